What follows belongs to an exercise in optimizing a design on an open flow for small area, a short achievable clock period and few clock cycles per item; a production flow would make more cautious choices.
In this exercise RTL edits were held to simulation tests only and were not proved equivalent to the original.
The runs stand in the order in which they began. Some may have run side by side, so a run need not build on the results above it, and the first need not be the original design.
Some runs may be left out. An edit can pass the tests and still lose a function that they never use.

$ cat design.v
`timescale 1ns / 1ps
module first_person_camera_pose #(
  parameter int CORDIC_STEPS = 16
) (
  input  logic                clk_i,
  input  logic                rst_ni,
  input  logic                cfg_we_i,
  input  logic [2:0]          cfg_addr_i,
  input  logic [15:0]         cfg_wdata_i,
  input  logic                in_valid_i,
  output logic                in_stall_o,
  input  logic [1:0]          req_type_i,
  input  logic [2:0]          direction_i,
  input  logic [15:0]         delta_time_i,
  input  logic signed [15:0]  x_offset_i,
  input  logic signed [15:0]  y_offset_i,
  input  logic                can_go_up_i,
  input  logic                can_go_down_i,
  input  logic signed [31:0]  set_pos_x_i,
  input  logic signed [31:0]  set_pos_y_i,
  input  logic signed [31:0]  set_pos_z_i,
  input  logic signed [24:0]  set_yaw_i,
  input  logic signed [23:0]  set_pitch_i,
  output logic                out_valid_o,
  input  logic                out_stall_i,
  output logic signed [31:0]  pos_x_o,
  output logic signed [31:0]  pos_y_o,
  output logic signed [31:0]  pos_z_o,
  output logic signed [15:0]  front_x_o,
  output logic signed [15:0]  front_y_o,
  output logic signed [15:0]  front_z_o,
  output logic signed [15:0]  right_x_o,
  output logic signed [15:0]  right_y_o,
  output logic signed [15:0]  right_z_o,
  output logic signed [15:0]  up_x_o,
  output logic signed [15:0]  up_y_o,
  output logic signed [15:0]  up_z_o
);
  localparam logic [1:0] REQ_MOVE = 2'd0;
  localparam logic [1:0] REQ_LOOK = 2'd1;
  localparam logic [1:0] REQ_SET  = 2'd2;
  localparam logic [2:0] DIR_FWD   = 3'd0;
  localparam logic [2:0] DIR_BACK  = 3'd1;
  localparam logic [2:0] DIR_LEFT  = 3'd2;
  localparam logic [2:0] DIR_RIGHT = 3'd3;
  localparam logic [2:0] DIR_UP    = 3'd4;
  localparam logic [2:0] DIR_DOWN  = 3'd5;
  localparam logic [2:0] CFG_SENS  = 3'd0;
  localparam logic [2:0] CFG_SPEED = 3'd1;
  localparam logic [2:0] CFG_FLY   = 3'd2;
  localparam logic [2:0] CFG_WUX   = 3'd3;
  localparam logic [2:0] CFG_WUY   = 3'd4;
  localparam logic [2:0] CFG_WUZ   = 3'd5;
  localparam int DEG90     = 5898240;
  localparam int DEG180    = 11796480;
  localparam int DEG360    = 23592960;
  localparam int PITCH_LIM = 5832704;
  localparam int CORDIC_GAIN = 652032874;
  localparam logic signed [15:0] ONE_Q14 = 16'sd16384;
  typedef enum logic [4:0] {
    S_IDLE, S_MVEL, S_MSEL, S_MAPPLY, S_LOOK, S_WRAP, S_CINIT, S_CORD,
    S_CEND, S_FRONT, S_NHALF, S_NSQ, S_NCHK, S_NROOT, S_DINIT, S_DIV,
    S_DEND, S_NEND, S_CROSS, S_DONE
  } state_e;
  typedef enum logic [1:0] {
    NT_HFRONT, NT_FRONT, NT_RIGHT, NT_UP
  } norm_tgt_e;
  function automatic logic signed [25:0] atan_deg(input logic [4:0] i);
    logic signed [25:0] r;
    case (i)
      5'd0:  r = 26'sd2949120;
      5'd1:  r = 26'sd1740967;
      5'd2:  r = 26'sd919879;
      5'd3:  r = 26'sd466945;
      5'd4:  r = 26'sd234379;
      5'd5:  r = 26'sd117266;
      5'd6:  r = 26'sd58666;
      5'd7:  r = 26'sd29335;
      5'd8:  r = 26'sd14668;
      5'd9:  r = 26'sd7334;
      5'd10: r = 26'sd3667;
      5'd11: r = 26'sd1833;
      5'd12: r = 26'sd917;
      5'd13: r = 26'sd458;
      5'd14: r = 26'sd229;
      5'd15: r = 26'sd115;
      5'd16: r = 26'sd57;
      5'd17: r = 26'sd29;
      5'd18: r = 26'sd14;
      5'd19: r = 26'sd7;
      5'd20: r = 26'sd4;
      5'd21: r = 26'sd2;
      5'd22: r = 26'sd1;
      default: r = 26'sd0;
    endcase
    atan_deg = r;
  endfunction
  function automatic logic [1:0] cr_a_idx(input logic [2:0] j);
    logic [1:0] r;
    case (j)
      3'd0: r = 2'd1;
      3'd1: r = 2'd2;
      3'd2: r = 2'd2;
      3'd3: r = 2'd0;
      3'd4: r = 2'd0;
      3'd5: r = 2'd1;
      default: r = 2'd0;
    endcase
    cr_a_idx = r;
  endfunction
  function automatic logic [1:0] cr_b_idx(input logic [2:0] j);
    logic [1:0] r;
    case (j)
      3'd0: r = 2'd2;
      3'd1: r = 2'd1;
      3'd2: r = 2'd0;
      3'd3: r = 2'd2;
      3'd4: r = 2'd1;
      3'd5: r = 2'd0;
      default: r = 2'd0;
    endcase
    cr_b_idx = r;
  endfunction
  function automatic logic signed [15:0] pick16(input logic signed [15:0] v0,
                                                input logic signed [15:0] v1,
                                                input logic signed [15:0] v2,
                                                input logic [1:0] i);
    logic signed [15:0] r;
    case (i)
      2'd1:    r = v1;
      2'd2:    r = v2;
      default: r = v0;
    endcase
    pick16 = r;
  endfunction
  function automatic logic signed [33:0] pick34(input logic signed [33:0] v0,
                                                input logic signed [33:0] v1,
                                                input logic signed [33:0] v2,
                                                input logic [1:0] i);
    logic signed [33:0] r;
    case (i)
      2'd1:    r = v1;
      2'd2:    r = v2;
      default: r = v0;
    endcase
    pick34 = r;
  endfunction
  function automatic logic signed [23:0] clamp_pitch(input logic signed [29:0] p);
    logic signed [23:0] r;
    if (p > 30'(PITCH_LIM)) begin
      r = 24'(PITCH_LIM);
    end else if (p < -(30'(PITCH_LIM))) begin
      r = -(24'(PITCH_LIM));
    end else begin
      r = 24'(p);
    end
    clamp_pitch = r;
  endfunction
  function automatic logic signed [31:0] sat32(input logic signed [33:0] v);
    logic signed [31:0] r;
    if (v > 34'sd2147483647) begin
      r = 32'sh7fffffff;
    end else if (v < -34'sd2147483648) begin
      r = 32'sh80000000;
    end else begin
      r = 32'(v);
    end
    sat32 = r;
  endfunction
  function automatic logic big30(input logic signed [33:0] v);
    big30 = (v >= 34'sd1073741824) || (v <= -34'sd1073741824);
  endfunction
  localparam logic [4:0] LAST_STEP = 5'(CORDIC_STEPS - 1);
  state_e state_q, state_d;
  logic [4:0] cnt_q;
  logic       in_acc, out_load, out_valid_q;
  logic [15:0]        sens_q, speed_q;
  logic               fly_q;
  logic signed [15:0] wu_q [3];
  logic signed [31:0] pos_q [3];
  logic signed [24:0] yaw_q;
  logic signed [23:0] pitch_q;
  logic signed [15:0] fv_q [3];
  logic signed [15:0] rv_q [3];
  logic signed [15:0] uv_q [3];
  logic [2:0]         dir_q;
  logic [15:0]        dt_q;
  logic signed [15:0] xo_q, yo_q;
  logic               cgu_q, cgd_q;
  logic [23:0]        vel_q;
  logic signed [15:0] mvec_q [3];
  logic               sub_q;
  logic signed [29:0] wrap_q;
  logic               phase_q, neg_q, cross_sel_q;
  logic signed [33:0] cx_q, cy_q_r, sy_q, cyw_q, sp_q, cp_q;
  logic signed [25:0] ca_q;
  logic signed [33:0] nv_q [3];
  logic signed [15:0] nres_q [3];
  norm_tgt_e          tgt_q;
  logic [61:0]        len_q, rem_q;
  logic [62:0]        res_q, bit_q;
  logic [47:0]        dnum_q;
  logic [15:0]        qt_q;
  logic [1:0]         nk_q;
  logic signed [33:0] ma, mb;
  logic signed [67:0] prod_q;
  logic signed [31:0] opos_q [3];
  logic signed [15:0] ofv_q [3];
  logic signed [15:0] orv_q [3];
  logic signed [15:0] ouv_q [3];
  logic signed [67:0] rnd14, rnd4;
  logic signed [33:0] mv_d;
  logic signed [29:0] ang_d;
  logic signed [33:0] mv_sum;
  logic signed [31:0] pos_cur;
  logic               any_big;
  logic [62:0]        trial;
  logic [48:0]        den_sh;
  logic signed [33:0] nv_sel;
  logic [29:0]        nv_abs;
  logic [15:0]        q_cl;
  logic signed [25:0] cin_a;
  logic               go_vert;
  logic [2:0]         cj;
  assign in_acc = in_valid_i && (state_q == S_IDLE);
  always_comb begin
    rnd14   = prod_q + 68'sd8192;
    rnd4    = prod_q + 68'sd8;
    mv_d    = 34'(rnd14 >>> 14);
    ang_d   = 30'(rnd4 >>> 4);
    pos_cur = pos_q[0];
    case (cnt_q)
      5'd2:    pos_cur = pos_q[1];
      5'd3:    pos_cur = pos_q[2];
      default: pos_cur = pos_q[0];
    endcase
    mv_sum  = sub_q ? (34'(pos_cur) - mv_d) : (34'(pos_cur) + mv_d);
    any_big = big30(nv_q[0]) || big30(nv_q[1]) || big30(nv_q[2]);
    trial   = res_q + bit_q;
    den_sh  = 49'({res_q[31:0], 1'b0}) << cnt_q[3:0];
    nv_sel  = pick34(nv_q[0], nv_q[1], nv_q[2], nk_q);
    nv_abs  = nv_sel[33] ? 30'(-nv_sel) : 30'(nv_sel);
    q_cl    = (qt_q > 16'd32767) ? 16'd32767 : qt_q;
    cin_a   = phase_q ? 26'(pitch_q) : 26'(yaw_q);
    go_vert = fly_q && ((dir_q == DIR_UP) ? cgu_q : cgd_q);
    cj      = cnt_q[2:0];
  end
  always_comb begin
    ma = '0;
    mb = '0;
    case (state_q)
      S_MVEL: begin
        ma = signed'(34'(speed_q));
        mb = signed'(34'(dt_q));
      end
      S_MAPPLY: begin
        ma = signed'(34'(vel_q));
        mb = 34'(pick16(mvec_q[0], mvec_q[1], mvec_q[2],
                        (cnt_q < 5'd3) ? cnt_q[1:0] : 2'd0));
      end
      S_LOOK: begin
        ma = signed'(34'(sens_q));
        mb = (cnt_q == 5'd0) ? 34'(xo_q) : 34'(yo_q);
      end
      S_FRONT: begin
        ma = (cnt_q == 5'd0) ? cyw_q : sy_q;
        mb = cp_q;
      end
      S_NSQ: begin
        ma = pick34(nv_q[0], nv_q[1], nv_q[2], (cnt_q < 5'd3) ? cnt_q[1:0] : 2'd0);
        mb = ma;
      end
      S_CROSS: begin
        if (cross_sel_q) begin
          ma = 34'(pick16(rv_q[0], rv_q[1], rv_q[2], cr_a_idx(cj)));
          mb = 34'(pick16(fv_q[0], fv_q[1], fv_q[2], cr_b_idx(cj)));
        end else begin
          ma = 34'(pick16(fv_q[0], fv_q[1], fv_q[2], cr_a_idx(cj)));
          mb = 34'(pick16(wu_q[0], wu_q[1], wu_q[2], cr_b_idx(cj)));
        end
      end
      default: begin
        ma = '0;
        mb = '0;
      end
    endcase
  end
  always_ff @(posedge clk_i) begin
    prod_q <= ma * mb;
  end
  always_comb begin
    state_d = state_q;
    case (state_q)
      S_IDLE: begin
        if (in_acc) begin
          case (req_type_i)
            REQ_MOVE: state_d = S_MVEL;
            REQ_LOOK: state_d = S_LOOK;
            REQ_SET:  state_d = S_WRAP;
            default:  state_d = S_DONE;
          endcase
        end
      end
      S_MVEL: state_d = S_MSEL;
      S_MSEL: begin
        case (dir_q)
          DIR_FWD, DIR_BACK:   state_d = S_NHALF;
          DIR_LEFT, DIR_RIGHT: state_d = S_MAPPLY;
          DIR_UP, DIR_DOWN:    state_d = go_vert ? S_MAPPLY : S_DONE;
          default:             state_d = S_DONE;
        endcase
      end
      S_MAPPLY: if (cnt_q == 5'd3) state_d = S_DONE;
      S_LOOK:   if (cnt_q == 5'd2) state_d = S_WRAP;
      S_WRAP: begin
        if (wrap_q >= 30'(DEG360) || wrap_q < 30'sd0) begin
          state_d = S_WRAP;
        end else begin
          state_d = S_CINIT;
        end
      end
      S_CINIT:  state_d = S_CORD;
      S_CORD:   if (cnt_q == LAST_STEP) state_d = S_CEND;
      S_CEND:   state_d = phase_q ? S_FRONT : S_CINIT;
      S_FRONT:  if (cnt_q == 5'd2) state_d = S_NHALF;
      S_NHALF:  if (!any_big) state_d = S_NSQ;
      S_NSQ:    if (cnt_q == 5'd3) state_d = S_NCHK;
      S_NCHK:   state_d = (len_q == '0) ? S_NEND : S_NROOT;
      S_NROOT:  if (cnt_q == 5'd31) state_d = S_DINIT;
      S_DINIT:  state_d = S_DIV;
      S_DIV:    if (cnt_q == 5'd0) state_d = S_DEND;
      S_DEND:   state_d = (nk_q == 2'd2) ? S_NEND : S_DINIT;
      S_NEND: begin
        case (tgt_q)
          NT_HFRONT: state_d = S_MAPPLY;
          NT_UP:     state_d = S_DONE;
          default:   state_d = S_CROSS;
        endcase
      end
      S_CROSS:  if (cnt_q == 5'd6) state_d = S_NHALF;
      S_DONE:   if (!out_valid_q || !out_stall_i) state_d = S_IDLE;
      default:  state_d = S_IDLE;
    endcase
  end
  always_comb begin
    in_stall_o = (state_q != S_IDLE);
    out_load   = (state_q == S_DONE) && (!out_valid_q || !out_stall_i);
  end
  always_ff @(posedge clk_i or negedge rst_ni) begin
    if (!rst_ni) begin
      state_q     <= S_IDLE;
      out_valid_q <= 1'b0;
    end else begin
      state_q     <= state_d;
      out_valid_q <= out_load || (out_valid_q && out_stall_i);
    end
  end
  always_ff @(posedge clk_i or negedge rst_ni) begin
    if (!rst_ni) begin
      sens_q  <= 16'd3932;
      speed_q <= 16'd2560;
      fly_q   <= 1'b1;
      wu_q[0] <= 16'sd0;
      wu_q[1] <= ONE_Q14;
      wu_q[2] <= 16'sd0;
    end else if (cfg_we_i) begin
      case (cfg_addr_i)
        CFG_SENS:  sens_q  <= cfg_wdata_i;
        CFG_SPEED: speed_q <= cfg_wdata_i;
        CFG_FLY:   fly_q   <= cfg_wdata_i[0];
        CFG_WUX:   wu_q[0] <= signed'(cfg_wdata_i);
        CFG_WUY:   wu_q[1] <= signed'(cfg_wdata_i);
        CFG_WUZ:   wu_q[2] <= signed'(cfg_wdata_i);
        default:   ;
      endcase
    end
  end
  always_ff @(posedge clk_i or negedge rst_ni) begin
    if (!rst_ni) begin
      pos_q[0] <= '0;
      pos_q[1] <= '0;
      pos_q[2] <= '0;
      yaw_q    <= '0;
      pitch_q  <= '0;
      fv_q[0]  <= ONE_Q14;
      fv_q[1]  <= '0;
      fv_q[2]  <= '0;
      rv_q[0]  <= '0;
      rv_q[1]  <= '0;
      rv_q[2]  <= ONE_Q14;
      uv_q[0]  <= '0;
      uv_q[1]  <= ONE_Q14;
      uv_q[2]  <= '0;
    end else begin
      if (in_acc && req_type_i == REQ_SET) begin
        pos_q[0] <= set_pos_x_i;
        pos_q[1] <= set_pos_y_i;
        pos_q[2] <= set_pos_z_i;
        pitch_q  <= clamp_pitch(30'(set_pitch_i));
      end
      if (state_q == S_MAPPLY) begin
        case (cnt_q)
          5'd1:    pos_q[0] <= sat32(mv_sum);
          5'd2:    pos_q[1] <= sat32(mv_sum);
          5'd3:    pos_q[2] <= sat32(mv_sum);
          default: ;
        endcase
      end
      if (state_q == S_LOOK && cnt_q == 5'd2) begin
        pitch_q <= clamp_pitch(30'(pitch_q) + ang_d);
      end
      if (state_q == S_WRAP && state_d == S_CINIT) begin
        yaw_q <= 25'(wrap_q - 30'(DEG180));
      end
      if (state_q == S_NEND) begin
        case (tgt_q)
          NT_FRONT: begin
            fv_q[0] <= nres_q[0];
            fv_q[1] <= nres_q[1];
            fv_q[2] <= nres_q[2];
          end
          NT_RIGHT: begin
            rv_q[0] <= nres_q[0];
            rv_q[1] <= nres_q[1];
            rv_q[2] <= nres_q[2];
          end
          NT_UP:    begin
            uv_q[0] <= nres_q[0];
            uv_q[1] <= nres_q[1];
            uv_q[2] <= nres_q[2];
          end
          default:  ;
        endcase
      end
    end
  end
  always_ff @(posedge clk_i) begin
    cnt_q <= (state_d == state_q) ? cnt_q + 5'd1 : 5'd0;
    case (state_q)
      S_IDLE: begin
        if (in_acc) begin
          dir_q  <= direction_i;
          dt_q   <= delta_time_i;
          xo_q   <= x_offset_i;
          yo_q   <= y_offset_i;
          cgu_q  <= can_go_up_i;
          cgd_q  <= can_go_down_i;
          wrap_q <= 30'(set_yaw_i) + 30'(DEG180);
        end
      end
      S_MSEL: begin
        vel_q <= prod_q[31:8];
        case (dir_q)
          DIR_FWD, DIR_BACK: begin
            nv_q[0] <= 34'(fv_q[0]);
            nv_q[1] <= '0;
            nv_q[2] <= 34'(fv_q[2]);
            tgt_q   <= NT_HFRONT;
            sub_q   <= (dir_q == DIR_BACK);
          end
          DIR_LEFT, DIR_RIGHT: begin
            mvec_q[0] <= rv_q[0];
            mvec_q[1] <= rv_q[1];
            mvec_q[2] <= rv_q[2];
            sub_q  <= (dir_q == DIR_LEFT);
          end
          default: begin
            mvec_q[0] <= wu_q[0];
            mvec_q[1] <= wu_q[1];
            mvec_q[2] <= wu_q[2];
            sub_q  <= (dir_q == DIR_DOWN);
          end
        endcase
      end
      S_LOOK: begin
        if (cnt_q == 5'd1) begin
          wrap_q <= 30'(yaw_q) + ang_d + 30'(DEG180);
        end
      end
      S_WRAP: begin
        if (wrap_q >= 30'(DEG360)) begin
          wrap_q <= wrap_q - 30'(DEG360);
        end else if (wrap_q < 30'sd0) begin
          wrap_q <= wrap_q + 30'(DEG360);
        end
        phase_q <= 1'b0;
      end
      S_CINIT: begin
        if (cin_a > 26'(DEG90)) begin
          ca_q  <= cin_a - 26'(DEG180);
          neg_q <= 1'b1;
        end else if (cin_a < -(26'(DEG90))) begin
          ca_q  <= cin_a + 26'(DEG180);
          neg_q <= 1'b1;
        end else begin
          ca_q  <= cin_a;
          neg_q <= 1'b0;
        end
        cx_q   <= 34'(CORDIC_GAIN);
        cy_q_r <= '0;
      end
      S_CORD: begin
        if (!ca_q[25]) begin
          cx_q   <= cx_q - (cy_q_r >>> cnt_q);
          cy_q_r <= cy_q_r + (cx_q >>> cnt_q);
          ca_q   <= ca_q - atan_deg(cnt_q);
        end else begin
          cx_q   <= cx_q + (cy_q_r >>> cnt_q);
          cy_q_r <= cy_q_r - (cx_q >>> cnt_q);
          ca_q   <= ca_q + atan_deg(cnt_q);
        end
      end
      S_CEND: begin
        if (phase_q) begin
          sp_q <= neg_q ? -cy_q_r : cy_q_r;
          cp_q <= neg_q ? -cx_q : cx_q;
        end else begin
          sy_q  <= neg_q ? -cy_q_r : cy_q_r;
          cyw_q <= neg_q ? -cx_q : cx_q;
        end
        phase_q <= 1'b1;
      end
      S_FRONT: begin
        if (cnt_q == 5'd1) begin
          nv_q[0] <= 34'(prod_q >>> 30);
        end
        if (cnt_q == 5'd2) begin
          nv_q[2] <= 34'(prod_q >>> 30);
          nv_q[1] <= sp_q;
          tgt_q   <= NT_FRONT;
        end
      end
      S_NHALF: begin
        if (any_big) begin
          nv_q[0] <= nv_q[0] >>> 1;
          nv_q[1] <= nv_q[1] >>> 1;
          nv_q[2] <= nv_q[2] >>> 1;
        end
      end
      S_NSQ: begin
        if (cnt_q == 5'd1) begin
          len_q <= prod_q[61:0];
        end else if (cnt_q != 5'd0) begin
          len_q <= len_q + prod_q[61:0];
        end
      end
      S_NCHK: begin
        rem_q  <= len_q;
        res_q  <= '0;
        bit_q  <= 63'(1) << 62;
        nk_q   <= 2'd0;
        nres_q[0] <= '0;
        nres_q[1] <= '0;
        nres_q[2] <= '0;
      end
      S_NROOT: begin
        if ({1'b0, rem_q} >= trial) begin
          rem_q <= rem_q - trial[61:0];
          res_q <= (res_q >> 1) + bit_q;
        end else begin
          res_q <= res_q >> 1;
        end
        bit_q <= bit_q >> 2;
      end
      S_DINIT: begin
        dnum_q <= (48'(nv_abs) << 15) + 48'(res_q[31:0]);
        qt_q   <= '0;
        cnt_q  <= 5'd15;
      end
      S_DIV: begin
        if ({1'b0, dnum_q} >= den_sh) begin
          dnum_q <= dnum_q - den_sh[47:0];
          qt_q[cnt_q[3:0]] <= 1'b1;
        end
        cnt_q <= cnt_q - 5'd1;
      end
      S_DEND: begin
        case (nk_q)
          2'd0:    nres_q[0] <= nv_sel[33] ? -signed'(q_cl) : signed'(q_cl);
          2'd1:    nres_q[1] <= nv_sel[33] ? -signed'(q_cl) : signed'(q_cl);
          default: nres_q[2] <= nv_sel[33] ? -signed'(q_cl) : signed'(q_cl);
        endcase
        nk_q <= nk_q + 2'd1;
      end
      S_NEND: begin
        case (tgt_q)
          NT_HFRONT: begin
            mvec_q[0] <= nres_q[0];
            mvec_q[1] <= nres_q[1];
            mvec_q[2] <= nres_q[2];
          end
          NT_FRONT:  cross_sel_q <= 1'b0;
          NT_RIGHT:  cross_sel_q <= 1'b1;
          default:   ;
        endcase
      end
      S_CROSS: begin
        case (cnt_q)
          5'd1: nv_q[0] <= 34'(prod_q);
          5'd2: nv_q[0] <= nv_q[0] - 34'(prod_q);
          5'd3: nv_q[1] <= 34'(prod_q);
          5'd4: nv_q[1] <= nv_q[1] - 34'(prod_q);
          5'd5: nv_q[2] <= 34'(prod_q);
          5'd6: begin
            nv_q[2] <= nv_q[2] - 34'(prod_q);
            tgt_q   <= cross_sel_q ? NT_UP : NT_RIGHT;
          end
          default: ;
        endcase
      end
      default: ;
    endcase
  end
  always_ff @(posedge clk_i) begin
    if (out_load) begin
      opos_q[0] <= pos_q[0];
      opos_q[1] <= pos_q[1];
      opos_q[2] <= pos_q[2];
      ofv_q[0] <= fv_q[0];
      ofv_q[1] <= fv_q[1];
      ofv_q[2] <= fv_q[2];
      orv_q[0] <= rv_q[0];
      orv_q[1] <= rv_q[1];
      orv_q[2] <= rv_q[2];
      ouv_q[0] <= uv_q[0];
      ouv_q[1] <= uv_q[1];
      ouv_q[2] <= uv_q[2];
    end
  end
  assign out_valid_o = out_valid_q;
  assign pos_x_o     = opos_q[0];
  assign pos_y_o     = opos_q[1];
  assign pos_z_o     = opos_q[2];
  assign front_x_o   = ofv_q[0];
  assign front_y_o   = ofv_q[1];
  assign front_z_o   = ofv_q[2];
  assign right_x_o   = orv_q[0];
  assign right_y_o   = orv_q[1];
  assign right_z_o   = orv_q[2];
  assign up_x_o      = ouv_q[0];
  assign up_y_o      = ouv_q[1];
  assign up_z_o      = ouv_q[2];
endmodule
$ cat run.sh
#!/bin/bash
# synth_recipe.tcl (not shown) runs the flow's synth.tcl, then flattens the netlist and writes it again
# the make line also repeats each setting of config.mk as NAME=value (left out here)
make -C /OpenROAD-flow-scripts/flow DESIGN_CONFIG=/design/flow/config.mk WORK_HOME=/design/flow/orfs CLKGATE_MAP_FILE= SYNTH_SCRIPT=/design/flow/synth_recipe.tcl finish
$ cat config.mk
export PLATFORM = sky130hd
export DESIGN_NAME = first_person_camera_pose
export DESIGN_NICKNAME = first_person_camera_pose
export VERILOG_FILES = /design/flow/design.v
export SDC_FILE = /design/flow/constraint.sdc
export NUM_CORES = 4
export LEC_CHECK = 0
export CAP_MARGIN = 20
export CORE_MARGIN = 2
export CORE_UTILIZATION = 40
export SLEW_MARGIN = 20
$ cat constraint.sdc
create_clock -name core_clock -period 12.0 [get_ports {clk_i}]
set_input_delay 2.4000 -clock core_clock [delete_from_list [all_inputs] [get_ports {clk_i}]]
set_output_delay 2.4000 -clock core_clock [all_outputs]
set_load 0.01 [all_outputs]
==> flow_metrics.py, run 1 <==
metrics = {
    "clocking": {
        "numCtsBuffers": 192,
        "clk_pin_slew_worst_paths_ns": 0.07,
        "cts_tree": "built",
        "clk_path_buf_depth": 4,
        "clk_latency_ns": 0.99,
        "root_buffer": "clkbuf_16",
        "cts_sinks": 1532,
        "htreeDepth": 4,
    },
    "logic_synthesis": {
        "ys_ff_latch": 1532,
        "synthAdderAreaFrac_pct": 24.0,
        "ys_seq_area_share_pct": 30.3,
        "ys_top_cells_by_area": "edfxtp_1, fa_1, ha_1",
        "ys_types": 99,
        "synthCells": 15177,
        "synthSimpleGateAreaFrac_pct": 13.8,
        "synth_comb_area_leader": "adder cells",
        "synth_warnings": 13,
        "synth.avg_cell_area_um2": 9.41,
        "synth_flop_cell": "edfxtp_1",
        "synth-compound-area-share_pct": 15.0,
        "yosysTopAreaCellShare_pct": 22.4,
        "syn_area_um2": 143000,
        "synth-xor-area-share_pct": 5.34,
        "synthMuxAreaShare_pct": 5.47,
        "synth_top_area_cell": "edfxtp_1",
        "ys_async_sr_fraction_pct": 24.5,
        "synth_edf_count": 1065,
        "synthesis.nets": 17414,
    },
    "job": {
        "drv_cap": 0,
    },
    "worst_setup_path": {
        "end_kind": "flip-flop",
        "critPathSlowestCell": "a222oi_1",
        "cp-start-kind": "flip-flop",
        "path_class": "flip-flop to flip-flop",
        "worst_ep_required_time_ns": 12.85,
        "path_buf_inv": 12,
        "cpPeakStageDelay_ns": 1.03,
        "crit_family": "adder cells",
        "crit_top_cell": "fa_1",
        "cp.arrival_ns": 12.56,
        "worst-path-max-fanout": 20,
    },
    "final_layout": {
        "layout-drive-gt1-share_pct": 9.52,
        "area_growth_syn_to_layout_pct": 13.3,
        "stdcell_area_um2": 162000,
        "layout.nets": 17780,
    },
    "placement": {
        "routabilityCongestion": 1.04,
        "place_ws_ns": -0.431,
        "numPortBuffers": 465,
        "place_hpwl_um": 439000,
        "place_area_um2": 155000,
    },
    "run_status": {
        "status": "complete, no violations",
    },
    "floorplan": {
        "dieHeight_um": 601,
        "die_area_um2": 362000,
        "rows": 219,
        "fp.dieW_um": 601,
        "start_util_pct": 40.2,
        "design.core.area_um2": 355000,
        "ioPinCount": 466,
    },
    "timing": {
        "tightest_slew_ns": 1.33,
        "maxSlewHeadroom_pct": 11.5,
        "fmax_ghz": 0.0854,
        "hold_viol": 0,
        "setup_viol": 0,
        "fin_crit_ns": 11.71,
        "rsz0062_at_grt": "no",
        "slew_violations": 0,
        "worst_slack_ns": 0.294,
        "fin_skew_ns": 0.150,
        "finalCritPeriodShare_pct": 97.5,
    },
    "grt": {
        "grt_pass1_wl_um": 812000,
        "gr-total-overflow": 0,
        "grt_start_max_net_pins": 151,
        "grt_pass1_vias": 116307,
        "grt_use_total_pct": 30.4,
        "antenna_found_initial": 53,
    },
    "routing": {
        "drtAntennaViolNets": 0,
        "avgViaCountPerCell": 5.88,
        "routed_wl_um": 564000,
        "wl_per_cell_um": 27.5,
        "drtIter0Drc": 14523,
        "vias": 120446,
        "drc": 0,
        "firstDrtPassIters": 10,
    },
    "worst_hold_path": {
        "hold_class": "flip-flop to flip-flop",
    },
}
[worst paths after layout]
path	end	slack (ns)	from	cells after the start
min in group asynchronous	uv_q[2][4]	1.46	rst_ni	1
max in group asynchronous	pos_q[0][28]	8.11	rst_ni	3
worst min register to register	opos_q[0][6]	0.41	pos_q[0][6]	0
worst min-delay path	opos_q[0][6]	0.41	pos_q[0][6]	0
worst max register to register	prod_q[61]	0.29	state_q[4]	40
worst max-delay path	prod_q[61]	0.29	state_q[4]	40
[flip-flops by register name, summed over array words and instances (netlist names), 62 cells and up, named ones only]
signal and count:
rem_q 62, pos_q 96, res_q 63, nv_q 102, prod_q 64, len_q 62
opos_q 96
[cell families after synthesis]
kind of cell | after synthesis
and+or+nand+nor | 4455
adders and majority gates | 2013
buffers and inverters | 2336
muxes | 624
xor gates and xnor gates | 869
DFF | 1532
AOI/OAI and AO/OA | 3348
[cell usage after synthesis, drive strengths merged (106+ instances only)]
cell / n
o21ai: 923
a211oi: 131
a21o: 269
and2: 106
nand2: 1796
a31oi: 173
nand3: 184
edfxtp: 1065
nor2: 1407
and3: 114
a22oi: 219
dfrtp: 361
nor3: 199
a21oi: 822
mux2: 363
buf: 130
mux2i: 173
inv: 1532
fa: 1204
clkbuf: 670
ha: 809
nor2b: 113
nor4: 107
xor2: 353
xnor2: 516
nand2b: 106
o21bai: 112
[cell usage in the layout (no fill, tap or decap), types with 481 or more instances in the layout]
master	instances
inv_1	1528
o21ai_0	861
ha_1	805
nand2_1	1779
buf_4	481
edfxtp_1	1065
nor2_1	1388
a21oi_1	802
fa_1	1204
xnor2_1	513
[worst reg2reg max path, delay by kind of cell, from the launching register on]
kind,cells,cell delay [ns]
AOI/OAI and AO/OA,11,3.20
buffers and inverters,12,1.58
xor gates and xnor gates,1,0.13
adders and majority gates,9,4.43
DFF,1,0.55
and+or+nand+nor,7,1.65
[through the flow]
stage | setup TNS, ns | hold WS, ns | cells | util [%]
6_report | 0 | 0.414 | 20487 | 45.5
5_1_grt | 0 | 0.443 | 20463 | 45.5
4_1_cts | 0 | 0.423 | 20455 | 45.5
3_5_place_dp | -1.20 | 0.429 | 20099 | 43.6
3_3_place_gp | -3.46 | 0.422 | 20099 | 43.6
2_1_floorplan | 0 | 0.419 | 15177 | -
[what timing repair did]
action | 4_1_cts | 5_1_grt
pin swaps | 0 | 3
resized for setup | 3 | 16
setup endpoints to repair | 9 | 15
setup buffers | 0 | 1
hold buffers | 0 | 0
[layer usage]
layer	vias up	wire length (um)	GRT usage [%]
li1	53259	-	-
met1	59751	223000	40.0
met2	6123	246000	46.4
met3	1271	59000	7.48
met4	42	35200	15.9
met5	-	299	0.0793
[final cells by class]
class / instances / area (um^2)
diodes: 31 / 77.6
clock buffers: 250 / 5400
clock inverters: 106 / 1170
fillers: 34204 / 194000
inverters: 1536 / 5770
multi-input cells: 11309 / 91400
flip-flops and latches: 1532 / 43200
well taps: 4751 / 5940
repair buffers: 972 / 8770
Testbench counts, summed over its fixed seeds: cycles 440,815, items 2,400.
Power of run 1 is not shown: the default activity estimate is doubtful for this run.
==> inputs of run 2 (changes only) <==
==> design.v (replaced) <==
`timescale 1ns / 1ps
module first_person_camera_pose #(
  parameter int CORDIC_STEPS = 16
) (
  input  logic                clk_i,
  input  logic                rst_ni,
  input  logic                cfg_we_i,
  input  logic [2:0]          cfg_addr_i,
  input  logic [15:0]         cfg_wdata_i,
  input  logic                in_valid_i,
  output logic                in_stall_o,
  input  logic [1:0]          req_type_i,
  input  logic [2:0]          direction_i,
  input  logic [15:0]         delta_time_i,
  input  logic signed [15:0]  x_offset_i,
  input  logic signed [15:0]  y_offset_i,
  input  logic                can_go_up_i,
  input  logic                can_go_down_i,
  input  logic signed [31:0]  set_pos_x_i,
  input  logic signed [31:0]  set_pos_y_i,
  input  logic signed [31:0]  set_pos_z_i,
  input  logic signed [24:0]  set_yaw_i,
  input  logic signed [23:0]  set_pitch_i,
  output logic                out_valid_o,
  input  logic                out_stall_i,
  output logic signed [31:0]  pos_x_o,
  output logic signed [31:0]  pos_y_o,
  output logic signed [31:0]  pos_z_o,
  output logic signed [15:0]  front_x_o,
  output logic signed [15:0]  front_y_o,
  output logic signed [15:0]  front_z_o,
  output logic signed [15:0]  right_x_o,
  output logic signed [15:0]  right_y_o,
  output logic signed [15:0]  right_z_o,
  output logic signed [15:0]  up_x_o,
  output logic signed [15:0]  up_y_o,
  output logic signed [15:0]  up_z_o
);
  localparam logic [1:0] REQ_MOVE = 2'd0;
  localparam logic [1:0] REQ_LOOK = 2'd1;
  localparam logic [1:0] REQ_SET  = 2'd2;
  localparam logic [2:0] CFG_SENS  = 3'd0;
  localparam logic [2:0] CFG_SPEED = 3'd1;
  localparam logic [2:0] CFG_FLY   = 3'd2;
  localparam logic [2:0] CFG_WUX   = 3'd3;
  localparam logic [2:0] CFG_WUY   = 3'd4;
  localparam logic [2:0] CFG_WUZ   = 3'd5;
  localparam logic signed [29:0] DEG90     = 30'sd5898240;
  localparam logic signed [29:0] DEG180    = 30'sd11796480;
  localparam logic signed [29:0] DEG360    = 30'sd23592960;
  localparam logic signed [29:0] PITCH_LIM = 30'sd5832704;
  localparam logic signed [33:0] CORDIC_GAIN = 34'sd652032874;
  localparam logic signed [15:0] ONE_Q14 = 16'sd16384;
  localparam logic [4:0] LAST_STEP = 5'(CORDIC_STEPS - 1);
  typedef enum logic [4:0] {
    S_IDLE, S_MV1, S_MV2, S_APPLY, S_LK1, S_LK2, S_LK3, S_LK4, S_ST1, S_WRAP,
    S_CORP, S_CORPX, S_CORY, S_FRONT, S_NH, S_NA, S_NSQ, S_NSKIP, S_NSQRT,
    S_NDIV, S_NFIN, S_CROSS
  } state_e;
  localparam logic [1:0] T_HF = 2'd0;
  localparam logic [1:0] T_F  = 2'd1;
  localparam logic [1:0] T_R  = 2'd2;
  localparam logic [1:0] T_U  = 2'd3;
  localparam logic [1:0] I_ACC  = 2'd0;
  localparam logic [1:0] I_0    = 2'd1;
  localparam logic [1:0] I_8    = 2'd2;
  localparam logic [1:0] I_8192 = 2'd3;
  function automatic logic signed [29:0] atan_deg(input logic [3:0] i);
    logic signed [29:0] r;
    case (i)
      4'd0:  r = 30'sd2949120;
      4'd1:  r = 30'sd1740967;
      4'd2:  r = 30'sd919879;
      4'd3:  r = 30'sd466945;
      4'd4:  r = 30'sd234379;
      4'd5:  r = 30'sd117266;
      4'd6:  r = 30'sd58666;
      4'd7:  r = 30'sd29335;
      4'd8:  r = 30'sd14668;
      4'd9:  r = 30'sd7334;
      4'd10: r = 30'sd3667;
      4'd11: r = 30'sd1833;
      4'd12: r = 30'sd917;
      4'd13: r = 30'sd458;
      4'd14: r = 30'sd229;
      default: r = 30'sd115;
    endcase
    atan_deg = r;
  endfunction
  function automatic logic signed [23:0] clamp_pitch(input logic signed [29:0] p);
    logic signed [23:0] r;
    if (p > PITCH_LIM) begin
      r = 24'(PITCH_LIM);
    end else if (p < -PITCH_LIM) begin
      r = -(24'(PITCH_LIM));
    end else begin
      r = 24'(p);
    end
    clamp_pitch = r;
  endfunction
  function automatic logic signed [31:0] sat32(input logic signed [33:0] v);
    logic signed [31:0] r;
    if (v > 34'sd2147483647) begin
      r = 32'sh7fffffff;
    end else if (v < -34'sd2147483648) begin
      r = 32'sh80000000;
    end else begin
      r = 32'(v);
    end
    sat32 = r;
  endfunction
  function automatic logic big30(input logic signed [33:0] v);
    big30 = (v >= 34'sd1073741824) || (v <= -34'sd1073741824);
  endfunction
  function automatic logic signed [15:0] pick3(input logic signed [47:0] v, input logic [1:0] i);
    logic signed [15:0] r;
    case (i)
      2'd1:    r = v[31:16];
      2'd2:    r = v[47:32];
      default: r = v[15:0];
    endcase
    pick3 = r;
  endfunction
  state_e state_q, state_d;
  logic [4:0] cnt_q, cnt_d;
  logic       out_valid_q;
  logic [15:0]        sens_q, speed_q;
  logic               fly_q;
  logic signed [47:0] wu_q;           
  logic signed [31:0] posx_q, posy_q, posz_q;
  logic signed [24:0] yaw_q;
  logic signed [23:0] pitch_q;
  logic signed [47:0] fv_q, rv_q, uv_q;    
  logic [2:0]         dir_q;
  logic               cgu_q, cgd_q;
  logic [1:0]         msel_q;
  logic               msub_q;
  logic signed [15:0] mvx_q, mvz_q;
  logic [1:0]         tgt_q;
  logic               xsel_q, neg_q;
  logic [2:0]         sgn_q;
  logic signed [29:0] w_q;
  logic [30:0]        r_q;
  logic [33:0]        rem_q;
  logic signed [33:0] p_q [3];
  logic signed [16:0] ma_q, mb_q;
  logic signed [33:0] prod_q;
  logic               c1_v, c2_v, c1_sub, c2_sub;
  logic [1:0]         c1_init, c2_init, c1_sh, c2_sh;
  logic [63:0]        acc_q;
  logic rdy, in_acc, commit;
  assign rdy        = (state_q == S_IDLE) && !out_valid_q;
  assign in_acc     = in_valid_i && rdy;
  assign in_stall_o = !rdy;
  logic signed [63:0] acc_mac, acc_base, acc_add;
  logic signed [34:0] la [3], lb [3], lres [3];
  logic               lsub [3], lcin [3];
  logic signed [23:0] pclamp;
  logic [35:0]        sq_a, sq_diff;
  logic               sq_ge;
  logic signed [29:0] wa, wb, wsum;
  logic signed [33:0] pos_sum;
  logic signed [31:0] pos_cur;
  logic signed [33:0] mv;
  logic               any_big;
  logic               cordic_d;
  logic signed [15:0] mk;
  logic [1:0]         ck;
  logic signed [33:0] fsrc;
  logic [15:0]        nq [3];
  logic               iss;
  logic [1:0]         iss_init, iss_sh;
  logic               iss_sub;
  logic signed [16:0] ma_d, mb_d;
  logic [1:0] cr_a, cr_b;
  always_comb begin
    acc_base = signed'(acc_q);
    case (c2_init)
      I_0:     acc_base = 64'sd0;
      I_8:     acc_base = 64'sd8;
      I_8192:  acc_base = 64'sd8192;
      default: ;
    endcase
    acc_add = 64'(prod_q);
    case (c2_sh)
      2'd1:    acc_add = acc_add <<< 16;
      2'd2:    acc_add = acc_add <<< 30;
      2'd3:    acc_add = acc_add <<< 32;
      default: ;
    endcase
    acc_mac = acc_base + (acc_add ^ {64{c2_sub}}) + 64'(c2_sub);
    any_big  = big30(p_q[0]) || big30(p_q[1]) || big30(p_q[2]);
    cordic_d = !w_q[29];
    sq_a    = {rem_q, acc_q[61:60]};
    sq_diff = sq_a - {3'b000, r_q, 2'b01};
    sq_ge   = !sq_diff[35];
    nq[0] = acc_q[15:0];
    nq[1] = acc_q[31:16];
    nq[2] = acc_q[47:32];
    for (int k = 0; k < 3; k++) begin
      la[k]   = 35'(p_q[k]);
      lb[k]   = 35'(signed'({4'b0000, r_q}));
      lsub[k] = 1'b1;
      case (state_q)
        S_NA: begin
          la[k] = '0;
          lb[k] = 35'(p_q[k]);
        end
        S_NFIN: begin
          la[k]   = 35'(signed'({sgn_q[k], nq[k][15:1] ^ {15{sgn_q[k]}}}));
          lb[k]   = '0;
          lsub[k] = 1'b0;
        end
        S_CORP, S_CORY: begin
          if (k == 0) begin
            lb[k]   = 35'(p_q[2] >>> cnt_q[3:0]);
            lsub[k] = cordic_d;
          end else begin
            lb[k]   = 35'(p_q[0] >>> cnt_q[3:0]);
            lsub[k] = !cordic_d;
          end
        end
        default: ;
      endcase
      lcin[k] = (state_q == S_NFIN) ? (nq[k][0] ^ sgn_q[k]) : lsub[k];
      lres[k] = la[k] + (lb[k] ^ {35{lsub[k]}}) + 35'(lcin[k]);
    end
    wa = w_q;
    wb = '0;
    case (state_q)
      S_LK3: begin
        wa = 30'(pitch_q);
        wb = acc_q[33:4];
      end
      S_LK4: begin
        wa = 30'(yaw_q);
        wb = acc_q[33:4];
      end
      S_WRAP: begin
        if (w_q >= DEG180) begin
          wb = -DEG360;
        end else if (w_q < -DEG180) begin
          wb = DEG360;
        end else begin
          wa = 30'(pitch_q);
        end
      end
      S_CORP, S_CORY: begin
        wb = cordic_d ? -atan_deg(cnt_q[3:0]) : atan_deg(cnt_q[3:0]);
      end
      S_CORPX: begin
        wa = 30'(yaw_q);
        if (30'(yaw_q) > DEG90) begin
          wb = -DEG180;
        end else if (30'(yaw_q) < -DEG90) begin
          wb = DEG180;
        end
      end
      default: ;
    endcase
    wsum = wa + wb;
    pclamp = clamp_pitch((state_q == S_ST1) ? 30'(signed'(r_q[23:0])) : w_q);
    ck = (cnt_q == 5'd4) ? 2'd0 : ((cnt_q == 5'd6) ? 2'd1 : 2'd2);
    case (ck)
      2'd0:    pos_cur = posx_q;
      2'd1:    pos_cur = posy_q;
      default: pos_cur = posz_q;
    endcase
    mv      = acc_q[47:14];
    pos_sum = 34'(pos_cur) + (mv ^ {34{msub_q}}) + 34'(msub_q);
    fsrc = cnt_q[2] ? p_q[2] : p_q[0];
    case (msel_q)
      2'd1:    mk = pick3(rv_q, cnt_q[2:1]);
      2'd2:    mk = pick3(wu_q, cnt_q[2:1]);
      default: mk = (cnt_q[2:1] == 2'd0) ? mvx_q : ((cnt_q[2:1] == 2'd2) ? mvz_q : 16'sd0);
    endcase
    case (cnt_q[2:0])
      3'd0:    begin cr_a = 2'd1; cr_b = 2'd2; end
      3'd1:    begin cr_a = 2'd2; cr_b = 2'd1; end
      3'd2:    begin cr_a = 2'd2; cr_b = 2'd0; end
      3'd3:    begin cr_a = 2'd0; cr_b = 2'd2; end
      3'd4:    begin cr_a = 2'd0; cr_b = 2'd1; end
      default: begin cr_a = 2'd1; cr_b = 2'd0; end
    endcase
  end
  always_comb begin
    iss      = 1'b0;
    iss_init = I_ACC;
    iss_sh   = 2'd0;
    iss_sub  = 1'b0;
    ma_d     = '0;
    mb_d     = '0;
    case (state_q)
      S_IDLE: begin
        if (req_type_i == REQ_LOOK) begin
          iss      = 1'b1;
          iss_init = I_8;
          ma_d     = 17'(y_offset_i);
        end else begin
          ma_d     = signed'({1'b0, delta_time_i});
        end
        mb_d = signed'({1'b0, (req_type_i == REQ_LOOK) ? sens_q : speed_q});
      end
      S_LK1: begin
        iss      = 1'b1;
        iss_init = I_8;
        ma_d     = 17'(signed'(r_q[15:0]));
        mb_d     = signed'({1'b0, sens_q});
      end
      S_APPLY: begin
        if (cnt_q <= 5'd5) begin
          iss  = 1'b1;
          ma_d = 17'(mk);
          if (cnt_q[0]) begin
            mb_d   = signed'({9'b0, w_q[23:16]});
            iss_sh = 2'd1;
          end else begin
            mb_d     = signed'({1'b0, w_q[15:0]});
            iss_init = I_8192;
          end
        end
      end
      S_FRONT: begin
        if (cnt_q <= 5'd7) begin
          iss     = 1'b1;
          iss_sub = neg_q;
          case (cnt_q[1:0])
            2'd0: begin
              ma_d = signed'({1'b0, fsrc[15:0]});
              mb_d = signed'({1'b0, rem_q[15:0]});
              iss_init = I_0;
            end
            2'd1: begin
              ma_d = 17'(signed'(fsrc[31:16]));
              mb_d = signed'({1'b0, rem_q[15:0]});
              iss_sh = 2'd1;
            end
            2'd2: begin
              ma_d = signed'({1'b0, fsrc[15:0]});
              mb_d = signed'({1'b0, rem_q[31:16]});
              iss_sh = 2'd1;
            end
            default: begin
              ma_d = 17'(signed'(fsrc[31:16]));
              mb_d = signed'({1'b0, rem_q[31:16]});
              iss_sh = 2'd3;
            end
          endcase
        end
      end
      S_NSQ: begin
        if (cnt_q <= 5'd8) begin
          logic [29:0] u;
          iss = 1'b1;
          case (cnt_q)
            5'd0, 5'd1, 5'd2: u = p_q[0][29:0];
            5'd3, 5'd4, 5'd5: u = p_q[1][29:0];
            default:          u = p_q[2][29:0];
          endcase
          case (cnt_q)
            5'd0, 5'd3, 5'd6: begin
              ma_d = signed'({2'b00, u[14:0]});
              mb_d = signed'({2'b00, u[14:0]});
              iss_init = (cnt_q == 5'd0) ? I_0 : I_ACC;
            end
            5'd1, 5'd4, 5'd7: begin
              ma_d = signed'({2'b00, u[29:15]});
              mb_d = signed'({2'b00, u[14:0]});
              iss_sh = 2'd1;
            end
            default: begin
              ma_d = signed'({2'b00, u[29:15]});
              mb_d = signed'({2'b00, u[29:15]});
              iss_sh = 2'd2;
            end
          endcase
        end
      end
      S_CROSS: begin
        if (cnt_q <= 5'd5) begin
          iss      = 1'b1;
          iss_init = cnt_q[0] ? I_ACC : I_0;
          iss_sub  = cnt_q[0];
          if (xsel_q) begin
            ma_d = 17'(pick3(rv_q, cr_a));
            mb_d = 17'(pick3(fv_q, cr_b));
          end else begin
            ma_d = 17'(pick3(fv_q, cr_a));
            mb_d = 17'(pick3(wu_q, cr_b));
          end
        end
      end
      default: ;
    endcase
  end
  always_ff @(posedge clk_i) begin
    ma_q    <= ma_d;
    mb_q    <= mb_d;
    c1_v    <= iss;
    c1_init <= iss_init;
    c1_sh   <= iss_sh;
    c1_sub  <= iss_sub;
    prod_q  <= ma_q * mb_q;
    c2_v    <= c1_v;
    c2_init <= c1_init;
    c2_sh   <= c1_sh;
    c2_sub  <= c1_sub;
  end
  always_comb begin
    state_d = state_q;
    cnt_d   = cnt_q + 5'd1;
    commit  = 1'b0;
    case (state_q)
      S_IDLE: begin
        cnt_d = '0;
        if (in_acc) begin
          case (req_type_i)
            REQ_MOVE: state_d = S_MV1;
            REQ_LOOK: state_d = S_LK1;
            REQ_SET:  state_d = S_ST1;
            default:  commit  = 1'b1;
          endcase
        end
      end
      S_MV1: state_d = S_MV2;
      S_MV2: begin
        cnt_d = '0;
        case (dir_q)
          3'd0, 3'd1: state_d = S_NH;
          3'd2, 3'd3: state_d = S_APPLY;
          3'd4:       if (fly_q && cgu_q) state_d = S_APPLY; else commit = 1'b1;
          3'd5:       if (fly_q && cgd_q) state_d = S_APPLY; else commit = 1'b1;
          default:    commit = 1'b1;
        endcase
      end
      S_APPLY: if (cnt_q == 5'd8) commit = 1'b1;
      S_LK1:   state_d = S_LK2;
      S_LK2:   state_d = S_LK3;
      S_LK3:   state_d = S_LK4;
      S_LK4:   state_d = S_WRAP;
      S_ST1:   state_d = S_WRAP;
      S_WRAP: begin
        cnt_d = '0;
        if (!(w_q >= DEG180) && !(w_q < -DEG180)) state_d = S_CORP;
      end
      S_CORP:  if (cnt_q == {1'b0, LAST_STEP[3:0]}) state_d = S_CORPX;
      S_CORPX: begin
        cnt_d   = '0;
        state_d = S_CORY;
      end
      S_CORY: if (cnt_q == {1'b0, LAST_STEP[3:0]}) begin
        cnt_d   = '0;
        state_d = S_FRONT;
      end
      S_FRONT: if (cnt_q == 5'd10) state_d = S_NH;
      S_NH:    if (!any_big) state_d = S_NA;
      S_NA: begin
        cnt_d   = '0;
        state_d = S_NSQ;
      end
      S_NSQ: if (cnt_q == 5'd11) begin
        cnt_d   = '0;
        state_d = (acc_q == '0) ? S_NFIN : S_NSKIP;
      end
      S_NSKIP: begin
        if (acc_q[61:46] == '0 && cnt_q < 5'd16) begin
          cnt_d = cnt_q + 5'd8;
        end else begin
          cnt_d   = cnt_q;
          state_d = S_NSQRT;
        end
      end
      S_NSQRT: if (cnt_q == 5'd30) begin
        cnt_d   = '0;
        state_d = S_NDIV;
      end
      S_NDIV: if (cnt_q == 5'd15) state_d = S_NFIN;
      S_NFIN: begin
        cnt_d = '0;
        case (tgt_q)
          T_HF:    state_d = S_APPLY;
          T_U:     commit  = 1'b1;
          default: state_d = S_CROSS;
        endcase
      end
      S_CROSS: if (cnt_q == 5'd8) state_d = S_NH;
      default: state_d = S_IDLE;
    endcase
    if (commit) state_d = S_IDLE;
  end
  always_ff @(posedge clk_i or negedge rst_ni) begin
    if (!rst_ni) begin
      state_q     <= S_IDLE;
      out_valid_q <= 1'b0;
    end else begin
      state_q     <= state_d;
      out_valid_q <= commit || (out_valid_q && out_stall_i);
    end
  end
  always_ff @(posedge clk_i or negedge rst_ni) begin
    if (!rst_ni) begin
      sens_q  <= 16'd3932;
      speed_q <= 16'd2560;
      fly_q   <= 1'b1;
      wu_q    <= {16'sd0, ONE_Q14, 16'sd0};
    end else if (cfg_we_i) begin
      case (cfg_addr_i)
        CFG_SENS:  sens_q  <= cfg_wdata_i;
        CFG_SPEED: speed_q <= cfg_wdata_i;
        CFG_FLY:   fly_q   <= cfg_wdata_i[0];
        CFG_WUX:   wu_q[15:0]  <= cfg_wdata_i;
        CFG_WUY:   wu_q[31:16] <= cfg_wdata_i;
        CFG_WUZ:   wu_q[47:32] <= cfg_wdata_i;
        default:   ;
      endcase
    end
  end
  logic signed [15:0] res16 [3];
  always_comb begin
    for (int k = 0; k < 3; k++) res16[k] = lres[k][15:0];
  end
  always_ff @(posedge clk_i or negedge rst_ni) begin
    if (!rst_ni) begin
      posx_q  <= '0;
      posy_q  <= '0;
      posz_q  <= '0;
      yaw_q   <= '0;
      pitch_q <= '0;
      fv_q    <= {16'sd0, 16'sd0, ONE_Q14};
      rv_q    <= {ONE_Q14, 16'sd0, 16'sd0};
      uv_q    <= {16'sd0, ONE_Q14, 16'sd0};
    end else begin
      if (state_q == S_ST1) begin
        posx_q  <= p_q[0][31:0];
        posy_q  <= p_q[1][31:0];
        posz_q  <= p_q[2][31:0];
        pitch_q <= pclamp;
      end
      if (state_q == S_LK4) pitch_q <= pclamp;
      if (state_q == S_WRAP && state_d == S_CORP) yaw_q <= w_q[24:0];
      if (state_q == S_APPLY) begin
        if (cnt_q == 5'd4) posx_q <= sat32(pos_sum);
        if (cnt_q == 5'd6) posy_q <= sat32(pos_sum);
        if (cnt_q == 5'd8) posz_q <= sat32(pos_sum);
      end
      if (state_q == S_NFIN) begin
        case (tgt_q)
          T_F:     fv_q <= {res16[2], res16[1], res16[0]};
          T_R:     rv_q <= {res16[2], res16[1], res16[0]};
          T_U:     uv_q <= {res16[2], res16[1], res16[0]};
          default: ;
        endcase
      end
    end
  end
  always_ff @(posedge clk_i) begin
    cnt_q <= cnt_d;
    if (c2_v) begin
      acc_q <= acc_mac;
    end else if (state_q == S_NSKIP && state_d == S_NSKIP) begin
      acc_q <= acc_q << 16;
    end else if (state_q == S_NSQRT) begin
      acc_q <= acc_q << 2;
    end else if (state_q == S_NDIV) begin
      acc_q[15:0]  <= {acc_q[14:0],  !lres[0][34]};
      acc_q[31:16] <= {acc_q[30:16], !lres[1][34]};
      acc_q[47:32] <= {acc_q[46:32], !lres[2][34]};
    end
    case (state_q)
      S_IDLE: begin
        if (in_acc) begin
          dir_q  <= direction_i;
          cgu_q  <= can_go_up_i;
          cgd_q  <= can_go_down_i;
          p_q[0] <= 34'(set_pos_x_i);
          p_q[1] <= 34'(set_pos_y_i);
          p_q[2] <= 34'(set_pos_z_i);
          w_q    <= 30'(set_yaw_i);
          r_q    <= (req_type_i == REQ_LOOK) ? 31'(x_offset_i) : 31'(set_pitch_i);
        end
      end
      S_MV2: begin
        w_q    <= 30'(prod_q[31:8]);
        msub_q <= (dir_q == 3'd1) || (dir_q == 3'd2) || (dir_q == 3'd5);
        msel_q <= (dir_q[2:1] == 2'd0) ? 2'd0 : ((dir_q[2:1] == 2'd1) ? 2'd1 : 2'd2);
        p_q[0] <= 34'(signed'(fv_q[15:0]));
        p_q[1] <= '0;
        p_q[2] <= 34'(signed'(fv_q[47:32]));
        tgt_q  <= T_HF;
      end
      S_LK3: w_q <= wsum;
      S_LK4: w_q <= wsum;
      S_WRAP: begin
        w_q <= wsum;
        if (state_d == S_CORP) begin
          p_q[0] <= CORDIC_GAIN;
          p_q[2] <= '0;
        end
      end
      S_CORP, S_CORY: begin
        w_q    <= wsum;
        p_q[0] <= lres[0][33:0];
        p_q[2] <= lres[2][33:0];
      end
      S_CORPX: begin
        w_q    <= wsum;
        neg_q  <= (30'(yaw_q) > DEG90) || (30'(yaw_q) < -DEG90);
        rem_q  <= p_q[0];
        p_q[1] <= p_q[2];
        p_q[0] <= CORDIC_GAIN;
        p_q[2] <= '0;
      end
      S_FRONT: begin
        if (cnt_q == 5'd6)  p_q[0] <= acc_q[63:30];
        if (cnt_q == 5'd10) begin
          p_q[2] <= acc_q[63:30];
          tgt_q  <= T_F;
        end
      end
      S_NH: begin
        if (any_big) begin
          p_q[0] <= p_q[0] >>> 1;
          p_q[1] <= p_q[1] >>> 1;
          p_q[2] <= p_q[2] >>> 1;
        end
      end
      S_NA: begin
        for (int k = 0; k < 3; k++) begin
          sgn_q[k] <= p_q[k][33];
          if (p_q[k][33]) p_q[k] <= lres[k][33:0];
        end
      end
      S_NSQ: begin
        rem_q <= '0;
        r_q   <= '0;
      end
      S_NSQRT: begin
        rem_q <= sq_ge ? sq_diff[33:0] : sq_a[33:0];
        r_q   <= {r_q[29:0], sq_ge};
      end
      S_NDIV: begin
        for (int k = 0; k < 3; k++) begin
          p_q[k] <= lres[k][34] ? {p_q[k][32:0], 1'b0} : {lres[k][32:0], 1'b0};
        end
      end
      S_NFIN: begin
        if (tgt_q == T_HF) begin
          mvx_q <= res16[0];
          mvz_q <= res16[2];
        end
        xsel_q <= (tgt_q == T_R);
      end
      S_CROSS: begin
        if (cnt_q == 5'd4) p_q[0] <= acc_q[33:0];
        if (cnt_q == 5'd6) p_q[1] <= acc_q[33:0];
        if (cnt_q == 5'd8) begin
          p_q[2] <= acc_q[33:0];
          tgt_q  <= xsel_q ? T_U : T_R;
        end
      end
      default: ;
    endcase
  end
  assign out_valid_o = out_valid_q;
  assign pos_x_o     = posx_q;
  assign pos_y_o     = posy_q;
  assign pos_z_o     = posz_q;
  assign front_x_o   = fv_q[15:0];
  assign front_y_o   = fv_q[31:16];
  assign front_z_o   = fv_q[47:32];
  assign right_x_o   = rv_q[15:0];
  assign right_y_o   = rv_q[31:16];
  assign right_z_o   = rv_q[47:32];
  assign up_x_o      = uv_q[15:0];
  assign up_y_o      = uv_q[31:16];
  assign up_z_o      = uv_q[47:32];
endmodule
==> run 2 against run 1 <==
- final area is 44% lower
- cell count is 39% lower
- sequential share of layout area is 3.9 points lower
- die area is 44% lower
- non-clock buffer count is 152 lower
- first-iteration DRC count is 6.3% lower
- critical endpoint is now p_q[1][2]
- core utilization is 0.76 points higher
- hold slack worse by 0.089 ns
==> flow_metrics.py, run 2 <==
metrics = {
    "clocking": {
        "post_cts_resized": 0,
        "numCtsBuffers": 101,
        "clk_path_buf_depth": 3,
        "clk_latency_ns": 0.82,
        "cts_sinks": 791,
        "cts_tree": "built",
        "cts_setup_buffers": 0,
        "root_buffer": "clkbuf_16",
        "clk_pin_slew_worst_paths_ns": 0.08,
        "htreeDepth": 3,
        "holdBufCountCts": 0,
    },
    "floorplan": {
        "dieHeight_um": 449,
        "rows": 163,
        "design.core.area_um2": 197000,
        "fp.dieW_um": 449,
        "ioPinCount": 466,
        "start_util_pct": 40.2,
        "die_area_um2": 202000,
    },
    "grt": {
        "gr-total-overflow": 0,
        "grt_pass1_wl_um": 659000,
        "grt_pass1_vias": 78008,
        "grt_use_total_pct": 46.6,
        "antenna_found_initial": 65,
        "grt_start_max_net_pins": 137,
    },
    "routing": {
        "drt-met1-wl_um": 183000,
        "drc": 0,
        "firstDrtPassIters": 10,
        "dr_wl_met2_um": 197000,
        "vias": 84126,
        "wl_per_cell_um": 39.0,
        "drtAntennaViolNets": 0,
        "met3WireLength_um": 59400,
        "drtIter0Drc": 13613,
        "avgViaCountPerCell": 6.74,
        "top_layer": "met5",
        "routed_wl_um": 487000,
    },
    "logic_synthesis": {
        "ys_async_sr_fraction_pct": 47.5,
        "yosysTopAreaCellShare_pct": 11.9,
        "synth_edf_count": 313,
        "synthesis.nets": 10444,
        "synth_top_area_cell": "edfxtp_1",
        "ys_top_cells_by_area": "edfxtp_1, dfrtp_1, fa_1",
        "ys_types": 110,
        "synth_most_common_cell": "nand2_1",
        "synth_common_cells": "nand2_1, a21oi_1, o21ai_0",
        "synth.avg_cell_area_um2": 8.31,
        "ys_seq_area_share_pct": 26.3,
        "synth_warnings": 9,
        "synthCells": 9545,
        "ys_ff_latch": 791,
        "synth_flop_cell": "dfrtp_1",
        "syn_area_um2": 79300,
    },
    "worst_setup_path": {
        "end_kind": "flip-flop",
        "cp-start-kind": "flip-flop",
        "worst-path-max-fanout": 50,
        "cp.arrival_ns": 9.07,
        "crit_top_cell": "buf_4",
        "worst_ep_required_time_ns": 12.50,
        "critPathSlowestCell": "a21oi_4",
        "path_class": "flip-flop to flip-flop",
        "cpPeakStageDelay_ns": 0.70,
    },
    "placement": {
        "place_area_um2": 87400,
        "place_hpwl_um": 368000,
        "numPortBuffers": 465,
        "routabilityCongestion": 1.08,
    },
    "run_status": {
        "status": "complete, no violations",
    },
    "final_layout": {
        "fill_cells": 19362,
        "stdcell_area_um2": 91300,
        "layout.nets": 10613,
        "final_cell_mix": "nand2_1, a21oi_1, o21ai_0, inv_1, nor2_1",
        "post-route-util_pct": 46.3,
        "area_growth_syn_to_layout_pct": 15.1,
        "largest_reg_flops": 102,
        "reg.largest.list": "p_q x102, acc_q x64",
        "layout-drive-gt1-share_pct": 9.97,
        "regMostFlops": "p_q",
        "layout_commonest_cell": "nand2_1",
    },
    "timing": {
        "setup_viol": 0,
        "tightest_slew_ns": 1.44,
        "fin_skew_ns": 0.0778,
        "fin_crit_ns": 8.57,
        "fmax_ghz": 0.117,
        "setup_tns_ns": 0,
        "finalCritPeriodShare_pct": 71.4,
        "holdWs_ns": 0.325,
        "rsz0062_at_grt": "no",
        "maxSlewHeadroom_pct": 2.82,
        "hold_viol": 0,
        "slew_violations": 0,
    },
    "job": {
        "drv_cap": 0,
    },
    "worst_hold_path": {
        "hold_class": "flip-flop to flip-flop",
    },
}
run 2: cell count changes after synthesis, moves of 118 or more:
cell      delta
o21ai_0    -182
xnor2_1    -261
xor2_1     -156
nor2_1     -903
fa_1       -899
nand2_1    -449
and2_1     +122
ha_1       -439
mux2_2     -170
a221oi_1   +118
edfxtp_1   -752
inv_1     -1040
run 2: layer usage:
metal  track usage (%)  up-vias
met2              65.7     6146
met5                 0        -
met1              58.0    41673
met3              16.1     1498
met4              36.1       38
li1                  -    34771
run 2: logic make-up (layout without fill, tap and decap cells):
| kind of cell | Yosys count | in the layout | synth area share (%) |
|---|---|---|---|
| AND/OR/NAND/NOR | 2889 | 2889 | 16.8 |
| flip-flops | 791 | 791 | 26.3 |
| adder cells (fa/ha/maj) | 675 | 675 | 13.5 |
| AO/OA/AOI/OAI | 2985 | 2985 | 24.4 |
| buffers and inverters | 1249 | 1506 | 6.01 |
| XOR/XNOR | 452 | 452 | 5.01 |
| multiplexers | 504 | 504 | 7.96 |
| other | 0 | 43 | 0 |
run 2: final timing paths:
| check | cells after the start | slack, ns | endpoint | startpoint |
|---|---|---|---|---|
| setup / recovery | 25 | 3.43 | p_q[1][2] | state_q[0] |
| hold / removal | 0 | 0.33 | c2_sub | c1_sub |
| setup reg to reg | 25 | 3.43 | p_q[1][2] | state_q[0] |
| hold reg to reg | 0 | 0.33 | c2_sub | c1_sub |
| max in group asynchronous | 3 | 8.04 | posy_q[3] | rst_ni |
| min in group asynchronous | 1 | 1.70 | fv_q[40] | rst_ni |
run 2: per-stage QoR:
step                      instances  setup WS, ns
after floorplan                9545          3.40
after global placement        12241          3.79
after detailed placement      12246          3.78
after CTS                     12437          3.71
after global routing          12445          3.18
final                         12485          3.43
run 2: critical path, delay by kind of cell, from the launching register on:
kind / cells / cell delay, ns
flip-flops: 1 / 0.33
AND/OR/NAND/NOR: 7 / 1.19
AO/OA/AOI/OAI: 9 / 2.63
multiplexers: 1 / 0.38
buffers and inverters: 6 / 2.51
adder cells (fa/ha/maj): 2 / 1.04
run 2: final cells by class:
| cell class | instances | area (um^2) | area share (%) |
|---|---|---|---|
| Tap cell | 2640 | 3300 | 3.62 |
| Inverter | 495 | 1860 | 2.04 |
| Clock inverter | 54 | 622 | 0.681 |
| Clock buffer | 137 | 3050 | 3.34 |
| Antenna cell | 43 | 108 | 0.118 |
| Multi-Input combinational cell | 7505 | 54100 | 59.3 |
| Sequential cell | 791 | 20900 | 22.9 |
| Timing Repair Buffer | 820 | 7360 | 8.07 |
Testbench counts for the RTL of run 2, summed over its fixed seeds: cycles 332,242, items 2,400.
Power of run 2 is not shown: the default activity estimate is doubtful for this run.
==> inputs of run 3 (changes only) <==
==> design.v (replaced) <==
`timescale 1ns / 1ps
module first_person_camera_pose #(
  parameter int CORDIC_STEPS = 16
) (
  input  logic                clk_i,
  input  logic                rst_ni,
  input  logic                cfg_we_i,
  input  logic [2:0]          cfg_addr_i,
  input  logic [15:0]         cfg_wdata_i,
  input  logic                in_valid_i,
  output logic                in_stall_o,
  input  logic [1:0]          req_type_i,
  input  logic [2:0]          direction_i,
  input  logic [15:0]         delta_time_i,
  input  logic signed [15:0]  x_offset_i,
  input  logic signed [15:0]  y_offset_i,
  input  logic                can_go_up_i,
  input  logic                can_go_down_i,
  input  logic signed [31:0]  set_pos_x_i,
  input  logic signed [31:0]  set_pos_y_i,
  input  logic signed [31:0]  set_pos_z_i,
  input  logic signed [24:0]  set_yaw_i,
  input  logic signed [23:0]  set_pitch_i,
  output logic                out_valid_o,
  input  logic                out_stall_i,
  output logic signed [31:0]  pos_x_o,
  output logic signed [31:0]  pos_y_o,
  output logic signed [31:0]  pos_z_o,
  output logic signed [15:0]  front_x_o,
  output logic signed [15:0]  front_y_o,
  output logic signed [15:0]  front_z_o,
  output logic signed [15:0]  right_x_o,
  output logic signed [15:0]  right_y_o,
  output logic signed [15:0]  right_z_o,
  output logic signed [15:0]  up_x_o,
  output logic signed [15:0]  up_y_o,
  output logic signed [15:0]  up_z_o
);
  localparam logic [1:0] REQ_MOVE = 2'd0;
  localparam logic [1:0] REQ_LOOK = 2'd1;
  localparam logic [1:0] REQ_SET  = 2'd2;
  localparam logic [2:0] CFG_SENS  = 3'd0;
  localparam logic [2:0] CFG_SPEED = 3'd1;
  localparam logic [2:0] CFG_FLY   = 3'd2;
  localparam logic [2:0] CFG_WUX   = 3'd3;
  localparam logic [2:0] CFG_WUY   = 3'd4;
  localparam logic [2:0] CFG_WUZ   = 3'd5;
  localparam logic signed [29:0] DEG90     = 30'sd5898240;
  localparam logic signed [29:0] DEG180    = 30'sd11796480;
  localparam logic signed [29:0] DEG360    = 30'sd23592960;
  localparam logic signed [29:0] PITCH_LIM = 30'sd5832704;
  localparam logic signed [33:0] CORDIC_GAIN = 34'sd652032874;
  localparam logic signed [15:0] ONE_Q14 = 16'sd16384;
  localparam logic [4:0] LAST_STEP = 5'(CORDIC_STEPS - 1);
  localparam int S_IDLE  = 0;
  localparam int S_MV1   = 1;
  localparam int S_MV2   = 2;
  localparam int S_MV3   = 3;
  localparam int S_APPLY = 4;
  localparam int S_LK1   = 5;
  localparam int S_LK2   = 6;
  localparam int S_LK3   = 7;
  localparam int S_LK4   = 8;
  localparam int S_LK5   = 9;
  localparam int S_ST1   = 10;
  localparam int S_WRAP  = 11;
  localparam int S_CORP  = 12;
  localparam int S_CORPX = 13;
  localparam int S_CORY  = 14;
  localparam int S_FRONT = 15;
  localparam int S_NH    = 16;
  localparam int S_NA    = 17;
  localparam int S_NSQ   = 18;
  localparam int S_NSKIP = 19;
  localparam int S_NSQRT = 20;
  localparam int S_NDIV  = 21;
  localparam int S_NFIN  = 22;
  localparam int S_CROSS = 23;
  localparam int NST     = 24;
  localparam logic [1:0] T_HF = 2'd0;
  localparam logic [1:0] T_F  = 2'd1;
  localparam logic [1:0] T_R  = 2'd2;
  localparam logic [1:0] T_U  = 2'd3;
  localparam logic [1:0] I_ACC  = 2'd0;
  localparam logic [1:0] I_0    = 2'd1;
  localparam logic [1:0] I_8    = 2'd2;
  localparam logic [1:0] I_8192 = 2'd3;
  function automatic logic signed [29:0] atan_deg(input logic [3:0] i);
    logic signed [29:0] r;
    case (i)
      4'd0:  r = 30'sd2949120;
      4'd1:  r = 30'sd1740967;
      4'd2:  r = 30'sd919879;
      4'd3:  r = 30'sd466945;
      4'd4:  r = 30'sd234379;
      4'd5:  r = 30'sd117266;
      4'd6:  r = 30'sd58666;
      4'd7:  r = 30'sd29335;
      4'd8:  r = 30'sd14668;
      4'd9:  r = 30'sd7334;
      4'd10: r = 30'sd3667;
      4'd11: r = 30'sd1833;
      4'd12: r = 30'sd917;
      4'd13: r = 30'sd458;
      4'd14: r = 30'sd229;
      default: r = 30'sd115;
    endcase
    atan_deg = r;
  endfunction
  function automatic logic signed [23:0] clamp_pitch(input logic signed [29:0] p);
    logic signed [23:0] r;
    if (p > PITCH_LIM) begin
      r = 24'(PITCH_LIM);
    end else if (p < -PITCH_LIM) begin
      r = -(24'(PITCH_LIM));
    end else begin
      r = 24'(p);
    end
    clamp_pitch = r;
  endfunction
  function automatic logic signed [31:0] sat32(input logic signed [33:0] v);
    logic signed [31:0] r;
    if (v > 34'sd2147483647) begin
      r = 32'sh7fffffff;
    end else if (v < -34'sd2147483648) begin
      r = 32'sh80000000;
    end else begin
      r = 32'(v);
    end
    sat32 = r;
  endfunction
  function automatic logic big30(input logic signed [33:0] v);
    big30 = (v >= 34'sd1073741824) || (v <= -34'sd1073741824);
  endfunction
  function automatic logic signed [15:0] pick3(input logic signed [47:0] v, input logic [1:0] i);
    logic signed [15:0] r;
    case (i)
      2'd1:    r = v[31:16];
      2'd2:    r = v[47:32];
      default: r = v[15:0];
    endcase
    pick3 = r;
  endfunction
  function automatic logic [67:0] csa(input logic [33:0] a, input logic [33:0] b,
                                      input logic [33:0] c);
    logic [33:0] s, cy;
    s  = a ^ b ^ c;
    cy = ((a & b) | (a & c) | (b & c)) << 1;
    csa = {cy, s};
  endfunction
  logic [NST-1:0] st_q, st_d;
  logic [4:0] cnt_q, cnt_d;
  logic [2:0] pup_q;
  logic [3:0] csh0_q, csh2_q;
  logic       whi_q, wlo_q, yhi_q, ylo_q, rdy_q;
  logic signed [29:0] w_d;
  logic       out_valid_q;
  logic [15:0]        sens_q, speed_q;
  logic               fly_q;
  logic signed [47:0] wu_q;           
  logic signed [31:0] posx_q, posy_q, posz_q;
  logic signed [24:0] yaw_q;
  logic signed [23:0] pitch_q;
  logic signed [47:0] fv_q, rv_q, uv_q;    
  logic [2:0]         dir_q;
  logic               cgu_q, cgd_q;
  logic [1:0]         msel_q;
  logic               msub_q;
  logic signed [15:0] mvx_q, mvz_q;
  logic [1:0]         tgt_q;
  logic               xsel_q, neg_q;
  logic [2:0]         sgn_q;
  logic signed [29:0] w_q;
  logic signed [29:0] atan_q;
  logic [30:0]        r_q;
  logic [33:0]        rem_q;
  logic signed [33:0] p_q [3];
  logic signed [16:0] ma_q, mb_q;
  logic [33:0]        ms_q, mc_q;
  logic [63:0]        sp_q;
  logic               c1_v, c2_v, c3_v, c1_sub, c2_sub, c3_sub;
  logic [1:0]         c1_init, c2_init, c3_init, c1_sh, c2_sh;
  logic [63:0]        acc_q;
  logic rdy, in_acc, commit;
  assign rdy        = rdy_q;
  assign in_acc     = in_valid_i && rdy;
  assign in_stall_o = !rdy;
  logic signed [63:0] acc_mac, acc_base;
  logic signed [34:0] la [3], lb [3], lres [3];
  logic               lsub [3], lcin [3];
  logic [35:0]        lsum [3];
  logic [64:0]        acc_sum;
  logic [34:0]        pos_add;
  logic signed [23:0] pclamp;
  logic [35:0]        sq_a, sq_diff;
  logic               sq_ge;
  logic signed [29:0] wa, wb, wsum;
  logic signed [33:0] pos_sum;
  logic signed [31:0] pos_cur;
  logic signed [33:0] mv;
  logic               any_big;
  logic               cordic_d;
  logic signed [15:0] mk;
  logic signed [33:0] fsrc;
  logic [15:0]        nq [3];
  logic signed [33:0] prod;
  logic signed [63:0] sp_d;
  logic [33:0]        ms_d, mc_d;
  logic               skip16;
  logic               iss;
  logic [1:0]         iss_init, iss_sh;
  logic               iss_sub;
  logic signed [16:0] ma_d, mb_d;
  logic [1:0] cr_a, cr_b;
  logic [17:0][33:0] l0;
  logic [11:0][33:0] l1;
  logic [7:0][33:0]  l2;
  logic [5:0][33:0]  l3;
  logic [3:0][33:0]  l4;
  logic [2:0][33:0]  l5;
  logic [67:0]       t;
  logic [16:0]       r;
  logic [29:0]       u;
  always_comb begin
    for (int j = 0; j < 16; j++) begin
      r = (mb_q[j] ? ma_q : 17'sd0) ^ 17'h10000;
      l0[j] = 34'(r) << j;
    end
    r = ~((mb_q[16] ? ma_q : 17'sd0) ^ 17'h10000);
    l0[16] = 34'(r) << 16;
    l0[17] = 34'h200020000;
    for (int g = 0; g < 6; g++) begin
      t = csa(l0[3*g], l0[3*g+1], l0[3*g+2]);
      l1[2*g] = t[33:0];
      l1[2*g+1] = t[67:34];
    end
    for (int g = 0; g < 4; g++) begin
      t = csa(l1[3*g], l1[3*g+1], l1[3*g+2]);
      l2[2*g] = t[33:0];
      l2[2*g+1] = t[67:34];
    end
    for (int g = 0; g < 2; g++) begin
      t = csa(l2[3*g], l2[3*g+1], l2[3*g+2]);
      l3[2*g] = t[33:0];
      l3[2*g+1] = t[67:34];
    end
    l3[4] = l2[6];
    l3[5] = l2[7];
    for (int g = 0; g < 2; g++) begin
      t = csa(l3[3*g], l3[3*g+1], l3[3*g+2]);
      l4[2*g] = t[33:0];
      l4[2*g+1] = t[67:34];
    end
    t = csa(l4[0], l4[1], l4[2]);
    l5[0] = t[33:0];
    l5[1] = t[67:34];
    l5[2] = l4[3];
    t = csa(l5[0], l5[1], l5[2]);
    ms_d = t[33:0];
    mc_d = t[67:34];
    prod = signed'(ms_q + mc_q);
    sp_d = 64'(prod);
    case (c2_sh)
      2'd1:    sp_d = sp_d <<< 16;
      2'd2:    sp_d = sp_d <<< 30;
      2'd3:    sp_d = sp_d <<< 32;
      default: ;
    endcase
    sp_d = sp_d ^ {64{c2_sub}};
    acc_base = signed'(acc_q);
    case (c3_init)
      I_0:     acc_base = 64'sd0;
      I_8:     acc_base = 64'sd8;
      I_8192:  acc_base = 64'sd8192;
      default: ;
    endcase
    acc_sum = {acc_base, 1'b1} + {sp_q, c3_sub};
    acc_mac = signed'(acc_sum[64:1]);
  end
  always_comb begin
    any_big  = big30(p_q[0]) || big30(p_q[1]) || big30(p_q[2]);
    cordic_d = !w_q[29];
    skip16   = (acc_q[61:46] == '0) && (cnt_q < 5'd16);
    sq_a    = {rem_q, acc_q[61:60]};
    sq_diff = sq_a - {3'b000, r_q, 2'b01};
    sq_ge   = !sq_diff[35];
    nq[0] = acc_q[15:0];
    nq[1] = acc_q[31:16];
    nq[2] = acc_q[47:32];
    for (int k = 0; k < 3; k++) begin
      la[k]   = 35'(p_q[k]);
      lb[k]   = 35'(signed'({4'b0000, r_q}));
      lsub[k] = 1'b1;
      lcin[k] = 1'b1;
      if (st_q[S_NA]) begin
        la[k] = '0;
        lb[k] = 35'(p_q[k]);
      end
      if (st_q[S_NFIN]) begin
        la[k]   = 35'(signed'({sgn_q[k], nq[k][15:1] ^ {15{sgn_q[k]}}}));
        lb[k]   = '0;
        lsub[k] = 1'b0;
        lcin[k] = nq[k][0] ^ sgn_q[k];
      end
      if (st_q[S_CORP] || st_q[S_CORY]) begin
        if (k == 0) begin
          lb[k]   = 35'(p_q[2] >>> csh0_q);
          lsub[k] = cordic_d;
          lcin[k] = cordic_d;
        end else begin
          lb[k]   = 35'(p_q[0] >>> csh2_q);
          lsub[k] = !cordic_d;
          lcin[k] = !cordic_d;
        end
      end
      lsum[k] = {la[k], 1'b1} + {lb[k] ^ {35{lsub[k]}}, lcin[k]};
      lres[k] = lsum[k][35:1];
    end
    wa = w_q;
    wb = '0;
    if (st_q[S_LK4]) begin
      wa = 30'(pitch_q);
      wb = acc_q[33:4];
    end
    if (st_q[S_LK5]) begin
      wa = 30'(yaw_q);
      wb = acc_q[33:4];
    end
    if (st_q[S_WRAP]) begin
      if (whi_q) begin
        wb = -DEG360;
      end else if (wlo_q) begin
        wb = DEG360;
      end else begin
        wa = 30'(pitch_q);
      end
    end
    if (st_q[S_CORP] || st_q[S_CORY]) begin
      wb = cordic_d ? -atan_q : atan_q;
    end
    if (st_q[S_CORPX]) begin
      wa = 30'(yaw_q);
      if (yhi_q) begin
        wb = -DEG180;
      end else if (ylo_q) begin
        wb = DEG180;
      end
    end
    wsum = wa + wb;
    w_d  = w_q;
    if (st_q[S_IDLE]) w_d = 30'(set_yaw_i);
    if (st_q[S_MV3]) w_d = 30'(sp_q[31:8]);
    if (st_q[S_LK4] || st_q[S_LK5] || st_q[S_WRAP] || st_q[S_CORP] || st_q[S_CORY] ||
        st_q[S_CORPX]) w_d = wsum;
    pclamp = clamp_pitch(st_q[S_ST1] ? 30'(signed'(r_q[23:0])) : w_q);
    pos_cur = posz_q;
    if (pup_q[0]) pos_cur = posx_q;
    if (pup_q[1]) pos_cur = posy_q;
    mv      = acc_q[47:14];
    pos_add = {34'(pos_cur), 1'b1} + {mv ^ {34{msub_q}}, msub_q};
    pos_sum = signed'(pos_add[34:1]);
    fsrc = cnt_q[2] ? p_q[2] : p_q[0];
    case (msel_q)
      2'd1:    mk = pick3(rv_q, cnt_q[2:1]);
      2'd2:    mk = pick3(wu_q, cnt_q[2:1]);
      default: mk = (cnt_q[2:1] == 2'd0) ? mvx_q : ((cnt_q[2:1] == 2'd2) ? mvz_q : 16'sd0);
    endcase
    case (cnt_q[2:0])
      3'd0:    begin cr_a = 2'd1; cr_b = 2'd2; end
      3'd1:    begin cr_a = 2'd2; cr_b = 2'd1; end
      3'd2:    begin cr_a = 2'd2; cr_b = 2'd0; end
      3'd3:    begin cr_a = 2'd0; cr_b = 2'd2; end
      3'd4:    begin cr_a = 2'd0; cr_b = 2'd1; end
      default: begin cr_a = 2'd1; cr_b = 2'd0; end
    endcase
  end
  always_comb begin
    iss      = 1'b0;
    iss_init = I_ACC;
    iss_sh   = 2'd0;
    iss_sub  = 1'b0;
    ma_d     = '0;
    mb_d     = '0;
    if (st_q[S_IDLE]) begin
      if (req_type_i == REQ_LOOK) begin
        iss      = in_acc;
        iss_init = I_8;
        ma_d     = 17'(y_offset_i);
        mb_d     = signed'({1'b0, sens_q});
      end else begin
        ma_d     = signed'({1'b0, delta_time_i});
        mb_d     = signed'({1'b0, speed_q});
      end
    end
    if (st_q[S_LK1]) begin
      iss      = 1'b1;
      iss_init = I_8;
      ma_d     = 17'(signed'(r_q[15:0]));
      mb_d     = signed'({1'b0, sens_q});
    end
    if (st_q[S_APPLY] && cnt_q <= 5'd5) begin
      iss  = 1'b1;
      ma_d = 17'(mk);
      if (cnt_q[0]) begin
        mb_d   = signed'({9'b0, w_q[23:16]});
        iss_sh = 2'd1;
      end else begin
        mb_d     = signed'({1'b0, w_q[15:0]});
        iss_init = I_8192;
      end
    end
    if (st_q[S_FRONT] && cnt_q <= 5'd7) begin
      iss     = 1'b1;
      iss_sub = neg_q;
      case (cnt_q[1:0])
        2'd0: begin
          ma_d = signed'({1'b0, fsrc[15:0]});
          mb_d = signed'({1'b0, rem_q[15:0]});
          iss_init = I_0;
        end
        2'd1: begin
          ma_d = 17'(signed'(fsrc[31:16]));
          mb_d = signed'({1'b0, rem_q[15:0]});
          iss_sh = 2'd1;
        end
        2'd2: begin
          ma_d = signed'({1'b0, fsrc[15:0]});
          mb_d = signed'({1'b0, rem_q[31:16]});
          iss_sh = 2'd1;
        end
        default: begin
          ma_d = 17'(signed'(fsrc[31:16]));
          mb_d = signed'({1'b0, rem_q[31:16]});
          iss_sh = 2'd3;
        end
      endcase
    end
    u = '0;
    if (st_q[S_NSQ] && cnt_q <= 5'd8) begin
      iss = 1'b1;
      case (cnt_q)
        5'd0, 5'd1, 5'd2: u = p_q[0][29:0];
        5'd3, 5'd4, 5'd5: u = p_q[1][29:0];
        default:          u = p_q[2][29:0];
      endcase
      case (cnt_q)
        5'd0, 5'd3, 5'd6: begin
          ma_d = signed'({2'b00, u[14:0]});
          mb_d = signed'({2'b00, u[14:0]});
          iss_init = (cnt_q == 5'd0) ? I_0 : I_ACC;
        end
        5'd1, 5'd4, 5'd7: begin
          ma_d = signed'({2'b00, u[29:15]});
          mb_d = signed'({2'b00, u[14:0]});
          iss_sh = 2'd1;
        end
        default: begin
          ma_d = signed'({2'b00, u[29:15]});
          mb_d = signed'({2'b00, u[29:15]});
          iss_sh = 2'd2;
        end
      endcase
    end
    if (st_q[S_CROSS] && cnt_q <= 5'd5) begin
      iss      = 1'b1;
      iss_init = cnt_q[0] ? I_ACC : I_0;
      iss_sub  = cnt_q[0];
      if (xsel_q) begin
        ma_d = 17'(pick3(rv_q, cr_a));
        mb_d = 17'(pick3(fv_q, cr_b));
      end else begin
        ma_d = 17'(pick3(fv_q, cr_a));
        mb_d = 17'(pick3(wu_q, cr_b));
      end
    end
  end
  always_ff @(posedge clk_i) begin
    ma_q    <= ma_d;
    mb_q    <= mb_d;
    c1_v    <= iss;
    c1_init <= iss_init;
    c1_sh   <= iss_sh;
    c1_sub  <= iss_sub;
    ms_q    <= ms_d;
    mc_q    <= mc_d;
    c2_v    <= c1_v;
    c2_init <= c1_init;
    c2_sh   <= c1_sh;
    c2_sub  <= c1_sub;
    sp_q    <= sp_d;
    c3_v    <= c2_v;
    c3_init <= c2_init;
    c3_sub  <= c2_sub;
  end
  always_comb begin
    st_d   = '0;
    cnt_d  = cnt_q + 5'd1;
    commit = 1'b0;
    if (st_q[S_IDLE]) begin
      cnt_d = '0;
      if (in_acc) begin
        case (req_type_i)
          REQ_MOVE: st_d[S_MV1] = 1'b1;
          REQ_LOOK: st_d[S_LK1] = 1'b1;
          REQ_SET:  st_d[S_ST1] = 1'b1;
          default:  commit = 1'b1;
        endcase
      end else begin
        st_d[S_IDLE] = 1'b1;
      end
    end
    if (st_q[S_MV1]) st_d[S_MV2] = 1'b1;
    if (st_q[S_MV2]) st_d[S_MV3] = 1'b1;
    if (st_q[S_MV3]) begin
      cnt_d = '0;
      case (dir_q)
        3'd0, 3'd1: st_d[S_NH] = 1'b1;
        3'd2, 3'd3: st_d[S_APPLY] = 1'b1;
        3'd4:       if (fly_q && cgu_q) st_d[S_APPLY] = 1'b1; else commit = 1'b1;
        3'd5:       if (fly_q && cgd_q) st_d[S_APPLY] = 1'b1; else commit = 1'b1;
        default:    commit = 1'b1;
      endcase
    end
    if (st_q[S_APPLY]) begin
      if (cnt_q == 5'd9) commit = 1'b1; else st_d[S_APPLY] = 1'b1;
    end
    if (st_q[S_LK1]) st_d[S_LK2] = 1'b1;
    if (st_q[S_LK2]) st_d[S_LK3] = 1'b1;
    if (st_q[S_LK3]) st_d[S_LK4] = 1'b1;
    if (st_q[S_LK4]) st_d[S_LK5] = 1'b1;
    if (st_q[S_LK5]) st_d[S_WRAP] = 1'b1;
    if (st_q[S_ST1]) st_d[S_WRAP] = 1'b1;
    if (st_q[S_WRAP]) begin
      cnt_d = '0;
      if (!whi_q && !wlo_q) st_d[S_CORP] = 1'b1;
      else st_d[S_WRAP] = 1'b1;
    end
    if (st_q[S_CORP]) begin
      if (cnt_q == {1'b0, LAST_STEP[3:0]}) st_d[S_CORPX] = 1'b1; else st_d[S_CORP] = 1'b1;
    end
    if (st_q[S_CORPX]) begin
      cnt_d = '0;
      st_d[S_CORY] = 1'b1;
    end
    if (st_q[S_CORY]) begin
      if (cnt_q == {1'b0, LAST_STEP[3:0]}) begin
        cnt_d = '0;
        st_d[S_FRONT] = 1'b1;
      end else begin
        st_d[S_CORY] = 1'b1;
      end
    end
    if (st_q[S_FRONT]) begin
      if (cnt_q == 5'd11) st_d[S_NH] = 1'b1; else st_d[S_FRONT] = 1'b1;
    end
    if (st_q[S_NH]) begin
      if (!any_big) st_d[S_NA] = 1'b1; else st_d[S_NH] = 1'b1;
    end
    if (st_q[S_NA]) begin
      cnt_d = '0;
      st_d[S_NSQ] = 1'b1;
    end
    if (st_q[S_NSQ]) begin
      if (cnt_q == 5'd12) begin
        cnt_d = '0;
        if (acc_q == '0) st_d[S_NFIN] = 1'b1; else st_d[S_NSKIP] = 1'b1;
      end else begin
        st_d[S_NSQ] = 1'b1;
      end
    end
    if (st_q[S_NSKIP]) begin
      if (skip16) begin
        cnt_d = cnt_q + 5'd8;
        st_d[S_NSKIP] = 1'b1;
      end else begin
        cnt_d = cnt_q;
        st_d[S_NSQRT] = 1'b1;
      end
    end
    if (st_q[S_NSQRT]) begin
      if (cnt_q == 5'd30) begin
        cnt_d = '0;
        st_d[S_NDIV] = 1'b1;
      end else begin
        st_d[S_NSQRT] = 1'b1;
      end
    end
    if (st_q[S_NDIV]) begin
      if (cnt_q == 5'd15) st_d[S_NFIN] = 1'b1; else st_d[S_NDIV] = 1'b1;
    end
    if (st_q[S_NFIN]) begin
      cnt_d = '0;
      case (tgt_q)
        T_HF:    st_d[S_APPLY] = 1'b1;
        T_U:     commit = 1'b1;
        default: st_d[S_CROSS] = 1'b1;
      endcase
    end
    if (st_q[S_CROSS]) begin
      if (cnt_q == 5'd9) st_d[S_NH] = 1'b1; else st_d[S_CROSS] = 1'b1;
    end
    if (commit) st_d[S_IDLE] = 1'b1;
  end
  always_ff @(posedge clk_i or negedge rst_ni) begin
    if (!rst_ni) begin
      st_q        <= NST'(1);
      out_valid_q <= 1'b0;
      rdy_q       <= 1'b1;
    end else begin
      st_q        <= st_d;
      out_valid_q <= commit || (out_valid_q && out_stall_i);
      rdy_q       <= st_d[S_IDLE] && !commit && !(out_valid_q && out_stall_i);
    end
  end
  always_ff @(posedge clk_i or negedge rst_ni) begin
    if (!rst_ni) begin
      sens_q  <= 16'd3932;
      speed_q <= 16'd2560;
      fly_q   <= 1'b1;
      wu_q    <= {16'sd0, ONE_Q14, 16'sd0};
    end else if (cfg_we_i) begin
      case (cfg_addr_i)
        CFG_SENS:  sens_q  <= cfg_wdata_i;
        CFG_SPEED: speed_q <= cfg_wdata_i;
        CFG_FLY:   fly_q   <= cfg_wdata_i[0];
        CFG_WUX:   wu_q[15:0]  <= cfg_wdata_i;
        CFG_WUY:   wu_q[31:16] <= cfg_wdata_i;
        CFG_WUZ:   wu_q[47:32] <= cfg_wdata_i;
        default:   ;
      endcase
    end
  end
  logic signed [15:0] res16 [3];
  always_comb begin
    for (int k = 0; k < 3; k++) res16[k] = lres[k][15:0];
  end
  always_ff @(posedge clk_i or negedge rst_ni) begin
    if (!rst_ni) begin
      posx_q  <= '0;
      posy_q  <= '0;
      posz_q  <= '0;
      yaw_q   <= '0;
      pitch_q <= '0;
      fv_q    <= {16'sd0, 16'sd0, ONE_Q14};
      rv_q    <= {ONE_Q14, 16'sd0, 16'sd0};
      uv_q    <= {16'sd0, ONE_Q14, 16'sd0};
    end else begin
      if (st_q[S_ST1]) begin
        posx_q  <= p_q[0][31:0];
        posy_q  <= p_q[1][31:0];
        posz_q  <= p_q[2][31:0];
        pitch_q <= pclamp;
      end
      if (st_q[S_LK5]) pitch_q <= pclamp;
      if (st_q[S_WRAP] && st_d[S_CORP]) yaw_q <= w_q[24:0];
      if (pup_q[0]) posx_q <= sat32(pos_sum);
      if (pup_q[1]) posy_q <= sat32(pos_sum);
      if (pup_q[2]) posz_q <= sat32(pos_sum);
      if (st_q[S_NFIN]) begin
        case (tgt_q)
          T_F:     fv_q <= {res16[2], res16[1], res16[0]};
          T_R:     rv_q <= {res16[2], res16[1], res16[0]};
          T_U:     uv_q <= {res16[2], res16[1], res16[0]};
          default: ;
        endcase
      end
    end
  end
  always_ff @(posedge clk_i) begin
    cnt_q  <= cnt_d;
    csh0_q <= (st_d[S_CORP] || st_d[S_CORY]) ? cnt_d[3:0] : 4'd0;
    if (st_d[S_CORP] || st_d[S_CORY]) csh2_q <= cnt_d[3:0];
    w_q    <= w_d;
    whi_q  <= (w_d >= DEG180);
    wlo_q  <= (w_d < -DEG180);
    if (st_q[S_WRAP]) begin
      yhi_q <= (30'(signed'(w_q[24:0])) > DEG90);
      ylo_q <= (30'(signed'(w_q[24:0])) < -DEG90);
    end
    pup_q[0] <= st_d[S_APPLY] && (cnt_d == 5'd5);
    pup_q[1] <= st_d[S_APPLY] && (cnt_d == 5'd7);
    pup_q[2] <= st_d[S_APPLY] && (cnt_d == 5'd9);
    atan_q <= atan_deg(cnt_d[3:0]);
    if (c3_v) begin
      acc_q <= acc_mac;
    end else if (st_q[S_NSKIP] && skip16) begin
      acc_q <= acc_q << 16;
    end else if (st_q[S_NSQRT]) begin
      acc_q <= acc_q << 2;
    end else if (st_q[S_NDIV]) begin
      acc_q[15:0]  <= {acc_q[14:0],  !lres[0][34]};
      acc_q[31:16] <= {acc_q[30:16], !lres[1][34]};
      acc_q[47:32] <= {acc_q[46:32], !lres[2][34]};
    end
    if (st_q[S_IDLE]) begin
      dir_q  <= direction_i;
      cgu_q  <= can_go_up_i;
      cgd_q  <= can_go_down_i;
      p_q[0] <= 34'(set_pos_x_i);
      p_q[1] <= 34'(set_pos_y_i);
      p_q[2] <= 34'(set_pos_z_i);
      r_q    <= (req_type_i == REQ_LOOK) ? 31'(x_offset_i) : 31'(set_pitch_i);
    end
    if (st_q[S_MV3]) begin
      msub_q <= (dir_q == 3'd1) || (dir_q == 3'd2) || (dir_q == 3'd5);
      msel_q <= (dir_q[2:1] == 2'd0) ? 2'd0 : ((dir_q[2:1] == 2'd1) ? 2'd1 : 2'd2);
      p_q[0] <= 34'(signed'(fv_q[15:0]));
      p_q[1] <= '0;
      p_q[2] <= 34'(signed'(fv_q[47:32]));
      tgt_q  <= T_HF;
    end
    if (st_q[S_WRAP]) begin
      if (st_d[S_CORP]) begin
        p_q[0] <= CORDIC_GAIN;
        p_q[2] <= '0;
      end
    end
    if (st_q[S_CORP] || st_q[S_CORY]) begin
      p_q[0] <= lres[0][33:0];
      p_q[2] <= lres[2][33:0];
    end
    if (st_q[S_CORPX]) begin
      neg_q  <= yhi_q || ylo_q;
      rem_q  <= p_q[0];
      p_q[1] <= p_q[2];
      p_q[0] <= CORDIC_GAIN;
      p_q[2] <= '0;
    end
    if (st_q[S_FRONT]) begin
      if (cnt_q == 5'd7)  p_q[0] <= acc_q[63:30];
      if (cnt_q == 5'd11) begin
        p_q[2] <= acc_q[63:30];
        tgt_q  <= T_F;
      end
    end
    if (st_q[S_NH] && any_big) begin
      p_q[0] <= p_q[0] >>> 1;
      p_q[1] <= p_q[1] >>> 1;
      p_q[2] <= p_q[2] >>> 1;
    end
    if (st_q[S_NA]) begin
      for (int k = 0; k < 3; k++) begin
        sgn_q[k] <= p_q[k][33];
        if (p_q[k][33]) p_q[k] <= lres[k][33:0];
      end
    end
    if (st_q[S_NSQ]) begin
      rem_q <= '0;
      r_q   <= '0;
    end
    if (st_q[S_NSQRT]) begin
      rem_q <= sq_ge ? sq_diff[33:0] : sq_a[33:0];
      r_q   <= {r_q[29:0], sq_ge};
    end
    if (st_q[S_NDIV]) begin
      for (int k = 0; k < 3; k++) begin
        p_q[k] <= lres[k][34] ? {p_q[k][32:0], 1'b0} : {lres[k][32:0], 1'b0};
      end
    end
    if (st_q[S_NFIN]) begin
      if (tgt_q == T_HF) begin
        mvx_q <= res16[0];
        mvz_q <= res16[2];
      end
      xsel_q <= (tgt_q == T_R);
    end
    if (st_q[S_CROSS]) begin
      if (cnt_q == 5'd5) p_q[0] <= acc_q[33:0];
      if (cnt_q == 5'd7) p_q[1] <= acc_q[33:0];
      if (cnt_q == 5'd9) begin
        p_q[2] <= acc_q[33:0];
        tgt_q  <= xsel_q ? T_U : T_R;
      end
    end
  end
  assign out_valid_o = out_valid_q;
  assign pos_x_o     = posx_q;
  assign pos_y_o     = posy_q;
  assign pos_z_o     = posz_q;
  assign front_x_o   = fv_q[15:0];
  assign front_y_o   = fv_q[31:16];
  assign front_z_o   = fv_q[47:32];
  assign right_x_o   = rv_q[15:0];
  assign right_y_o   = rv_q[31:16];
  assign right_z_o   = rv_q[47:32];
  assign up_x_o      = uv_q[15:0];
  assign up_y_o      = uv_q[31:16];
  assign up_z_o      = uv_q[47:32];
endmodule
==> run 3 against run 2 <==
- routed wire length shrank 4.8%
- largest cell class unchanged
- clock-buffer cell count grew 6
- non-clock buffer count shrank 43
- highest routed layer unchanged
- global-route usage shrank 3.3 points
- register-to-register slack gained 1.1 ns
- worst setup slack gained 1.1 ns
- cell count grew 2.6%
- clock skew grew 0.010 ns
==> flow_metrics.py, run 3 <==
metrics = {
    "routing": {
        "avgViaCountPerCell": 6.72,
        "firstDrtPassIters": 14,
        "drc": 0,
        "drtAntennaViolNets": 0,
        "routed_wl_um": 463000,
        "wl_per_cell_um": 36.2,
        "drtIter0Drc": 13483,
        "vias": 85995,
    },
    "placement": {
        "place_hpwl_um": 346000,
        "routabilityCongestion": 1.13,
        "dp.cells": 12517,
        "place_ws_ns": 4.99,
        "numPortBuffers": 465,
    },
    "floorplan": {
        "ioPinCount": 466,
        "design.core.area_um2": 202000,
        "dieHeight_um": 455,
        "start_util_pct": 40.2,
        "die_area_um2": 207000,
        "rows": 165,
        "fp.dieW_um": 455,
    },
    "timing": {
        "maxSlewHeadroom_pct": 12.6,
        "fmax_ghz": 0.133,
        "tightest_slew_ns": 1.31,
        "hold_viol": 0,
        "setup_viol": 0,
        "rsz0062_at_grt": "no",
        "fin_skew_ns": 0.0880,
        "finalCritPeriodShare_pct": 62.5,
        "setup_tns_ns": 0,
        "fin_crit_ns": 7.50,
        "slew_violations": 0,
        "worst_slack_ns": 4.50,
    },
    "worst_setup_path": {
        "crit_top_cell": "buf_4",
        "worst-path-max-fanout": 66,
        "cp.arrival_ns": 8.13,
        "path_cells": "or2_2 -> buf_4 -> buf_4 -> nor3b_2 -> buf_4 -> a21oi_1 -> nor2_1 -> a21oi_1 -> ha_1 -> a2111oi_0 -> a221o_1 -> a22o_1 -> o311a_1 -> nand2_1 -> a31oi_1 -> mux2i_4 -> buf_4 -> clkinv_1 -> mux2_2 -> o22ai_1 -> a21oi_1",
        "timing.rr.start": "st_q[14]",
        "cp-start-kind": "flip-flop",
        "critPathSlowestCell": "a2111oi_0",
        "ff2ff_path_depth": 21,
        "crit_path_end": "p_q[1][29]",
        "crit_start": "st_q[14]",
        "r2r-end": "p_q[1][29]",
        "end_kind": "flip-flop",
        "cpPeakStageDelay_ns": 0.70,
        "worst_ep_required_time_ns": 12.63,
        "rrSetupSlack_ns": 4.50,
        "path_class": "flip-flop to flip-flop",
    },
    "job": {
        "drv_cap": 0,
    },
    "logic_synthesis": {
        "synthesis.nets": 10756,
        "ys_top_cells_by_area": "dfrtp_1, dfxtp_1, edfxtp_1",
        "synth_warnings": 10,
        "ys_types": 100,
        "ys_ff_latch": 921,
        "synthMuxAreaShare_pct": 8.31,
        "synthCells": 9904,
        "synth_most_common_cell": "nand2_1",
        "ys_async_sr_fraction_pct": 43.0,
        "synth_top_area_cell": "dfrtp_1",
        "ys_seq_area_share_pct": 27.3,
        "synth-xor-area-share_pct": 5.18,
        "syn_area_um2": 81300,
        "synth_common_cells": "nand2_1, a21oi_1, o21ai_0",
        "synth_flop_cell": "dfrtp_1",
        "synthSimpleGateAreaFrac_pct": 15.1,
        "synthAdderAreaFrac_pct": 11.8,
        "yosysTopAreaCellShare_pct": 11.7,
        "synth_edf_count": 180,
        "synth.avg_cell_area_um2": 8.21,
        "synth_comb_area_leader": "compound AO/OA/AOI/OAI gates",
        "synth-compound-area-share_pct": 26.3,
    },
    "clocking": {
        "root_buffer": "clkbuf_16",
        "post_cts_resized": 0,
        "cts_setup_buffers": 0,
        "numCtsBuffers": 112,
        "clk_latency_ns": 0.87,
        "clk_path_buf_depth": 3,
        "htreeDepth": 3,
        "cts_sinks": 921,
        "cts_tree": "built",
        "holdBufCountCts": 0,
        "clk_pin_slew_worst_paths_ns": 0.06,
    },
    "worst_hold_path": {
        "hold_depth": 0,
        "hold_class": "flip-flop to flip-flop",
    },
    "run_status": {
        "status": "complete, no violations",
    },
    "final_layout": {
        "layout.cells.non_filler": 12804,
        "area_growth_syn_to_layout_pct": 14.4,
        "layout_commonest_cell": "nand2_1",
        "layout-drive-gt1-share_pct": 8.80,
        "fill_cells": 19755,
        "reg.largest.list": "p_q x102, acc_q x64, sp_q x64",
        "final_cell_mix": "nand2_1, a21oi_1, o21ai_0, nor2_1, clkdlybuf4s50_1",
        "multi_input_comb_area_um2": 54600,
        "layout.nets": 10814,
        "regMostFlops": "p_q",
        "largest_reg_flops": 102,
        "post-route-util_pct": 46.0,
        "seqCellArea_um2": 22300,
    },
    "grt": {
        "grt_use_total_pct": 43.3,
        "grt_pass1_vias": 79347,
        "grt_start_max_net_pins": 130,
        "grt_pass1_wl_um": 634000,
        "antenna_found_initial": 63,
        "gr-total-overflow": 0,
    },
}
-- run 3: cell types whose count changed after synthesis, moves of 76 or more --
cell / previous run / this run
nor2b_1: 83 / 159
nand3_1: 173 / 91
xor2_1: 197 / 278
clkbuf_1: 627 / 711
a21oi_1: 822 / 947
nand2_1: 1347 / 1128
dfxtp_1: 102 / 345
a211oi_1: 116 / 312
edfxtp_1: 313 / 180
and2_1: 223 / 317
mux2i_1: 229 / 323
o21ai_0: 688 / 778
-- run 3: worst min-delay path by stage --
stage,endpoint,startpoint
2_1_floorplan,c2_init[0],c1_init[0]
3_3_place_gp,c2_sh[0],c1_sh[0]
3_5_place_dp,c2_init[0],c1_init[0]
4_1_cts,c3_v,c2_v
5_1_grt,c2_v,c1_v
6_report,c3_v,c2_v
-- run 3: layout make-up --
cell class / instances / area share (%)
flip-flops and latches: 921 / 23.9
inverters: 447 / 1.80
clock inverters: 71 / 0.849
clock buffers: 143 / 3.38
multi-input cells: 7703 / 58.7
repair buffers: 777 / 7.57
diodes: 70 / 0.188
well taps: 2672 / 3.59
-- run 3: logic make-up (layout without fill, tap and decap cells) --
kind of cell | after synthesis | in the layout
flip-flops | 921 | 921
buffers and inverters | 1280 | 1438
adder cells (fa/ha/maj) | 628 | 628
multiplexers | 574 | 574
other | 0 | 70
XOR/XNOR | 479 | 479
AND/OR/NAND/NOR | 2668 | 2668
AO/OA/AOI/OAI | 3354 | 3354
-- run 3: critical path, delay by kind of cell, from the launching register on --
| kind | cells | cell delay (ns) |
|---|---|---|
| muxes | 2 | 0.66 |
| buffers and inverters | 5 | 2.35 |
| and+or+nand+nor | 4 | 1.08 |
| DFF | 1 | 0.45 |
| adders and majority gates | 1 | 0.41 |
| AOI/OAI and AO/OA | 9 | 2.30 |
-- run 3: per-layer routing --
layer / up-vias / track usage (%) / part of all wire (%)
li1: 35871 / - / -
met1: 41631 / 51.8 / 36
met2: 6525 / 58.9 / 39
met3: 1918 / 17.1 / 13
met4: 50 / 39.7 / 11
met5: - / 2.76 / 0.22
-- run 3: through the flow --
step                instance area (um^2)  hold WS (ns)
floorplan                          81300         0.310
global placement                   88800         0.317
detailed placement                 88900         0.315
CTS                                92800         0.333
global route                       92900         0.339
finish                             93000         0.331
Testbench counts for the RTL of run 3, summed over its fixed seeds: cycles 342,443, items 2,400.
Power of run 3 is not shown: default switching activity piles up to over one toggle a cycle in this logic, so the estimate is an artifact.
==> inputs of run 4 (changes only) <==
--- a/design.v
+++ b/design.v
@@ -69,7 +69,7 @@
   localparam int S_CORY  = 14;
   localparam int S_FRONT = 15;
   localparam int S_NH    = 16;
-  localparam int S_NA    = 17;
+  localparam int S_NA    = 17;   
   localparam int S_NSQ   = 18;
   localparam int S_NSKIP = 19;
   localparam int S_NSQRT = 20;
@@ -141,9 +141,9 @@
     endcase
     pick3 = r;
   endfunction
-  function automatic logic [67:0] csa(input logic [33:0] a, input logic [33:0] b,
-                                      input logic [33:0] c);
-    logic [33:0] s, cy;
+  function automatic logic [127:0] csa(input logic [63:0] a, input logic [63:0] b,
+                                       input logic [63:0] c);
+    logic [63:0] s, cy;
     s  = a ^ b ^ c;
     cy = ((a & b) | (a & c) | (b & c)) << 1;
     csa = {cy, s};
@@ -151,8 +151,10 @@
   logic [NST-1:0] st_q, st_d;
   logic [4:0] cnt_q, cnt_d;
   logic [2:0] pup_q;
+  logic       ndec_q, z16_q, z8_q, big_q, s0_q, lcord_q, ldiv_q, lfin_q;
+  logic [63:0] acc_d;
   logic [3:0] csh0_q, csh2_q;
-  logic       whi_q, wlo_q, yhi_q, ylo_q, rdy_q;
+  logic       whi_q, wlo_q, yhi_q, ylo_q, rdy_q, rdyw_q;
   logic signed [29:0] w_d;
   logic       out_valid_q;
   logic [15:0]        sens_q, speed_q;
@@ -176,13 +178,12 @@
   logic [33:0]        rem_q;
   logic signed [33:0] p_q [3];
   logic signed [16:0] ma_q, mb_q;
-  logic [33:0]        ms_q, mc_q;
-  logic [63:0]        sp_q;
-  logic               c1_v, c2_v, c3_v, c1_sub, c2_sub, c3_sub;
-  logic [1:0]         c1_init, c2_init, c3_init, c1_sh, c2_sh;
+  logic [63:0]        ms_q, mc_q;
+  logic               c1_v, c2_v, c1_sub, c2_sub;
+  logic [1:0]         c1_init, c2_init, c1_sh, c2_sh;
   logic [63:0]        acc_q;
   logic rdy, in_acc, commit;
-  assign rdy        = rdy_q;
+  assign rdy        = rdy_q || (rdyw_q && !out_stall_i);
   assign in_acc     = in_valid_i && rdy;
   assign in_stall_o = !rdy;
   logic signed [63:0] acc_mac, acc_base;
@@ -192,8 +193,11 @@
   logic [64:0]        acc_sum;
   logic [34:0]        pos_add;
   logic signed [23:0] pclamp;
-  logic [35:0]        sq_a, sq_diff;
-  logic               sq_ge;
+  logic [36:0]        sq_x;
+  logic [37:0]        sq_d1, sq_d2, sq_d3;
+  logic [1:0]         sq_dig;
+  logic [32:0]        sq_rem;
+  logic [32:0]        r3_q, r3_dn, r3_up, r3_n;
   logic signed [29:0] wa, wb, wsum;
   logic signed [33:0] pos_sum;
   logic signed [31:0] pos_cur;
@@ -203,87 +207,139 @@
   logic signed [15:0] mk;
   logic signed [33:0] fsrc;
   logic [15:0]        nq [3];
-  logic signed [33:0] prod;
-  logic signed [63:0] sp_d;
-  logic [33:0]        ms_d, mc_d;
-  logic               skip16;
+  logic [63:0]        ms_d, mc_d;
+  logic               skip16, skip8, ndec, skip_ok;
   logic               iss;
   logic [1:0]         iss_init, iss_sh;
   logic               iss_sub;
   logic signed [16:0] ma_d, mb_d;
   logic [1:0] cr_a, cr_b;
-  logic [17:0][33:0] l0;
-  logic [11:0][33:0] l1;
-  logic [7:0][33:0]  l2;
-  logic [5:0][33:0]  l3;
-  logic [3:0][33:0]  l4;
-  logic [2:0][33:0]  l5;
-  logic [67:0]       t;
+  logic [17:0][63:0] l0;
+  logic [11:0][63:0] l1;
+  logic [7:0][63:0]  l2;
+  logic [5:0][63:0]  l3;
+  logic [3:0][63:0]  l4;
+  logic [2:0][63:0]  l5;
+  logic [127:0]      t;
+  logic [63:0]       ma_s, mc_s, acc_cs, acc_cc;
   logic [16:0]       r;
-  logic [29:0]       u;
+  logic [30:0]       u;
+  logic [3:0]        sqi;
   always_comb begin
     for (int j = 0; j < 16; j++) begin
       r = (mb_q[j] ? ma_q : 17'sd0) ^ 17'h10000;
-      l0[j] = 34'(r) << j;
+      l0[j] = 64'(r) << j;
     end
     r = ~((mb_q[16] ? ma_q : 17'sd0) ^ 17'h10000);
-    l0[16] = 34'(r) << 16;
-    l0[17] = 34'h200020000;
+    l0[16] = 64'(r) << 16;
+    l0[17] = 64'hfffffffe00020000;
     for (int g = 0; g < 6; g++) begin
       t = csa(l0[3*g], l0[3*g+1], l0[3*g+2]);
-      l1[2*g] = t[33:0];
-      l1[2*g+1] = t[67:34];
+      l1[2*g] = t[63:0];
+      l1[2*g+1] = t[127:64];
     end
     for (int g = 0; g < 4; g++) begin
       t = csa(l1[3*g], l1[3*g+1], l1[3*g+2]);
-      l2[2*g] = t[33:0];
-      l2[2*g+1] = t[67:34];
+      l2[2*g] = t[63:0];
+      l2[2*g+1] = t[127:64];
     end
     for (int g = 0; g < 2; g++) begin
       t = csa(l2[3*g], l2[3*g+1], l2[3*g+2]);
-      l3[2*g] = t[33:0];
-      l3[2*g+1] = t[67:34];
+      l3[2*g] = t[63:0];
+      l3[2*g+1] = t[127:64];
     end
     l3[4] = l2[6];
     l3[5] = l2[7];
     for (int g = 0; g < 2; g++) begin
       t = csa(l3[3*g], l3[3*g+1], l3[3*g+2]);
-      l4[2*g] = t[33:0];
-      l4[2*g+1] = t[67:34];
+      l4[2*g] = t[63:0];
+      l4[2*g+1] = t[127:64];
     end
     t = csa(l4[0], l4[1], l4[2]);
-    l5[0] = t[33:0];
-    l5[1] = t[67:34];
+    l5[0] = t[63:0];
+    l5[1] = t[127:64];
     l5[2] = l4[3];
     t = csa(l5[0], l5[1], l5[2]);
-    ms_d = t[33:0];
-    mc_d = t[67:34];
-    prod = signed'(ms_q + mc_q);
-    sp_d = 64'(prod);
+    ms_d = t[63:0];
+    mc_d = t[127:64];
+    ma_s = ms_q;
+    mc_s = mc_q;
     case (c2_sh)
-      2'd1:    sp_d = sp_d <<< 16;
-      2'd2:    sp_d = sp_d <<< 30;
-      2'd3:    sp_d = sp_d <<< 32;
+      2'd1: begin
+        ma_s = ms_q << 16;
+        mc_s = mc_q << 16;
+      end
+      2'd2: begin
+        ma_s = ms_q << 30;
+        mc_s = mc_q << 30;
+      end
+      2'd3: begin
+        ma_s = ms_q << 32;
+        mc_s = mc_q << 32;
+      end
       default: ;
     endcase
-    sp_d = sp_d ^ {64{c2_sub}};
+    ma_s = ma_s ^ {64{c2_sub}};
+    mc_s = mc_s ^ {64{c2_sub}};
+    acc_d = acc_q;
+    if (c2_v) begin
+      acc_d = acc_mac;
+    end else if ((st_q[S_NSKIP] || (ndec && !any_big)) && skip_ok && skip16) begin
+      acc_d = acc_q << 16;
+    end else if ((st_q[S_NSKIP] || (ndec && !any_big)) && skip_ok && skip8) begin
+      acc_d = acc_q << 8;
+    end else if (st_q[S_NSQRT]) begin
+      acc_d = acc_q << 4;
+    end else if (st_q[S_NDIV]) begin
+      acc_d[15:0]  = {acc_q[14:0],  !lres[0][34]};
+      acc_d[31:16] = {acc_q[30:16], !lres[1][34]};
+      acc_d[47:32] = {acc_q[46:32], !lres[2][34]};
+    end
     acc_base = signed'(acc_q);
-    case (c3_init)
+    case (c2_init)
       I_0:     acc_base = 64'sd0;
       I_8:     acc_base = 64'sd8;
       I_8192:  acc_base = 64'sd8192;
       default: ;
     endcase
-    acc_sum = {acc_base, 1'b1} + {sp_q, c3_sub};
+    t       = csa(acc_base, ma_s, mc_s);
+    acc_cs  = t[63:0];
+    acc_cc  = {t[127:65], c2_sub};
+    acc_sum = {acc_cs, 1'b1} + {acc_cc, c2_sub};
     acc_mac = signed'(acc_sum[64:1]);
   end
   always_comb begin
-    any_big  = big30(p_q[0]) || big30(p_q[1]) || big30(p_q[2]);
+    any_big  = big_q;
     cordic_d = !w_q[29];
-    skip16   = (acc_q[61:46] == '0) && (cnt_q < 5'd16);
-    sq_a    = {rem_q, acc_q[61:60]};
-    sq_diff = sq_a - {3'b000, r_q, 2'b01};
-    sq_ge   = !sq_diff[35];
+    skip16   = z16_q && (ndec || cnt_q <= 5'd8);
+    skip8    = z8_q && (ndec || cnt_q <= 5'd12);
+    skip_ok  = 1'b1;
+    ndec     = ndec_q;
+    sq_x  = {rem_q[32:0], acc_q[63:60]};
+    sq_d1 = {1'b0, sq_x} - {4'b0000, r_q, 3'b001};
+    sq_d2 = {1'b0, sq_x} - {3'b000, r_q, 4'b0100};
+    sq_d3 = {1'b0, sq_x} - {2'b00, r3_q, 3'b001};
+    if (!sq_d3[37]) begin
+      sq_dig = 2'd3;
+      sq_rem = sq_d3[32:0];
+    end else if (!sq_d2[37]) begin
+      sq_dig = 2'd2;
+      sq_rem = sq_d2[32:0];
+    end else if (!sq_d1[37]) begin
+      sq_dig = 2'd1;
+      sq_rem = sq_d1[32:0];
+    end else begin
+      sq_dig = 2'd0;
+      sq_rem = sq_x[32:0];
+    end
+    r3_dn = ~((~r3_q) + 33'd1);    
+    r3_up = r3_q + 33'd1;
+    case (sq_dig)
+      2'd0:    r3_n = {r3_dn[30:0], 2'd1};
+      2'd1:    r3_n = {r3_q[30:0], 2'd0};
+      2'd2:    r3_n = {r3_q[30:0], 2'd3};
+      default: r3_n = {r3_up[30:0], 2'd2};
+    endcase
     nq[0] = acc_q[15:0];
     nq[1] = acc_q[31:16];
     nq[2] = acc_q[47:32];
@@ -292,17 +348,21 @@
       lb[k]   = 35'(signed'({4'b0000, r_q}));
       lsub[k] = 1'b1;
       lcin[k] = 1'b1;
-      if (st_q[S_NA]) begin
+      if (ldiv_q) begin
+        lsub[k] = !p_q[k][33];
+        lcin[k] = !p_q[k][33];
+      end
+      if (!ldiv_q && !lcord_q && !lfin_q) begin
         la[k] = '0;
         lb[k] = 35'(p_q[k]);
       end
-      if (st_q[S_NFIN]) begin
+      if (lfin_q) begin
         la[k]   = 35'(signed'({sgn_q[k], nq[k][15:1] ^ {15{sgn_q[k]}}}));
         lb[k]   = '0;
         lsub[k] = 1'b0;
         lcin[k] = nq[k][0] ^ sgn_q[k];
       end
-      if (st_q[S_CORP] || st_q[S_CORY]) begin
+      if (lcord_q) begin
         if (k == 0) begin
           lb[k]   = 35'(p_q[2] >>> csh0_q);
           lsub[k] = cordic_d;
@@ -318,11 +378,11 @@
     end
     wa = w_q;
     wb = '0;
-    if (st_q[S_LK4]) begin
+    if (st_q[S_LK3]) begin
       wa = 30'(pitch_q);
       wb = acc_q[33:4];
     end
-    if (st_q[S_LK5]) begin
+    if (st_q[S_LK4]) begin
       wa = 30'(yaw_q);
       wb = acc_q[33:4];
     end
@@ -349,8 +409,8 @@
     wsum = wa + wb;
     w_d  = w_q;
     if (st_q[S_IDLE]) w_d = 30'(set_yaw_i);
-    if (st_q[S_MV3]) w_d = 30'(sp_q[31:8]);
-    if (st_q[S_LK4] || st_q[S_LK5] || st_q[S_WRAP] || st_q[S_CORP] || st_q[S_CORY] ||
+    if (st_q[S_MV3]) w_d = 30'(acc_q[31:8]);
+    if (st_q[S_LK3] || st_q[S_LK4] || st_q[S_WRAP] || st_q[S_CORP] || st_q[S_CORY] ||
         st_q[S_CORPX]) w_d = wsum;
     pclamp = clamp_pitch(st_q[S_ST1] ? 30'(signed'(r_q[23:0])) : w_q);
     pos_cur = posz_q;
@@ -388,6 +448,8 @@
         ma_d     = 17'(y_offset_i);
         mb_d     = signed'({1'b0, sens_q});
       end else begin
+        iss      = in_acc;
+        iss_init = I_0;
         ma_d     = signed'({1'b0, delta_time_i});
         mb_d     = signed'({1'b0, speed_q});
       end
@@ -436,27 +498,31 @@
       endcase
     end
     u = '0;
-    if (st_q[S_NSQ] && cnt_q <= 5'd8) begin
+    sqi = 4'd15;
+    if (st_q[S_NSQ] && cnt_q <= 5'd8) sqi = cnt_q[3:0];
+    if (st_q[S_CROSS] && cnt_q >= 5'd6 && cnt_q <= 5'd14) sqi = 4'(cnt_q - 5'd6);
+    if (st_q[S_FRONT] && cnt_q >= 5'd8 && cnt_q <= 5'd16) sqi = 4'(cnt_q - 5'd8);
+    if (sqi != 4'd15) begin
       iss = 1'b1;
-      case (cnt_q)
-        5'd0, 5'd1, 5'd2: u = p_q[0][29:0];
-        5'd3, 5'd4, 5'd5: u = p_q[1][29:0];
-        default:          u = p_q[2][29:0];
+      case (sqi)
+        4'd0, 4'd1, 4'd2: u = st_q[S_FRONT] ? p_q[1][30:0] : p_q[0][30:0];
+        4'd3, 4'd4, 4'd5: u = st_q[S_FRONT] ? p_q[0][30:0] : p_q[1][30:0];
+        default:          u = p_q[2][30:0];
       endcase
-      case (cnt_q)
-        5'd0, 5'd3, 5'd6: begin
+      case (sqi)
+        4'd0, 4'd3, 4'd6: begin
           ma_d = signed'({2'b00, u[14:0]});
           mb_d = signed'({2'b00, u[14:0]});
-          iss_init = (cnt_q == 5'd0) ? I_0 : I_ACC;
+          iss_init = (sqi == 4'd0) ? I_0 : I_ACC;
         end
-        5'd1, 5'd4, 5'd7: begin
-          ma_d = signed'({2'b00, u[29:15]});
+        4'd1, 4'd4, 4'd7: begin
+          ma_d = 17'(signed'(u[30:15]));
           mb_d = signed'({2'b00, u[14:0]});
           iss_sh = 2'd1;
         end
         default: begin
-          ma_d = signed'({2'b00, u[29:15]});
-          mb_d = signed'({2'b00, u[29:15]});
+          ma_d = 17'(signed'(u[30:15]));
+          mb_d = 17'(signed'(u[30:15]));
           iss_sh = 2'd2;
         end
       endcase
@@ -487,10 +553,6 @@
     c2_init <= c1_init;
     c2_sh   <= c1_sh;
     c2_sub  <= c1_sub;
-    sp_q    <= sp_d;
-    c3_v    <= c2_v;
-    c3_init <= c2_init;
-    c3_sub  <= c2_sub;
   end
   always_comb begin
     st_d   = '0;
@@ -514,7 +576,7 @@
     if (st_q[S_MV3]) begin
       cnt_d = '0;
       case (dir_q)
-        3'd0, 3'd1: st_d[S_NH] = 1'b1;
+        3'd0, 3'd1: st_d[S_NSQ] = 1'b1;
         3'd2, 3'd3: st_d[S_APPLY] = 1'b1;
         3'd4:       if (fly_q && cgu_q) st_d[S_APPLY] = 1'b1; else commit = 1'b1;
         3'd5:       if (fly_q && cgd_q) st_d[S_APPLY] = 1'b1; else commit = 1'b1;
@@ -522,13 +584,12 @@
       endcase
     end
     if (st_q[S_APPLY]) begin
-      if (cnt_q == 5'd9) commit = 1'b1; else st_d[S_APPLY] = 1'b1;
+      if (cnt_q == 5'd8) commit = 1'b1; else st_d[S_APPLY] = 1'b1;
     end
     if (st_q[S_LK1]) st_d[S_LK2] = 1'b1;
     if (st_q[S_LK2]) st_d[S_LK3] = 1'b1;
     if (st_q[S_LK3]) st_d[S_LK4] = 1'b1;
-    if (st_q[S_LK4]) st_d[S_LK5] = 1'b1;
-    if (st_q[S_LK5]) st_d[S_WRAP] = 1'b1;
+    if (st_q[S_LK4]) st_d[S_WRAP] = 1'b1;
     if (st_q[S_ST1]) st_d[S_WRAP] = 1'b1;
     if (st_q[S_WRAP]) begin
       cnt_d = '0;
@@ -551,26 +612,36 @@
       end
     end
     if (st_q[S_FRONT]) begin
-      if (cnt_q == 5'd11) st_d[S_NH] = 1'b1; else st_d[S_FRONT] = 1'b1;
+      if (!ndec) st_d[S_FRONT] = 1'b1;
     end
     if (st_q[S_NH]) begin
-      if (!any_big) st_d[S_NA] = 1'b1; else st_d[S_NH] = 1'b1;
-    end
-    if (st_q[S_NA]) begin
       cnt_d = '0;
-      st_d[S_NSQ] = 1'b1;
+      if (!(big30(p_q[0]) || big30(p_q[1]) || big30(p_q[2]))) st_d[S_NSQ] = 1'b1;
+      else st_d[S_NH] = 1'b1;
     end
-    if (st_q[S_NSQ]) begin
-      if (cnt_q == 5'd12) begin
-        cnt_d = '0;
-        if (acc_q == '0) st_d[S_NFIN] = 1'b1; else st_d[S_NSKIP] = 1'b1;
+    if (st_q[S_NSQ] && !ndec) st_d[S_NSQ] = 1'b1;
+    if (ndec) begin
+      cnt_d = '0;
+      if (any_big) begin
+        st_d[S_NH] = 1'b1;
+      end else if (s0_q) begin
+        st_d[S_NFIN] = 1'b1;
+      end else if (skip16) begin
+        cnt_d = 5'd4;
+        st_d[S_NSKIP] = 1'b1;
+      end else if (skip8) begin
+        cnt_d = 5'd2;
+        st_d[S_NSKIP] = 1'b1;
       end else begin
-        st_d[S_NSQ] = 1'b1;
+        st_d[S_NSQRT] = 1'b1;
       end
     end
     if (st_q[S_NSKIP]) begin
       if (skip16) begin
-        cnt_d = cnt_q + 5'd8;
+        cnt_d = cnt_q + 5'd4;
+        st_d[S_NSKIP] = 1'b1;
+      end else if (skip8 && cnt_q <= 5'd12) begin
+        cnt_d = cnt_q + 5'd2;
         st_d[S_NSKIP] = 1'b1;
       end else begin
         cnt_d = cnt_q;
@@ -578,7 +649,7 @@
       end
     end
     if (st_q[S_NSQRT]) begin
-      if (cnt_q == 5'd30) begin
+      if (cnt_q == 5'd15) begin
         cnt_d = '0;
         st_d[S_NDIV] = 1'b1;
       end else begin
@@ -597,7 +668,7 @@
       endcase
     end
     if (st_q[S_CROSS]) begin
-      if (cnt_q == 5'd9) st_d[S_NH] = 1'b1; else st_d[S_CROSS] = 1'b1;
+      if (!ndec) st_d[S_CROSS] = 1'b1;
     end
     if (commit) st_d[S_IDLE] = 1'b1;
   end
@@ -606,10 +677,12 @@
       st_q        <= NST'(1);
       out_valid_q <= 1'b0;
       rdy_q       <= 1'b1;
+      rdyw_q      <= 1'b0;
     end else begin
       st_q        <= st_d;
       out_valid_q <= commit || (out_valid_q && out_stall_i);
       rdy_q       <= st_d[S_IDLE] && !commit && !(out_valid_q && out_stall_i);
+      rdyw_q      <= st_d[S_IDLE] && (commit || (out_valid_q && out_stall_i));
     end
   end
   always_ff @(posedge clk_i or negedge rst_ni) begin
@@ -651,7 +724,7 @@
         posz_q  <= p_q[2][31:0];
         pitch_q <= pclamp;
       end
-      if (st_q[S_LK5]) pitch_q <= pclamp;
+      if (st_q[S_LK4]) pitch_q <= pclamp;
       if (st_q[S_WRAP] && st_d[S_CORP]) yaw_q <= w_q[24:0];
       if (pup_q[0]) posx_q <= sat32(pos_sum);
       if (pup_q[1]) posy_q <= sat32(pos_sum);
@@ -677,21 +750,20 @@
       yhi_q <= (30'(signed'(w_q[24:0])) > DEG90);
       ylo_q <= (30'(signed'(w_q[24:0])) < -DEG90);
     end
-    pup_q[0] <= st_d[S_APPLY] && (cnt_d == 5'd5);
-    pup_q[1] <= st_d[S_APPLY] && (cnt_d == 5'd7);
-    pup_q[2] <= st_d[S_APPLY] && (cnt_d == 5'd9);
+    pup_q[0] <= st_d[S_APPLY] && (cnt_d == 5'd4);
+    pup_q[1] <= st_d[S_APPLY] && (cnt_d == 5'd6);
+    pup_q[2] <= st_d[S_APPLY] && (cnt_d == 5'd8);
     atan_q <= atan_deg(cnt_d[3:0]);
-    if (c3_v) begin
-      acc_q <= acc_mac;
-    end else if (st_q[S_NSKIP] && skip16) begin
-      acc_q <= acc_q << 16;
-    end else if (st_q[S_NSQRT]) begin
-      acc_q <= acc_q << 2;
-    end else if (st_q[S_NDIV]) begin
-      acc_q[15:0]  <= {acc_q[14:0],  !lres[0][34]};
-      acc_q[31:16] <= {acc_q[30:16], !lres[1][34]};
-      acc_q[47:32] <= {acc_q[46:32], !lres[2][34]};
-    end
+    acc_q   <= acc_d;
+    z16_q   <= (acc_d[63:48] == '0);
+    z8_q    <= (acc_d[63:56] == '0);
+    s0_q    <= (p_q[0] == '0) && (p_q[1] == '0) && (p_q[2] == '0);
+    big_q   <= big30(p_q[0]) || big30(p_q[1]) || big30(p_q[2]);
+    ndec_q  <= (st_d[S_NSQ] && cnt_d == 5'd11) || (st_d[S_FRONT] && cnt_d == 5'd19) ||
+               (st_d[S_CROSS] && cnt_d == 5'd17);
+    lcord_q <= st_d[S_CORP] || st_d[S_CORY];
+    ldiv_q  <= st_d[S_NDIV];
+    lfin_q  <= st_d[S_NFIN];
     if (st_q[S_IDLE]) begin
       dir_q  <= direction_i;
       cgu_q  <= can_go_up_i;
@@ -727,34 +799,36 @@
       p_q[2] <= '0;
     end
     if (st_q[S_FRONT]) begin
-      if (cnt_q == 5'd7)  p_q[0] <= acc_q[63:30];
-      if (cnt_q == 5'd11) begin
+      if (cnt_q == 5'd6)  p_q[0] <= acc_q[63:30];
+      if (cnt_q == 5'd10) begin
         p_q[2] <= acc_q[63:30];
         tgt_q  <= T_F;
       end
     end
-    if (st_q[S_NH] && any_big) begin
+    if (st_q[S_NH] && (big30(p_q[0]) || big30(p_q[1]) || big30(p_q[2]))) begin
       p_q[0] <= p_q[0] >>> 1;
       p_q[1] <= p_q[1] >>> 1;
       p_q[2] <= p_q[2] >>> 1;
     end
-    if (st_q[S_NA]) begin
+    if (ndec && !any_big) begin
       for (int k = 0; k < 3; k++) begin
         sgn_q[k] <= p_q[k][33];
         if (p_q[k][33]) p_q[k] <= lres[k][33:0];
       end
     end
-    if (st_q[S_NSQ]) begin
+    if (ndec) begin
       rem_q <= '0;
       r_q   <= '0;
+      r3_q  <= 33'd1;
     end
     if (st_q[S_NSQRT]) begin
-      rem_q <= sq_ge ? sq_diff[33:0] : sq_a[33:0];
-      r_q   <= {r_q[29:0], sq_ge};
+      rem_q <= {1'b0, sq_rem};
+      r_q   <= {r_q[28:0], sq_dig};
+      r3_q  <= r3_n;
     end
     if (st_q[S_NDIV]) begin
       for (int k = 0; k < 3; k++) begin
-        p_q[k] <= lres[k][34] ? {p_q[k][32:0], 1'b0} : {lres[k][32:0], 1'b0};
+        p_q[k] <= {lres[k][32:0], 1'b0};
       end
     end
     if (st_q[S_NFIN]) begin
@@ -765,9 +839,9 @@
       xsel_q <= (tgt_q == T_R);
     end
     if (st_q[S_CROSS]) begin
-      if (cnt_q == 5'd5) p_q[0] <= acc_q[33:0];
-      if (cnt_q == 5'd7) p_q[1] <= acc_q[33:0];
-      if (cnt_q == 5'd9) begin
+      if (cnt_q == 5'd4) p_q[0] <= acc_q[33:0];
+      if (cnt_q == 5'd6) p_q[1] <= acc_q[33:0];
+      if (cnt_q == 5'd8) begin
         p_q[2] <= acc_q[33:0];
         tgt_q  <= xsel_q ? T_U : T_R;
       end
--- a/config.mk
+++ b/config.mk
@@ -8,4 +8,5 @@
 export CAP_MARGIN = 20
 export CORE_MARGIN = 2
 export CORE_UTILIZATION = 40
+export SETUP_SLACK_MARGIN = 5
 export SLEW_MARGIN = 20
==> run 4 against run 3 <==
- final area rose by 8.7%
- sequential share of layout area fell by 2.3 points
- flip-flop and latch count fell by 26
- clock skew rose by 0.0095 ns
- via count grew 10%
- area after synthesis is 8.5% higher
- cell count rose by 9.8%
- highest routed layer unchanged
==> flow_metrics.py, run 4 <==
metrics = {
    "grt": {
        "gr-total-overflow": 0,
        "grt_start_max_net_pins": 117,
        "antenna_found_initial": 90,
        "grt_pass1_wl_um": 729000,
        "grt_pass1_vias": 88261,
        "grt_use_total_pct": 46.4,
    },
    "clocking": {
        "numCtsBuffers": 114,
        "htreeDepth": 3,
        "post_cts_resized": 0,
        "holdBufCountCts": 0,
        "cts_sinks": 895,
        "root_buffer": "clkbuf_16",
        "clk_latency_ns": 0.86,
        "clk_path_buf_depth": 3,
        "cts_tree": "built",
        "clk_pin_slew_worst_paths_ns": 0.06,
        "cts_setup_buffers": 0,
    },
    "logic_synthesis": {
        "syn_area_um2": 88300,
        "yosysTopAreaCellShare_pct": 10.7,
        "ys_types": 102,
        "ys_seq_area_share_pct": 24.8,
        "synth.avg_cell_area_um2": 8.11,
        "synthCells": 10890,
        "synth_comb_area_leader": "compound AO/OA/AOI/OAI gates",
        "synth_flop_cell": "dfrtp_1",
        "ys_top_cells_by_area": "dfrtp_1, dfxtp_1, edfxtp_1",
        "ys_async_sr_fraction_pct": 44.1,
        "synthMuxAreaShare_pct": 9.48,
        "synth_common_cells": "nand2_1, a21oi_1, o21ai_0",
        "ys_ff_latch": 895,
        "synth_most_common_cell": "nand2_1",
        "synthAdderAreaFrac_pct": 12.7,
        "synthesis.nets": 11840,
        "synth_warnings": 10,
        "synth_edf_count": 196,
        "synth-xor-area-share_pct": 6.25,
        "synthSimpleGateAreaFrac_pct": 15.7,
        "synth_top_area_cell": "dfrtp_1",
        "synth-compound-area-share_pct": 25.0,
    },
    "timing": {
        "rsz0062_at_grt": "no",
        "holdWs_ns": 0.326,
        "fin_skew_ns": 0.0974,
        "finalCritPeriodShare_pct": 56.2,
        "slew_violations": 0,
        "fin_crit_ns": 6.75,
        "setup_tns_ns": 0,
        "tightest_slew_ns": 1.34,
        "fmax_ghz": 0.148,
        "setup_viol": 0,
        "maxSlewHeadroom_pct": 10.1,
        "hold_viol": 0,
    },
    "worst_setup_path": {
        "crit_path_end": "p_q[2][33]",
        "cpPeakStageDelay_ns": 0.79,
        "path_buf_inv": 4,
        "crit_top_cell": "buf_4",
        "end_kind": "flip-flop",
        "worst-path-max-fanout": 67,
        "crit_start": "lcord_q",
        "cp.arrival_ns": 7.44,
        "r2r-end": "p_q[2][33]",
        "crit_family": "compound AO/OA/AOI/OAI gates",
        "timing.rr.start": "lcord_q",
        "worst_ep_required_time_ns": 12.69,
        "path_depth": 20,
        "rrSetupSlack_ns": 5.25,
        "path_cells": "buf_4 -> or2_2 -> buf_4 -> nor2_4 -> buf_4 -> nor2_4 -> buf_4 -> nand2_1 -> nand2_1 -> ha_1 -> and3_1 -> a32o_1 -> a311o_1 -> a21oi_1 -> o311a_1 -> o41ai_1 -> o2111ai_1 -> a21boi_0 -> mux2i_1 -> o21ai_0",
        "cp-start-kind": "flip-flop",
        "ff2ff_path_depth": 20,
        "path_class": "flip-flop to flip-flop",
        "critPathSlowestCell": "o41ai_1",
    },
    "floorplan": {
        "design.core.area_um2": 220000,
        "rows": 172,
        "fp.dieW_um": 474,
        "dieHeight_um": 474,
        "die_area_um2": 224000,
        "start_util_pct": 40.2,
        "ioPinCount": 466,
    },
    "final_layout": {
        "layout-drive-gt1-share_pct": 8.98,
        "layout_commonest_cell": "nand2_1",
        "stdcell_area_um2": 101000,
        "layout.nets": 11941,
        "area_growth_syn_to_layout_pct": 14.6,
        "largest_reg_flops": 102,
        "layout.cells.non_filler": 14055,
        "regMostFlops": "p_q",
        "reg.largest.list": "p_q x102, acc_q x64",
        "final_cell_mix": "nand2_1, a21oi_1, o21ai_0, nor2_1, inv_1",
        "fill_cells": 21676,
    },
    "placement": {
        "routabilityCongestion": 1.12,
        "numPortBuffers": 465,
        "place_hpwl_um": 408000,
        "dp.cells": 13738,
        "place_area_um2": 96600,
    },
    "routing": {
        "firstDrtPassIters": 7,
        "avgViaCountPerCell": 6.74,
        "drtAntennaViolNets": 0,
        "drtIter0Drc": 13769,
        "routed_wl_um": 539000,
        "wl_per_cell_um": 38.3,
        "vias": 94798,
        "drc": 0,
    },
    "worst_hold_path": {
        "hold_class": "flip-flop to flip-flop",
    },
    "job": {
        "drv_cap": 0,
    },
    "run_status": {
        "status": "complete, no violations",
    },
}
[run 4: per-layer routing]
| layer | up-vias | GRT usage, % | routed length [um] |
|---|---|---|---|
| li1 | 39410 | - | - |
| met5 | - | 0.865 | 623 |
| met3 | 2030 | 16.1 | 64100 |
| met4 | 44 | 41.2 | 56800 |
| met1 | 46404 | 54.4 | 193000 |
| met2 | 6910 | 66.9 | 225000 |
[run 4: final cells by class]
| cell class | count | area [um^2] | share of cell area (%) |
|---|---|---|---|
| multi-input cells | 8576 | 61600 | 60.9 |
| flip-flops and latches | 895 | 21900 | 21.7 |
| repair buffers | 843 | 7570 | 7.49 |
| well taps | 2871 | 3590 | 3.55 |
| clock buffers | 144 | 3250 | 3.21 |
| inverters | 561 | 2110 | 2.08 |
| clock inverters | 74 | 885 | 0.875 |
| diodes | 91 | 228 | 0.225 |
[run 4: worst min path at each step]
stage                     cells after the start  startpoint    endpoint  slack, ns
after global routing                          0      c1_sub      c2_sub       0.33
final                                         0      c1_sub      c2_sub       0.33
after floorplan                               0  c1_init[0]  c2_init[0]       0.31
after CTS                                     0  c1_init[0]  c2_init[0]       0.33
after global placement                        0      c1_sub      c2_sub       0.31
after detailed placement                      0  c1_init[0]  c2_init[0]       0.31
[run 4: through the flow]
step | util, % | setup slack [ns]
after CTS | 45.9 | 5.38
final | 46.1 | 5.25
after floorplan | - | 6.77
after global placement | 44.0 | 5.44
after detailed placement | 44.0 | 5.52
after global routing | 46.0 | 5.00
[run 4: kinds of logic (layout without fill, tap and decap cells)]
logic type,Yosys count,in the layout
compound gates,3451,3451
xor+xnor,630,630
fa+ha+maj,726,726
buf+inv,1419,1622
flops,895,895
mux,744,744
other cells,0,91
simple gates,3025,3025
Testbench counts for the RTL of run 4, summed over its fixed seeds: cycles 252,385, items 2,400.
Power of run 4 is left out for the same reason.
==> inputs of run 5 (changes only) <==
--- a/design.v
+++ b/design.v
@@ -151,7 +151,7 @@
   logic [NST-1:0] st_q, st_d;
   logic [4:0] cnt_q, cnt_d;
   logic [2:0] pup_q;
-  logic       ndec_q, z16_q, z8_q, big_q, s0_q, lcord_q, ldiv_q, lfin_q;
+  logic       ndec_q, big_q, s0_q, lcord_q, ldiv_q, lsq_q;
   logic [63:0] acc_d;
   logic [3:0] csh0_q, csh2_q;
   logic       whi_q, wlo_q, yhi_q, ylo_q, rdy_q, rdyw_q;
@@ -170,6 +170,7 @@
   logic               msub_q;
   logic signed [15:0] mvx_q, mvz_q;
   logic [1:0]         tgt_q;
+  logic               mvok_q;
   logic               xsel_q, neg_q;
   logic [2:0]         sgn_q;
   logic signed [29:0] w_q;
@@ -187,9 +188,9 @@
   assign in_acc     = in_valid_i && rdy;
   assign in_stall_o = !rdy;
   logic signed [63:0] acc_mac, acc_base;
-  logic signed [34:0] la [3], lb [3], lres [3];
+  logic signed [37:0] la [3], lb [3], lres [3];
   logic               lsub [3], lcin [3];
-  logic [35:0]        lsum [3];
+  logic [38:0]        lsum [3];
   logic [64:0]        acc_sum;
   logic [34:0]        pos_add;
   logic signed [23:0] pclamp;
@@ -291,9 +292,9 @@
     end else if (st_q[S_NSQRT]) begin
       acc_d = acc_q << 4;
     end else if (st_q[S_NDIV]) begin
-      acc_d[15:0]  = {acc_q[14:0],  !lres[0][34]};
-      acc_d[31:16] = {acc_q[30:16], !lres[1][34]};
-      acc_d[47:32] = {acc_q[46:32], !lres[2][34]};
+      acc_d[15:0]  = {acc_q[14:0],  !lres[0][37]};
+      acc_d[31:16] = {acc_q[30:16], !lres[1][37]};
+      acc_d[47:32] = {acc_q[46:32], !lres[2][37]};
     end
     acc_base = signed'(acc_q);
     case (c2_init)
@@ -311,71 +312,73 @@
   always_comb begin
     any_big  = big_q;
     cordic_d = !w_q[29];
-    skip16   = z16_q && (ndec || cnt_q <= 5'd8);
-    skip8    = z8_q && (ndec || cnt_q <= 5'd12);
+    skip16   = (acc_q[63:48] == '0) && (ndec || cnt_q <= 5'd8);
+    skip8    = (acc_q[63:56] == '0) && (ndec || cnt_q <= 5'd12);
     skip_ok  = 1'b1;
     ndec     = ndec_q;
     sq_x  = {rem_q[32:0], acc_q[63:60]};
-    sq_d1 = {1'b0, sq_x} - {4'b0000, r_q, 3'b001};
-    sq_d2 = {1'b0, sq_x} - {3'b000, r_q, 4'b0100};
-    sq_d3 = {1'b0, sq_x} - {2'b00, r3_q, 3'b001};
-    if (!sq_d3[37]) begin
-      sq_dig = 2'd3;
-      sq_rem = sq_d3[32:0];
-    end else if (!sq_d2[37]) begin
-      sq_dig = 2'd2;
-      sq_rem = sq_d2[32:0];
-    end else if (!sq_d1[37]) begin
-      sq_dig = 2'd1;
-      sq_rem = sq_d1[32:0];
-    end else begin
-      sq_dig = 2'd0;
-      sq_rem = sq_x[32:0];
-    end
-    r3_dn = ~((~r3_q) + 33'd1);    
-    r3_up = r3_q + 33'd1;
-    case (sq_dig)
-      2'd0:    r3_n = {r3_dn[30:0], 2'd1};
-      2'd1:    r3_n = {r3_q[30:0], 2'd0};
-      2'd2:    r3_n = {r3_q[30:0], 2'd3};
-      default: r3_n = {r3_up[30:0], 2'd2};
-    endcase
     nq[0] = acc_q[15:0];
     nq[1] = acc_q[31:16];
     nq[2] = acc_q[47:32];
     for (int k = 0; k < 3; k++) begin
-      la[k]   = 35'(p_q[k]);
-      lb[k]   = 35'(signed'({4'b0000, r_q}));
+      la[k]   = 38'(p_q[k]);
+      lb[k]   = 38'(signed'({4'b0000, r_q}));
       lsub[k] = 1'b1;
       lcin[k] = 1'b1;
       if (ldiv_q) begin
         lsub[k] = !p_q[k][33];
         lcin[k] = !p_q[k][33];
       end
-      if (!ldiv_q && !lcord_q && !lfin_q) begin
+      if (!ldiv_q && !lcord_q && !lsq_q) begin
         la[k] = '0;
-        lb[k] = 35'(p_q[k]);
+        lb[k] = 38'(p_q[k]);
       end
-      if (lfin_q) begin
-        la[k]   = 35'(signed'({sgn_q[k], nq[k][15:1] ^ {15{sgn_q[k]}}}));
-        lb[k]   = '0;
-        lsub[k] = 1'b0;
-        lcin[k] = nq[k][0] ^ sgn_q[k];
+      if (lsq_q) begin
+        la[k] = signed'({1'b0, sq_x});
+        case (k)
+          0:       lb[k] = signed'({4'b0000, r_q, 3'b001});
+          1:       lb[k] = signed'({3'b000, r_q, 4'b0100});
+          default: lb[k] = signed'({2'b00, r3_q, 3'b001});
+        endcase
       end
       if (lcord_q) begin
         if (k == 0) begin
-          lb[k]   = 35'(p_q[2] >>> csh0_q);
+          lb[k]   = 38'(p_q[2] >>> csh0_q);
           lsub[k] = cordic_d;
           lcin[k] = cordic_d;
         end else begin
-          lb[k]   = 35'(p_q[0] >>> csh2_q);
+          lb[k]   = 38'(p_q[0] >>> csh2_q);
           lsub[k] = !cordic_d;
           lcin[k] = !cordic_d;
         end
       end
-      lsum[k] = {la[k], 1'b1} + {lb[k] ^ {35{lsub[k]}}, lcin[k]};
-      lres[k] = lsum[k][35:1];
+      lsum[k] = {la[k], 1'b1} + {lb[k] ^ {38{lsub[k]}}, lcin[k]};
+      lres[k] = lsum[k][38:1];
     end
+    sq_d1 = lres[0];
+    sq_d2 = lres[1];
+    sq_d3 = lres[2];
+    if (!sq_d3[37]) begin
+      sq_dig = 2'd3;
+      sq_rem = sq_d3[32:0];
+    end else if (!sq_d2[37]) begin
+      sq_dig = 2'd2;
+      sq_rem = sq_d2[32:0];
+    end else if (!sq_d1[37]) begin
+      sq_dig = 2'd1;
+      sq_rem = sq_d1[32:0];
+    end else begin
+      sq_dig = 2'd0;
+      sq_rem = sq_x[32:0];
+    end
+    r3_dn = ~((~r3_q) + 33'd1);    
+    r3_up = r3_q + 33'd1;
+    case (sq_dig)
+      2'd0:    r3_n = {r3_dn[30:0], 2'd1};
+      2'd1:    r3_n = {r3_q[30:0], 2'd0};
+      2'd2:    r3_n = {r3_q[30:0], 2'd3};
+      default: r3_n = {r3_up[30:0], 2'd2};
+    endcase
     wa = w_q;
     wb = '0;
     if (st_q[S_LK3]) begin
@@ -576,7 +579,7 @@
     if (st_q[S_MV3]) begin
       cnt_d = '0;
       case (dir_q)
-        3'd0, 3'd1: st_d[S_NSQ] = 1'b1;
+        3'd0, 3'd1: if (mvok_q) st_d[S_APPLY] = 1'b1; else st_d[S_NSQ] = 1'b1;
         3'd2, 3'd3: st_d[S_APPLY] = 1'b1;
         3'd4:       if (fly_q && cgu_q) st_d[S_APPLY] = 1'b1; else commit = 1'b1;
         3'd5:       if (fly_q && cgd_q) st_d[S_APPLY] = 1'b1; else commit = 1'b1;
@@ -620,6 +623,7 @@
       else st_d[S_NH] = 1'b1;
     end
     if (st_q[S_NSQ] && !ndec) st_d[S_NSQ] = 1'b1;
+    if (st_q[S_NSQ] && cnt_q == 5'd2 && tgt_q == T_HF) cnt_d = 5'd6;
     if (ndec) begin
       cnt_d = '0;
       if (any_big) begin
@@ -676,11 +680,14 @@
     if (!rst_ni) begin
       st_q        <= NST'(1);
       out_valid_q <= 1'b0;
+      mvok_q      <= 1'b0;
       rdy_q       <= 1'b1;
       rdyw_q      <= 1'b0;
     end else begin
       st_q        <= st_d;
       out_valid_q <= commit || (out_valid_q && out_stall_i);
+      if (st_q[S_NFIN] && tgt_q == T_HF) mvok_q <= 1'b1;
+      if (st_q[S_NFIN] && tgt_q == T_F)  mvok_q <= 1'b0;
       rdy_q       <= st_d[S_IDLE] && !commit && !(out_valid_q && out_stall_i);
       rdyw_q      <= st_d[S_IDLE] && (commit || (out_valid_q && out_stall_i));
     end
@@ -705,7 +712,9 @@
   end
   logic signed [15:0] res16 [3];
   always_comb begin
-    for (int k = 0; k < 3; k++) res16[k] = lres[k][15:0];
+    for (int k = 0; k < 3; k++) begin
+      res16[k] = signed'({sgn_q[k], nq[k][15:1] ^ {15{sgn_q[k]}}}) + 16'(nq[k][0] ^ sgn_q[k]);
+    end
   end
   always_ff @(posedge clk_i or negedge rst_ni) begin
     if (!rst_ni) begin
@@ -755,15 +764,13 @@
     pup_q[2] <= st_d[S_APPLY] && (cnt_d == 5'd8);
     atan_q <= atan_deg(cnt_d[3:0]);
     acc_q   <= acc_d;
-    z16_q   <= (acc_d[63:48] == '0);
-    z8_q    <= (acc_d[63:56] == '0);
     s0_q    <= (p_q[0] == '0) && (p_q[1] == '0) && (p_q[2] == '0);
     big_q   <= big30(p_q[0]) || big30(p_q[1]) || big30(p_q[2]);
     ndec_q  <= (st_d[S_NSQ] && cnt_d == 5'd11) || (st_d[S_FRONT] && cnt_d == 5'd19) ||
                (st_d[S_CROSS] && cnt_d == 5'd17);
     lcord_q <= st_d[S_CORP] || st_d[S_CORY];
     ldiv_q  <= st_d[S_NDIV];
-    lfin_q  <= st_d[S_NFIN];
+    lsq_q   <= st_d[S_NSQRT];
     if (st_q[S_IDLE]) begin
       dir_q  <= direction_i;
       cgu_q  <= can_go_up_i;
==> flow/run.sh (new file) <==
#!/bin/bash
# Standard layout (standard.sh: standard synthesis, floorplan, place, CTS, route),
# with the timing repair aiming for a larger setup slack than the default.
set -euo pipefail
bash standard.sh SETUP_SLACK_MARGIN=6.5 finish > standard_flow.log 2>&1
==> standard.sh (new file) <==
#!/bin/bash
# synth_recipe.tcl (not shown) runs the flow's synth.tcl, then flattens the netlist and writes it again
# the make line also repeats each setting of config.mk as NAME=value (left out here)
make -C /OpenROAD-flow-scripts/flow DESIGN_CONFIG=/design/flow/config.mk WORK_HOME=/design/flow/orfs CLKGATE_MAP_FILE= SYNTH_SCRIPT=/design/flow/synth_recipe.tcl "${@:-finish}"
--- a/config.mk
+++ b/config.mk
@@ -8,5 +8,4 @@
 export CAP_MARGIN = 20
 export CORE_MARGIN = 2
 export CORE_UTILIZATION = 40
-export SETUP_SLACK_MARGIN = 5
 export SLEW_MARGIN = 20
removed: run.sh
==> run 5 against run 4 <==
- sequential share of layout area is 0.059 points lower
- still clean
- core utilization grew 2.1 points
- clock skew increased by 0.034 ns
- critical path depth down 9
- highest routed layer unchanged
- synthesized cell count fell by 4.2%
- first-iteration DRC count is 9.9% higher
- via count shrank 1.1%
- cell count fell by 2.5%
- final area grew 1.2%
- clock-buffer cell count is 22 higher
- routed wire length is 2.7% higher
- hold slack about the same
==> flow_metrics.py, run 5 <==
metrics = {
    "logic_synthesis": {
        "synthSimpleGateAreaFrac_pct": 15.6,
        "ys_top_cells_by_area": "dfrtp_1, edfxtp_1, dfxtp_1",
        "synth_edf_count": 212,
        "synthCells": 10428,
        "synth_top_area_cell": "dfrtp_1",
        "synth_flop_cell": "dfrtp_1",
        "synth_most_common_cell": "nand2_1",
        "syn_area_um2": 85500,
        "synthesis.nets": 11291,
        "ys_seq_area_share_pct": 25.8,
        "synth-compound-area-share_pct": 24.2,
        "synthMuxAreaShare_pct": 10.5,
        "synth_common_cells": "nand2_1, a21oi_1, nor2_1",
        "yosysTopAreaCellShare_pct": 11.1,
        "synth.avg_cell_area_um2": 8.20,
        "synthAdderAreaFrac_pct": 11.9,
        "ys_ff_latch": 894,
        "ys_types": 106,
        "ys_async_sr_fraction_pct": 44.3,
        "synth-xor-area-share_pct": 6.22,
        "synth_warnings": 10,
        "synth_comb_area_leader": "compound AO/OA/AOI/OAI gates",
    },
    "routing": {
        "dr_wl_met2_um": 224000,
        "top_layer": "met5",
        "vias": 93770,
        "avgViaCountPerCell": 6.84,
        "firstDrtPassIters": 15,
        "met3WireLength_um": 68800,
        "drt-met1-wl_um": 203000,
        "routed_wl_um": 553000,
        "drtAntennaViolNets": 0,
        "drc": 0,
        "wl_per_cell_um": 40.4,
        "drtIter0Drc": 15136,
    },
    "grt": {
        "antenna_found_initial": 85,
        "grt_pass1_wl_um": 734000,
        "grt_start_max_net_pins": 109,
        "grt_pass1_vias": 85097,
        "gr-total-overflow": 0,
        "grt_use_total_pct": 48.8,
    },
    "clocking": {
        "cts_tree": "built",
        "clk_path_buf_depth": 3,
        "holdBufCountCts": 0,
        "numCtsBuffers": 113,
        "htreeDepth": 3,
        "clk_pin_slew_worst_paths_ns": 0.06,
        "cts_sinks": 894,
        "root_buffer": "clkbuf_16",
        "clk_latency_ns": 0.90,
    },
    "final_layout": {
        "area_growth_syn_to_layout_pct": 19.7,
        "regMostFlops": "p_q",
        "final_cell_mix": "nand2_1, a21oi_1, nor2_1, o21ai_0, mux2i_1",
        "largest_reg_flops": 102,
        "reg.largest.list": "p_q x102, acc_q x64",
        "layout.nets": 11557,
        "layout_commonest_cell": "nand2_1",
        "layout-drive-gt1-share_pct": 14.6,
    },
    "timing": {
        "setup_tns_ns": 0,
        "maxSlewHeadroom_pct": 8.80,
        "fin_crit_ns": 5.85,
        "slew_violations": 0,
        "fin_skew_ns": 0.131,
        "setup_viol": 0,
        "rsz0062_at_grt": "yes",
        "finalCritPeriodShare_pct": 48.7,
        "hold_viol": 0,
        "fmax_ghz": 0.171,
        "tightest_slew_ns": 1.36,
    },
    "worst_setup_path": {
        "cp.arrival_ns": 6.62,
        "ff2ff_path_depth": 11,
        "cpPeakStageDelay_ns": 0.77,
        "path_cells": "buf_4 -> nor4_2 -> nand4_1 -> nor2_2 -> o21ai_0 -> a31oi_4 -> buf_6 -> o21ai_1 -> a221oi_1 -> a211oi_1 -> a21o_1",
        "critPathSlowestCell": "a31oi_4",
        "path_buf_inv": 2,
        "worst_ep_required_time_ns": 12.77,
        "rrSetupSlack_ns": 6.15,
        "cp-start-kind": "flip-flop",
        "timing.rr.start": "p_q[0][13]",
        "end_kind": "flip-flop",
        "r2r-end": "p_q[2][24]",
        "worst-path-max-fanout": 66,
        "path_class": "flip-flop to flip-flop",
        "crit_family": "compound AO/OA/AOI/OAI gates",
    },
    "worst_hold_path": {
        "hold_depth": 0,
        "hold_class": "flip-flop to flip-flop",
        "hold_end": "c2_v",
        "hold_start": "c1_v",
    },
    "placement": {
        "numPortBuffers": 465,
        "place_hpwl_um": 412000,
        "routabilityCongestion": 1.16,
    },
    "floorplan": {
        "start_util_pct": 40.3,
        "ioPinCount": 466,
        "rows": 169,
        "die_area_um2": 218000,
        "fp.dieW_um": 466,
        "design.core.area_um2": 212000,
        "dieHeight_um": 466,
    },
    "job": {
        "drv_cap": 0,
    },
    "run_status": {
        "status": "complete, no violations",
    },
}
-- run 5: changes by cell type in the layout (fill, tap and decap cells not counted), moves of 70 or more --
cell	previous run	this run
a22oi_1	202	124
ha_1	436	314
inv_1	554	441
a211oi_1	342	247
o21ai_0	816	674
a21o_1	185	283
buf_4	366	458
nand2_1	1206	1136
-- run 5: cell type report --
class | instances | area, um^2
multi-input cells | 8212 | 61100
flip-flops and latches | 894 | 22100
repair inverters | 1 | 5.00
clock buffers | 166 | 3350
fillers | 20774 | 110000
clock inverters | 49 | 641
repair buffers | 1017 | 9640
diodes | 95 | 238
well taps | 2821 | 3530
inverters | 455 | 1740
-- run 5: worst max path at each step --
stage,startpoint,end,slack (ns),cells past startpoint
floorplan,csh0_q[0],rem_q[5],6.66,23
global route,csh2_q[1],rem_q[20],6.29,22
detailed placement,lcord_q,p_q[2][32],5.26,17
global placement,lcord_q,p_q[2][32],5.32,17
CTS,csh2_q[0],rem_q[32],6.39,20
finish,p_q[0][13],p_q[2][24],6.15,11
-- run 5: cells by family (layout without fill, tap and decap cells) --
kind of cell,count (synthesis),count (layout)
compound gates,3238,3239
simple gates,2914,2914
buf+inv,1323,1688
flops,894,894
mux,815,815
fa+ha+maj,639,639
xor+xnor,605,605
other cells,0,95
-- run 5: per-layer routing --
| metal | track usage [%] | up-vias |
|---|---|---|
| li1 | - | 37832 |
| met4 | 42.0 | 36 |
| met1 | 58.7 | 46159 |
| met2 | 67.0 | 7467 |
| met5 | 1.21 | - |
| met3 | 19.4 | 2276 |
-- run 5: timing repair --
item / 4_1_cts / 5_1_grt
hold endpoints to repair: 0 / 0
pin swaps: 25 / 109
endpoints found under the setup margin: 273 / 276
setup buffers: 44 / 93
gates resized for setup: 234 / 397
gates cloned: 3 / 11
-- run 5: through the flow --
step                      cells  worst slack (ns)  instance area [um^2]  hold WS [ns]  util [%]
after floorplan           10428              6.66                 85500         0.310         -
after global placement    13244              5.32                 93700         0.314      44.1
after detailed placement  13246              5.26                 93800         0.314      44.2
after CTS                 13508              6.39                 99200         0.327      46.7
after global routing      13631              6.29                102000         0.329      48.1
final                     13710              6.15                102000         0.326      48.2
Testbench counts for the RTL of run 5, summed over its fixed seeds: cycles 248,165, items 2,400.
Power of run 5 is left out for the same reason.
==> inputs of run 6 (changes only) <==
--- a/design.v
+++ b/design.v
@@ -151,7 +151,7 @@
   logic [NST-1:0] st_q, st_d;
   logic [4:0] cnt_q, cnt_d;
   logic [2:0] pup_q;
-  logic       ndec_q, big_q, s0_q, lcord_q, ldiv_q, lsq_q;
+  logic       ndec_q, big_q, s0_q, ldiv_q, lsq_q;
   logic [63:0] acc_d;
   logic [3:0] csh0_q, csh2_q;
   logic       whi_q, wlo_q, yhi_q, ylo_q, rdy_q, rdyw_q;
@@ -205,6 +205,8 @@
   logic signed [33:0] mv;
   logic               any_big;
   logic               cordic_d;
+  logic [34:0]        cx_sum, cy_sum;
+  logic signed [33:0] xsh, ysh;
   logic signed [15:0] mk;
   logic signed [33:0] fsrc;
   logic [15:0]        nq [3];
@@ -312,6 +314,10 @@
   always_comb begin
     any_big  = big_q;
     cordic_d = !w_q[29];
+    ysh    = p_q[2] >>> csh0_q;
+    xsh    = p_q[0] >>> csh2_q;
+    cx_sum = {p_q[0], 1'b1} + {ysh ^ {34{cordic_d}}, cordic_d};
+    cy_sum = {p_q[2], 1'b1} + {xsh ^ {34{!cordic_d}}, !cordic_d};
     skip16   = (acc_q[63:48] == '0) && (ndec || cnt_q <= 5'd8);
     skip8    = (acc_q[63:56] == '0) && (ndec || cnt_q <= 5'd12);
     skip_ok  = 1'b1;
@@ -329,7 +335,7 @@
         lsub[k] = !p_q[k][33];
         lcin[k] = !p_q[k][33];
       end
-      if (!ldiv_q && !lcord_q && !lsq_q) begin
+      if (!ldiv_q && !lsq_q) begin
         la[k] = '0;
         lb[k] = 38'(p_q[k]);
       end
@@ -341,17 +347,6 @@
           default: lb[k] = signed'({2'b00, r3_q, 3'b001});
         endcase
       end
-      if (lcord_q) begin
-        if (k == 0) begin
-          lb[k]   = 38'(p_q[2] >>> csh0_q);
-          lsub[k] = cordic_d;
-          lcin[k] = cordic_d;
-        end else begin
-          lb[k]   = 38'(p_q[0] >>> csh2_q);
-          lsub[k] = !cordic_d;
-          lcin[k] = !cordic_d;
-        end
-      end
       lsum[k] = {la[k], 1'b1} + {lb[k] ^ {38{lsub[k]}}, lcin[k]};
       lres[k] = lsum[k][38:1];
     end
@@ -768,7 +763,6 @@
     big_q   <= big30(p_q[0]) || big30(p_q[1]) || big30(p_q[2]);
     ndec_q  <= (st_d[S_NSQ] && cnt_d == 5'd11) || (st_d[S_FRONT] && cnt_d == 5'd19) ||
                (st_d[S_CROSS] && cnt_d == 5'd17);
-    lcord_q <= st_d[S_CORP] || st_d[S_CORY];
     ldiv_q  <= st_d[S_NDIV];
     lsq_q   <= st_d[S_NSQRT];
     if (st_q[S_IDLE]) begin
@@ -795,8 +789,8 @@
       end
     end
     if (st_q[S_CORP] || st_q[S_CORY]) begin
-      p_q[0] <= lres[0][33:0];
-      p_q[2] <= lres[2][33:0];
+      p_q[0] <= cx_sum[34:1];
+      p_q[2] <= cy_sum[34:1];
     end
     if (st_q[S_CORPX]) begin
       neg_q  <= yhi_q || ylo_q;
==> flow/run.sh (replaced) <==
#!/bin/bash
# Standard layout (standard.sh: standard synthesis, floorplan, place, CTS, route),
# with the timing repair aiming for a larger setup slack than the default.
set -euo pipefail
bash standard.sh SETUP_SLACK_MARGIN=7.0 finish > standard_flow.log 2>&1
==> run 6 against run 5 <==
- flip-flop and latch count decreased by 1
- global-route usage is 2.5 points lower
- via count up 7.9%
- maximum frequency rose by 11%
- sequential share of layout area decreased by 0.95 points
- hold slack better by 0.0013 ns
- highest routed layer unchanged
==> flow_metrics.py, run 6 <==
metrics = {
    "run_status": {
        "status": "complete, no violations",
    },
    "logic_synthesis": {
        "synthCells": 11083,
        "ys_ff_latch": 893,
        "synth.avg_cell_area_um2": 8.16,
        "yosysTopAreaCellShare_pct": 10.5,
        "ys_top_cells_by_area": "dfrtp_1, edfxtp_1, dfxtp_1",
        "synth_warnings": 10,
        "synth_flop_cell": "dfrtp_1",
        "synth_common_cells": "nand2_1, a21oi_1, clkbuf_1",
        "synth_edf_count": 212,
        "ys_seq_area_share_pct": 24.3,
        "synthesis.nets": 12009,
        "synth_top_area_cell": "dfrtp_1",
        "ys_async_sr_fraction_pct": 44.3,
        "synth_most_common_cell": "nand2_1",
        "syn_area_um2": 90400,
        "ys_types": 92,
    },
    "final_layout": {
        "multi_input_comb_area_um2": 64900,
        "layout_commonest_cell": "nand2_1",
        "area_growth_syn_to_layout_pct": 18.5,
        "final_cell_mix": "nand2_1, a21oi_1, nor2_1, o21ai_0, mux2i_1",
        "seqCellArea_um2": 22100,
        "fill_cells": 21746,
        "layout.nets": 12208,
        "layout-drive-gt1-share_pct": 12.6,
        "reg.largest.list": "p_q x102, acc_q x64",
        "regMostFlops": "p_q",
        "largest_reg_flops": 102,
    },
    "routing": {
        "drtAntennaViolNets": 0,
        "routed_wl_um": 562000,
        "drc": 0,
        "firstDrtPassIters": 15,
        "wl_per_cell_um": 38.8,
        "drtIter0Drc": 18175,
        "vias": 101171,
        "avgViaCountPerCell": 6.98,
    },
    "placement": {
        "routabilityCongestion": 1.17,
        "numPortBuffers": 465,
        "place_hpwl_um": 407000,
    },
    "floorplan": {
        "design.core.area_um2": 225000,
        "die_area_um2": 230000,
        "rows": 174,
        "dieHeight_um": 479,
        "ioPinCount": 466,
        "start_util_pct": 40.2,
        "fp.dieW_um": 479,
    },
    "timing": {
        "maxSlewHeadroom_pct": 11.2,
        "slew_violations": 0,
        "setup_viol": 0,
        "rsz0062_at_grt": "yes",
        "fmax_ghz": 0.189,
        "tightest_slew_ns": 1.32,
        "setup_tns_ns": 0,
        "fin_crit_ns": 5.28,
        "finalCritPeriodShare_pct": 44.0,
        "fin_skew_ns": 0.116,
        "hold_viol": 0,
    },
    "worst_hold_path": {
        "hold_depth": 0,
        "hold_class": "flip-flop to flip-flop",
    },
    "job": {
        "drv_cap": 0,
    },
    "grt": {
        "grt_start_max_net_pins": 110,
        "grt_pass1_vias": 90404,
        "antenna_found_initial": 102,
        "grt_use_total_pct": 46.3,
        "gr-total-overflow": 0,
        "grt_pass1_wl_um": 748000,
    },
    "worst_setup_path": {
        "path_class": "primary input to flip-flop",
        "end_kind": "flip-flop",
        "worst_ep_required_time_ns": 12.70,
        "cp-start-kind": "primary input",
        "worst-path-max-fanout": 34,
        "cp.arrival_ns": 5.98,
        "ff2ff_path_depth": 16,
    },
    "clocking": {
        "root_buffer": "clkbuf_16",
        "clk_pin_slew_worst_paths_ns": 0.07,
        "holdBufCountCts": 0,
        "clk_latency_ns": 0.89,
        "cts_sinks": 893,
        "cts_tree": "built",
        "clk_path_buf_depth": 3,
        "htreeDepth": 3,
        "numCtsBuffers": 112,
    },
}
## run 6: cell types whose count changed after synthesis, sizes merged, moves of 41 or more
| cell | before | now |
|---|---|---|
| ha | 354 | 417 |
| o22ai | 77 | 133 |
| clkbuf | 752 | 809 |
| nand2b | 93 | 139 |
| mux2 | 254 | 193 |
| a22o | 72 | 140 |
| mux2i | 522 | 563 |
| and3 | 36 | 79 |
| a31oi | 64 | 105 |
| xnor2 | 352 | 451 |
## run 6: routing by layer
layer	vias to the layer above	share of wire, %	global-route usage [%]
li1	40492	-	-
met3	2447	15	20.6
met4	63	10	37.8
met5	-	0.20	1.51
met2	9157	37	60.1
met1	49012	37	58.1
## run 6: critical path: stages
cell and delay (ns):
clkdlybuf4s50_1 0.74, nor2b_4 0.23, buf_6 0.40, nand2_1 0.13, a21oi_2 0.40, a211oi_1 0.17
a211oi_1 0.45, a21oi_1 0.12, o22ai_1 0.21, nor2_1 0.12, a21oi_1 0.57
## run 6: area by class of cell
class / count / share of cell area [%]
repair buffers: 1028 / 9.61
clock buffers: 143 / 2.91
inverters: 460 / 1.64
diodes: 120 / 0.280
flip-flops and latches: 893 / 20.7
well taps: 2992 / 3.49
clock inverters: 71 / 0.851
multi-input cells: 8787 / 60.5
## run 6: cells by family after synthesis
family,after synthesis,share of synthesized area [%]
AOI/OAI and AO/OA,3502,25.1
and+or+nand+nor,3076,15.8
buffers and inverters,1405,5.86
DFF,893,24.3
muxes,816,10.1
adders and majority gates,702,12.1
xor gates and xnor gates,689,6.67
## run 6: repair_timing
item                       4_1_cts  5_1_grt
pin swaps                       33       67
gates resized for setup        265      218
cloned                          14       16
setup buffers                   81       81
setup endpoints to repair      384      292
## run 6: per-stage QoR
stage	cells	setup slack [ns]	instance area [um^2]	hold WS, ns	utilization (%)
floorplan	11083	6.92	90500	0.310	-
global placement	13960	5.17	98400	0.315	43.8
detailed placement	13964	5.21	98400	0.313	43.8
CTS	14273	6.78	105000	0.328	46.6
global route	14407	6.76	107000	0.332	47.6
finish	14494	6.72	107000	0.327	47.7
## run 6: final timing paths
kind | slack [ns] | startpoint | to
worst min-delay path | 0.33 | c1_init[0] | c2_init[0]
worst max-delay path | 6.72 | req_type_i[0] | ma_q[5]
max in group asynchronous | 7.91 | rst_ni | posy_q[4]
worst max register to register | 6.78 | r_q[16] | p_q[1][28]
min in group asynchronous | 1.59 | rst_ni | uv_q[14]
worst min register to register | 0.33 | c1_init[0] | c2_init[0]
Testbench counts for the RTL of run 6, summed over its fixed seeds: cycles 248,165, items 2,400.
Power of run 6 is not shown: the default activity estimate is doubtful for this run.
==> inputs of run 7 (changes only) <==
--- a/design.v
+++ b/design.v
@@ -208,6 +208,7 @@
   logic [34:0]        cx_sum, cy_sum;
   logic signed [33:0] xsh, ysh;
   logic signed [15:0] mk;
+  logic               mv_go, clast_q;
   logic signed [33:0] fsrc;
   logic [15:0]        nq [3];
   logic [63:0]        ms_d, mc_d;
@@ -396,8 +397,9 @@
     if (st_q[S_CORP] || st_q[S_CORY]) begin
       wb = cordic_d ? -atan_q : atan_q;
     end
-    if (st_q[S_CORPX]) begin
+    if (clast_q) begin
       wa = 30'(yaw_q);
+      wb = '0;
       if (yhi_q) begin
         wb = -DEG180;
       end else if (ylo_q) begin
@@ -417,6 +419,13 @@
     mv      = acc_q[47:14];
     pos_add = {34'(pos_cur), 1'b1} + {mv ^ {34{msub_q}}, msub_q};
     pos_sum = signed'(pos_add[34:1]);
+    case (dir_q)
+      3'd0, 3'd1: mv_go = mvok_q;
+      3'd2, 3'd3: mv_go = 1'b1;
+      3'd4:       mv_go = fly_q && cgu_q;
+      3'd5:       mv_go = fly_q && cgd_q;
+      default:    mv_go = 1'b0;
+    endcase
     fsrc = cnt_q[2] ? p_q[2] : p_q[0];
     case (msel_q)
       2'd1:    mk = pick3(rv_q, cnt_q[2:1]);
@@ -458,6 +467,16 @@
       ma_d     = 17'(signed'(r_q[15:0]));
       mb_d     = signed'({1'b0, sens_q});
     end
+    if (st_q[S_MV3] && mv_go) begin
+      iss      = 1'b1;
+      iss_init = I_8192;
+      case (dir_q[2:1])
+        2'd0:    ma_d = 17'(mvx_q);
+        2'd1:    ma_d = 17'(signed'(rv_q[15:0]));
+        default: ma_d = 17'(signed'(wu_q[15:0]));
+      endcase
+      mb_d = signed'({1'b0, acc_q[23:8]});
+    end
     if (st_q[S_APPLY] && cnt_q <= 5'd5) begin
       iss  = 1'b1;
       ma_d = 17'(mk);
@@ -573,13 +592,14 @@
     if (st_q[S_MV2]) st_d[S_MV3] = 1'b1;
     if (st_q[S_MV3]) begin
       cnt_d = '0;
-      case (dir_q)
-        3'd0, 3'd1: if (mvok_q) st_d[S_APPLY] = 1'b1; else st_d[S_NSQ] = 1'b1;
-        3'd2, 3'd3: st_d[S_APPLY] = 1'b1;
-        3'd4:       if (fly_q && cgu_q) st_d[S_APPLY] = 1'b1; else commit = 1'b1;
-        3'd5:       if (fly_q && cgd_q) st_d[S_APPLY] = 1'b1; else commit = 1'b1;
-        default:    commit = 1'b1;
-      endcase
+      if (mv_go) begin
+        cnt_d = 5'd1;
+        st_d[S_APPLY] = 1'b1;
+      end else if (dir_q[2:1] == 2'd0) begin
+        st_d[S_NSQ] = 1'b1;
+      end else begin
+        commit = 1'b1;
+      end
     end
     if (st_q[S_APPLY]) begin
       if (cnt_q == 5'd8) commit = 1'b1; else st_d[S_APPLY] = 1'b1;
@@ -595,7 +615,12 @@
       else st_d[S_WRAP] = 1'b1;
     end
     if (st_q[S_CORP]) begin
-      if (cnt_q == {1'b0, LAST_STEP[3:0]}) st_d[S_CORPX] = 1'b1; else st_d[S_CORP] = 1'b1;
+      if (cnt_q == {1'b0, LAST_STEP[3:0]}) begin
+        cnt_d = '0;
+        st_d[S_CORY] = 1'b1;
+      end else begin
+        st_d[S_CORP] = 1'b1;
+      end
     end
     if (st_q[S_CORPX]) begin
       cnt_d = '0;
@@ -764,6 +789,7 @@
     ndec_q  <= (st_d[S_NSQ] && cnt_d == 5'd11) || (st_d[S_FRONT] && cnt_d == 5'd19) ||
                (st_d[S_CROSS] && cnt_d == 5'd17);
     ldiv_q  <= st_d[S_NDIV];
+    clast_q <= st_d[S_CORP] && (cnt_d == {1'b0, LAST_STEP[3:0]});
     lsq_q   <= st_d[S_NSQRT];
     if (st_q[S_IDLE]) begin
       dir_q  <= direction_i;
@@ -788,14 +814,14 @@
         p_q[2] <= '0;
       end
     end
-    if (st_q[S_CORP] || st_q[S_CORY]) begin
+    if ((st_q[S_CORP] && !clast_q) || st_q[S_CORY]) begin
       p_q[0] <= cx_sum[34:1];
       p_q[2] <= cy_sum[34:1];
     end
-    if (st_q[S_CORPX]) begin
+    if (clast_q) begin
       neg_q  <= yhi_q || ylo_q;
-      rem_q  <= p_q[0];
-      p_q[1] <= p_q[2];
+      rem_q  <= cx_sum[34:1];
+      p_q[1] <= cy_sum[34:1];
       p_q[0] <= CORDIC_GAIN;
       p_q[2] <= '0;
     end
==> run 7 against run 6 <==
- the layout now fails its checks (antenna rules)
- worst setup slack better by 0.043 ns
- register-to-register slack better by 0.06 ns
- non-clock buffer count fell by 9
- clock-buffer cell count is 15 higher
- sequential share of layout area fell by 0.34 points
- routed wire length increased by 15%
- clock skew is 0.042 ns lower
- synthesized cell count rose by 2.0%
- largest cell class unchanged
==> flow_metrics.py, run 7 <==
metrics = {
    "run_status": {
        "status": "complete, but fails checks",
        "so_faults": "antenna rules",
    },
    "worst_setup_path": {
        "path_class": "primary input to primary output",
        "timing.rr.start": "p_q[0][20]",
        "crit_start": "out_stall_i",
        "crit_path_end": "in_stall_o",
        "worst_ep_required_time_ns": 9.60,
        "cp-start-kind": "primary input",
        "ff2ff_path_depth": 16,
        "cp.arrival_ns": 2.84,
        "r2r-end": "p_q[2][24]",
        "rrSetupSlack_ns": 6.84,
        "worst-path-max-fanout": 3,
        "end_kind": "primary output",
    },
    "grt": {
        "grt_use_total_pct": 52.8,
        "grt_pass1_wl_um": 849000,
        "antenna_found_initial": 161,
        "gr-total-overflow": 0,
        "grt_pass1_vias": 94922,
        "grt_start_max_net_pins": 150,
    },
    "job": {
        "drv_cap": 0,
    },
    "timing": {
        "hold_viol": 0,
        "slew_violations": 0,
        "maxSlewHeadroom_pct": 3.45,
        "setup_viol": 0,
        "worst_slack_ns": 6.76,
        "holdWs_ns": 0.329,
        "setup_tns_ns": 0,
        "rsz0062_at_grt": "yes",
        "finalCritPeriodShare_pct": 43.7,
        "fmax_ghz": 0.191,
        "fin_crit_ns": 5.24,
        "tightest_slew_ns": 1.44,
        "fin_skew_ns": 0.0744,
    },
    "logic_synthesis": {
        "syn_area_um2": 92000,
        "synthCells": 11302,
        "ys_top_cells_by_area": "dfrtp_1, edfxtp_1, dfxtp_1",
        "ys_async_sr_fraction_pct": 44.2,
        "synth_top_area_cell": "dfrtp_1",
        "ys_types": 102,
        "yosysTopAreaCellShare_pct": 10.3,
        "synth_edf_count": 212,
        "synth_most_common_cell": "nand2_1",
        "ys_ff_latch": 893,
        "synth_flop_cell": "dfrtp_1",
        "synthesis.nets": 12231,
        "ys_seq_area_share_pct": 23.9,
        "synth_warnings": 10,
        "synth.avg_cell_area_um2": 8.14,
        "synth_common_cells": "nand2_1, a21oi_1, clkbuf_1",
    },
    "floorplan": {
        "dieHeight_um": 484,
        "rows": 176,
        "design.core.area_um2": 229000,
        "start_util_pct": 40.1,
        "die_area_um2": 234000,
        "ioPinCount": 466,
        "fp.dieW_um": 484,
    },
    "routing": {
        "avgViaCountPerCell": 7.16,
        "drc": 0,
        "drtAntennaViolNets": 4,
        "vias": 106078,
        "routed_wl_um": 644000,
        "wl_per_cell_um": 43.5,
        "firstDrtPassIters": 13,
        "drtIter0Drc": 18183,
    },
    "final_layout": {
        "layout_commonest_cell": "nand2_1",
        "layout.nets": 12378,
        "layout-drive-gt1-share_pct": 13.2,
        "regMostFlops": "p_q",
        "area_growth_syn_to_layout_pct": 18.3,
        "largest_reg_flops": 102,
        "reg.largest.list": "p_q x102, acc_q x64",
        "final_cell_mix": "nand2_1, a21oi_1, o21ai_0, nor2_1, mux2i_1",
    },
    "clocking": {
        "clk_latency_ns": 0.87,
        "clk_path_buf_depth": 3,
        "htreeDepth": 3,
        "cts_tree": "built",
        "holdBufCountCts": 0,
        "cts_sinks": 893,
        "clk_pin_slew_worst_paths_ns": 0.06,
        "numCtsBuffers": 114,
        "root_buffer": "clkbuf_16",
    },
    "worst_hold_path": {
        "hold_class": "flip-flop to flip-flop",
    },
    "placement": {
        "place_hpwl_um": 480000,
        "place_ws_ns": 5.06,
        "numPortBuffers": 465,
        "routabilityCongestion": 1.13,
    },
}
## run 7: per-stage QoR
step | utilization (%) | cell area [um^2] | std cells
2_1_floorplan | - | 92000 | 11302
3_3_place_gp | 43.8 | 100000 | 14233
3_5_place_dp | 43.8 | 101000 | 14235
4_1_cts | 46.4 | 107000 | 14506
5_1_grt | 47.3 | 108000 | 14625
6_report | 47.5 | 109000 | 14806
## run 7: area by class of cell
| type | instances | area, um^2 |
|---|---|---|
| multi-input cells | 8966 | 66800 |
| clock buffers | 158 | 3300 |
| inverters | 453 | 1740 |
| well taps | 3026 | 3790 |
| diodes | 229 | 573 |
| fillers | 22404 | 121000 |
| repair buffers | 1019 | 9910 |
| repair inverters | 2 | 12.5 |
| flip-flops and latches | 893 | 22200 |
| clock inverters | 60 | 659 |
## run 7: cell families after synthesis
family	Yosys count	synth area share, %
compound gates	3605	25.3
xor+xnor	701	6.67
fa+ha+maj	705	11.9
buf+inv	1445	5.95
flops	893	23.9
mux	841	10.3
simple gates	3112	15.9
## run 7: worst min-delay path by stage
stage,startpoint,to,slack [ns],depth (start not counted)
5_1_grt,c1_v,c2_v,0.34,0
3_3_place_gp,c1_init[0],c2_init[0],0.31,0
4_1_cts,c1_sh[0],c2_sh[0],0.33,0
2_1_floorplan,c1_init[0],c2_init[0],0.31,0
6_report,c1_sh[0],c2_sh[0],0.33,0
3_5_place_dp,c1_sh[1],c2_sh[1],0.31,0
## run 7: worst max-delay path: stages
cell	delay (ns)
buf_8	0.10
inv_2	0.03
a21o_1	0.15
inv_2	0.05
buf_6	0.11
## run 7: per-layer routing
layer | routed length, um | up-vias | track usage, % | share of wire [%]
met5 | 440 | - | 0.898 | 0.068
met4 | 76300 | 42 | 50.9 | 12
met3 | 85500 | 3110 | 21.6 | 13
met2 | 259000 | 9721 | 72.9 | 40
met1 | 223000 | 51665 | 60.8 | 35
li1 | - | 41540 | - | -
## run 7: timing repair
item,4_1_cts,5_1_grt
setup buffers,43,64
pin swaps,15,32
cloned,10,6
resized for setup,291,256
setup endpoints to repair,399,309
Testbench counts for the RTL of run 7, summed over its fixed seeds: cycles 246,321, items 2,400.
Power of run 7 is not shown: default switching activity piles up to over one toggle a cycle in this logic, so the estimate is an artifact.

-- port drivers added, routing unchanged --
Ports are ideal in the flow. The routed layouts listed here were re-timed in OpenROAD.
Step 1 assumes that a clkbuf_16 drives the clock port and a buf_2 every other input.
Step 2, shift: input delay + t, output delay - t, t = (earliest + latest rising clock arrival at the registers) / 2. This alone moves slack from input paths to output paths.
Slacks: ideal / step 1 / step 2; pairs: ideal / step 1.
run	t, ns	setup WS [ns]	worst setup path after step 2	worst data-port slew with drivers (ns)	cell pins on the clock port's net
run 1	1.023	0.294 / 0.294 / 0.294	register to register	0.18	1
run 2	0.880	3.432 / 3.432 / 3.432	register to register	0.19	1
run 3	0.917	4.500 / 4.500 / 4.500	register to register	0.14	1
run 4	0.901	5.255 / 5.255 / 5.255	register to register	0.16	1
run 5	0.954	6.151 / 6.151 / 6.119	input to register	0.13	1
run 6	0.932	6.716 / 6.752 / 5.865	input to register	0.17	1
run 7	0.941	6.759 / 6.719 / 6.068	input to register	0.28	1
For run 6, which loses most, drivers alone change the setup slack by +0.036 ns; drivers and shift together by -0.851 ns.
